Context: an optimization exercise on an open-source flow, tuned for small area. The choices shown serve that exercise and are no tape-out recipe.
RTL that was checked went through simulation tests only; none was proved equivalent to the original.
Runs are listed by start time; runs that overlapped did not see each other's results, and the first one shown may already differ from the original design.
Some runs may be left out. An edit can pass the tests and still lose a function that they never use.
Function not checked in runs 3 to 6, 8 and 9: the RTL went through the layout flow alone. The flow treats the clock pin as an ideal source, which a real chip does not have.

<file path="flow/run.sh">
#!/bin/bash
# synth_recipe.tcl (not shown) runs the flow's synth.tcl, then flattens the netlist and writes it again
# the make line also repeats each setting of config.mk as NAME=value (left out here)
make -C /OpenROAD-flow-scripts/flow DESIGN_CONFIG=/design/flow/config.mk WORK_HOME=/design/flow/orfs CLKGATE_MAP_FILE= SYNTH_SCRIPT=/design/flow/synth_recipe.tcl finish
</file>
<file path="flow/constraint.sdc">
create_clock -name core_clock -period 15.0 [get_ports {clk}]
set_input_delay 3.0000 -clock core_clock [delete_from_list [all_inputs] [get_ports {clk}]]
set_output_delay 3.0000 -clock core_clock [all_outputs]
set_load 0.01 [all_outputs]
</file>
<file path="flow/design.v">
package rv_isa_pkg;
	localparam int XLEN       = 32;
	localparam int REG_ADDR_W = 5;
	localparam logic [6:0] OPC_LUI    = 7'b0110111;
	localparam logic [6:0] OPC_AUIPC  = 7'b0010111;
	localparam logic [6:0] OPC_JAL    = 7'b1101111;
	localparam logic [6:0] OPC_JALR   = 7'b1100111;
	localparam logic [6:0] OPC_BRANCH = 7'b1100011;
	localparam logic [6:0] OPC_LOAD   = 7'b0000011;
	localparam logic [6:0] OPC_STORE  = 7'b0100011;
	localparam logic [6:0] OPC_OP_IMM = 7'b0010011;
	localparam logic [6:0] OPC_OP     = 7'b0110011;
	typedef struct packed {
		logic [6:0] funct7;
		logic [4:0] rs2;
		logic [4:0] rs1;
		logic [2:0] funct3;
		logic [4:0] rd;
		logic [6:0] opcode;
	} r_fmt_t;
	typedef struct packed {
		logic [11:0] imm11_0;
		logic [4:0]  rs1;
		logic [2:0]  funct3;
		logic [4:0]  rd;
		logic [6:0]  opcode;
	} i_fmt_t;
	typedef struct packed {
		logic [6:0] imm11_5;
		logic [4:0] rs2;
		logic [4:0] rs1;
		logic [2:0] funct3;
		logic [4:0] imm4_0;
		logic [6:0] opcode;
	} s_fmt_t;
	typedef struct packed {
		logic       imm12;
		logic [5:0] imm10_5;
		logic [4:0] rs2;
		logic [4:0] rs1;
		logic [2:0] funct3;
		logic [3:0] imm4_1;
		logic       imm11;
		logic [6:0] opcode;
	} b_fmt_t;
	typedef struct packed {
		logic [19:0] imm31_12;
		logic [4:0]  rd;
		logic [6:0]  opcode;
	} u_fmt_t;
	typedef struct packed {
		logic       imm20;
		logic [9:0] imm10_1;
		logic       imm11;
		logic [7:0] imm19_12;
		logic [4:0] rd;
		logic [6:0] opcode;
	} j_fmt_t;
	typedef union packed {
		r_fmt_t r;
		i_fmt_t i;
		s_fmt_t s;
		b_fmt_t b;
		u_fmt_t u;
		j_fmt_t j;
	} instr_t;
	typedef enum logic [3:0] {
		ALU_ADD  = 4'd0,
		ALU_SUB  = 4'd1,
		ALU_SLL  = 4'd2,
		ALU_SLT  = 4'd3,
		ALU_SLTU = 4'd4,
		ALU_XOR  = 4'd5,
		ALU_SRL  = 4'd6,
		ALU_SRA  = 4'd7,
		ALU_OR   = 4'd8,
		ALU_AND  = 4'd9
	} alu_op_t;
endpackage
package cpu_ctrl_pkg;
	typedef enum logic [8:0] {
		S_INIT = 9'b000000001,
		S_IF   = 9'b000000010,  
		S_IW   = 9'b000000100,  
		S_ID   = 9'b000001000,
		S_EX   = 9'b000010000,
		S_LD   = 9'b000100000,
		S_ST   = 9'b001000000,
		S_RDW  = 9'b010000000,  
		S_WB   = 9'b100000000
	} state_t;
	typedef enum logic [2:0] {
		CLS_ALU    = 3'd0,
		CLS_LOAD   = 3'd1,
		CLS_STORE  = 3'd2,
		CLS_BRANCH = 3'd3,
		CLS_JUMP   = 3'd4,
		CLS_UPPER  = 3'd5
	} inst_class_t;
	localparam int EV_CYCLE      = 0;
	localparam int EV_FETCH      = 1;
	localparam int EV_LOAD       = 2;
	localparam int EV_STORE      = 3;
	localparam int EV_FETCH_WAIT = 4;
	localparam int EV_LOAD_WAIT  = 5;
	localparam int EV_STORE_WAIT = 6;
	localparam int EV_TAKEN      = 7;
	localparam int NUM_EVENTS    = 8;
endpackage
import rv_isa_pkg::*;
module alu
(
	input  logic [XLEN-1:0] a,
	input  logic [XLEN-1:0] b,
	input  rv_isa_pkg::alu_op_t         op,
	output logic [XLEN-1:0] result,
	output logic            zero
);
	logic [4:0] shamt;
	assign shamt = b[4:0];
	always_comb begin
		unique case (op)
			ALU_ADD:  result = a + b;
			ALU_SUB:  result = a - b;
			ALU_SLL:  result = a << shamt;
			ALU_SLT:  result = {{(XLEN-1){1'b0}}, $signed(a) < $signed(b)};
			ALU_SLTU: result = {{(XLEN-1){1'b0}}, a < b};
			ALU_XOR:  result = a ^ b;
			ALU_SRL:  result = a >> shamt;
			ALU_SRA:  result = $unsigned($signed(a) >>> shamt);  
			ALU_OR:   result = a | b;
			ALU_AND:  result = a & b;
			default:  result = '0;
		endcase
	end
	assign zero = (result == '0);
endmodule
import rv_isa_pkg::*;
module reg_file
(
	input  logic                  clk,
	input  logic                  wen,
	input  logic [REG_ADDR_W-1:0] waddr,
	input  logic [REG_ADDR_W-1:0] raddr1,
	input  logic [REG_ADDR_W-1:0] raddr2,
	input  logic [XLEN-1:0]       wdata,
	output logic [XLEN-1:0]       rdata1,
	output logic [XLEN-1:0]       rdata2
);
	logic [XLEN-1:0] regs [2**REG_ADDR_W];
	always_ff @(posedge clk) begin
		if (wen)
			regs[waddr] <= wdata;
	end
	assign rdata1 = (raddr1 == '0) ? '0 : regs[raddr1];
	assign rdata2 = (raddr2 == '0) ? '0 : regs[raddr2];
endmodule
module perf_counter #(
	parameter int CNT_W = 32
) (
	input  logic             clk,
	input  logic             rst,
	input  logic             event_hit,
	output logic [CNT_W-1:0] count
);
	always_ff @(posedge clk) begin
		if (rst)
			count <= '0;
		else if (event_hit)
			count <= count + CNT_W'(1);  
	end
endmodule
import cpu_ctrl_pkg::*;
module cpu_control
(
	input  logic                  clk,
	input  logic                  rst,
	output logic                  ctrl_inst_load,
	output logic                  ctrl_decode_latch,
	output logic                  ctrl_exec_latch,
	output logic                  ctrl_mem_latch,
	output logic                  ctrl_wb_en,
	input  cpu_ctrl_pkg::inst_class_t           ctrl_inst_class,
	input  logic                  ctrl_taken,
	input  logic                  ctrl_rd_nonzero_wen,
	output logic                  inst_req_valid,
	input  logic                  inst_req_ready,
	input  logic                  inst_valid,
	output logic                  inst_ready,
	output logic                  mem_read,
	output logic                  mem_write,
	input  logic                  mem_req_ready,
	input  logic                  read_data_valid,
	output logic                  read_data_ready,
	output logic                  retire_valid,
	output logic [NUM_EVENTS-1:0] events
);
	cpu_ctrl_pkg::state_t state;
	cpu_ctrl_pkg::state_t state_next;
	logic s_if, s_iw, s_id, s_ex, s_ld, s_st, s_rdw, s_wb;
	assign s_if  = (state == S_IF);
	assign s_iw  = (state == S_IW);
	assign s_id  = (state == S_ID);
	assign s_ex  = (state == S_EX);
	assign s_ld  = (state == S_LD);
	assign s_st  = (state == S_ST);
	assign s_rdw = (state == S_RDW);
	assign s_wb  = (state == S_WB);
	always_ff @(posedge clk) begin
		if (rst)
			state <= S_INIT;
		else
			state <= state_next;
	end
	always_comb begin
		state_next = state;  
		unique case (state)
			S_INIT: state_next = S_IF;
			S_IF:   if (inst_req_ready) state_next = S_IW;
			S_IW:   if (inst_valid) state_next = S_ID;
			S_ID:   state_next = S_EX;
			S_EX: begin
				unique case (ctrl_inst_class)
					CLS_LOAD:   state_next = S_LD;
					CLS_STORE:  state_next = S_ST;
					CLS_BRANCH: state_next = S_IF;  
					default:    state_next = S_WB;
				endcase
			end
			S_LD:   if (mem_req_ready) state_next = S_RDW;
			S_ST:   if (mem_req_ready) state_next = S_IF;
			S_RDW:  if (read_data_valid) state_next = S_WB;
			S_WB:   state_next = S_IF;
			default: state_next = S_INIT;
		endcase
	end
	assign inst_req_valid  = s_if;
	assign inst_ready      = s_iw;
	assign mem_read        = s_ld;
	assign mem_write       = s_st;
	assign read_data_ready = s_rdw;
	assign ctrl_inst_load    = s_iw & inst_valid;
	assign ctrl_decode_latch = s_id;
	assign ctrl_exec_latch   = s_ex;
	assign ctrl_mem_latch    = s_rdw & read_data_valid;
	assign ctrl_wb_en        = s_wb & ctrl_rd_nonzero_wen;
	assign retire_valid = s_wb
		| (s_ex & (ctrl_inst_class == CLS_BRANCH))
		| (s_st & mem_req_ready);
	always_comb begin
		events                = '0;
		events[EV_CYCLE]      = 1'b1;  
		events[EV_FETCH]      = s_if & inst_req_ready;
		events[EV_LOAD]       = s_ld & mem_req_ready;
		events[EV_STORE]      = s_st & mem_req_ready;
		events[EV_FETCH_WAIT] = s_if | s_iw;
		events[EV_LOAD_WAIT]  = s_ld | s_rdw;
		events[EV_STORE_WAIT] = s_st;
		events[EV_TAKEN]      = s_ex & ctrl_taken;
	end
endmodule
import rv_isa_pkg::*;
import cpu_ctrl_pkg::*;
module cpu_datapath
#(
	parameter logic [XLEN-1:0] RESET_PC = '0
) (
	input  logic                  clk,
	input  logic                  rst,
	input  logic                  ctrl_inst_load,
	input  logic                  ctrl_decode_latch,
	input  logic                  ctrl_exec_latch,
	input  logic                  ctrl_mem_latch,
	input  logic                  ctrl_wb_en,
	output cpu_ctrl_pkg::inst_class_t           ctrl_inst_class,
	output logic                  ctrl_taken,
	output logic                  ctrl_rd_nonzero_wen,
	input  logic [XLEN-1:0]       instruction,
	input  logic [XLEN-1:0]       read_data,
	output logic [XLEN-1:0]       pc,
	output logic [XLEN-1:0]       mem_address,
	output logic [XLEN-1:0]       write_data,
	output logic                  retire_wen,
	output logic [REG_ADDR_W-1:0] retire_rd,
	output logic [XLEN-1:0]       retire_data,
	output logic [XLEN-1:0]       retire_pc
);
	rv_isa_pkg::instr_t            ir;
	logic [XLEN-1:0]   inst_pc_q;   
	logic [XLEN-1:0]   pc_plus4_q;
	logic [XLEN-1:0]   op_a_q;
	logic [XLEN-1:0]   op_b_q;
	logic [XLEN-1:0]   target_q;
	logic [XLEN-1:0]   result_q;
	logic [XLEN-1:0]   mem_q;
	cpu_ctrl_pkg::inst_class_t       inst_class;
	rv_isa_pkg::alu_op_t           alu_op;
	logic [XLEN-1:0]   imm;
	logic [XLEN-1:0]   rdata1, rdata2;
	logic [XLEN-1:0]   alu_b, alu_result;
	logic              alu_zero;
	logic [XLEN-1:0]   target_sum;
	logic [XLEN-1:0]   wb_data;
	logic              is_jalr, is_op;
	assign is_jalr = (ir.r.opcode == OPC_JALR);
	assign is_op   = (ir.r.opcode == OPC_OP);
	always_comb begin
		unique case (ir.r.opcode)
			OPC_LOAD:          inst_class = CLS_LOAD;
			OPC_STORE:         inst_class = CLS_STORE;
			OPC_BRANCH:        inst_class = CLS_BRANCH;
			OPC_JAL, OPC_JALR: inst_class = CLS_JUMP;
			OPC_LUI, OPC_AUIPC: inst_class = CLS_UPPER;
			default:           inst_class = CLS_ALU;
		endcase
	end
	always_comb begin
		unique case (ir.r.opcode)
			OPC_STORE:
				imm = {{20{ir.s.imm11_5[6]}}, ir.s.imm11_5, ir.s.imm4_0};
			OPC_BRANCH:
				imm = {{19{ir.b.imm12}}, ir.b.imm12, ir.b.imm11, ir.b.imm10_5,
					ir.b.imm4_1, 1'b0};
			OPC_LUI, OPC_AUIPC:
				imm = {ir.u.imm31_12, 12'b0};
			OPC_JAL:
				imm = {{11{ir.j.imm20}}, ir.j.imm20, ir.j.imm19_12, ir.j.imm11,
					ir.j.imm10_1, 1'b0};
			default:
				imm = {{20{ir.i.imm11_0[11]}}, ir.i.imm11_0};
		endcase
	end
	always_comb begin
		alu_op = ALU_ADD;  
		if (inst_class == CLS_BRANCH) begin
			if (!ir.b.funct3[2])
				alu_op = ALU_SUB;
			else if (ir.b.funct3[1])
				alu_op = ALU_SLTU;
			else
				alu_op = ALU_SLT;
		end else if (inst_class == CLS_ALU) begin
			unique case (ir.r.funct3)
				3'b000: alu_op = (is_op && ir.r.funct7[5]) ? ALU_SUB : ALU_ADD;
				3'b001: alu_op = ALU_SLL;
				3'b010: alu_op = ALU_SLT;
				3'b011: alu_op = ALU_SLTU;
				3'b100: alu_op = ALU_XOR;
				3'b101: alu_op = ir.r.funct7[5] ? ALU_SRA : ALU_SRL;
				3'b110: alu_op = ALU_OR;
				default: alu_op = ALU_AND;
			endcase
		end
	end
	assign alu_b = (is_op || inst_class == CLS_BRANCH) ? op_b_q : imm;
	alu alu_inst (
		.a      (op_a_q),
		.b      (alu_b),
		.op     (alu_op),
		.result (alu_result),
		.zero   (alu_zero)
	);
	reg_file reg_file_inst (
		.clk    (clk),
		.wen    (ctrl_wb_en),
		.waddr  (ir.r.rd),
		.raddr1 (ir.r.rs1),
		.raddr2 (ir.r.rs2),
		.wdata  (wb_data),
		.rdata1 (rdata1),
		.rdata2 (rdata2)
	);
	assign target_sum = (is_jalr ? rdata1 : inst_pc_q) + imm;
	assign ctrl_inst_class     = inst_class;
	assign ctrl_taken          = (inst_class == CLS_JUMP)
		| ((inst_class == CLS_BRANCH) & (ir.b.funct3[2] ^ ir.b.funct3[0] ^ alu_zero));
	assign ctrl_rd_nonzero_wen = (inst_class != CLS_BRANCH) && (inst_class != CLS_STORE)
		&& (ir.r.rd != '0);
	always_ff @(posedge clk) begin
		if (ctrl_inst_load) begin
			ir         <= rv_isa_pkg::instr_t'(instruction);
			inst_pc_q  <= pc;
			pc_plus4_q <= pc + XLEN'(4);
		end
		if (ctrl_decode_latch) begin
			op_a_q   <= rdata1;
			op_b_q   <= rdata2;
			target_q <= {target_sum[XLEN-1:1], target_sum[0] & ~is_jalr};
		end
		if (ctrl_exec_latch) begin
			if (inst_class == CLS_UPPER)
				result_q <= (ir.r.opcode == OPC_LUI) ? imm : target_q;  
			else
				result_q <= alu_result;
		end
		if (ctrl_mem_latch)
			mem_q <= read_data;
	end
	always_ff @(posedge clk) begin
		if (rst)
			pc <= RESET_PC;
		else if (ctrl_exec_latch)
			pc <= ctrl_taken ? target_q : pc_plus4_q;
	end
	always_comb begin
		unique case (inst_class)
			CLS_JUMP: wb_data = pc_plus4_q;  
			CLS_LOAD: wb_data = mem_q;
			default:  wb_data = result_q;
		endcase
	end
	assign mem_address = result_q;
	assign write_data  = op_b_q;
	assign retire_wen  = ctrl_wb_en;
	assign retire_rd   = ir.r.rd;
	assign retire_data = wb_data;
	assign retire_pc   = inst_pc_q;
endmodule
import rv_isa_pkg::*;
import cpu_ctrl_pkg::*;
module riscv_multicycle_top
#(
	parameter int              CNT_W    = 32,
	parameter logic [XLEN-1:0] RESET_PC = '0
) (
	input  logic                                clk,
	input  logic                                rst,
	output logic [XLEN-1:0]                     pc,
	output logic                                inst_req_valid,
	input  logic                                inst_req_ready,
	input  logic [XLEN-1:0]                     instruction,
	input  logic                                inst_valid,
	output logic                                inst_ready,
	output logic [XLEN-1:0]                     mem_address,
	output logic                                mem_write,
	output logic [XLEN-1:0]                     write_data,
	output logic                                mem_read,
	input  logic                                mem_req_ready,
	input  logic [XLEN-1:0]                     read_data,
	input  logic                                read_data_valid,
	output logic                                read_data_ready,
	output logic                                retire_valid,
	output logic                                retire_wen,
	output logic [REG_ADDR_W-1:0]               retire_rd,
	output logic [XLEN-1:0]                     retire_data,
	output logic [XLEN-1:0]                     retire_pc,
	output logic [NUM_EVENTS-1:0][CNT_W-1:0]    perf_cnt
);
	logic [NUM_EVENTS-1:0] events;
	logic        ctrl_inst_load;
	logic        ctrl_decode_latch;
	logic        ctrl_exec_latch;
	logic        ctrl_mem_latch;
	logic        ctrl_wb_en;
	cpu_ctrl_pkg::inst_class_t ctrl_inst_class;
	logic        ctrl_taken;
	logic        ctrl_rd_nonzero_wen;
	cpu_control cpu_control_inst (
		.clk             (clk),
		.rst             (rst),
		.ctrl_inst_load      (ctrl_inst_load),
		.ctrl_decode_latch   (ctrl_decode_latch),
		.ctrl_exec_latch     (ctrl_exec_latch),
		.ctrl_mem_latch      (ctrl_mem_latch),
		.ctrl_wb_en          (ctrl_wb_en),
		.ctrl_inst_class     (ctrl_inst_class),
		.ctrl_taken          (ctrl_taken),
		.ctrl_rd_nonzero_wen (ctrl_rd_nonzero_wen),
		.inst_req_valid  (inst_req_valid),
		.inst_req_ready  (inst_req_ready),
		.inst_valid      (inst_valid),
		.inst_ready      (inst_ready),
		.mem_read        (mem_read),
		.mem_write       (mem_write),
		.mem_req_ready   (mem_req_ready),
		.read_data_valid (read_data_valid),
		.read_data_ready (read_data_ready),
		.retire_valid    (retire_valid),
		.events          (events)
	);
	cpu_datapath #(
		.RESET_PC (RESET_PC)
	) cpu_datapath_inst (
		.clk         (clk),
		.rst         (rst),
		.ctrl_inst_load      (ctrl_inst_load),
		.ctrl_decode_latch   (ctrl_decode_latch),
		.ctrl_exec_latch     (ctrl_exec_latch),
		.ctrl_mem_latch      (ctrl_mem_latch),
		.ctrl_wb_en          (ctrl_wb_en),
		.ctrl_inst_class     (ctrl_inst_class),
		.ctrl_taken          (ctrl_taken),
		.ctrl_rd_nonzero_wen (ctrl_rd_nonzero_wen),
		.instruction (instruction),
		.read_data   (read_data),
		.pc          (pc),
		.mem_address (mem_address),
		.write_data  (write_data),
		.retire_wen  (retire_wen),
		.retire_rd   (retire_rd),
		.retire_data (retire_data),
		.retire_pc   (retire_pc)
	);
	for (genvar i = 0; i < NUM_EVENTS; i++) begin : g_perf
		perf_counter #(
			.CNT_W (CNT_W)
		) perf_counter_inst (
			.clk       (clk),
			.rst       (rst),
			.event_hit (events[i]),
			.count     (perf_cnt[i])
		);
	end
endmodule
</file>
<file path="flow/config.mk">
export PLATFORM = sky130hd
export DESIGN_NAME = riscv_multicycle_top
export DESIGN_NICKNAME = riscv_multicycle_top
export VERILOG_FILES = /design/flow/design.v
export SDC_FILE = /design/flow/constraint.sdc
export NUM_CORES = 4
export LEC_CHECK = 0
export CAP_MARGIN = 20
export CORE_MARGIN = 2
export CORE_UTILIZATION = 40
export SLEW_MARGIN = 20
</file>
==> flow_metrics.env, run 1 <==
export IMPL_die_y_um=458
export IMPL_outcome="no timing/DRC/antenna violations"
export IMPL_viasPerCell=6.33
export IMPL_dr_total_vias=59500
export IMPL_io_buffers=497
export IMPL_use_met2_pct=47.8
export IMPL_syn_area_mm2=0.0823
export IMPL_synthArstFlopShare_pct=0
export IMPL_critPathArrivalTime_ns=11.00
export IMPL_grt_overflow_total=0
export IMPL_gp_congestion=1.07
export IMPL_critical_path_startpoint="cpu_datapath_inst.ir[1]"
export IMPL_ys_types=112
export IMPL_drc=0
export IMPL_met1_usage_pct=38.1
export IMPL_dp_hpwl_mm=221
export IMPL_drv_slew=0
export IMPL_grt_busiest_layer="met2"
export IMPL_core_area_mm2=0.205
export IMPL_required_ns=15.70
export IMPL_finalNetCount=6768
export IMPL_area_delta_synth_final_pct=17.5
export IMPL_synth_edff_count=1278
export IMPL_max_clock_path_buffers=3
export IMPL_drtPass1Iterations=8
export IMPL_cts_buffers=172
export IMPL_max_cap_violations=0
export IMPL_yosys_register_bits=1580
export IMPL_syn_area_per_cell_um2=13.5
export IMPL_period_needed_ns=10.30
export IMPL_cts_tree="done"
export IMPL_synth_main_ff_cell="edfxtp_1"
export IMPL_critPathLaunchType="flop"
export IMPL_critical_path_class="reg -> reg"
export IMPL_std_cell_rows=166
export IMPL_setup_tns_ns=0
export IMPL_max_slew_margin_pct=17.3
export IMPL_hold_buffers=0
export IMPL_setup_viol=0
export IMPL_postCtsSetupRepairBufs=0
export IMPL_ff2ff_path_depth=22
export IMPL_rrSetupSlack_ns=4.70
export IMPL_nFillCells=17800
export IMPL_routed_wl_mm=320
export IMPL_hold_viol_final=0
export IMPL_tightestPinTransition_ns=1.23
export IMPL_io_pins=498
export IMPL_critical_path_endpoint_type="flop"
export IMPL_final_cell_mix="edfxtp_1, mux4_2, nor2_1, clkdlybuf4s50_1, nand2_1"
export IMPL_start_util_pct=40.2
export IMPL_grt_pass1_wl_mm=448
export IMPL_finalCritPeriodShare_pct=68.7
export IMPL_wl_per_cell_um=34.0
export IMPL_clkTransAtPathRegs_ns=0.06
export IMPL_rsz0062_at_grt="false"
export IMPL_grtUsageTotal_pct=30.0
export IMPL_cts_resized=0
export IMPL_synth_cells=6088
export IMPL_drive_above_1_share_pct=18.6
export IMPL_worstPathMaxFanout=32
export IMPL_fmax_mhz=97.1
export IMPL_timing_rr_end="cpu_datapath_inst.pc[1]"
export IMPL_hold_path_class="reg -> reg"
export IMPL_grt_pass1_vias=58300
export IMPL_htreeDepth=4
export IMPL_fin_skew_ns=0.0688
export IMPL_critPathCapture="cpu_datapath_inst.pc[1]"
export IMPL_die_w_um=458
export IMPL_clock_latency_ns=0.88
export IMPL_antenna_found_initial=16
export IMPL_timing_rr_start="cpu_datapath_inst.ir[1]"
export IMPL_grt_max_degree=148
export IMPL_drt_iter0_drc=7226
export IMPL_ant_nets=0
export IMPL_ys_warn_count=5
export IMPL_cts_sinks=1580
export IMPL_cts_root_buf="clkbuf_16"
export IMPL_dieArea_mm2=0.209
export IMPL_grt_use_met3_pct=6.00
export IMPL_final_common_cell="edfxtp_1"
export IMPL_ys_seq_area_share_pct=54.0
## worst max-delay path, stage by stage (launching register included)
cell and delay [ns]:
edfxtp_1 0.52, nand3_1 0.63, nor2_4 0.76, nor2_1 0.44
a21oi_1 0.77, nand2_1 0.10, o21a_1 0.21, inv_1 0.13
ha_1 0.41, nor4_1 0.80, a21oi_1 0.23, o21ai_0 0.26
a31oi_1 0.10, o41ai_1 0.91, nand3_1 0.68, or4_1 0.61
nor4_1 0.48, nand3b_1 0.20, mux2i_1 0.36, or2_4 0.43
buf_4 0.63, mux2i_1 0.27, a211oi_1 0.10
## cells in the mapped netlist (43+ instances only)
cell type,number,area share [%]
a211oi_1,93,0.85
a21oi_1,256,1.6
a22oi_1,45,0.41
and3_1,85,0.65
buf_1,74,0.34
buf_2,43,0.26
clkbuf_1,255,1.2
dfxtp_1,302,7.3
edfxtp_1,1278,47
ha_1,131,2.0
inv_1,152,0.69
mux2_2,57,0.78
mux2i_1,200,2.4
mux4_2,648,18
nand2_1,425,1.9
nand3_1,156,0.95
nand4_1,75,0.57
nor2_1,591,2.7
nor3_1,69,0.42
o211ai_1,53,0.48
o21ai_0,171,1.0
or3_1,60,0.46
xnor2_1,103,1.1
xor2_1,154,1.6
## through the flow
stage	cell area, um^2	hold WS (ns)	worst slack, ns	util [%]	instances
5_1_grt	96700	0.496	4.75	47.3	9398
3_3_place_gp	90800	0.443	5.05	44.4	9074
6_report	96700	0.469	4.70	47.3	9402
3_5_place_dp	90900	0.455	4.85	44.4	9079
2_1_floorplan	82400	0.456	3.17	-	6119
4_1_cts	96700	0.473	4.77	47.3	9393
## per-layer routing
metal | up-vias | share of wire [%]
li1 | 24900 | -
met1 | 30600 | 37
met2 | 3298 | 47
met3 | 762 | 8.9
met4 | 8 | 6.8
met5 | - | 0.015
## logic make-up after synthesis
logic type      after synthesis  synth area share (%)
buf+inv                     554                  2.74
mux                         914                  21.1
xor+xnor                    257                  2.73
simple gates               1677                  9.57
flops                      1580                  54.0
compound gates              972                  7.90
fa+ha+maj                   133                  2.04
other cells                   1               0.00455
## sequential cells by signal, indices dropped and copies added (netlist names), named ones only
signal                                flops
cpu_datapath_inst.pc_plus4_q             32
cpu_datapath_inst.inst_pc_q              30
cpu_datapath_inst.target_q               32
cpu_datapath_inst.reg_file_inst.regs   1024
g_perf.perf_counter_inst.count          256
cpu_datapath_inst.result_q               32
cpu_datapath_inst.ir                     32
cpu_datapath_inst.mem_q                  32
cpu_datapath_inst.pc                     32
cpu_datapath_inst.op_b_q                 32
cpu_control_inst.state                    9
cpu_datapath_inst.op_a_q                 32
## final cells by class
cell class              instances  area, um^2  share of cell area (%)
clock buffers                 222        4620                    4.78
clock inverters                92        1160                    1.20
repair buffers                669        6350                    6.57
diodes                          9        22.5                  0.0233
multi-input cells            3985       36200                    37.4
inverters                     157         601                   0.621
well taps                    2688        3360                    3.48
flip-flops and latches       1580       44400                    45.9
## worst min path at each step
stage / slack (ns) / cells after the start / to / start
after floorplan: 0.46 / 2 / flop / cpu_datapath_inst.ir[19]
after global routing: 0.50 / 1 / g_perf[0].perf_counter_inst.count[0] / g_perf[0].perf_counter_inst.count[0]
after CTS: 0.47 / 1 / g_perf[0].perf_counter_inst.count[0] / g_perf[0].perf_counter_inst.count[0]
after global placement: 0.44 / 1 / g_perf[0].perf_counter_inst.count[0] / g_perf[0].perf_counter_inst.count[0]
after detailed placement: 0.45 / 1 / g_perf[0].perf_counter_inst.count[0] / g_perf[0].perf_counter_inst.count[0]
final: 0.47 / 1 / g_perf[0].perf_counter_inst.count[0] / g_perf[0].perf_counter_inst.count[0]
Power of run 1 is not shown: the default activity estimate is doubtful for this run.
==> inputs of run 2 (changes only) <==
==> flow/design.v (replaced) <==
package rv_isa_pkg;
	localparam int XLEN       = 32;
	localparam int REG_ADDR_W = 5;
	localparam logic [6:0] OPC_LUI    = 7'b0110111;
	localparam logic [6:0] OPC_AUIPC  = 7'b0010111;
	localparam logic [6:0] OPC_JAL    = 7'b1101111;
	localparam logic [6:0] OPC_JALR   = 7'b1100111;
	localparam logic [6:0] OPC_BRANCH = 7'b1100011;
	localparam logic [6:0] OPC_LOAD   = 7'b0000011;
	localparam logic [6:0] OPC_STORE  = 7'b0100011;
	localparam logic [6:0] OPC_OP_IMM = 7'b0010011;
	localparam logic [6:0] OPC_OP     = 7'b0110011;
	typedef struct packed {
		logic [6:0] funct7;
		logic [4:0] rs2;
		logic [4:0] rs1;
		logic [2:0] funct3;
		logic [4:0] rd;
		logic [6:0] opcode;
	} r_fmt_t;
	typedef struct packed {
		logic [11:0] imm11_0;
		logic [4:0]  rs1;
		logic [2:0]  funct3;
		logic [4:0]  rd;
		logic [6:0]  opcode;
	} i_fmt_t;
	typedef struct packed {
		logic [6:0] imm11_5;
		logic [4:0] rs2;
		logic [4:0] rs1;
		logic [2:0] funct3;
		logic [4:0] imm4_0;
		logic [6:0] opcode;
	} s_fmt_t;
	typedef struct packed {
		logic       imm12;
		logic [5:0] imm10_5;
		logic [4:0] rs2;
		logic [4:0] rs1;
		logic [2:0] funct3;
		logic [3:0] imm4_1;
		logic       imm11;
		logic [6:0] opcode;
	} b_fmt_t;
	typedef struct packed {
		logic [19:0] imm31_12;
		logic [4:0]  rd;
		logic [6:0]  opcode;
	} u_fmt_t;
	typedef struct packed {
		logic       imm20;
		logic [9:0] imm10_1;
		logic       imm11;
		logic [7:0] imm19_12;
		logic [4:0] rd;
		logic [6:0] opcode;
	} j_fmt_t;
	typedef union packed {
		r_fmt_t r;
		i_fmt_t i;
		s_fmt_t s;
		b_fmt_t b;
		u_fmt_t u;
		j_fmt_t j;
	} instr_t;
	typedef enum logic [3:0] {
		ALU_ADD  = 4'd0,
		ALU_SUB  = 4'd1,
		ALU_SLL  = 4'd2,
		ALU_SLT  = 4'd3,
		ALU_SLTU = 4'd4,
		ALU_XOR  = 4'd5,
		ALU_SRL  = 4'd6,
		ALU_SRA  = 4'd7,
		ALU_OR   = 4'd8,
		ALU_AND  = 4'd9
	} alu_op_t;
endpackage
package cpu_ctrl_pkg;
	typedef enum logic [8:0] {
		S_INIT = 9'b000000001,
		S_IF   = 9'b000000010,  
		S_IW   = 9'b000000100,  
		S_ID   = 9'b000001000,
		S_EX   = 9'b000010000,
		S_LD   = 9'b000100000,
		S_ST   = 9'b001000000,
		S_RDW  = 9'b010000000,  
		S_WB   = 9'b100000000
	} state_t;
	typedef enum logic [2:0] {
		CLS_ALU    = 3'd0,
		CLS_LOAD   = 3'd1,
		CLS_STORE  = 3'd2,
		CLS_BRANCH = 3'd3,
		CLS_JUMP   = 3'd4,
		CLS_UPPER  = 3'd5
	} inst_class_t;
	localparam int EV_CYCLE      = 0;
	localparam int EV_FETCH      = 1;
	localparam int EV_LOAD       = 2;
	localparam int EV_STORE      = 3;
	localparam int EV_FETCH_WAIT = 4;
	localparam int EV_LOAD_WAIT  = 5;
	localparam int EV_STORE_WAIT = 6;
	localparam int EV_TAKEN      = 7;
	localparam int NUM_EVENTS    = 8;
endpackage
import rv_isa_pkg::*;
module alu
(
	input  logic [XLEN-1:0] a,
	input  logic [XLEN-1:0] b,
	input  logic            sub,      
	input  logic            use_f3,   
	input  logic [2:0]      f3,
	input  logic            arith,    
	output logic [XLEN-1:0] result,
	output logic [XLEN-1:0] sum,
	output logic            eq,
	output logic            lt,
	output logic            ltu
);
	logic [XLEN:0]   sum_c;
	logic [XLEN-1:0] a_rev, sh_in, sh_r, sh_out;
	logic [4:0]      shamt;
	assign sum_c = {1'b0, a} + {1'b0, b ^ {XLEN{sub}}} + (XLEN+1)'(sub);
	assign sum   = sum_c[XLEN-1:0];
	assign ltu   = ~sum_c[XLEN];
	assign lt    = (a[XLEN-1] ^ b[XLEN-1]) ? a[XLEN-1] : sum[XLEN-1];
	assign eq    = (a == b);
	assign shamt = b[4:0];
	always_comb
		for (int i = 0; i < XLEN; i++)
			a_rev[i] = a[XLEN-1-i];
	assign sh_in = f3[2] ? a : a_rev;
	assign sh_r  = XLEN'($signed({arith & f3[2] & a[XLEN-1], sh_in}) >>> shamt);
	always_comb
		for (int i = 0; i < XLEN; i++)
			sh_out[i] = f3[2] ? sh_r[i] : sh_r[XLEN-1-i];
	always_comb begin
		if (!use_f3)
			result = sum;
		else begin
			unique case (f3)
				3'b000:  result = sum;
				3'b001:  result = sh_out;
				3'b010:  result = {{(XLEN-1){1'b0}}, lt};
				3'b011:  result = {{(XLEN-1){1'b0}}, ltu};
				3'b100:  result = a ^ b;
				3'b101:  result = sh_out;
				3'b110:  result = a | b;
				default: result = a & b;
			endcase
		end
	end
endmodule
import rv_isa_pkg::*;
module reg_file
(
	input  logic                  clk,
	input  logic                  wen,
	input  logic [REG_ADDR_W-1:0] waddr,
	input  logic [REG_ADDR_W-1:0] raddr,
	input  logic [XLEN-1:0]       wdata,
	output logic [XLEN-1:0]       rdata
);
	logic [XLEN-1:0] regs [1:31];
	for (genvar i = 1; i < 32; i++) begin : g_reg
		always_ff @(posedge clk) begin
			if (wen && waddr == REG_ADDR_W'(i))
				regs[i] <= wdata;
		end
	end
	always_comb begin
		rdata = '0;
		for (int i = 1; i < 32; i++)
			if (raddr == REG_ADDR_W'(i))
				rdata = regs[i];
	end
endmodule
module perf_counter #(
	parameter int CNT_W = 32
) (
	input  logic             clk,
	input  logic             rst,
	input  logic             event_hit,
	output logic [CNT_W-1:0] count
);
	always_ff @(posedge clk) begin
		if (rst)
			count <= '0;
		else
			count <= count + CNT_W'(event_hit);  
	end
endmodule
import rv_isa_pkg::*;
import cpu_ctrl_pkg::*;
module riscv_multicycle_top
#(
	parameter int              CNT_W    = 32,
	parameter logic [XLEN-1:0] RESET_PC = '0
) (
	input  logic                                clk,
	input  logic                                rst,
	output logic [XLEN-1:0]                     pc,
	output logic                                inst_req_valid,
	input  logic                                inst_req_ready,
	input  logic [XLEN-1:0]                     instruction,
	input  logic                                inst_valid,
	output logic                                inst_ready,
	output logic [XLEN-1:0]                     mem_address,
	output logic                                mem_write,
	output logic [XLEN-1:0]                     write_data,
	output logic                                mem_read,
	input  logic                                mem_req_ready,
	input  logic [XLEN-1:0]                     read_data,
	input  logic                                read_data_valid,
	output logic                                read_data_ready,
	output logic                                retire_valid,
	output logic                                retire_wen,
	output logic [REG_ADDR_W-1:0]               retire_rd,
	output logic [XLEN-1:0]                     retire_data,
	output logic [XLEN-1:0]                     retire_pc,
	output logic [NUM_EVENTS-1:0][CNT_W-1:0]    perf_cnt
);
	logic s_init, s_if, s_iw, s_id, s_ex, s_ld, s_st, s_rdw, s_wb;
	logic [31:2] ir;
	logic [31:2] pc_q;
	logic [XLEN-1:0] op_a;
	logic b6, b5, b4, b3, b2;
	assign {b6, b5, b4, b3, b2} = ir[6:2];
	logic is_branch, is_jal, is_jalr, is_jump, is_load, is_store, is_mem;
	logic is_lui, is_auipc, is_op, is_alu;
	assign is_branch = b6 & ~b2;
	assign is_jump   = b6 & b2;
	assign is_jal    = b6 & b3;
	assign is_jalr   = b6 & b2 & ~b3;
	assign is_mem    = ~b6 & ~b4;
	assign is_load   = is_mem & ~b5;
	assign is_store  = is_mem & b5;
	assign is_alu    = ~b6 & b4 & ~b2;           
	assign is_op     = is_alu & b5;
	assign is_lui    = ~b6 & b4 & b2 & b5;
	assign is_auipc  = ~b6 & b4 & b2 & ~b5;
	logic [2:0] f3;
	logic [4:0] rd, rs1, rs2;
	assign f3  = ir[14:12];
	assign rd  = ir[11:7];
	assign rs1 = ir[19:15];
	assign rs2 = ir[24:20];
	logic [XLEN-1:0] alu_imm;
	always_comb begin
		if (b4 & b2)         
			alu_imm = {ir[31:12], 12'b0};
		else if (is_store)
			alu_imm = {{20{ir[31]}}, ir[31:25], ir[11:7]};
		else
			alu_imm = {{20{ir[31]}}, ir[31:20]};
	end
	logic [31:2] pc_imm;
	always_comb begin
		if (~b6)             
			pc_imm = {ir[31:12], 10'b0};
		else if (b2)         
			pc_imm = {{12{ir[31]}}, ir[19:12], ir[20], ir[30:22]};
		else                 
			pc_imm = {{20{ir[31]}}, ir[7], ir[30:25], ir[11:9]};
	end
	logic [REG_ADDR_W-1:0] raddr;
	logic [XLEN-1:0]       rdata, wdata;
	logic                  wen;
	assign raddr = s_id ? (is_lui ? 5'd0 : rs1) : (s_wb ? rd : rs2);
	reg_file reg_file_inst (
		.clk   (clk),
		.wen   (wen),
		.waddr (rd),
		.raddr (raddr),
		.wdata (wdata),
		.rdata (rdata)
	);
	logic [XLEN-1:0] alu_b, alu_result, alu_sum;
	logic            alu_sub, eq, lt, ltu;
	assign alu_b   = (is_op | is_branch) ? rdata : alu_imm;
	assign alu_sub = is_branch | (is_alu & ((f3[2:1] == 2'b01) | ((f3 == 3'b000) & b5 & ir[30])));
	alu alu_inst (
		.a      (op_a),
		.b      (alu_b),
		.sub    (alu_sub),
		.use_f3 (is_alu),
		.f3     (f3),
		.arith  (ir[30]),
		.result (alu_result),
		.sum    (alu_sum),
		.eq     (eq),
		.lt     (lt),
		.ltu    (ltu)
	);
	logic br_cond, taken;
	assign br_cond = (f3[2] ? (f3[1] ? ltu : lt) : eq) ^ f3[0];
	assign taken   = is_jump | (is_branch & br_cond);
	logic        pc_use_imm;
	logic [31:2] pc_sum;
	assign pc_use_imm = (s_ex & ((is_branch & br_cond) | is_auipc)) | (s_wb & is_jal);
	assign pc_sum = pc_q + (pc_use_imm ? pc_imm : 30'd1);
	assign wdata = s_rdw ? read_data
		: ((is_jump | is_auipc) ? {pc_sum, 2'b00} : alu_result);
	assign wen = ~rst & ((s_ex & (is_jump | (~b6 & b4))) | (s_rdw & read_data_valid));
	always_ff @(posedge clk) begin
		if (s_iw & inst_valid)
			ir <= instruction[31:2];
		if (s_id)
			op_a <= rdata;
	end
	always_ff @(posedge clk) begin
		if (rst)
			pc_q <= RESET_PC[31:2];
		else if ((s_ex & is_branch) | (s_st & mem_req_ready) | (s_wb & ~is_jalr))
			pc_q <= pc_sum;
		else if (s_wb)
			pc_q <= alu_sum[31:2];
	end
	always_ff @(posedge clk) begin
		s_init <= rst;
		if (rst) begin
			{s_if, s_iw, s_id, s_ex, s_ld, s_st, s_rdw, s_wb} <= '0;
		end else begin
			s_if  <= s_init | (s_if & ~inst_req_ready) | (s_ex & is_branch)
				| (s_st & mem_req_ready) | s_wb;
			s_iw  <= (s_if & inst_req_ready) | (s_iw & ~inst_valid);
			s_id  <= s_iw & inst_valid;
			s_ex  <= s_id;
			s_ld  <= (s_ex & is_load) | (s_ld & ~mem_req_ready);
			s_st  <= (s_ex & is_store) | (s_st & ~mem_req_ready);
			s_rdw <= (s_ld & mem_req_ready) | (s_rdw & ~read_data_valid);
			s_wb  <= (s_ex & ~is_mem & ~is_branch) | (s_rdw & read_data_valid);
		end
	end
	assign pc              = {pc_q, 2'b00};
	assign inst_req_valid  = s_if;
	assign inst_ready      = s_iw;
	assign mem_read        = s_ld;
	assign mem_write       = s_st;
	assign read_data_ready = s_rdw;
	assign mem_address     = alu_sum;
	assign write_data      = rdata;
	assign retire_valid = s_wb | (s_ex & is_branch) | (s_st & mem_req_ready);
	assign retire_wen   = s_wb & (rd != 5'd0);
	assign retire_rd    = rd;
	assign retire_data  = rdata;
	assign retire_pc    = {pc_q, 2'b00};
	logic [NUM_EVENTS-1:0] events;
	always_comb begin
		events                = '0;
		events[EV_CYCLE]      = 1'b1;
		events[EV_FETCH]      = s_if & inst_req_ready;
		events[EV_LOAD]       = s_ld & mem_req_ready;
		events[EV_STORE]      = s_st & mem_req_ready;
		events[EV_FETCH_WAIT] = s_if | s_iw;
		events[EV_LOAD_WAIT]  = s_ld | s_rdw;
		events[EV_STORE_WAIT] = s_st;
		events[EV_TAKEN]      = s_ex & taken;
	end
	for (genvar i = 0; i < NUM_EVENTS; i++) begin : g_perf
		perf_counter #(
			.CNT_W (CNT_W)
		) perf_counter_inst (
			.clk       (clk),
			.rst       (rst),
			.event_hit (events[i]),
			.count     (perf_cnt[i])
		);
	end
endmodule
--- a/flow/config.mk
+++ b/flow/config.mk
@@ -5,6 +5,7 @@
 export SDC_FILE = /design/flow/constraint.sdc
 export NUM_CORES = 4
 export LEC_CHECK = 0
+export ABC_AREA = 1
 export CAP_MARGIN = 20
 export CORE_MARGIN = 2
 export CORE_UTILIZATION = 40
==> run 2 against run 1 <==
Effect of this change: die area is 25% lower; core utilization grew 1.7 points; highest routed layer is now met4; final cell count is 3.6% lower; clock skew fell by 0.014 ns; sequential share of layout area up 3.9 points; flip-flop and latch count decreased by 231; worst hold slack better by 0.0042 ns; area after synthesis decreased by 25%; setup slack got worse by 3.9 ns; synthesized cell count increased by 3.6%; critical endpoint is now reg_file_inst.regs[6][30]; global-route usage decreased by 2.1 points; maximum frequency down 28%.
==> flow_metrics.env, run 2 <==
export IMPL_htreeDepth=4
export IMPL_synthArstFlopShare_pct=0
export IMPL_ff2ff_path_depth=88
export IMPL_cts_buffers=148
export IMPL_drive_above_1_share_pct=8.85
export IMPL_routed_wl_mm=225
export IMPL_viasPerCell=5.43
export IMPL_syn_area_mm2=0.0617
export IMPL_grt_pass1_wl_mm=319
export IMPL_tightestPinTransition_ns=1.10
export IMPL_outcome="no timing/DRC/antenna violations"
export IMPL_place_ws_ns=0.626
export IMPL_ant_nets=0
export IMPL_ys_seq_area_share_pct=60.9
export IMPL_io_pins=498
export IMPL_die_y_um=397
export IMPL_grt_pass1_vias=45500
export IMPL_netlist_top_cells_area="edfxtp_1, dfxtp_1, nand2_1, nor2_1, inv_1"
export IMPL_critical_path_endpoint_type="flop"
export IMPL_synthMostInstantiatedCell="nand2_1"
export IMPL_min_from="g_perf[3].perf_counter_inst.count[24]"
export IMPL_ys_types=67
export IMPL_grtUsageTotal_pct=27.9
export IMPL_timing_rr_start="ir[6]"
export IMPL_synth_common_cells="nand2_1, edfxtp_1, nor2_1"
export IMPL_synth_edff_count=1054
export IMPL_drtPass1Iterations=7
export IMPL_dp_hpwl_mm=163
export IMPL_ys_warn_count=5
export IMPL_critPathLaunchType="flop"
export IMPL_grt_max_degree=88
export IMPL_setup_viol=0
export IMPL_finalCritPeriodShare_pct=94.8
export IMPL_layout_setup_ws_ns=0.775
export IMPL_clock_latency_ns=0.81
export IMPL_dieArea_mm2=0.157
export IMPL_cpPeakStageDelay_ns=0.49
export IMPL_cts_root_buf="clkbuf_16"
export IMPL_core_area_mm2=0.154
export IMPL_hold_path_class="reg -> reg"
export IMPL_hold_viol_final=0
export IMPL_placed_cell_area_mm2=0.0701
export IMPL_crit_top_cell="nand2_1"
export IMPL_final_common_cell="nand2_1"
export IMPL_fin_skew_ns=0.0546
export IMPL_die_w_um=397
export IMPL_reg_top3="reg_file_inst.regs (992), g_perf.perf_counter_inst.count (256), op_a (32)"
export IMPL_cp_buffers_inverters=10
export IMPL_timing_rr_end="reg_file_inst.regs[6][30]"
export IMPL_std_cell_rows=144
export IMPL_max_clock_path_buffers=3
export IMPL_synth_top_area_share_pct=51.3
export IMPL_rrSetupSlack_ns=0.78
export IMPL_syn_area_per_cell_um2=9.78
export IMPL_antenna_found_initial=8
export IMPL_max_slew_margin_pct=26.7
export IMPL_drv_slew=0
export IMPL_drt_iter0_drc=5393
export IMPL_synth_cells=6305
export IMPL_holdPathStages=2
export IMPL_io_buffers=491
export IMPL_required_ns=15.55
export IMPL_drc=0
export IMPL_critPathArrivalTime_ns=14.78
export IMPL_cp_top_family="compound AO/OA/AOI/OAI gates"
export IMPL_start_util_pct=40.1
export IMPL_grt_overflow_total=0
export IMPL_top_register="reg_file_inst.regs"
export IMPL_stdcell_area_mm2=0.0753
export IMPL_critical_path_class="reg -> reg"
export IMPL_fmax_mhz=70.3
export IMPL_clkTransAtPathRegs_ns=0.06
export IMPL_finalNetCount=7100
export IMPL_final_cell_mix="nand2_1, edfxtp_1, inv_1, nor2_1, clkdlybuf4s50_1"
export IMPL_hold_buffers=0
export IMPL_critPathSlowestCell="edfxtp_1"
export IMPL_period_needed_ns=14.22
export IMPL_area_delta_synth_final_pct=22.0
export IMPL_wl_per_cell_um=24.9
export IMPL_cts_tree="done"
export IMPL_max_cap_violations=0
export IMPL_synthDominantAreaCellType="edfxtp_1"
export IMPL_dr_total_vias=49200
export IMPL_largest_reg_flops=992
export IMPL_cts_sinks=1349
export IMPL_worstPathMaxFanout=31
export IMPL_synth_main_ff_cell="edfxtp_1"
export IMPL_hold_end="g_perf[3].perf_counter_inst.count[24]"
export IMPL_gp_congestion=1.04
export IMPL_yosys_register_bits=1349
run 2: worst max path at each step:
stage	start	endpoint	slack [ns]	depth (start not counted)
3_3_place_gp	ir[6]	reg_file_inst.regs[2][30]	0.63	89
5_1_grt	ir[6]	reg_file_inst.regs[6][30]	-0.04	88
2_1_floorplan	s_id	reg_file_inst.regs[10][30]	3.03	87
6_report	ir[6]	reg_file_inst.regs[6][30]	0.78	88
4_1_cts	ir[6]	reg_file_inst.regs[1][30]	0.49	89
3_5_place_dp	ir[6]	reg_file_inst.regs[2][30]	0.63	89
run 2: what timing repair did:
item	CTS	global route
setup buffers	0	7
endpoints found under the setup margin	0	306
resized for setup	0	19
run 2: worst register-to-register path, delay by kind of cell, from the launching register on:
family,cells,cell delay (ns)
compound gates,38,6.39
xor+xnor,2,0.37
fa+ha+maj,3,1.06
buf+inv,10,1.32
flops,1,0.49
simple gates,35,4.20
run 2: per-layer routing:
layer	GRT usage (%)	part of all wire (%)
met5	0	0
met4	11.9	4.3
met3	5.49	8.7
met2	42.6	44
met1	38.6	43
run 2: kinds of logic (layout without fill, tap and decap cells):
family                   count (synthesis)  count (layout)  synth area share (%)
AO/OA/AOI/OAI                         1077            1077                  10.1
buffers and inverters                  920            1621                  6.23
multiplexers                             6               6                0.0974
flip-flops                            1349            1349                  60.9
AND/OR/NAND/NOR                       2719            2719                  18.4
adder cells (fa/ha/maj)                141             141                  2.88
other                                    1              13               0.00608
XOR/XNOR                                92              92                  1.32
run 2: cell type report:
type	instances	area, um^2
Antenna cell	9	22.5
Multi-Input combinational cell	4039	20800
Clock buffer	183	3970
Fill cell	14100	78400
Sequential cell	1349	37600
Clock inverter	87	833
Timing Repair Buffer	739	7270
Inverter	612	2310
Tap cell	2044	2560
run 2: stage by stage:
| stage | utilization (%) | instances | hold WS (ns) | TNS [ns] |
|---|---|---|---|---|
| 2_1_floorplan | - | 6308 | 0.466 | 0 |
| 3_3_place_gp | 45.4 | 8756 | 0.462 | 0 |
| 3_5_place_dp | 45.6 | 8766 | 0.472 | 0 |
| 4_1_cts | 48.7 | 9036 | 0.480 | 0 |
| 5_1_grt | 49.0 | 9053 | 0.493 | -0.558 |
| 6_report | 49.0 | 9062 | 0.473 | 0 |
Power of run 2 is not shown: the default activity estimate is doubtful for this run.
==> inputs of run 3 (changes only) <==
--- a/flow/design.v
+++ b/flow/design.v
@@ -125,7 +125,12 @@
 	logic [XLEN:0]   sum_c;
 	logic [XLEN-1:0] a_rev, sh_in, sh_r, sh_out;
 	logic [4:0]      shamt;
-	assign sum_c = {1'b0, a} + {1'b0, b ^ {XLEN{sub}}} + (XLEN+1)'(sub);
+	adder adder_inst (
+		.a   (a),
+		.b   (b ^ {XLEN{sub}}),
+		.cin (sub),
+		.s   (sum_c)
+	);
 	assign sum   = sum_c[XLEN-1:0];
 	assign ltu   = ~sum_c[XLEN];
 	assign lt    = (a[XLEN-1] ^ b[XLEN-1]) ? a[XLEN-1] : sum[XLEN-1];
@@ -156,6 +161,37 @@
 		end
 	end
 endmodule
+module adder
+(
+	input  logic [XLEN-1:0] a,
+	input  logic [XLEN-1:0] b,
+	input  logic            cin,
+	output logic [XLEN:0]   s
+);
+	logic [XLEN-1:0] p, g, gg, pp, c;
+	always_comb begin
+		p  = a ^ b;
+		g  = a & b;
+		gg = g;
+		pp = p;
+		gg[0] = g[0] | (p[0] & cin);
+		for (int l = 1; l <= 5; l++)
+			for (int i = 0; i < XLEN; i++)
+				if ((i % (1 << l)) == (1 << l) - 1) begin
+					gg[i] = gg[i] | (pp[i] & gg[i - (1 << (l-1))]);
+					pp[i] = pp[i] & pp[i - (1 << (l-1))];
+				end
+		c = gg;
+		for (int l = 4; l >= 1; l--)
+			for (int i = 0; i < XLEN; i++)
+				if ((i % (1 << l)) == (1 << (l-1)) - 1 && i >= (1 << l))
+					c[i] = gg[i] | (pp[i] & c[i - (1 << (l-1))]);
+		s[0] = p[0] ^ cin;
+		for (int i = 1; i < XLEN; i++)
+			s[i] = p[i] ^ c[i-1];
+		s[XLEN] = c[XLEN-1];
+	end
+endmodule
 import rv_isa_pkg::*;
 module reg_file
 (
@@ -181,19 +217,32 @@
 	end
 endmodule
 module perf_counter #(
-	parameter int CNT_W = 32
+	parameter int CNT_W = 32,
+	parameter bit LATE  = 1'b0   
 ) (
 	input  logic             clk,
 	input  logic             rst,
 	input  logic             event_hit,
 	output logic [CNT_W-1:0] count
 );
-	always_ff @(posedge clk) begin
-		if (rst)
-			count <= '0;
-		else
-			count <= count + CNT_W'(event_hit);  
+	logic [CNT_W-1:0] step;
+	if (LATE) begin : g_late
+		logic [CNT_W:0] ones;
+		assign ones[0] = 1'b1;
+		for (genvar i = 0; i < CNT_W; i++) begin : g_bit
+			assign ones[i+1] = ones[i] & count[i];
+			assign step[i] = event_hit & ones[i];
+		end
+	end else begin : g_ripple
+		logic [CNT_W:0] carry;
+		assign carry[0] = event_hit;
+		for (genvar i = 0; i < CNT_W; i++) begin : g_bit
+			assign carry[i+1] = carry[i] & count[i];
+			assign step[i] = carry[i];
+		end
 	end
+	always_ff @(posedge clk)
+		count <= {CNT_W{~rst}} & (count ^ step);
 endmodule
 import rv_isa_pkg::*;
 import cpu_ctrl_pkg::*;
@@ -227,12 +276,13 @@
 );
 	logic s_init, s_if, s_iw, s_id, s_ex, s_ld, s_st, s_rdw, s_wb;
 	logic [31:2] ir;
-	logic [31:2] pc_q;
-	logic [XLEN-1:0] op_a;
+	logic [31:2] pc_q;       
+	logic [XLEN-1:0] op_a;   
+	logic taken_q;           
 	logic b6, b5, b4, b3, b2;
 	assign {b6, b5, b4, b3, b2} = ir[6:2];
 	logic is_branch, is_jal, is_jalr, is_jump, is_load, is_store, is_mem;
-	logic is_lui, is_auipc, is_op, is_alu;
+	logic is_lui, is_auipc, is_upper, is_op, is_alu;
 	assign is_branch = b6 & ~b2;
 	assign is_jump   = b6 & b2;
 	assign is_jal    = b6 & b3;
@@ -242,31 +292,27 @@
 	assign is_store  = is_mem & b5;
 	assign is_alu    = ~b6 & b4 & ~b2;           
 	assign is_op     = is_alu & b5;
-	assign is_lui    = ~b6 & b4 & b2 & b5;
-	assign is_auipc  = ~b6 & b4 & b2 & ~b5;
+	assign is_upper  = ~b6 & b4 & b2;
+	assign is_lui    = is_upper & b5;
+	assign is_auipc  = is_upper & ~b5;
 	logic [2:0] f3;
 	logic [4:0] rd, rs1, rs2;
 	assign f3  = ir[14:12];
 	assign rd  = ir[11:7];
 	assign rs1 = ir[19:15];
 	assign rs2 = ir[24:20];
-	logic [XLEN-1:0] alu_imm;
+	logic [XLEN-1:0] imm;
 	always_comb begin
-		if (b4 & b2)         
-			alu_imm = {ir[31:12], 12'b0};
+		if (is_upper)
+			imm = {ir[31:12], 12'b0};
 		else if (is_store)
-			alu_imm = {{20{ir[31]}}, ir[31:25], ir[11:7]};
+			imm = {{20{ir[31]}}, ir[31:25], ir[11:7]};
+		else if (is_branch)
+			imm = {{20{ir[31]}}, ir[7], ir[30:25], ir[11:8], 1'b0};
+		else if (is_jal)
+			imm = {{12{ir[31]}}, ir[19:12], ir[20], ir[30:21], 1'b0};
 		else
-			alu_imm = {{20{ir[31]}}, ir[31:20]};
-	end
-	logic [31:2] pc_imm;
-	always_comb begin
-		if (~b6)             
-			pc_imm = {ir[31:12], 10'b0};
-		else if (b2)         
-			pc_imm = {{12{ir[31]}}, ir[19:12], ir[20], ir[30:22]};
-		else                 
-			pc_imm = {{20{ir[31]}}, ir[7], ir[30:25], ir[11:9]};
+			imm = {{20{ir[31]}}, ir[31:20]};
 	end
 	logic [REG_ADDR_W-1:0] raddr;
 	logic [XLEN-1:0]       rdata, wdata;
@@ -280,12 +326,17 @@
 		.wdata (wdata),
 		.rdata (rdata)
 	);
-	logic [XLEN-1:0] alu_b, alu_result, alu_sum;
-	logic            alu_sub, eq, lt, ltu;
-	assign alu_b   = (is_op | is_branch) ? rdata : alu_imm;
-	assign alu_sub = is_branch | (is_alu & ((f3[2:1] == 2'b01) | ((f3 == 3'b000) & b5 & ir[30])));
+	logic [XLEN-1:0] alu_a, alu_b, alu_result, alu_sum;
+	logic            a_pc, b_reg, b_4, alu_sub, eq, lt, ltu;
+	assign a_pc  = (s_if & ~is_jalr) | (s_ex & (is_auipc | is_jump));
+	assign b_reg = s_ex & (is_op | is_branch);
+	assign b_4   = (s_if & ~is_jump & ~(is_branch & taken_q)) | (s_ex & is_jump);
+	assign alu_a = a_pc ? {pc_q, 2'b00} : op_a;
+	assign alu_b = b_reg ? rdata : (b_4 ? 32'd4 : imm);
+	assign alu_sub = s_ex & (is_branch
+		| (is_alu & ((f3[2:1] == 2'b01) | ((f3 == 3'b000) & b5 & ir[30]))));
 	alu alu_inst (
-		.a      (op_a),
+		.a      (alu_a),
 		.b      (alu_b),
 		.sub    (alu_sub),
 		.use_f3 (is_alu),
@@ -300,25 +351,29 @@
 	logic br_cond, taken;
 	assign br_cond = (f3[2] ? (f3[1] ? ltu : lt) : eq) ^ f3[0];
 	assign taken   = is_jump | (is_branch & br_cond);
-	logic        pc_use_imm;
-	logic [31:2] pc_sum;
-	assign pc_use_imm = (s_ex & ((is_branch & br_cond) | is_auipc)) | (s_wb & is_jal);
-	assign pc_sum = pc_q + (pc_use_imm ? pc_imm : 30'd1);
-	assign wdata = s_rdw ? read_data
-		: ((is_jump | is_auipc) ? {pc_sum, 2'b00} : alu_result);
+	assign wdata = s_rdw ? read_data : alu_result;
 	assign wen = ~rst & ((s_ex & (is_jump | (~b6 & b4))) | (s_rdw & read_data_valid));
 	always_ff @(posedge clk) begin
 		if (s_iw & inst_valid)
-			ir <= instruction[31:2];
+			ir[31:7] <= instruction[31:7];
+		if (s_iw & inst_valid)
+			ir[5:2] <= instruction[5:2];
 		if (s_id)
 			op_a <= rdata;
+		if (s_ex)
+			taken_q <= br_cond;
+	end
+	always_ff @(posedge clk) begin
+		if (rst)
+			ir[6] <= 1'b0;
+		else if (s_iw & inst_valid)
+			ir[6] <= instruction[6];
 	end
+	localparam logic [XLEN-1:0] PC_BEFORE_RESET = RESET_PC - XLEN'(4);
 	always_ff @(posedge clk) begin
 		if (rst)
-			pc_q <= RESET_PC[31:2];
-		else if ((s_ex & is_branch) | (s_st & mem_req_ready) | (s_wb & ~is_jalr))
-			pc_q <= pc_sum;
-		else if (s_wb)
+			pc_q <= PC_BEFORE_RESET[31:2];
+		else if (s_if & inst_req_ready)
 			pc_q <= alu_sum[31:2];
 	end
 	always_ff @(posedge clk) begin
@@ -337,7 +392,7 @@
 			s_wb  <= (s_ex & ~is_mem & ~is_branch) | (s_rdw & read_data_valid);
 		end
 	end
-	assign pc              = {pc_q, 2'b00};
+	assign pc              = {alu_sum[31:2], 2'b00};
 	assign inst_req_valid  = s_if;
 	assign inst_ready      = s_iw;
 	assign mem_read        = s_ld;
@@ -364,7 +419,8 @@
 	end
 	for (genvar i = 0; i < NUM_EVENTS; i++) begin : g_perf
 		perf_counter #(
-			.CNT_W (CNT_W)
+			.CNT_W (CNT_W),
+			.LATE  (i == EV_TAKEN)
 		) perf_counter_inst (
 			.clk       (clk),
 			.rst       (rst),
==> run 3 against run 2 <==
Effect of this change: largest cell class unchanged; die area shrank 2.9%; maximum frequency is 2.3% higher; first-iteration DRC count decreased by 16%; highest routed layer is now met5; final cell count shrank 11%; area after synthesis shrank 3.0%; clock skew shrank 0.015 ns; critical path depth fell by 45; wire length shrank 11%.
==> flow_metrics.env, run 3 <==
export IMPL_outcome="no timing/DRC/antenna violations"
export IMPL_yosys_register_bits=1350
export IMPL_grt_pass1_wl_mm=284
export IMPL_grt_overflow_total=0
export IMPL_synthDominantAreaCellType="edfxtp_1"
export IMPL_top_register="reg_file_inst.regs"
export IMPL_syn_area_per_cell_um2=10.8
export IMPL_fmax_mhz=71.9
export IMPL_start_util_pct=40.4
export IMPL_drc=0
export IMPL_drv_slew=0
export IMPL_hold_path_class="reg -> reg"
export IMPL_final_common_cell="nand2_1"
export IMPL_synth_cells=5556
export IMPL_synth_top_area_share_pct=52.9
export IMPL_wl_per_cell_um=24.7
export IMPL_synth_common_cells="nand2_1, edfxtp_1, nor2_1"
export IMPL_tightestPinTransition_ns=1.29
export IMPL_ys_types=64
export IMPL_cts_root_buf="clkbuf_16"
export IMPL_dp_cells=7812
export IMPL_ys_warn_count=7
export IMPL_clock_latency_ns=0.81
export IMPL_clkTransAtPathRegs_ns=0.06
export IMPL_worstPathMaxFanout=36
export IMPL_setup_tns_ns=0
export IMPL_dp_hpwl_mm=138
export IMPL_final_cell_mix="nand2_1, edfxtp_1, clkdlybuf4s50_1, nor2_1, inv_1"
export IMPL_critPathArrivalTime_ns=10.90
export IMPL_hold_viol_final=0
export IMPL_largest_reg_flops=992
export IMPL_die_y_um=391
export IMPL_gp_congestion=0.987
export IMPL_cts_buffers=144
export IMPL_dieArea_mm2=0.153
export IMPL_core_area_mm2=0.148
export IMPL_critical_path_endpoint_type="output port"
export IMPL_finalNetCount=6429
export IMPL_cts_sinks=1350
export IMPL_routed_wl_mm=200
export IMPL_drt_iter0_drc=4547
export IMPL_max_clock_path_buffers=3
export IMPL_rrSetupSlack_ns=3.06
export IMPL_postCtsSetupRepairBufs=0
export IMPL_die_w_um=391
export IMPL_setup_viol=0
export IMPL_std_cell_rows=141
export IMPL_critPathLaunchType="flop"
export IMPL_viasPerCell=5.35
export IMPL_netlist_top_cells_area="edfxtp_1, dfxtp_1, nand2_1, ha_1, nand3_1"
export IMPL_fin_skew_ns=0.0398
export IMPL_critical_path_class="reg -> out"
export IMPL_hold_buffers=0
export IMPL_critical_path_startpoint="s_id"
export IMPL_critPathCapture="mem_address[29]"
export IMPL_crit_top_cell="nand2_1"
export IMPL_ant_nets=0
export IMPL_synth_edff_count=1054
export IMPL_max_cap_violations=0
export IMPL_max_slew_margin_pct=12.8
export IMPL_critPathSlowestCell="xnor2_1"
export IMPL_fin_cells=8083
export IMPL_cts_resized=0
export IMPL_cpPeakStageDelay_ns=0.86
export IMPL_nFillCells=13300
export IMPL_timing_rr_start="s_id"
export IMPL_antenna_found_initial=22
export IMPL_dr_total_vias=43200
export IMPL_finalCritPeriodShare_pct=92.7
export IMPL_required_ns=12.00
export IMPL_period_needed_ns=13.90
export IMPL_synthMostInstantiatedCell="nand2_1"
export IMPL_cts_tree="done"
export IMPL_drive_above_1_share_pct=9.86
export IMPL_grt_max_degree=74
export IMPL_grt_pass1_vias=40300
export IMPL_io_buffers=491
export IMPL_rsz0062_at_grt="false"
export IMPL_reg_top3="reg_file_inst.regs (992), g_perf.perf_counter_inst.count (256), op_a (32)"
export IMPL_ys_seq_area_share_pct=62.8
export IMPL_grtUsageTotal_pct=25.6
export IMPL_timing_rr_end="g_perf[7].perf_counter_inst.count[27]"
export IMPL_synth_main_ff_cell="edfxtp_1"
export IMPL_ff2ff_path_depth=54
export IMPL_synthArstFlopShare_pct=0
export IMPL_htreeDepth=4
export IMPL_area_delta_synth_final_pct=20.0
export IMPL_io_pins=498
export IMPL_syn_area_mm2=0.0599
export IMPL_drtPass1Iterations=6
run 3: worst min-delay path by stage:
stage                                                      from                                     to  cells past startpoint
final                      g_perf[0].perf_counter_inst.count[0]   g_perf[0].perf_counter_inst.count[0]                      1
after CTS                  g_perf[0].perf_counter_inst.count[0]   g_perf[0].perf_counter_inst.count[0]                      1
after floorplan                                          s_init                                   s_if                      2
after global placement     g_perf[0].perf_counter_inst.count[0]   g_perf[0].perf_counter_inst.count[0]                      1
after detailed placement   g_perf[0].perf_counter_inst.count[0]   g_perf[0].perf_counter_inst.count[0]                      1
after global routing      g_perf[1].perf_counter_inst.count[31]  g_perf[1].perf_counter_inst.count[31]                      1
run 3: area by class of cell:
type                            instances  area (um^2)  area share, %
Sequential cell                      1350        37600           52.3
Multi-Input combinational cell       3421        19200           26.8
Timing Repair Buffer                  632         6070           8.44
Clock buffer                          185         3960           5.51
Tap cell                             1930         2410           3.36
Inverter                              483         1820           2.53
Clock inverter                         74          741           1.03
Antenna cell                            8         20.0         0.0279
run 3: per-stage QoR:
stage | util [%] | area (um^2) | hold slack, ns | worst slack [ns]
global route | 48.5 | 71800 | 0.470 | 0.782
global placement | 45.2 | 67000 | 0.411 | 2.17
CTS | 48.4 | 71700 | 0.447 | 1.35
floorplan | - | 59900 | 0.423 | 4.95
detailed placement | 45.2 | 67000 | 0.434 | 2.25
finish | 48.5 | 71800 | 0.444 | 1.10
run 3: critical path, delay by kind of cell (launching register included):
| family | cells | cell delay, ns |
|---|---|---|
| adders and majority gates | 2 | 0.79 |
| AOI/OAI and AO/OA | 14 | 3.67 |
| buffers and inverters | 6 | 1.55 |
| xor gates and xnor gates | 1 | 0.86 |
| DFF | 1 | 0.35 |
| and+or+nand+nor | 20 | 2.80 |
run 3: logic make-up after synthesis:
group / after synthesis / share of synthesized area (%)
compound gates: 617 / 6.30
mux: 4 / 0.0669
simple gates: 2439 / 17.6
flops: 1350 / 62.8
xor+xnor: 30 / 0.439
buf+inv: 788 / 5.75
other cells: 1 / 0.00627
fa+ha+maj: 327 / 7.04
run 3: metal layers:
metal	GRT usage, %	up-vias	share of wire, %
met5	0	-	0.013
met4	11.0	4	4.4
met3	5.66	339	8.6
met2	39.5	1819	45
met1	34.8	21000	42
li1	-	20100	-
Power of run 3 is not shown: the default activity estimate is doubtful for this run.
==> inputs of run 4 (changes only) <==
--- a/flow/design.v
+++ b/flow/design.v
@@ -118,23 +118,26 @@
 	input  logic            arith,    
 	output logic [XLEN-1:0] result,
 	output logic [XLEN-1:0] sum,
-	output logic            eq,
+	output logic            eq,       
 	output logic            lt,
 	output logic            ltu
 );
 	logic [XLEN:0]   sum_c;
+	logic [XLEN-1:0] p, g;
 	logic [XLEN-1:0] a_rev, sh_in, sh_r, sh_out;
 	logic [4:0]      shamt;
 	adder adder_inst (
 		.a   (a),
 		.b   (b ^ {XLEN{sub}}),
 		.cin (sub),
-		.s   (sum_c)
+		.s   (sum_c),
+		.p   (p),
+		.g   (g)
 	);
-	assign sum   = sum_c[XLEN-1:0];
-	assign ltu   = ~sum_c[XLEN];
-	assign lt    = (a[XLEN-1] ^ b[XLEN-1]) ? a[XLEN-1] : sum[XLEN-1];
-	assign eq    = (a == b);
+	assign sum = sum_c[XLEN-1:0];
+	assign ltu = ~sum_c[XLEN];
+	assign lt  = (a[XLEN-1] ^ b[XLEN-1]) ? a[XLEN-1] : sum[XLEN-1];
+	assign eq  = &p;                 
 	assign shamt = b[4:0];
 	always_comb
 		for (int i = 0; i < XLEN; i++)
@@ -153,10 +156,10 @@
 				3'b001:  result = sh_out;
 				3'b010:  result = {{(XLEN-1){1'b0}}, lt};
 				3'b011:  result = {{(XLEN-1){1'b0}}, ltu};
-				3'b100:  result = a ^ b;
+				3'b100:  result = p;         
 				3'b101:  result = sh_out;
-				3'b110:  result = a | b;
-				default: result = a & b;
+				3'b110:  result = p | g;     
+				default: result = g;         
 			endcase
 		end
 	end
@@ -166,9 +169,11 @@
 	input  logic [XLEN-1:0] a,
 	input  logic [XLEN-1:0] b,
 	input  logic            cin,
-	output logic [XLEN:0]   s
+	output logic [XLEN:0]   s,
+	output logic [XLEN-1:0] p,
+	output logic [XLEN-1:0] g
 );
-	logic [XLEN-1:0] p, g, gg, pp, c;
+	logic [XLEN-1:0] gg, pp, c;
 	always_comb begin
 		p  = a ^ b;
 		g  = a & b;
==> flow/flow/run.sh (new file) <==
#!/bin/bash
# Own layout flow: the standard layout (standard.sh), with two changes.
#  - Synthesis maps the combinational logic with an area-oriented ABC script
#    (flow/abc.script) instead of ORFS's. Flip-flops are mapped before ABC runs,
#    so they keep the standard synthesis's names and cells.
#  - Port buffers are sky130_fd_sc_hd__buf_1 cells (every port still gets one).
# Tool output: flow.log (make and the tools it runs); ORFS's per-step logs are
# under orfs/logs/.
set -euo pipefail
W=$(pwd)

# ORFS's synth.tcl with the ABC script swapped
sed -e "s#^source \$::env(SCRIPTS_DIR)/synth_preamble.tcl\$#&\nset abc_args [lreplace \$abc_args 1 1 $W/flow/abc.script]#" \
	"$FLOW_HOME/scripts/synth.tcl" > "$W/area_synth.tcl"
grep -q "flow/abc.script" "$W/area_synth.tcl"
# The standard flow's synthesis wrapper and layout command, pointed at it
sed -e "s#\$::env(SCRIPTS_DIR)/synth.tcl#$W/area_synth.tcl#" "$W/synth_recipe.tcl" > "$W/area_synth_recipe.tcl"
grep -q "area_synth.tcl" "$W/area_synth_recipe.tcl"
sed -e "s#SYNTH_SCRIPT=[^ ]*#SYNTH_SCRIPT=$W/area_synth_recipe.tcl#" "$W/standard.sh" > "$W/area_standard.sh"
grep -q "area_synth_recipe.tcl" "$W/area_standard.sh"

export BUFFER_PORTS_ARGS="-buffer_cell sky130_fd_sc_hd__buf_1"
bash "$W/area_standard.sh" finish > "$W/flow.log" 2>&1
==> flow/flow/abc.script (new file) <==
&get -n
&st
&dch -f
&nf -R 1000
&put
topo
stime -c
==> flow/standard.sh (new file) <==
#!/bin/bash
# synth_recipe.tcl (not shown) runs the flow's synth.tcl, then flattens the netlist and writes it again
# the make line also repeats each setting of config.mk as NAME=value (left out here)
make -C /OpenROAD-flow-scripts/flow DESIGN_CONFIG=/design/flow/config.mk WORK_HOME=/design/flow/orfs CLKGATE_MAP_FILE= SYNTH_SCRIPT=/design/flow/synth_recipe.tcl "${@:-finish}"
removed: flow/run.sh
==> run 4 against run 3 <==
Effect of this change: still clean; sequential share of layout area rose by 4.4 points; design area fell by 7.7%; setup slack got worse by 0.24 ns; clock skew rose by 0.016 ns; final cell count fell by 14%; global-route usage fell by 1.5 points; die area fell by 6.3%; non-clock buffer count rose by 47; wire length fell by 12%; largest cell class unchanged; highest routed layer is now met4.
==> flow_metrics.env, run 4 <==
export IMPL_synth_top_area_share_pct=56.5
export IMPL_dr_total_vias=38500
export IMPL_fin_skew_ns=0.0554
export IMPL_finalCritPeriodShare_pct=94.3
export IMPL_htreeDepth=4
export IMPL_drive_above_1_share_pct=9.72
export IMPL_stdcell_area_mm2=0.0663
export IMPL_hold_path_class="reg -> reg"
export IMPL_hold_end="g_perf[0].perf_counter_inst.count[0]"
export IMPL_drc=0
export IMPL_ant_nets=0
export IMPL_period_needed_ns=14.14
export IMPL_synthArstFlopShare_pct=0
export IMPL_core_area_mm2=0.139
export IMPL_critical_path_class="reg -> out"
export IMPL_setup_viol=0
export IMPL_tightestPinTransition_ns=1.08
export IMPL_outcome="no timing/DRC/antenna violations"
export IMPL_rrSetupSlack_ns=1.09
export IMPL_grt_pass1_wl_mm=253
export IMPL_synth_edff_count=1054
export IMPL_timing_rr_end="g_perf[7].perf_counter_inst.count[31]"
export IMPL_timing_rr_start="s_wb"
export IMPL_antenna_found_initial=0
export IMPL_fin_util_pct=47.6
export IMPL_dieArea_mm2=0.143
export IMPL_clock_latency_ns=0.80
export IMPL_io_pins=498
export IMPL_die_y_um=378
export IMPL_grt_max_degree=173
export IMPL_hold_buffers=0
export IMPL_gp_congestion=0.958
export IMPL_synth_cells=4229
export IMPL_critPathArrivalTime_ns=11.14
export IMPL_largest_reg_flops=992
export IMPL_synthMostInstantiatedCell="edfxtp_1"
export IMPL_ys_types=55
export IMPL_grtUsageTotal_pct=24.1
export IMPL_grt_pass1_vias=36900
export IMPL_placed_cell_area_mm2=0.0617
export IMPL_fmax_mhz=70.7
export IMPL_cts_buffers=142
export IMPL_cts_tree="done"
export IMPL_die_w_um=378
export IMPL_io_buffers=491
export IMPL_start_util_pct=40.2
export IMPL_synthDominantAreaCellType="edfxtp_1"
export IMPL_yosys_register_bits=1350
export IMPL_critPathSlowestCell="a31o_1"
export IMPL_netlist_top_cells_area="edfxtp_1, dfxtp_1, ha_1, nand2_1, a221o_1"
export IMPL_area_delta_synth_final_pct=18.3
export IMPL_max_clock_path_buffers=3
export IMPL_final_common_cell="edfxtp_1"
export IMPL_synth_common_cells="edfxtp_1, nand2_1, dfxtp_1"
export IMPL_drv_slew=0
export IMPL_whs_ns=0.434
export IMPL_drtPass1Iterations=5
export IMPL_reg_top3="reg_file_inst.regs (992), g_perf.perf_counter_inst.count (256), op_a (32)"
export IMPL_wl_per_cell_um=25.2
export IMPL_finalNetCount=5351
export IMPL_ys_seq_area_share_pct=67.1
export IMPL_dp_hpwl_mm=120
export IMPL_final_cell_mix="edfxtp_1, nand2_1, buf_1, dfxtp_1, ha_1"
export IMPL_min_from="g_perf[0].perf_counter_inst.count[0]"
export IMPL_syn_area_per_cell_um2=13.3
export IMPL_clkTransAtPathRegs_ns=0.06
export IMPL_routed_wl_mm=175
export IMPL_ys_warn_count=7
export IMPL_ff2ff_path_depth=54
export IMPL_syn_area_mm2=0.0560
export IMPL_cts_root_buf="clkbuf_16"
export IMPL_cpPeakStageDelay_ns=0.70
export IMPL_critPathLaunchType="flop"
export IMPL_worstPathMaxFanout=14
export IMPL_synth_main_ff_cell="edfxtp_1"
export IMPL_viasPerCell=5.53
export IMPL_rsz0062_at_grt="false"
export IMPL_setup_tns_ns=0
export IMPL_holdPathStages=1
export IMPL_cts_sinks=1350
export IMPL_critical_path_endpoint_type="output port"
export IMPL_hold_viol_final=0
export IMPL_drt_iter0_drc=3501
export IMPL_max_slew_margin_pct=28.2
export IMPL_top_register="reg_file_inst.regs"
export IMPL_max_cap_violations=0
export IMPL_std_cell_rows=137
export IMPL_required_ns=12.00
export IMPL_grt_overflow_total=0
export IMPL_crit_top_cell="a221o_1"
run 4: cell count changes after synthesis, sizes merged, moves of 163 or more:
| cell | previous run | this run |
|---|---|---|
| nor2 | 514 | 166 |
| nand2 | 1257 | 692 |
| a221o | 0 | 163 |
| inv | 476 | 0 |
| nor2b | 0 | 233 |
| nand3 | 417 | 106 |
run 4: metal layers:
layer	GRT usage (%)	wire length (um)
met1	31.0	72300
met2	39.3	82100
met3	4.58	12800
met4	11.1	8170
met5	0	0
run 4: layout make-up:
type | instances | area (um^2)
Antenna cell | 1 | 2.50
Clock buffer | 185 | 3850
Clock inverter | 66 | 647
Fill cell | 12500 | 73100
Inverter | 92 | 349
Multi-Input combinational cell | 2719 | 18200
Sequential cell | 1350 | 37600
Tap cell | 1876 | 2350
Timing Repair Buffer | 679 | 3290
run 4: cells by family (layout without fill, tap and decap cells):
| logic type | count (synthesis) | after routing | synth area share (%) |
|---|---|---|---|
| adders and majority gates | 297 | 297 | 6.85 |
| DFF | 1350 | 1350 | 67.1 |
| other | 1 | 5 | 0.00669 |
| and+or+nand+nor | 1394 | 1394 | 11.5 |
| buffers and inverters | 163 | 1022 | 1.57 |
| muxes | 86 | 86 | 1.55 |
| AOI/OAI and AO/OA | 879 | 879 | 10.6 |
| xor gates and xnor gates | 59 | 59 | 0.922 |
run 4: how the worst max path moves through the flow:
| stage | start | endpoint | slack (ns) | cells past startpoint |
|---|---|---|---|---|
| floorplan | s_id | g_perf[7].perf_counter_inst.count[31] | 0.03 | 53 |
| CTS | ir[4] | mem_address[31] | 0.07 | 46 |
| global route | ir[6] | g_perf[7].perf_counter_inst.count[31] | 0.1 | 62 |
| global placement | ir[4] | g_perf[7].perf_counter_inst.count[31] | 0.36 | 61 |
| finish | s_wb | mem_address[31] | 0.86 | 38 |
| detailed placement | ir[4] | g_perf[7].perf_counter_inst.count[31] | 0.27 | 62 |
run 4: critical path, delay by kind of cell, from the launching register on:
kind / cells / cell delay [ns]
compound gates: 20 / 5.93
buf+inv: 7 / 1.44
simple gates: 6 / 0.94
fa+ha+maj: 2 / 0.81
flops: 1 / 0.65
xor+xnor: 2 / 0.43
mux: 1 / 0.18
run 4: through the flow:
stage                     worst slack (ns)  instances
after floorplan                     0.0278       4232
after global placement               0.357       6711
after detailed placement             0.270       6711
after CTS                           0.0709       6962
after global routing                0.0975       6967
final                                0.858       6968
run 4: repair_timing:
action / 4_1_cts / 5_1_grt
setup buffers: 0 / 4
endpoints found under the setup margin: 0 / 34
gates resized for setup: 0 / 14
Power of run 4 is not shown: the default activity estimate is doubtful for this run.
==> inputs of run 5 (changes only) <==
--- a/flow/design.v
+++ b/flow/design.v
@@ -208,17 +208,18 @@
 	output logic [XLEN-1:0]       rdata
 );
 	logic [XLEN-1:0] regs [1:31];
+	logic [31:1] rsel;
 	for (genvar i = 1; i < 32; i++) begin : g_reg
 		always_ff @(posedge clk) begin
 			if (wen && waddr == REG_ADDR_W'(i))
 				regs[i] <= wdata;
 		end
+		assign rsel[i] = (raddr == REG_ADDR_W'(i));
 	end
 	always_comb begin
 		rdata = '0;
 		for (int i = 1; i < 32; i++)
-			if (raddr == REG_ADDR_W'(i))
-				rdata = regs[i];
+			rdata = rdata | ({XLEN{rsel[i]}} & regs[i]);
 	end
 endmodule
 module perf_counter #(
--- a/flow/config.mk
+++ b/flow/config.mk
@@ -6,7 +6,9 @@
 export NUM_CORES = 4
 export LEC_CHECK = 0
 export ABC_AREA = 1
-export CAP_MARGIN = 20
+export CAP_MARGIN = 10
 export CORE_MARGIN = 2
-export CORE_UTILIZATION = 40
-export SLEW_MARGIN = 20
+export CORE_UTILIZATION = 55
+export CTS_CLUSTER_DIAMETER = 80
+export CTS_CLUSTER_SIZE = 28
+export SLEW_MARGIN = 10
==> run 5 against run 4 <==
Effect of this change: still clean on timing, DRC and antenna; worst hold slack improved by 0.0080 ns; flip-flop and latch count unchanged; design area is 7.6% lower; die area shrank 28%; register-to-register slack improved by 0.96 ns; wire length rose by 2.5%; first-iteration DRC count grew 57%; clock skew rose by 0.0082 ns; synthesized cell count decreased by 9.3%; via count down 3.6%; clock-buffer cell count decreased by 117; largest cell class unchanged; highest routed layer is now met5.
==> flow_metrics.env, run 5 <==
export IMPL_outcome="no timing/DRC/antenna violations"
export IMPL_yosys_register_bits=1350
export IMPL_start_util_pct=55.7
export IMPL_fmax_mhz=71.7
export IMPL_synthDominantAreaCellType="edfxtp_1"
export IMPL_clock_latency_ns=0.75
export IMPL_final_common_cell="edfxtp_1"
export IMPL_tightestPinTransition_ns=1.36
export IMPL_gp_congestion=0.956
export IMPL_grt_pass1_wl_mm=251
export IMPL_netlist_top_cells_area="edfxtp_1, dfxtp_1, ha_1, a222oi_1, nor2b_1"
export IMPL_wl_per_cell_um=31.2
export IMPL_drv_slew=0
export IMPL_ys_types=50
export IMPL_finalCritPeriodShare_pct=92.9
export IMPL_cts_resized=0
export IMPL_critPathLaunchType="flop"
export IMPL_cts_sinks=1350
export IMPL_cts_root_buf="clkbuf_16"
export IMPL_grt_max_degree=213
export IMPL_viasPerCell=6.44
export IMPL_critPathSlowestCell="a31oi_2"
export IMPL_cp_buffers_inverters=3
export IMPL_drt_iter0_drc=5496
export IMPL_reg_top3="reg_file_inst.regs (992), g_perf.perf_counter_inst.count (256), op_a (32)"
export IMPL_die_y_um=320
export IMPL_synth_main_ff_cell="edfxtp_1"
export IMPL_die_w_um=320
export IMPL_fin_skew_ns=0.0636
export IMPL_grtUsageTotal_pct=34.3
export IMPL_drtPass1Iterations=6
export IMPL_hold_buffers=0
export IMPL_io_buffers=491
export IMPL_cp_top_family="compound AO/OA/AOI/OAI gates"
export IMPL_htreeDepth=2
export IMPL_dr_total_vias=37100
export IMPL_finalNetCount=4817
export IMPL_largest_reg_flops=992
export IMPL_synth_edff_count=1054
export IMPL_io_pins=498
export IMPL_drive_above_1_share_pct=7.02
export IMPL_period_needed_ns=13.94
export IMPL_synth_top_area_share_pct=57.6
export IMPL_setup_viol=0
export IMPL_required_ns=12.00
export IMPL_synth_common_cells="edfxtp_1, nand2_1, dfxtp_1"
export IMPL_syn_area_mm2=0.0550
export IMPL_clkTransAtPathRegs_ns=0.10
export IMPL_synthArstFlopShare_pct=0
export IMPL_ys_seq_area_share_pct=68.3
export IMPL_max_slew_margin_pct=9.48
export IMPL_routed_wl_mm=180
export IMPL_cts_buffers=57
export IMPL_ant_nets=0
export IMPL_cpPeakStageDelay_ns=0.88
export IMPL_critical_path_endpoint_type="output port"
export IMPL_core_area_mm2=0.0987
export IMPL_top_register="reg_file_inst.regs"
export IMPL_postCtsSetupRepairBufs=0
export IMPL_dp_hpwl_mm=118
export IMPL_syn_area_per_cell_um2=14.3
export IMPL_max_cap_violations=0
export IMPL_std_cell_rows=115
export IMPL_synth_cells=3836
export IMPL_synthMostInstantiatedCell="edfxtp_1"
export IMPL_grt_pass1_vias=34100
export IMPL_hold_viol_final=0
export IMPL_crit_top_cell="nand2_1"
export IMPL_max_clock_path_buffers=3
export IMPL_final_cell_mix="edfxtp_1, buf_1, nand2_1, dfxtp_1, ha_1"
export IMPL_ys_warn_count=7
export IMPL_drc=0
export IMPL_critical_path_class="reg -> out"
export IMPL_area_delta_synth_final_pct=11.5
export IMPL_setup_tns_ns=0
export IMPL_grt_overflow_total=0
export IMPL_critPathArrivalTime_ns=10.94
export IMPL_rsz0062_at_grt="false"
export IMPL_cts_tree="done"
export IMPL_worstPathMaxFanout=36
export IMPL_dieArea_mm2=0.103
export IMPL_antenna_found_initial=9
export IMPL_hold_path_class="reg -> reg"
## run 5: worst register-to-register path: cells and delay by family, from the launching register on
kind	cells	cell delay, ns
AND/OR/NAND/NOR	20	4.54
flip-flops	1	0.43
adder cells (fa/ha/maj)	2	0.75
buffers and inverters	2	0.66
AO/OA/AOI/OAI	15	5.45
XOR/XNOR	4	1.00
## run 5: final cells by class
cell class                      count  area [um^2]
Sequential cell                  1350        37600
Timing Repair Buffer              623         2850
Tap cell                         1287         1610
Antenna cell                        2         5.00
Fill cell                        7697        37400
Clock buffer                       68         1490
Multi-Input combinational cell   2333        17300
Clock inverter                     14          181
Inverter                           85          319
## run 5: path summary, 6_finish.rpt
kind | startpoint | end | slack (ns) | cells after the start
worst max register to register | ir[6] | g_perf[7].perf_counter_inst.count[31] | 2.05 | 43
worst min register to register | g_perf[0].perf_counter_inst.count[0] | g_perf[0].perf_counter_inst.count[0] | 0.44 | 1
worst max-delay path | ir[6] | mem_address[31] | 1.06 | 31
worst min-delay path | g_perf[0].perf_counter_inst.count[0] | g_perf[0].perf_counter_inst.count[0] | 0.44 | 1
## run 5: kinds of logic after synthesis
group | synth area share [%]
buf+inv | 1.55
simple gates | 8.57
fa+ha+maj | 6.98
compound gates | 11.3
mux | 2.38
other cells | 0.00682
xor+xnor | 0.924
flops | 68.3
## run 5: layer usage
layer  track usage [%]  vias to the layer above  routed length (um)
li1                  -                    16200                   -
met1              47.0                    18400               69700
met2              54.3                     2158               82300
met3              7.35                      315               20100
met4              12.3                        4                7310
met5              1.42                        -                 192
## run 5: through the flow
stage          worst slack, ns  hold slack (ns)  instances  util (%)  area [um^2]
2_1_floorplan            0.931            0.442       3839         -        55000
3_3_place_gp              2.17            0.425       5678      60.3        59600
3_5_place_dp              1.97            0.425       5678      60.3        59600
4_1_cts                   1.13            0.446       5760      62.0        61200
5_1_grt                  0.390            0.454       5761      62.1        61300
6_report                  1.06            0.442       5762      62.1        61300
Power of run 5 is not shown: the default activity estimate is doubtful for this run.
==> inputs of run 6 (changes only) <==
--- a/flow/config.mk
+++ b/flow/config.mk
@@ -6,9 +6,9 @@
 export NUM_CORES = 4
 export LEC_CHECK = 0
 export ABC_AREA = 1
-export CAP_MARGIN = 10
+export CAP_MARGIN = 20
 export CORE_MARGIN = 2
 export CORE_UTILIZATION = 55
-export CTS_CLUSTER_DIAMETER = 80
-export CTS_CLUSTER_SIZE = 28
-export SLEW_MARGIN = 10
+export CTS_CLUSTER_DIAMETER = 60
+export CTS_CLUSTER_SIZE = 20
+export SLEW_MARGIN = 20
==> run 6 against run 5 <==
Effect of this change: global-route usage increased by 0.19 points; flip-flop and latch count is the same; sequential share of layout area shrank 1.7 points; critical path depth did not move; design area increased by 2.8%; non-clock buffer count up 1; core utilization rose by 1.7 points; maximum frequency is 0.92% lower; wire length grew 0.40%; clock-buffer cell count rose by 44; worst hold slack worse by 0.00095 ns; die area did not move; critical endpoint unchanged; highest routed layer unchanged.
==> flow_metrics.env, run 6 <==
export IMPL_syn_area_mm2=0.0550
export IMPL_cts_resized=0
export IMPL_drv_slew=0
export IMPL_min_from="g_perf[0].perf_counter_inst.count[0]"
export IMPL_top_register="reg_file_inst.regs"
export IMPL_fmax_mhz=71.1
export IMPL_io_buffers=491
export IMPL_synthDominantAreaCellType="edfxtp_1"
export IMPL_gp_congestion=0.956
export IMPL_placed_cell_area_mm2=0.0596
export IMPL_grt_pass1_wl_mm=252
export IMPL_io_pins=498
export IMPL_synth_common_cells="edfxtp_1, nand2_1, dfxtp_1"
export IMPL_cts_sinks=1350
export IMPL_synth_edff_count=1054
export IMPL_finalCritPeriodShare_pct=93.8
export IMPL_cpPeakStageDelay_ns=0.89
export IMPL_synth_cells=3836
export IMPL_ff2ff_path_depth=43
export IMPL_ys_warn_count=7
export IMPL_synth_top_area_share_pct=57.6
export IMPL_holdPathStages=1
export IMPL_ant_nets=0
export IMPL_drtPass1Iterations=9
export IMPL_max_clock_path_buffers=3
export IMPL_core_area_mm2=0.0987
export IMPL_grt_max_degree=213
export IMPL_cts_root_buf="clkbuf_16"
export IMPL_layout_setup_ws_ns=0.928
export IMPL_grt_pass1_vias=34500
export IMPL_cts_tree="done"
export IMPL_outcome="no timing/DRC/antenna violations"
export IMPL_timing_rr_end="g_perf[7].perf_counter_inst.count[31]"
export IMPL_synthArstFlopShare_pct=0
export IMPL_grtUsageTotal_pct=34.5
export IMPL_setup_tns_ns=0
export IMPL_synth_main_ff_cell="edfxtp_1"
export IMPL_required_ns=12.00
export IMPL_crit_top_cell="nand2_1"
export IMPL_dr_total_vias=37400
export IMPL_fin_skew_ns=0.0495
export IMPL_synthMostInstantiatedCell="edfxtp_1"
export IMPL_nFillCells=7526
export IMPL_critPathArrivalTime_ns=11.07
export IMPL_hold_buffers=0
export IMPL_syn_area_per_cell_um2=14.3
export IMPL_start_util_pct=55.7
export IMPL_max_cap_violations=0
export IMPL_place_ws_ns=1.87
export IMPL_dp_hpwl_mm=118
export IMPL_die_w_um=320
export IMPL_critPathSlowestCell="a31oi_2"
export IMPL_finalNetCount=4858
export IMPL_htreeDepth=3
export IMPL_critPathLaunchType="flop"
export IMPL_critical_path_class="reg -> out"
export IMPL_ys_types=50
export IMPL_rsz0062_at_grt="false"
export IMPL_postCtsSetupRepairBufs=0
export IMPL_wl_per_cell_um=30.8
export IMPL_drive_above_1_share_pct=8.84
export IMPL_largest_reg_flops=992
export IMPL_std_cell_rows=115
export IMPL_ys_seq_area_share_pct=68.3
export IMPL_hold_viol_final=0
export IMPL_timing_rr_start="ir[6]"
export IMPL_reg_top3="reg_file_inst.regs (992), g_perf.perf_counter_inst.count (256), op_a (32)"
export IMPL_dieArea_mm2=0.103
export IMPL_final_common_cell="edfxtp_1"
export IMPL_area_delta_synth_final_pct=14.6
export IMPL_period_needed_ns=14.07
export IMPL_grt_overflow_total=0
export IMPL_rrSetupSlack_ns=1.88
export IMPL_final_cell_mix="edfxtp_1, buf_1, nand2_1, dfxtp_1, ha_1"
export IMPL_worstPathMaxFanout=36
export IMPL_dp_cells=5678
export IMPL_yosys_register_bits=1350
export IMPL_stdcell_area_mm2=0.0630
export IMPL_routed_wl_mm=180
export IMPL_cts_buffers=97
export IMPL_antenna_found_initial=8
export IMPL_drt_iter0_drc=5741
export IMPL_drc=0
export IMPL_hold_end="g_perf[0].perf_counter_inst.count[0]"
export IMPL_viasPerCell=6.38
export IMPL_setup_viol=0
export IMPL_tightestPinTransition_ns=1.10
export IMPL_fin_cells=5861
export IMPL_max_slew_margin_pct=26.6
export IMPL_die_y_um=320
export IMPL_clock_latency_ns=0.73
export IMPL_netlist_top_cells_area="edfxtp_1, dfxtp_1, ha_1, a222oi_1, nor2b_1"
export IMPL_hold_path_class="reg -> reg"
export IMPL_clkTransAtPathRegs_ns=0.08
export IMPL_critical_path_endpoint_type="output port"
==> run 6: cell counts after synthesis <==
Identical to the previous run, type by type.
==> run 6: cell families after synthesis <==
logic type      Yosys count  synth area share (%)
flops                  1350                  68.3
other cells               1               0.00682
mux                     125                  2.38
compound gates          872                  11.3
xor+xnor                 58                 0.924
simple gates            977                  8.57
buf+inv                 156                  1.55
fa+ha+maj               297                  6.98
==> run 6: cell type report <==
class / instances / area (um^2) / share of cell area, %
multi-input combinational: 2333 / 17300 / 27.5
timing repair buffer: 624 / 2880 / 4.57
tap: 1287 / 1610 / 2.56
inverter: 85 / 319 / 0.506
clock buffer: 112 / 2570 / 4.08
sequential: 1350 / 37600 / 59.6
clock inverter: 67 / 737 / 1.17
antenna: 3 / 7.51 / 0.0119
==> run 6: worst max path at each step <==
| stage | from | endpoint | slack (ns) | cells past startpoint |
|---|---|---|---|---|
| 2_1_floorplan | s_id | pc[31] | 0.93 | 26 |
| 3_3_place_gp | ir[6] | mem_address[31] | 2.17 | 31 |
| 3_5_place_dp | ir[6] | mem_address[31] | 1.87 | 31 |
| 4_1_cts | ir[6] | mem_address[31] | 1.0 | 31 |
| 5_1_grt | ir[6] | pc[31] | 0.23 | 31 |
| 6_report | ir[6] | mem_address[31] | 0.93 | 31 |
==> run 6: critical path: cells and delay by family, from the launching register on <==
| family | cells | cell delay (ns) |
|---|---|---|
| AND/OR/NAND/NOR | 12 | 2.84 |
| XOR/XNOR | 2 | 0.62 |
| AO/OA/AOI/OAI | 12 | 4.82 |
| adder cells (fa/ha/maj) | 2 | 0.75 |
| flip-flops | 1 | 0.42 |
| buffers and inverters | 3 | 0.86 |
==> run 6: layer usage <==
layer	track usage (%)	part of all wire [%]	vias up	wire [um]
met3	7.50	11	291	19400
li1	-	-	16400	-
met4	11.4	3.7	4	6690
met1	47.3	39	18600	70800
met2	55.1	46	2141	83300
met5	0	0.083	-	150
==> run 6: through the flow <==
stage | util (%) | hold WS, ns
global route | 63.8 | 0.453
detailed placement | 60.4 | 0.426
finish | 63.8 | 0.441
floorplan | - | 0.442
CTS | 63.7 | 0.445
global placement | 60.3 | 0.425
Power of run 6 is not shown: the default activity estimate is doubtful for this run.
==> inputs of run 7 (changes only) <==
--- a/flow/design.v
+++ b/flow/design.v
@@ -146,7 +146,7 @@
 	assign sh_r  = XLEN'($signed({arith & f3[2] & a[XLEN-1], sh_in}) >>> shamt);
 	always_comb
 		for (int i = 0; i < XLEN; i++)
-			sh_out[i] = f3[2] ? sh_r[i] : sh_r[XLEN-1-i];
+			sh_out[i] = sh_r[XLEN-1-i];     
 	always_comb begin
 		if (!use_f3)
 			result = sum;
@@ -157,7 +157,7 @@
 				3'b010:  result = {{(XLEN-1){1'b0}}, lt};
 				3'b011:  result = {{(XLEN-1){1'b0}}, ltu};
 				3'b100:  result = p;         
-				3'b101:  result = sh_out;
+				3'b101:  result = sh_r;
 				3'b110:  result = p | g;     
 				default: result = g;         
 			endcase
@@ -247,8 +247,10 @@
 			assign step[i] = carry[i];
 		end
 	end
-	always_ff @(posedge clk)
-		count <= {CNT_W{~rst}} & (count ^ step);
+	for (genvar i = 0; i < CNT_W; i++) begin : g_d
+		always_ff @(posedge clk)
+			count[i] <= step[i] ? ~(count[i] | rst) : (count[i] & ~rst);
+	end
 endmodule
 import rv_isa_pkg::*;
 import cpu_ctrl_pkg::*;
@@ -285,6 +287,7 @@
 	logic [31:2] pc_q;       
 	logic [XLEN-1:0] op_a;   
 	logic taken_q;           
+	logic first;             
 	logic b6, b5, b4, b3, b2;
 	assign {b6, b5, b4, b3, b2} = ir[6:2];
 	logic is_branch, is_jal, is_jalr, is_jump, is_load, is_store, is_mem;
@@ -333,12 +336,15 @@
 		.rdata (rdata)
 	);
 	logic [XLEN-1:0] alu_a, alu_b, alu_result, alu_sum;
-	logic            a_pc, b_reg, b_4, alu_sub, eq, lt, ltu;
-	assign a_pc  = (s_if & ~is_jalr) | (s_ex & (is_auipc | is_jump));
+	logic            a_pc, a_op, b_reg, b_4, b_imm, alu_sub, eq, lt, ltu;
+	assign a_pc  = (s_if & ~first & ~is_jalr) | (s_ex & (is_auipc | is_jump));
+	assign a_op  = ~a_pc & ~(s_if & first);
 	assign b_reg = s_ex & (is_op | is_branch);
-	assign b_4   = (s_if & ~is_jump & ~(is_branch & taken_q)) | (s_ex & is_jump);
-	assign alu_a = a_pc ? {pc_q, 2'b00} : op_a;
-	assign alu_b = b_reg ? rdata : (b_4 ? 32'd4 : imm);
+	assign b_4   = (s_if & ~first & ~is_jump & ~(is_branch & taken_q)) | (s_ex & is_jump);
+	assign b_imm = ~b_reg & ~b_4 & ~(s_if & first);
+	assign alu_a = ({XLEN{a_pc}} & {pc_q, 2'b00}) | ({XLEN{a_op}} & op_a);
+	assign alu_b = ({XLEN{b_reg}} & rdata) | ({XLEN{b_4}} & 32'd4) | ({XLEN{b_imm}} & imm)
+		| ({XLEN{s_if & first}} & RESET_PC);
 	assign alu_sub = s_ex & (is_branch
 		| (is_alu & ((f3[2:1] == 2'b01) | ((f3 == 3'b000) & b5 & ir[30]))));
 	alu alu_inst (
@@ -361,27 +367,16 @@
 	assign wen = ~rst & ((s_ex & (is_jump | (~b6 & b4))) | (s_rdw & read_data_valid));
 	always_ff @(posedge clk) begin
 		if (s_iw & inst_valid)
-			ir[31:7] <= instruction[31:7];
-		if (s_iw & inst_valid)
-			ir[5:2] <= instruction[5:2];
+			ir <= instruction[31:2];
 		if (s_id)
 			op_a <= rdata;
 		if (s_ex)
 			taken_q <= br_cond;
-	end
-	always_ff @(posedge clk) begin
-		if (rst)
-			ir[6] <= 1'b0;
-		else if (s_iw & inst_valid)
-			ir[6] <= instruction[6];
-	end
-	localparam logic [XLEN-1:0] PC_BEFORE_RESET = RESET_PC - XLEN'(4);
-	always_ff @(posedge clk) begin
-		if (rst)
-			pc_q <= PC_BEFORE_RESET[31:2];
-		else if (s_if & inst_req_ready)
+		if (s_if & inst_req_ready)
 			pc_q <= alu_sum[31:2];
 	end
+	always_ff @(posedge clk)
+		first <= rst | (first & ~(s_if & inst_req_ready));
 	always_ff @(posedge clk) begin
 		s_init <= rst;
 		if (rst) begin
--- a/flow/config.mk
+++ b/flow/config.mk
@@ -6,9 +6,9 @@
 export NUM_CORES = 4
 export LEC_CHECK = 0
 export ABC_AREA = 1
-export CAP_MARGIN = 20
+export CAP_MARGIN = 10
 export CORE_MARGIN = 2
 export CORE_UTILIZATION = 55
-export CTS_CLUSTER_DIAMETER = 60
-export CTS_CLUSTER_SIZE = 20
-export SLEW_MARGIN = 20
+export CTS_CLUSTER_DIAMETER = 80
+export CTS_CLUSTER_SIZE = 28
+export SLEW_MARGIN = 10
==> run 7 against run 6 <==
Effect of this change: still clean on timing, DRC and antenna; final cell count decreased by 0.58%; setup slack got worse by 0.23 ns; critical path depth increased by 8; non-clock buffer count increased by 17; worst hold slack improved by 0.058 ns; first-iteration DRC count decreased by 8.5%; design area decreased by 4.1%; maximum frequency decreased by 1.6%; synthesized cell count increased by 1.2%; critical endpoint is now pc[31]; largest cell class unchanged; highest routed layer unchanged.
==> flow_metrics.env, run 7 <==
export IMPL_std_cell_rows=114
export IMPL_required_ns=12.00
export IMPL_cts_sinks=1351
export IMPL_setup_tns_ns=0
export IMPL_ff_latch_area_mm2=0.0379
export IMPL_syn_area_mm2=0.0539
export IMPL_crit_top_cell="a221o_1"
export IMPL_finalCritPeriodShare_pct=95.3
export IMPL_critPathLaunchType="flop"
export IMPL_cts_buffers=58
export IMPL_viasPerCell=6.53
export IMPL_hold_buffers=0
export IMPL_dieArea_mm2=0.101
export IMPL_tightestPinTransition_ns=1.24
export IMPL_start_util_pct=55.6
export IMPL_grt_pass1_wl_mm=250
export IMPL_synth_top_area_share_pct=60.4
export IMPL_period_needed_ns=14.30
export IMPL_outcome="no timing/DRC/antenna violations"
export IMPL_syn_area_per_cell_um2=13.9
export IMPL_setup_viol=0
export IMPL_ys_warn_count=7
export IMPL_drc=0
export IMPL_critPathSlowestCell="edfxtp_1"
export IMPL_dp_hpwl_mm=119
export IMPL_core_area_mm2=0.0970
export IMPL_clock_latency_ns=0.73
export IMPL_grt_overflow_total=0
export IMPL_area_delta_synth_final_pct=12.1
export IMPL_htreeDepth=2
export IMPL_routed_wl_mm=180
export IMPL_ys_types=48
export IMPL_dr_total_vias=38100
export IMPL_critical_path_class="reg -> out"
export IMPL_max_slew_margin_pct=17.2
export IMPL_wl_per_cell_um=30.9
export IMPL_cts_root_buf="clkbuf_16"
export IMPL_top_register="reg_file_inst.regs"
export IMPL_grt_pass1_vias=34000
export IMPL_nFillCells=7611
export IMPL_synthDominantAreaCellType="edfxtp_1"
export IMPL_synth_main_ff_cell="edfxtp_1"
export IMPL_multi_input_area_mm2=0.0158
export IMPL_synthArstFlopShare_pct=0
export IMPL_grt_max_degree=112
export IMPL_yosys_register_bits=1351
export IMPL_largest_reg_flops=992
export IMPL_io_buffers=491
export IMPL_grtUsageTotal_pct=35.0
export IMPL_max_cap_violations=0
export IMPL_fin_skew_ns=0.0381
export IMPL_synth_edff_count=1085
export IMPL_hold_path_class="reg -> reg"
export IMPL_drt_iter0_drc=5254
export IMPL_synth_common_cells="edfxtp_1, a21oi_1, nor2_1"
export IMPL_antenna_found_initial=3
export IMPL_drtPass1Iterations=8
export IMPL_drive_above_1_share_pct=7.50
export IMPL_cts_tree="done"
export IMPL_ys_seq_area_share_pct=70.3
export IMPL_critical_path_endpoint_type="output port"
export IMPL_ant_nets=0
export IMPL_max_clock_path_buffers=3
export IMPL_critPathArrivalTime_ns=11.30
export IMPL_die_w_um=317
export IMPL_synthMostInstantiatedCell="edfxtp_1"
export IMPL_fmax_mhz=69.9
export IMPL_clkTransAtPathRegs_ns=0.11
export IMPL_gp_congestion=0.959
export IMPL_reg_top3="reg_file_inst.regs (992), g_perf.perf_counter_inst.count (256), op_a (32)"
export IMPL_rsz0062_at_grt="false"
export IMPL_cpPeakStageDelay_ns=0.53
export IMPL_cts_resized=0
export IMPL_postCtsSetupRepairBufs=0
export IMPL_drv_slew=0
export IMPL_synth_cells=3882
export IMPL_netlist_top_cells_area="edfxtp_1, dfxtp_1, a21oi_1, a222oi_1, a22oi_1"
export IMPL_finalNetCount=4665
export IMPL_die_y_um=317
export IMPL_final_cell_mix="edfxtp_1, buf_1, a21oi_1, nor2_1, dfxtp_1"
export IMPL_worstPathMaxFanout=10
export IMPL_hold_viol_final=0
export IMPL_final_common_cell="edfxtp_1"
export IMPL_io_pins=498
## run 7: cell types whose count changed after synthesis, moves of 28 or more
cell,before,now
a22o_1,32,60
nor2b_1,231,14
nor2_1,167,302
a21oi_1,209,311
nand2_1,347,253
dfxtp_1,296,266
a221o_1,1,32
ha_1,281,64
o21ai_0,158,109
and2_0,8,78
nor3_1,53,204
edfxtp_1,1054,1085
o21bai_1,1,79
and3_1,18,92
## run 7: cell type report
| cell class | count | area share, % |
|---|---|---|
| Antenna cell | 4 | 0.0166 |
| Clock buffer | 75 | 2.54 |
| Clock inverter | 17 | 0.360 |
| Inverter | 81 | 0.503 |
| Multi-Input combinational cell | 2382 | 26.2 |
| Sequential cell | 1351 | 62.7 |
| Tap cell | 1276 | 2.64 |
| Timing Repair Buffer | 641 | 4.99 |
## run 7: cells by family after synthesis
logic type                 count (synthesis)  share of synthesized area, %
muxes                                     93                          1.77
DFF                                     1351                          70.3
xor gates and xnor gates                  57                         0.926
adders and majority gates                 80                          2.08
and+or+nand+nor                         1108                          9.75
buffers and inverters                    152                          1.55
AOI/OAI and AO/OA                       1040                          13.6
other                                      1                       0.00695
## run 7: routing by layer
metal	routed length, um	track usage (%)	share of wire, %	vias to the layer above
li1	-	-	-	16700
met1	70200	48.3	39	18900
met2	82200	54.3	46	2143
met3	18500	6.64	10	310
met4	8970	16.3	5.0	2
met5	11	0	0.0061	-
## run 7: worst max-delay path: cells and delay by family, from the launching register on
kind / cells / cell delay [ns]
xor+xnor: 2 / 0.70
flops: 1 / 0.53
buf+inv: 1 / 0.19
fa+ha+maj: 2 / 0.79
simple gates: 12 / 1.89
compound gates: 22 / 6.47
## run 7: worst paths after layout
kind | cells past startpoint | end | slack [ns] | startpoint
setup / recovery | 39 | pc[31] | 0.70 | ir[6]
hold / removal | 1 | g_perf[0].perf_counter_inst.count[6] | 0.50 | g_perf[0].perf_counter_inst.count[6]
setup reg to reg | 51 | g_perf[7].perf_counter_inst.count[31] | 1.42 | ir[6]
hold reg to reg | 1 | g_perf[0].perf_counter_inst.count[6] | 0.50 | g_perf[0].perf_counter_inst.count[6]
## run 7: through the flow
stage	instance area [um^2]	util [%]	hold slack [ns]	instances	worst slack [ns]
floorplan	53900	-	0.465	3885	1.22
CTS	60400	62.2	0.496	5822	0.432
global placement	58600	60.4	0.468	5730	1.28
detailed placement	58600	60.4	0.472	5730	1.27
finish	60400	62.3	0.500	5827	0.698
global route	60400	62.3	0.519	5824	0.0921
Power of run 7 is not shown: the default activity estimate is doubtful for this run.
==> inputs of run 8 (changes only) <==
--- a/flow/design.v
+++ b/flow/design.v
@@ -216,11 +216,17 @@
 		end
 		assign rsel[i] = (raddr == REG_ADDR_W'(i));
 	end
-	always_comb begin
-		rdata = '0;
-		for (int i = 1; i < 32; i++)
-			rdata = rdata | ({XLEN{rsel[i]}} & regs[i]);
+	logic [XLEN-1:0] grp [0:10];
+	for (genvar j = 0; j < 11; j++) begin : g_grp
+		always_comb begin
+			grp[j] = '0;
+			for (int k = 3*j; k < 3*j+3; k++)
+				if (k >= 1 && k <= 31)
+					grp[j] = grp[j] | ({XLEN{rsel[k]}} & regs[k]);
+		end
 	end
+	assign rdata = ((grp[0] | grp[1]) | (grp[2] | grp[3])) | ((grp[4] | grp[5]) | (grp[6] | grp[7]))
+		| ((grp[8] | grp[9]) | grp[10]);
 endmodule
 module perf_counter #(
 	parameter int CNT_W = 32,
@@ -310,19 +316,14 @@
 	assign rd  = ir[11:7];
 	assign rs1 = ir[19:15];
 	assign rs2 = ir[24:20];
+	logic            fmt_i;
 	logic [XLEN-1:0] imm;
-	always_comb begin
-		if (is_upper)
-			imm = {ir[31:12], 12'b0};
-		else if (is_store)
-			imm = {{20{ir[31]}}, ir[31:25], ir[11:7]};
-		else if (is_branch)
-			imm = {{20{ir[31]}}, ir[7], ir[30:25], ir[11:8], 1'b0};
-		else if (is_jal)
-			imm = {{12{ir[31]}}, ir[19:12], ir[20], ir[30:21], 1'b0};
-		else
-			imm = {{20{ir[31]}}, ir[31:20]};
-	end
+	assign fmt_i = ~is_upper & ~is_store & ~is_branch & ~is_jal;
+	assign imm = ({XLEN{is_upper}}  & {ir[31:12], 12'b0})
+		| ({XLEN{is_store}}  & {{20{ir[31]}}, ir[31:25], ir[11:7]})
+		| ({XLEN{is_branch}} & {{20{ir[31]}}, ir[7], ir[30:25], ir[11:8], 1'b0})
+		| ({XLEN{is_jal}}    & {{12{ir[31]}}, ir[19:12], ir[20], ir[30:21], 1'b0})
+		| ({XLEN{fmt_i}}     & {{20{ir[31]}}, ir[31:20]});
 	logic [REG_ADDR_W-1:0] raddr;
 	logic [XLEN-1:0]       rdata, wdata;
 	logic                  wen;
==> flow/flow/abc.script (replaced) <==
&get -n
&st
&dch -f
&nf -R 1000 -p -F 8 -C 32
&put
topo
stime -c
==> run 8 against run 7 <==
Effect of this change: clock-buffer cell count grew 3; die area shrank 1.2%; setup slack gained 0.61 ns; register-to-register slack gained 0.20 ns; wire length shrank 12%; sequential share of layout area grew 0.77 points; worst hold slack lost 0.010 ns; area after synthesis shrank 1.2%.
==> flow_metrics.env, run 8 <==
export IMPL_critical_path_startpoint="s_id"
export IMPL_critPathArrivalTime_ns=10.69
export IMPL_grt_max_degree=217
export IMPL_worstPathMaxFanout=43
export IMPL_htreeDepth=2
export IMPL_die_y_um=315
export IMPL_nFillCells=7532
export IMPL_gp_congestion=0.972
export IMPL_synth_main_ff_cell="edfxtp_1"
export IMPL_hold_end="g_perf[0].perf_counter_inst.count[0]"
export IMPL_synthDominantAreaCellType="edfxtp_1"
export IMPL_synth_adder_area_share_pct=2.12
export IMPL_max_clock_path_buffers=3
export IMPL_synthSimpleGateAreaFrac_pct=8.83
export IMPL_timing_rr_start="s_id"
export IMPL_rsz0062_at_grt="false"
export IMPL_ys_types=51
export IMPL_grt_pass1_wl_mm=225
export IMPL_reg_top3="reg_file_inst.regs (992), g_perf.perf_counter_inst.count (256), op_a (32)"
export IMPL_outcome="no timing/DRC/antenna violations"
export IMPL_setup_viol=0
export IMPL_die_w_um=315
export IMPL_setup_tns_ns=0
export IMPL_layout_setup_ws_ns=1.31
export IMPL_fmax_mhz=73.0
export IMPL_netlist_top_cells_area="edfxtp_1, dfxtp_1, a222oi_1, a21oi_1, nor2_1"
export IMPL_dieArea_mm2=0.0994
export IMPL_hold_viol_final=0
export IMPL_cts_root_buf="clkbuf_16"
export IMPL_period_needed_ns=13.69
export IMPL_postCtsSetupRepairBufs=0
export IMPL_synthArstFlopShare_pct=0
export IMPL_critPathSlowestCell="dfxtp_2"
export IMPL_finalCritPeriodShare_pct=91.3
export IMPL_synth_top_area_share_pct=61.2
export IMPL_synth_edff_count=1085
export IMPL_critPathLaunchType="flop"
export IMPL_fin_skew_ns=0.0421
export IMPL_syn_area_mm2=0.0533
export IMPL_drt_met1_wl_mm=64.6
export IMPL_cp_buffers_inverters=4
export IMPL_synth_xor_area_share_pct=0.937
export IMPL_yosys_register_bits=1351
export IMPL_final_cell_mix="edfxtp_1, buf_1, a21oi_1, a222oi_1, dfxtp_1"
export IMPL_cp_top_family="compound AO/OA/AOI/OAI gates"
export IMPL_timing_rr_end="g_perf[7].perf_counter_inst.count[27]"
export IMPL_wl_per_cell_um=28.1
export IMPL_std_cell_rows=114
export IMPL_synth_compound_area_share_pct=13.8
export IMPL_muxShareOfSynthArea_pct=1.61
export IMPL_max_cap_violations=0
export IMPL_drt_iter0_drc=5088
export IMPL_cpPeakStageDelay_ns=1.10
export IMPL_start_util_pct=55.3
export IMPL_holdPathStages=1
export IMPL_drive_above_1_share_pct=7.27
export IMPL_drc=0
export IMPL_top_layer="met5"
export IMPL_synth_common_cells="edfxtp_1, a21oi_1, a222oi_1"
export IMPL_routed_wl_mm=158
export IMPL_finalNetCount=4449
export IMPL_ff_latch_area_mm2=0.0379
export IMPL_largest_reg_flops=992
export IMPL_routed_wl_met3_mm=14.5
export IMPL_synth_comb_area_leader="compound AO/OA/AOI/OAI gates"
export IMPL_cts_tree="done"
export IMPL_synthMostInstantiatedCell="edfxtp_1"
export IMPL_fin_cells=5617
export IMPL_rrSetupSlack_ns=1.62
export IMPL_dp_cells=5514
export IMPL_io_pins=498
export IMPL_clock_latency_ns=0.73
export IMPL_drtPass1Iterations=9
export IMPL_min_from="g_perf[0].perf_counter_inst.count[0]"
export IMPL_max_slew_margin_pct=23.2
export IMPL_ys_warn_count=8
export IMPL_viasPerCell=6.45
export IMPL_ff2ff_path_depth=39
export IMPL_syn_area_per_cell_um2=14.4
export IMPL_cts_sinks=1351
export IMPL_dp_hpwl_mm=105
export IMPL_drv_slew=0
export IMPL_clkTransAtPathRegs_ns=0.10
export IMPL_cts_buffers=58
export IMPL_fin_util_pct=62.0
export IMPL_area_delta_synth_final_pct=12.0
export IMPL_core_area_mm2=0.0963
export IMPL_final_common_cell="edfxtp_1"
export IMPL_grt_pass1_vias=32800
export IMPL_grt_overflow_total=0
export IMPL_grtUsageTotal_pct=30.9
export IMPL_synth_cells=3692
export IMPL_ys_seq_area_share_pct=71.1
export IMPL_top_register="reg_file_inst.regs"
export IMPL_hold_buffers=0
export IMPL_critical_path_endpoint_type="output port"
export IMPL_required_ns=12.00
export IMPL_tightestPinTransition_ns=1.15
export IMPL_io_buffers=491
export IMPL_multi_input_area_mm2=0.0152
export IMPL_ant_nets=0
export IMPL_dr_total_vias=36200
export IMPL_hold_path_class="reg -> reg"
export IMPL_route_met2_wl_mm=74.6
export IMPL_place_ws_ns=1.91
export IMPL_cts_resized=0
export IMPL_antenna_found_initial=11
export IMPL_critical_path_class="reg -> out"
==> run 8: changes by cell type after synthesis, moves of 25 or more <==
cell      before  now
a222oi_1     151  289
nand3_1       51   17
xor2_1        44   19
nand2_1      253  157
nand4_1       83  123
xnor2_1       13   38
nor3_1       204  176
a22oi_1      168  105
a22o_1        60   28
nor2_1       302  253
a221o_1       32    0
==> run 8: stage by stage <==
| stage | hold slack, ns | instance area [um^2] |
|---|---|---|
| 2_1_floorplan | 0.465 | 53300 |
| 3_3_place_gp | 0.447 | 57800 |
| 3_5_place_dp | 0.466 | 57800 |
| 4_1_cts | 0.489 | 59600 |
| 5_1_grt | 0.510 | 59700 |
| 6_report | 0.489 | 59700 |
==> run 8: cells by family after synthesis <==
| family | Yosys count |
|---|---|
| AOI/OAI and AO/OA | 1019 |
| xor gates and xnor gates | 57 |
| adders and majority gates | 81 |
| buffers and inverters | 149 |
| DFF | 1351 |
| muxes | 84 |
| other | 1 |
| and+or+nand+nor | 950 |
==> run 8: worst max-delay path by stage <==
| stage | end | slack (ns) | cells past startpoint |
|---|---|---|---|
| after floorplan | pc[31] | 1.06 | 21 |
| after global placement | g_perf[7].perf_counter_inst.count[27] | 2.09 | 43 |
| after detailed placement | g_perf[7].perf_counter_inst.count[27] | 1.91 | 43 |
| after CTS | mem_address[31] | 1.46 | 32 |
| after global routing | mem_address[31] | 0.84 | 32 |
| final | mem_address[31] | 1.31 | 28 |
==> run 8: layout make-up <==
class	instances	area share (%)
Sequential cell	1351	63.5
Multi-Input combinational cell	2195	25.5
Timing Repair Buffer	615	4.69
Clock buffer	78	2.70
Tap cell	1276	2.67
Inverter	78	0.490
Clock inverter	17	0.377
Antenna cell	7	0.0293
==> run 8: per-layer routing <==
layer,up-vias,GRT usage (%)
li1,16300,-
met1,18000,44.2
met2,1730,49.3
met3,219,4.92
met4,4,8.71
met5,-,0
Power of run 8 is not shown: the default activity estimate is doubtful for this run.
==> inputs of run 9 (changes only) <==
--- a/flow/design.v
+++ b/flow/design.v
@@ -378,8 +378,8 @@
 	end
 	always_ff @(posedge clk)
 		first <= rst | (first & ~(s_if & inst_req_ready));
+	assign s_init = first & ~s_if;
 	always_ff @(posedge clk) begin
-		s_init <= rst;
 		if (rst) begin
 			{s_if, s_iw, s_id, s_ex, s_ld, s_st, s_rdw, s_wb} <= '0;
 		end else begin
--- a/flow/config.mk
+++ b/flow/config.mk
@@ -6,9 +6,9 @@
 export NUM_CORES = 4
 export LEC_CHECK = 0
 export ABC_AREA = 1
-export CAP_MARGIN = 10
+export CAP_MARGIN = 5
 export CORE_MARGIN = 2
-export CORE_UTILIZATION = 55
+export CORE_UTILIZATION = 65
 export CTS_CLUSTER_DIAMETER = 80
 export CTS_CLUSTER_SIZE = 28
-export SLEW_MARGIN = 10
+export SLEW_MARGIN = 5
==> run 9 against run 8 <==
Effect of this change: worst hold slack got worse by 0.00060 ns; clock skew is 0.023 ns higher; core utilization is 11 points higher; global-route usage up 4.9 points.
==> flow_metrics.env, run 9 <==
export IMPL_timing_rr_end="g_perf[7].perf_counter_inst.count[27]"
export IMPL_clock_latency_ns=0.71
export IMPL_final_common_cell="edfxtp_1"
export IMPL_cts_buffers=57
export IMPL_dieArea_mm2=0.0843
export IMPL_postCtsSetupRepairBufs=0
export IMPL_crit_top_cell="buf_4"
export IMPL_fin_cells=5372
export IMPL_cts_resized=0
export IMPL_hold_path_class="reg -> reg"
export IMPL_grt_pass1_wl_mm=223
export IMPL_core_area_mm2=0.0808
export IMPL_cts_tree="done"
export IMPL_required_ns=12.00
export IMPL_std_cell_rows=104
export IMPL_viasPerCell=6.87
export IMPL_critical_path_endpoint_type="output port"
export IMPL_io_buffers=491
export IMPL_drtPass1Iterations=14
export IMPL_critPathSlowestCell="or2_0"
export IMPL_grt_pass1_vias=33300
export IMPL_hold_viol_final=0
export IMPL_critical_path_class="reg -> out"
export IMPL_wl_per_cell_um=28.7
export IMPL_hold_buffers=0
export IMPL_cts_sinks=1350
export IMPL_ant_nets=0
export IMPL_period_needed_ns=13.30
export IMPL_synth_common_cells="edfxtp_1, a21oi_1, a222oi_1"
export IMPL_ys_types=50
export IMPL_outcome="no timing/DRC/antenna violations"
export IMPL_fin_util_pct=73.2
export IMPL_critPathLaunchType="flop"
export IMPL_holdPathStages=1
export IMPL_dp_hpwl_mm=103
export IMPL_synth_compound_area_share_pct=13.8
export IMPL_muxShareOfSynthArea_pct=1.77
export IMPL_grt_max_degree=243
export IMPL_netlist_top_cells_area="edfxtp_1, dfxtp_1, a222oi_1, a21oi_1, nor3_1"
export IMPL_antenna_found_initial=8
export IMPL_io_pins=498
export IMPL_area_delta_synth_final_pct=11.0
export IMPL_finalNetCount=4429
export IMPL_critPathArrivalTime_ns=10.30
export IMPL_dp_cells=5276
export IMPL_ys_warn_count=8
export IMPL_top_register="reg_file_inst.regs"
export IMPL_synth_edff_count=1085
export IMPL_yosys_register_bits=1350
export IMPL_gp_congestion=1.02
export IMPL_drt_iter0_drc=6254
export IMPL_synth_xor_area_share_pct=0.904
export IMPL_max_slew_margin_pct=12.4
export IMPL_hold_end="g_perf[0].perf_counter_inst.count[0]"
export IMPL_reg_top3="reg_file_inst.regs (992), g_perf.perf_counter_inst.count (256), op_a (32)"
export IMPL_synth_cells=3686
export IMPL_timing_rr_start="ir[6]"
export IMPL_synth_comb_area_leader="compound AO/OA/AOI/OAI gates"
export IMPL_ys_seq_area_share_pct=71.1
export IMPL_cpPeakStageDelay_ns=0.79
export IMPL_drc=0
export IMPL_tightestPinTransition_ns=1.31
export IMPL_clkTransAtPathRegs_ns=0.11
export IMPL_synthSimpleGateAreaFrac_pct=8.79
export IMPL_cts_root_buf="clkbuf_16"
export IMPL_synth_main_ff_cell="edfxtp_1"
export IMPL_max_clock_path_buffers=3
export IMPL_die_y_um=290
export IMPL_grt_overflow_total=0
export IMPL_start_util_pct=65.9
export IMPL_worstPathMaxFanout=50
export IMPL_syn_area_per_cell_um2=14.5
export IMPL_synthDominantAreaCellType="edfxtp_1"
export IMPL_synth_top_area_share_pct=61.1
export IMPL_rrSetupSlack_ns=1.77
export IMPL_die_w_um=290
export IMPL_nFillCells=5420
export IMPL_fin_skew_ns=0.0651
export IMPL_largest_reg_flops=992
export IMPL_dr_total_vias=36900
export IMPL_min_from="g_perf[0].perf_counter_inst.count[0]"
export IMPL_grtUsageTotal_pct=35.7
export IMPL_syn_area_mm2=0.0533
export IMPL_finalCritPeriodShare_pct=88.6
export IMPL_final_cell_mix="edfxtp_1, buf_1, a21oi_1, a222oi_1, dfxtp_1"
export IMPL_htreeDepth=2
export IMPL_setup_tns_ns=0
export IMPL_fmax_mhz=75.2
export IMPL_ff2ff_path_depth=45
export IMPL_synthMostInstantiatedCell="edfxtp_1"
export IMPL_synthArstFlopShare_pct=0
export IMPL_rsz0062_at_grt="false"
export IMPL_max_cap_violations=0
export IMPL_setup_viol=0
export IMPL_routed_wl_mm=154
export IMPL_drive_above_1_share_pct=6.80
export IMPL_drv_slew=0
export IMPL_synth_adder_area_share_pct=2.12
## run 9: critical path, delay by kind of cell, from the launching register on
kind / cells / cell delay (ns)
buffers and inverters: 5 / 1.42
xor gates and xnor gates: 2 / 0.68
adders and majority gates: 2 / 0.86
AOI/OAI and AO/OA: 10 / 3.04
and+or+nand+nor: 12 / 3.00
DFF: 1 / 0.57
## run 9: how the worst max path moves through the flow
stage	start	to	slack (ns)	cells past startpoint
2_1_floorplan	ir[6]	pc[31]	1.30	25
6_report	ir[6]	mem_address[31]	1.70	31
4_1_cts	ir[6]	mem_address[31]	1.97	29
3_3_place_gp	ir[6]	g_perf[7].perf_counter_inst.count[27]	2.46	43
3_5_place_dp	ir[6]	g_perf[7].perf_counter_inst.count[27]	2.25	43
5_1_grt	ir[6]	g_perf[7].perf_counter_inst.count[27]	0.98	45
## run 9: kinds of logic after synthesis
logic type	Yosys count
adder cells (fa/ha/maj)	81
flip-flops	1350
XOR/XNOR	55
AND/OR/NAND/NOR	949
multiplexers	92
buffers and inverters	145
AO/OA/AOI/OAI	1013
other	1
## run 9: area by class of cell
class                      instances  area, um^2  area share [%]
clock inverter                    12         184           0.311
tap                             1060        1330            2.24
antenna                            2        5.00         0.00846
multi-input combinational       2194       15200            25.7
sequential                      1350       37900            64.0
inverter                          74         278           0.469
clock buffer                      78        1560            2.63
timing repair buffer             602        2720            4.60
## run 9: metrics by stage
step	cell area (um^2)	setup WS [ns]	hold WS, ns
2_1_floorplan	53300	1.30	0.469
3_3_place_gp	57400	2.46	0.456
3_5_place_dp	57400	2.25	0.463
4_1_cts	59100	1.97	0.488
5_1_grt	59200	0.978	0.510
6_report	59200	1.70	0.488
## run 9: layer usage
layer | track usage (%) | vias up | routed length (um)
li1 | - | 16200 | -
met1 | 50.4 | 18100 | 58000
met2 | 57.6 | 2282 | 73400
met3 | 6.92 | 279 | 18200
met4 | 9.87 | 8 | 4840
met5 | 0 | - | 57
Power of run 9 is not shown: the default activity estimate is doubtful for this run.
==> inputs of run 10 (changes only) <==
--- a/flow/design.v
+++ b/flow/design.v
@@ -209,11 +209,20 @@
 );
 	logic [XLEN-1:0] regs [1:31];
 	logic [31:1] rsel;
+	logic [3:0] wlo;    
+	logic [7:0] whi;    
+	for (genvar j = 0; j < 4; j++) begin : g_wlo
+		assign wlo[j] = (waddr[1:0] == 2'(j));
+	end
+	for (genvar j = 0; j < 8; j++) begin : g_whi
+		assign whi[j] = wen & (waddr[4:2] == 3'(j));
+	end
 	for (genvar i = 1; i < 32; i++) begin : g_reg
-		always_ff @(posedge clk) begin
-			if (wen && waddr == REG_ADDR_W'(i))
-				regs[i] <= wdata;
-		end
+		logic wsel, keep;
+		assign wsel = whi[i / 4] & wlo[i % 4];
+		assign keep = ~wen | (waddr != REG_ADDR_W'(i));
+		always_ff @(posedge clk)
+			regs[i] <= ({XLEN{wsel}} & wdata) | ({XLEN{keep}} & regs[i]);
 		assign rsel[i] = (raddr == REG_ADDR_W'(i));
 	end
 	logic [XLEN-1:0] grp [0:10];
--- a/flow/flow/run.sh
+++ b/flow/flow/run.sh
@@ -1,9 +1,10 @@
 #!/bin/bash
-# Own layout flow: the standard layout (standard.sh), with two changes.
+# Own layout flow: the standard layout (standard.sh), with three changes.
 #  - Synthesis maps the combinational logic with an area-oriented ABC script
 #    (flow/abc.script) instead of ORFS's. Flip-flops are mapped before ABC runs,
 #    so they keep the standard synthesis's names and cells.
 #  - Port buffers are sky130_fd_sc_hd__buf_1 cells (every port still gets one).
+#  - Clock tree synthesis inserts no dummy loads.
 # Tool output: flow.log (make and the tools it runs); ORFS's per-step logs are
 # under orfs/logs/.
 set -euo pipefail
@@ -20,4 +21,6 @@
 grep -q "area_synth_recipe.tcl" "$W/area_standard.sh"
 
 export BUFFER_PORTS_ARGS="-buffer_cell sky130_fd_sc_hd__buf_1"
+# ORFS's clock tree options with config.mk's clustering (28 sinks, 80 um), no dummy loads
+export CTS_ARGS="-sink_clustering_enable -repair_clock_nets -sink_clustering_size 28 -sink_clustering_max_diameter 80 -dont_use_dummy_load"
 bash "$W/area_standard.sh" finish > "$W/flow.log" 2>&1
==> flow/flow/abc.script (replaced) <==
&get -n
&st
&dch
&nf -R 1000 -p -F 8 -C 32
&put
topo
stime -c
==> run 10 against run 9 <==
Effect of this change: synthesized cell count is 52% higher; maximum frequency is 5.3% lower; flip-flop and latch count unchanged; via count is 29% higher; core utilization decreased by 0.24 points; critical path type unchanged; first-iteration DRC count increased by 7.5%; area after synthesis shrank 2.3%; register-to-register slack lost 0.13 ns; wire length rose by 13%; sequential share of layout area down 16 points; critical path depth unchanged; non-clock buffer count rose by 13.
==> flow_metrics.env, run 10 <==
export IMPL_synth_compound_area_share_pct=25.0
export IMPL_setup_viol=0
export IMPL_wl_per_cell_um=23.9
export IMPL_critPathSlowestCell="a211oi_1"
export IMPL_cts_resized=0
export IMPL_drive_above_1_share_pct=4.69
export IMPL_syn_area_per_cell_um2=9.29
export IMPL_cts_buffers=56
export IMPL_grt_pass1_wl_mm=257
export IMPL_viasPerCell=6.55
export IMPL_hold_viol_final=0
export IMPL_htreeDepth=2
export IMPL_std_cell_rows=103
export IMPL_ys_warn_count=8
export IMPL_max_cap_violations=0
export IMPL_cts_root_buf="clkbuf_16"
export IMPL_synthArstFlopShare_pct=0
export IMPL_required_ns=12.00
export IMPL_dieArea_mm2=0.0824
export IMPL_cts_sinks=1350
export IMPL_synth_xor_area_share_pct=0.824
export IMPL_gp_congestion=1.03
export IMPL_clock_latency_ns=0.67
export IMPL_postCtsSetupRepairBufs=0
export IMPL_cts_tree="done"
export IMPL_die_y_um=287
export IMPL_synthMostInstantiatedCell="dfxtp_1"
export IMPL_finalNetCount=6358
export IMPL_outcome="no timing/DRC/antenna violations"
export IMPL_drtPass1Iterations=10
export IMPL_hold_path_class="reg -> reg"
export IMPL_cpPeakStageDelay_ns=0.63
export IMPL_synth_main_ff_cell="dfxtp_1"
export IMPL_syn_area_mm2=0.0521
export IMPL_fmax_mhz=71.2
export IMPL_synth_comb_area_leader="compound AO/OA/AOI/OAI gates"
export IMPL_critical_path_class="reg -> out"
export IMPL_critical_path_endpoint_type="output port"
export IMPL_final_common_cell="dfxtp_1"
export IMPL_ant_nets=0
export IMPL_max_clock_path_buffers=3
export IMPL_max_slew_margin_pct=12.9
export IMPL_yosys_register_bits=1350
export IMPL_ys_seq_area_share_pct=53.7
export IMPL_io_buffers=491
export IMPL_synthSimpleGateAreaFrac_pct=14.7
export IMPL_core_area_mm2=0.0791
export IMPL_period_needed_ns=14.04
export IMPL_hold_buffers=0
export IMPL_dr_total_vias=47500
export IMPL_synth_adder_area_share_pct=2.17
export IMPL_finalCritPeriodShare_pct=93.6
export IMPL_tightestPinTransition_ns=1.28
export IMPL_drv_slew=0
export IMPL_crit_top_cell="buf_4"
export IMPL_top_register="reg_file_inst.regs"
export IMPL_muxShareOfSynthArea_pct=1.89
export IMPL_drt_iter0_drc=6721
export IMPL_worstPathMaxFanout=32
export IMPL_die_w_um=287
export IMPL_grt_pass1_vias=42600
export IMPL_grt_overflow_total=0
export IMPL_io_pins=498
export IMPL_reg_top3="reg_file_inst.regs (992), g_perf.perf_counter_inst.count (256), op_a (32)"
export IMPL_rsz0062_at_grt="false"
export IMPL_grt_max_degree=206
export IMPL_drc=0
export IMPL_synth_top_area_share_pct=48.3
export IMPL_whs_ns=0.464
export IMPL_netlist_top_cells_area="dfxtp_1, a21oi_1, nor2_1, a222oi_1, edfxtp_1"
export IMPL_setup_tns_ns=0
export IMPL_largest_reg_flops=992
export IMPL_grtUsageTotal_pct=40.5
export IMPL_clkTransAtPathRegs_ns=0.10
export IMPL_dp_hpwl_mm=115
export IMPL_start_util_pct=65.8
export IMPL_critPathArrivalTime_ns=11.04
export IMPL_synth_cells=5603
export IMPL_area_delta_synth_final_pct=10.9
export IMPL_synth_common_cells="dfxtp_1, a21oi_1, nor2_1"
export IMPL_critPathLaunchType="flop"
export IMPL_synth_edff_count=93
export IMPL_final_cell_mix="dfxtp_1, a21oi_1, nor2_1, buf_1, nand2_1"
export IMPL_synthDominantAreaCellType="dfxtp_1"
export IMPL_routed_wl_mm=174
export IMPL_antenna_found_initial=5
export IMPL_fin_skew_ns=0.102
export IMPL_ys_types=59
## run 10: cell count changes in the layout (fill, tap and decap cells not counted), sizes merged, moves of 117 or more
cell | previous run | this run
nand2 | 158 | 480
dfxtp | 265 | 1257
o21ai | 89 | 438
nor2 | 252 | 800
o21a | 3 | 120
edfxtp | 1085 | 93
a21oi | 325 | 985
## run 10: logic make-up after synthesis
kind of cell    Yosys count
fa+ha+maj                81
other cells               1
compound gates         2093
flops                  1350
buf+inv                 159
simple gates           1773
xor+xnor                 49
mux                      97
## run 10: worst paths after layout
check	startpoint	end	slack (ns)	cells after the start
max	ir[6]	pc[31]	0.96	31
min	reg_file_inst.regs[14][27]	reg_file_inst.regs[14][27]	0.46	2
max reg2reg	ir[6]	g_perf[7].perf_counter_inst.count[31]	1.64	41
min reg2reg	reg_file_inst.regs[14][27]	reg_file_inst.regs[14][27]	0.46	2
## run 10: worst max-delay path: cells and delay by family (launching register included)
family,cells,cell delay [ns]
buf+inv,5,1.27
compound gates,11,4.24
mux,1,0.45
xor+xnor,1,0.44
fa+ha+maj,2,0.56
flops,1,0.59
simple gates,11,2.79
## run 10: per-layer routing
| metal | routed length (um) | GRT usage (%) |
|---|---|---|
| met5 | 23 | 0 |
| met4 | 10400 | 21.4 |
| met1 | 68700 | 55.9 |
| met3 | 19600 | 7.68 |
| met2 | 75000 | 60.5 |
## run 10: through the flow
step | util, % | instance area (um^2) | setup slack [ns] | instances
floorplan | - | 52100 | 0.315 | 5606
global placement | 71.2 | 56300 | 2.16 | 7200
detailed placement | 71.2 | 56300 | 2.00 | 7200
CTS | 73.0 | 57700 | 1.20 | 7256
global route | 73.0 | 57700 | 0.573 | 7258
finish | 73.0 | 57700 | 0.962 | 7263
## run 10: final cells by class
class / instances / area [um^2]
Inverter: 88 / 330
Fill cell: 6129 / 21400
Antenna cell: 7 / 17.5
Timing Repair Buffer: 615 / 2790
Clock buffer: 56 / 1400
Sequential cell: 1350 / 28000
Multi-Input combinational cell: 4097 / 23900
Tap cell: 1050 / 1310
Power of run 10 is not shown: the default activity estimate is doubtful for this run.
==> inputs of run 11 (changes only) <==
--- a/flow/flow/run.sh
+++ b/flow/flow/run.sh
@@ -1,10 +1,9 @@
 #!/bin/bash
-# Own layout flow: the standard layout (standard.sh), with three changes.
+# Own layout flow: the standard layout (standard.sh), with two changes.
 #  - Synthesis maps the combinational logic with an area-oriented ABC script
 #    (flow/abc.script) instead of ORFS's. Flip-flops are mapped before ABC runs,
 #    so they keep the standard synthesis's names and cells.
 #  - Port buffers are sky130_fd_sc_hd__buf_1 cells (every port still gets one).
-#  - Clock tree synthesis inserts no dummy loads.
 # Tool output: flow.log (make and the tools it runs); ORFS's per-step logs are
 # under orfs/logs/.
 set -euo pipefail
@@ -21,6 +20,4 @@
 grep -q "area_synth_recipe.tcl" "$W/area_standard.sh"
 
 export BUFFER_PORTS_ARGS="-buffer_cell sky130_fd_sc_hd__buf_1"
-# ORFS's clock tree options with config.mk's clustering (28 sinks, 80 um), no dummy loads
-export CTS_ARGS="-sink_clustering_enable -repair_clock_nets -sink_clustering_size 28 -sink_clustering_max_diameter 80 -dont_use_dummy_load"
 bash "$W/area_standard.sh" finish > "$W/flow.log" 2>&1
==> flow/flow/abc.script (replaced) <==
&get -n
&st
&dch -f
&nf -R 1000 -p -F 8 -C 32
&put
topo
stime -c
==> run 11 against run 10 <==
Effect of this change: area after synthesis barely moved; clock skew shrank 0.056 ns; flip-flop and latch count is the same; setup slack improved by 0.25 ns; maximum frequency is 1.8% higher; non-clock buffer count decreased by 3; synthesized cell count increased by 0.43%; worst hold slack about the same; highest routed layer is now met4.
==> flow_metrics.env, run 11 <==
export IMPL_dieArea_mm2=0.0825
export IMPL_critPathLaunchType="flop"
export IMPL_std_cell_rows=103
export IMPL_drive_above_1_share_pct=4.80
export IMPL_synth_cells=5627
export IMPL_synthMostInstantiatedCell="dfxtp_1"
export IMPL_clock_latency_ns=0.71
export IMPL_start_util_pct=65.9
export IMPL_grt_overflow_total=0
export IMPL_synthDominantAreaCellType="dfxtp_1"
export IMPL_drt_iter0_drc=6531
export IMPL_dp_hpwl_mm=115
export IMPL_grtUsageTotal_pct=39.7
export IMPL_rsz0062_at_grt="false"
export IMPL_ys_seq_area_share_pct=53.6
export IMPL_fmax_mhz=72.5
export IMPL_fin_skew_ns=0.0469
export IMPL_grt_max_degree=103
export IMPL_synth_edff_count=93
export IMPL_finalCritPeriodShare_pct=91.9
export IMPL_hold_buffers=0
export IMPL_grt_pass1_wl_mm=254
export IMPL_synthArstFlopShare_pct=0
export IMPL_antenna_found_initial=5
export IMPL_critical_path_endpoint_type="output port"
export IMPL_syn_area_per_cell_um2=9.26
export IMPL_dr_total_vias=47300
export IMPL_io_buffers=491
export IMPL_netlist_top_cells_area="dfxtp_1, a21oi_1, o21ai_0, a222oi_1, edfxtp_1"
export IMPL_area_delta_synth_final_pct=11.2
export IMPL_setup_viol=0
export IMPL_synth_top_area_share_pct=48.3
export IMPL_grt_pass1_vias=42800
export IMPL_max_slew_margin_pct=18.8
export IMPL_cts_resized=0
export IMPL_max_clock_path_buffers=3
export IMPL_ys_warn_count=8
export IMPL_reg_top3="reg_file_inst.regs (992), g_perf.perf_counter_inst.count (256), op_a (32)"
export IMPL_outcome="no timing/DRC/antenna violations"
export IMPL_synth_common_cells="dfxtp_1, a21oi_1, nor2_1"
export IMPL_ys_types=56
export IMPL_ant_nets=0
export IMPL_gp_congestion=1.05
export IMPL_core_area_mm2=0.0791
export IMPL_yosys_register_bits=1350
export IMPL_synth_main_ff_cell="dfxtp_1"
export IMPL_whs_ns=0.463
export IMPL_hold_path_class="reg -> reg"
export IMPL_drv_slew=0
export IMPL_fin_util_pct=73.2
export IMPL_max_cap_violations=0
export IMPL_nFillCells=6145
export IMPL_tightestPinTransition_ns=1.21
export IMPL_syn_area_mm2=0.0521
export IMPL_top_register="reg_file_inst.regs"
export IMPL_ff_latch_area_mm2=0.0280
export IMPL_postCtsSetupRepairBufs=0
export IMPL_drtPass1Iterations=9
export IMPL_required_ns=12.00
export IMPL_io_pins=498
export IMPL_wl_per_cell_um=23.3
export IMPL_finalNetCount=6380
export IMPL_period_needed_ns=13.79
export IMPL_cts_tree="done"
export IMPL_final_cell_mix="dfxtp_1, a21oi_1, nor2_1, nand2_1, o21ai_0"
export IMPL_setup_tns_ns=0
export IMPL_htreeDepth=2
export IMPL_hold_viol_final=0
export IMPL_viasPerCell=6.48
export IMPL_die_y_um=287
export IMPL_multi_input_area_mm2=0.0239
export IMPL_final_common_cell="dfxtp_1"
export IMPL_worstPathMaxFanout=32
export IMPL_drc=0
export IMPL_cts_sinks=1350
export IMPL_critical_path_class="reg -> out"
export IMPL_cts_root_buf="clkbuf_16"
export IMPL_cts_buffers=57
export IMPL_clkTransAtPathRegs_ns=0.11
export IMPL_critPathArrivalTime_ns=10.79
export IMPL_die_w_um=287
export IMPL_largest_reg_flops=992
export IMPL_routed_wl_mm=170
[run 11: worst paths after layout]
path              slack, ns                       start  cells after the start                                    end
hold reg to reg        0.46  reg_file_inst.regs[17][20]                      2             reg_file_inst.regs[17][20]
setup reg to reg       1.55                       ir[6]                     39  g_perf[7].perf_counter_inst.count[30]
setup / recovery       1.21                       ir[6]                     27                        mem_address[31]
hold / removal         0.46  reg_file_inst.regs[17][20]                      2             reg_file_inst.regs[17][20]
[run 11: cell families (layout without fill, tap and decap cells)]
logic type / count (synthesis) / count (layout) / synth area share (%)
muxes: 103 / 103 / 2.01
adders and majority gates: 81 / 81 / 2.17
xor gates and xnor gates: 55 / 55 / 0.924
other: 1 / 8 / 0.00720
buffers and inverters: 159 / 774 / 1.66
and+or+nand+nor: 1885 / 1885 / 15.8
AOI/OAI and AO/OA: 1993 / 1993 / 23.8
DFF: 1350 / 1350 / 53.6
[run 11: per-stage QoR]
stage	setup slack (ns)	instances	cell area, um^2
floorplan	1.03	5630	52100
global placement	2.05	7221	56300
CTS	1.47	7295	57900
finish	1.21	7299	57900
detailed placement	1.93	7221	56300
global route	0.651	7298	57900
[run 11: cell type report]
class,instances,area share (%)
Sequential cell,1350,48.3
Multi-Input combinational cell,4121,41.2
Timing Repair Buffer,612,4.76
Clock buffer,64,2.52
Tap cell,1050,2.27
Inverter,88,0.570
Clock inverter,10,0.352
Antenna cell,4,0.0173
[run 11: critical path: stages (launching register included)]
cell,delay [ns]
edfxtp_1,0.58
and3b_1,0.72
nand2_1,0.29
nand3_1,0.14
o21ai_0,0.24
nand2b_1,0.59
nor3_2,0.06
buf_4,0.34
a222oi_1,0.46
nand4_1,0.24
nor2_1,0.29
nand4_1,0.49
a221oi_4,0.49
xnor2_1,0.14
ha_1,0.38
nand2_1,0.09
nor2_1,0.04
a211oi_1,0.63
o221a_1,0.46
o221a_1,0.47
o221ai_1,0.26
a21oi_1,0.60
o221a_1,0.49
o221ai_1,0.40
a31oi_1,0.36
fa_1,0.23
xnor2_1,0.29
buf_1,0.29
[run 11: per-layer routing]
metal / vias to the layer above / GRT usage [%] / routed length, um
li1: 22200 / - / -
met1: 22200 / 51.9 / 66000
met2: 2467 / 63.1 / 77300
met3: 485 / 7.90 / 17700
met4: 0 / 19.4 / 9190
met5: - / 0 / 0
Power of run 11 is not shown: the default activity estimate is doubtful for this run.
==> inputs of run 12 (changes only) <==
--- a/flow/design.v
+++ b/flow/design.v
@@ -375,15 +375,21 @@
 	assign taken   = is_jump | (is_branch & br_cond);
 	assign wdata = s_rdw ? read_data : alu_result;
 	assign wen = ~rst & ((s_ex & (is_jump | (~b6 & b4))) | (s_rdw & read_data_valid));
+	logic ld_ir, ld_a, ld_t, ld_pc;
+	logic kp_ir, kp_a, kp_t, kp_pc;
+	assign ld_ir = s_iw & inst_valid;
+	assign ld_a  = s_id;
+	assign ld_t  = s_ex;
+	assign ld_pc = s_if & inst_req_ready;
+	assign kp_ir = s_init | s_if | s_id | s_ex | s_ld | s_st | s_rdw | s_wb | ~inst_valid;
+	assign kp_a  = s_init | s_if | s_iw | s_ex | s_ld | s_st | s_rdw | s_wb;
+	assign kp_t  = s_init | s_if | s_iw | s_id | s_ld | s_st | s_rdw | s_wb;
+	assign kp_pc = s_init | s_iw | s_id | s_ex | s_ld | s_st | s_rdw | s_wb | ~inst_req_ready;
 	always_ff @(posedge clk) begin
-		if (s_iw & inst_valid)
-			ir <= instruction[31:2];
-		if (s_id)
-			op_a <= rdata;
-		if (s_ex)
-			taken_q <= br_cond;
-		if (s_if & inst_req_ready)
-			pc_q <= alu_sum[31:2];
+		ir      <= ({30{ld_ir}} & instruction[31:2]) | ({30{kp_ir}} & ir);
+		op_a    <= ({XLEN{ld_a}} & rdata) | ({XLEN{kp_a}} & op_a);
+		taken_q <= (ld_t & br_cond) | (kp_t & taken_q);
+		pc_q    <= ({30{ld_pc}} & alu_sum[31:2]) | ({30{kp_pc}} & pc_q);
 	end
 	always_ff @(posedge clk)
 		first <= rst | (first & ~(s_if & inst_req_ready));
--- a/flow/flow/run.sh
+++ b/flow/flow/run.sh
@@ -1,9 +1,10 @@
 #!/bin/bash
-# Own layout flow: the standard layout (standard.sh), with two changes.
+# Own layout flow: the standard layout (standard.sh), with three changes.
 #  - Synthesis maps the combinational logic with an area-oriented ABC script
 #    (flow/abc.script) instead of ORFS's. Flip-flops are mapped before ABC runs,
 #    so they keep the standard synthesis's names and cells.
 #  - Port buffers are sky130_fd_sc_hd__buf_1 cells (every port still gets one).
+#  - Clock tree synthesis inserts no dummy loads.
 # Tool output: flow.log (make and the tools it runs); ORFS's per-step logs are
 # under orfs/logs/.
 set -euo pipefail
@@ -20,4 +21,6 @@
 grep -q "area_synth_recipe.tcl" "$W/area_standard.sh"
 
 export BUFFER_PORTS_ARGS="-buffer_cell sky130_fd_sc_hd__buf_1"
+# ORFS's clock tree options with config.mk's clustering (28 sinks, 80 um), no dummy loads
+export CTS_ARGS="-sink_clustering_enable -repair_clock_nets -sink_clustering_size 28 -sink_clustering_max_diameter 80 -dont_use_dummy_load"
 bash "$W/area_standard.sh" finish > "$W/flow.log" 2>&1
==> flow/flow/abc.script (replaced) <==
&get -n
&st
&dch
&nf -R 1000 -p -F 8 -C 32
&put
topo
stime -c
==> run 12 against run 11 <==
Effect of this change: sequential share of layout area down 1.2 points; first-iteration DRC count up 0.51%; die area decreased by 0.40%; non-clock buffer count grew 12; critical path depth rose by 4; clock-buffer cell count shrank 8; wire length is essentially flat; highest routed layer is now met5; largest cell class unchanged; flip-flop and latch count unchanged; setup slack worse by 0.23 ns; design area decreased by 0.78%; maximum frequency decreased by 1.7%; synthesized cell count increased by 1.8%.
==> flow_metrics.env, run 12 <==
export IMPL_critPathSlowestCell="a221oi_1"
export IMPL_syn_area_mm2=0.0519
export IMPL_synth_top_area_share_pct=52.1
export IMPL_finalCritPeriodShare_pct=93.5
export IMPL_cts_tree="done"
export IMPL_grt_max_degree=89
export IMPL_whs_ns=0.464
export IMPL_setup_viol=0
export IMPL_finalNetCount=6491
export IMPL_final_common_cell="dfxtp_1"
export IMPL_cts_buffers=56
export IMPL_critPathCapture="pc[31]"
export IMPL_cp_top_family="simple AND/OR/NAND/NOR gates"
export IMPL_ff_latch_area_mm2=0.0270
export IMPL_hold_viol_final=0
export IMPL_dr_total_vias=48300
export IMPL_synth_cells=5727
export IMPL_cpPeakStageDelay_ns=0.75
export IMPL_wl_per_cell_um=23.0
export IMPL_ys_warn_count=8
export IMPL_io_pins=498
export IMPL_syn_area_per_cell_um2=9.06
export IMPL_grt_pass1_vias=43300
export IMPL_placed_cell_area_mm2=0.0561
export IMPL_yosys_register_bits=1350
export IMPL_place_ws_ns=2.18
export IMPL_critical_path_endpoint_type="output port"
export IMPL_grt_pass1_wl_mm=255
export IMPL_ant_nets=0
export IMPL_std_cell_rows=103
export IMPL_synth_common_cells="dfxtp_1, a21oi_1, nor2_1"
export IMPL_area_delta_synth_final_pct=10.7
export IMPL_drtPass1Iterations=11
export IMPL_ff2ff_path_depth=43
export IMPL_postCtsSetupRepairBufs=0
export IMPL_required_ns=12.00
export IMPL_critical_path_startpoint="ir[6]"
export IMPL_synthDominantAreaCellType="dfxtp_1"
export IMPL_die_w_um=287
export IMPL_drc=0
export IMPL_synthMostInstantiatedCell="dfxtp_1"
export IMPL_routed_wl_mm=170
export IMPL_ys_types=55
export IMPL_max_clock_path_buffers=3
export IMPL_crit_top_cell="nand2_1"
export IMPL_setup_tns_ns=0
export IMPL_hold_path_class="reg -> reg"
export IMPL_hold_buffers=0
export IMPL_max_cap_violations=0
export IMPL_critPathArrivalTime_ns=11.02
export IMPL_htreeDepth=2
export IMPL_antenna_found_initial=8
export IMPL_rrSetupSlack_ns=1.81
export IMPL_worstPathMaxFanout=44
export IMPL_clock_latency_ns=0.68
export IMPL_io_buffers=491
export IMPL_synth_main_ff_cell="dfxtp_1"
export IMPL_die_y_um=287
export IMPL_tightestPinTransition_ns=1.28
export IMPL_multi_input_area_mm2=0.0246
export IMPL_ys_seq_area_share_pct=52.1
export IMPL_netlist_top_cells_area="dfxtp_1, a21oi_1, a222oi_1, nor2_1, o21ai_0"
export IMPL_final_cell_mix="dfxtp_1, a21oi_1, nor2_1, nand2_1, o21ai_0"
export IMPL_period_needed_ns=14.02
export IMPL_start_util_pct=65.7
export IMPL_outcome="no timing/DRC/antenna violations"
export IMPL_grtUsageTotal_pct=39.6
export IMPL_drv_slew=0
export IMPL_core_area_mm2=0.0790
export IMPL_fmax_mhz=71.3
export IMPL_cts_sinks=1350
export IMPL_top_register="reg_file_inst.regs"
export IMPL_reg_top3="reg_file_inst.regs (992), g_perf.perf_counter_inst.count (256), op_a (32)"
export IMPL_layout_setup_ws_ns=0.978
export IMPL_fin_skew_ns=0.116
export IMPL_critical_path_class="reg -> out"
export IMPL_grt_overflow_total=0
export IMPL_stdcell_area_mm2=0.0575
export IMPL_cts_resized=0
export IMPL_cts_root_buf="clkbuf_16"
export IMPL_drt_iter0_drc=6564
export IMPL_dieArea_mm2=0.0821
export IMPL_max_slew_margin_pct=14.8
export IMPL_cp_depth=31
export IMPL_cp_buffers_inverters=3
export IMPL_viasPerCell=6.53
export IMPL_nFillCells=6165
export IMPL_clkTransAtPathRegs_ns=0.10
export IMPL_dp_hpwl_mm=113
export IMPL_timing_rr_end="g_perf[7].perf_counter_inst.count[31]"
export IMPL_synth_edff_count=0
export IMPL_synthArstFlopShare_pct=0
export IMPL_timing_rr_start="ir[6]"
export IMPL_rsz0062_at_grt="false"
export IMPL_gp_congestion=1.03
export IMPL_drive_above_1_share_pct=4.70
export IMPL_largest_reg_flops=992
export IMPL_critPathLaunchType="flop"
==> run 12: cell count changes in the layout (fill, tap and decap cells not counted), sizes merged, moves of 33 or more <==
cell and delta:
a21oi +177, o21a +113, dfxtp +93, edfxtp -93
a22o +89, o21ai -84, o21bai -80, and2 -61
nand2 -43, nor2 +33
==> run 12: how the worst min path moves through the flow <==
stage,from,endpoint,slack (ns),depth (start not counted)
finish,reg_file_inst.regs[14][5],reg_file_inst.regs[14][5],0.46,2
global route,reg_file_inst.regs[6][13],reg_file_inst.regs[6][13],0.48,2
CTS,reg_file_inst.regs[9][19],reg_file_inst.regs[9][19],0.46,2
detailed placement,reg_file_inst.regs[9][19],reg_file_inst.regs[9][19],0.44,2
global placement,reg_file_inst.regs[12][21],reg_file_inst.regs[12][21],0.43,2
floorplan,reg_file_inst.regs[12][0],reg_file_inst.regs[12][0],0.42,2
==> run 12: metrics by stage <==
step | util [%] | instances
after global placement | 71.0 | 7333
after floorplan | - | 5730
after global routing | 72.8 | 7392
after detailed placement | 71.0 | 7333
final | 72.8 | 7394
after CTS | 72.7 | 7389
==> run 12: logic make-up after synthesis <==
logic type,after synthesis,share of synthesized area [%]
AO/OA/AOI/OAI,2218,26.9
AND/OR/NAND/NOR,1791,14.8
flip-flops,1350,52.1
buffers and inverters,156,1.64
adder cells (fa/ha/maj),81,2.18
multiplexers,81,1.58
XOR/XNOR,49,0.827
other,1,0.00723
==> run 12: per-layer routing <==
layer	vias to the layer above	GRT usage, %	share of wire, %
met2	2500	60.9	44
met4	4	19.6	5.4
met1	22700	53.6	40
met3	446	7.44	11
li1	22600	-	-
met5	-	0	0.016
==> run 12: cell type report <==
type / instances / share of cell area [%]
flip-flops and latches: 1350 / 47.0
diodes: 5 / 0.0218
well taps: 1050 / 2.29
inverters: 85 / 0.555
repair buffers: 624 / 4.95
clock buffers: 56 / 2.44
multi-input cells: 4224 / 42.7
==> run 12: worst register-to-register path, delay by kind of cell, from the launching register on <==
family	cells	cell delay, ns
AND/OR/NAND/NOR	23	5.38
AO/OA/AOI/OAI	11	4.17
adder cells (fa/ha/maj)	3	1.14
XOR/XNOR	3	1.08
buffers and inverters	2	0.81
flip-flops	1	0.39
multiplexers	1	0.08
Power of run 12 is not shown: the default activity estimate is doubtful for this run.
==> inputs of run 13 (changes only) <==
--- a/flow/config.mk
+++ b/flow/config.mk
@@ -8,7 +8,7 @@
 export ABC_AREA = 1
 export CAP_MARGIN = 5
 export CORE_MARGIN = 2
-export CORE_UTILIZATION = 65
+export CORE_UTILIZATION = 72
 export CTS_CLUSTER_DIAMETER = 80
 export CTS_CLUSTER_SIZE = 28
 export SLEW_MARGIN = 5
==> run 13 against run 12 <==
Effect of this change: still clean; design area is 0.21% lower; global-route usage is 5.1 points higher; final cell count is 1.3% lower; worst hold slack worse by 0.0016 ns; clock skew is 0.027 ns lower; non-clock buffer count is 3 higher; clock-buffer cell count stayed put.
==> flow_metrics.env, run 13 <==
export IMPL_io_pins=498
export IMPL_cts_resized=0
export IMPL_cts_buffers=56
export IMPL_die_w_um=272
export IMPL_drc=0
export IMPL_viasPerCell=6.83
export IMPL_synthDominantAreaCellType="dfxtp_1"
export IMPL_period_needed_ns=13.84
export IMPL_cts_sinks=1350
export IMPL_fmax_mhz=72.3
export IMPL_critical_path_class="reg -> out"
export IMPL_dp_hpwl_mm=113
export IMPL_grt_overflow_total=0
export IMPL_required_ns=12.00
export IMPL_htreeDepth=2
export IMPL_grt_max_degree=91
export IMPL_ys_warn_count=8
export IMPL_worstPathMaxFanout=39
export IMPL_area_delta_synth_final_pct=10.5
export IMPL_grt_pass1_vias=45700
export IMPL_gp_congestion=1.06
export IMPL_max_cap_violations=0
export IMPL_synth_cells=5727
export IMPL_synthMostInstantiatedCell="dfxtp_1"
export IMPL_reg_top3="reg_file_inst.regs (992), g_perf.perf_counter_inst.count (256), op_a (32)"
export IMPL_clock_latency_ns=0.68
export IMPL_tightestPinTransition_ns=1.40
export IMPL_hold_path_class="reg -> reg"
export IMPL_netlist_top_cells_area="dfxtp_1, a21oi_1, a222oi_1, nor2_1, o21ai_0"
export IMPL_dieArea_mm2=0.0743
export IMPL_cts_root_buf="clkbuf_16"
export IMPL_finalCritPeriodShare_pct=92.3
export IMPL_critical_path_endpoint_type="output port"
export IMPL_drt_iter0_drc=7963
export IMPL_postCtsSetupRepairBufs=0
export IMPL_grtUsageTotal_pct=44.7
export IMPL_holdPathStages=2
export IMPL_clkTransAtPathRegs_ns=0.11
export IMPL_grt_pass1_wl_mm=260
export IMPL_synth_main_ff_cell="dfxtp_1"
export IMPL_ys_seq_area_share_pct=52.1
export IMPL_final_common_cell="dfxtp_1"
export IMPL_ys_types=55
export IMPL_ant_nets=0
export IMPL_io_buffers=491
export IMPL_finalNetCount=6494
export IMPL_std_cell_rows=98
export IMPL_outcome="no timing/DRC/antenna violations"
export IMPL_syn_area_mm2=0.0519
export IMPL_routed_wl_mm=174
export IMPL_syn_area_per_cell_um2=9.06
export IMPL_max_slew_margin_pct=5.73
export IMPL_ff2ff_path_depth=39
export IMPL_max_clock_path_buffers=3
export IMPL_hold_viol_final=0
export IMPL_cpPeakStageDelay_ns=0.99
export IMPL_critPathLaunchType="flop"
export IMPL_fin_skew_ns=0.0890
export IMPL_drv_slew=0
export IMPL_cts_tree="done"
export IMPL_setup_tns_ns=0
export IMPL_rsz0062_at_grt="false"
export IMPL_drive_above_1_share_pct=4.73
export IMPL_largest_reg_flops=992
export IMPL_die_y_um=272
export IMPL_antenna_found_initial=4
export IMPL_critPathSlowestCell="dfxtp_1"
export IMPL_drtPass1Iterations=10
export IMPL_yosys_register_bits=1350
export IMPL_wl_per_cell_um=23.9
export IMPL_hold_buffers=0
export IMPL_core_area_mm2=0.0715
export IMPL_dr_total_vias=49800
export IMPL_setup_viol=0
export IMPL_crit_top_cell="buf_4"
export IMPL_final_cell_mix="dfxtp_1, a21oi_1, nor2_1, nand2_1, o21ai_0"
export IMPL_start_util_pct=72.6
export IMPL_synth_edff_count=0
export IMPL_critPathArrivalTime_ns=10.84
export IMPL_synthArstFlopShare_pct=0
export IMPL_top_register="reg_file_inst.regs"
export IMPL_synth_common_cells="dfxtp_1, a21oi_1, nor2_1"
export IMPL_synth_top_area_share_pct=52.1
-- run 13: cell counts after synthesis --
Identical to the previous run, type by type.
-- run 13: cell families after synthesis --
kind of cell	synth area share, %
adder cells (fa/ha/maj)	2.18
other	0.00723
XOR/XNOR	0.827
flip-flops	52.1
multiplexers	1.58
buffers and inverters	1.64
AND/OR/NAND/NOR	14.8
AO/OA/AOI/OAI	26.9
-- run 13: layout make-up --
type / instances / area [um^2]
fill: 4876 / 14100
antenna: 3 / 7.51
multi-input combinational: 4224 / 24500
sequential: 1350 / 27000
inverter: 85 / 319
tap: 950 / 1190
timing repair buffer: 627 / 2870
clock buffer: 56 / 1400
-- run 13: worst max-delay path: cells and delay by family, from the launching register on --
| family | cells | cell delay [ns] |
|---|---|---|
| buffers and inverters | 4 | 1.24 |
| muxes | 2 | 0.47 |
| adders and majority gates | 2 | 0.74 |
| DFF | 1 | 0.99 |
| xor gates and xnor gates | 1 | 0.37 |
| AOI/OAI and AO/OA | 9 | 3.94 |
| and+or+nand+nor | 9 | 2.36 |
-- run 13: through the flow --
step | worst slack [ns] | cell area, um^2 | util [%] | std cells | hold WS (ns)
finish | 1.16 | 57400 | 80.2 | 7295 | 0.462
global route | 0.965 | 57400 | 80.2 | 7294 | 0.484
CTS | 1.57 | 57400 | 80.2 | 7292 | 0.465
detailed placement | 2.42 | 56000 | 78.3 | 7236 | 0.441
global placement | 2.56 | 56000 | 78.3 | 7236 | 0.432
floorplan | 1.60 | 51900 | - | 5730 | 0.424
-- run 13: worst paths after layout --
path | from | end | slack [ns]
setup / recovery | ir[8] | pc[31] | 1.16
hold / removal | reg_file_inst.regs[13][22] | reg_file_inst.regs[13][22] | 0.46
setup reg to reg | ir[8] | g_perf[7].perf_counter_inst.count[31] | 1.94
hold reg to reg | reg_file_inst.regs[13][22] | reg_file_inst.regs[13][22] | 0.46
-- run 13: routing by layer --
layer	vias up	track usage, %	wire, um
li1	22600	-	-
met1	23200	56.4	63000
met2	3331	68.1	75000
met3	687	11.4	23300
met4	2	29.6	12800
met5	-	0	11
Power of run 13 is not shown: the default activity estimate is doubtful for this run.
==> inputs of run 14 (changes only) <==
--- a/flow/design.v
+++ b/flow/design.v
@@ -124,7 +124,7 @@
 );
 	logic [XLEN:0]   sum_c;
 	logic [XLEN-1:0] p, g;
-	logic [XLEN-1:0] a_rev, sh_in, sh_r, sh_out;
+	logic [XLEN-1:0] sh_r, sh_out;
 	logic [4:0]      shamt;
 	adder adder_inst (
 		.a   (a),
@@ -139,11 +139,7 @@
 	assign lt  = (a[XLEN-1] ^ b[XLEN-1]) ? a[XLEN-1] : sum[XLEN-1];
 	assign eq  = &p;                 
 	assign shamt = b[4:0];
-	always_comb
-		for (int i = 0; i < XLEN; i++)
-			a_rev[i] = a[XLEN-1-i];
-	assign sh_in = f3[2] ? a : a_rev;
-	assign sh_r  = XLEN'($signed({arith & f3[2] & a[XLEN-1], sh_in}) >>> shamt);
+	assign sh_r  = XLEN'($signed({arith & f3[2] & a[XLEN-1], a}) >>> shamt);
 	always_comb
 		for (int i = 0; i < XLEN; i++)
 			sh_out[i] = sh_r[XLEN-1-i];     
@@ -348,13 +344,13 @@
 	logic [XLEN-1:0] alu_a, alu_b, alu_result, alu_sum;
 	logic            a_pc, a_op, b_reg, b_4, b_imm, alu_sub, eq, lt, ltu;
 	assign a_pc  = (s_if & ~first & ~is_jalr) | (s_ex & (is_auipc | is_jump));
-	assign a_op  = ~a_pc & ~(s_if & first);
+	assign a_op  = ~a_pc & ~(s_if & first) & ~s_rdw;
 	assign b_reg = s_ex & (is_op | is_branch);
 	assign b_4   = (s_if & ~first & ~is_jump & ~(is_branch & taken_q)) | (s_ex & is_jump);
-	assign b_imm = ~b_reg & ~b_4 & ~(s_if & first);
+	assign b_imm = ~b_reg & ~b_4 & ~(s_if & first) & ~s_rdw;
 	assign alu_a = ({XLEN{a_pc}} & {pc_q, 2'b00}) | ({XLEN{a_op}} & op_a);
 	assign alu_b = ({XLEN{b_reg}} & rdata) | ({XLEN{b_4}} & 32'd4) | ({XLEN{b_imm}} & imm)
-		| ({XLEN{s_if & first}} & RESET_PC);
+		| ({XLEN{s_if & first}} & RESET_PC) | ({XLEN{s_rdw}} & read_data);
 	assign alu_sub = s_ex & (is_branch
 		| (is_alu & ((f3[2:1] == 2'b01) | ((f3 == 3'b000) & b5 & ir[30]))));
 	alu alu_inst (
@@ -373,8 +369,14 @@
 	logic br_cond, taken;
 	assign br_cond = (f3[2] ? (f3[1] ? ltu : lt) : eq) ^ f3[0];
 	assign taken   = is_jump | (is_branch & br_cond);
-	assign wdata = s_rdw ? read_data : alu_result;
+	assign wdata = alu_result;   
 	assign wen = ~rst & ((s_ex & (is_jump | (~b6 & b4))) | (s_rdw & read_data_valid));
+	logic            is_sll;
+	logic [XLEN-1:0] rdata_rev;
+	assign is_sll = is_alu & (f3 == 3'b001);
+	always_comb
+		for (int i = 0; i < XLEN; i++)
+			rdata_rev[i] = rdata[XLEN-1-i];
 	logic ld_ir, ld_a, ld_t, ld_pc;
 	logic kp_ir, kp_a, kp_t, kp_pc;
 	assign ld_ir = s_iw & inst_valid;
@@ -387,7 +389,8 @@
 	assign kp_pc = s_init | s_iw | s_id | s_ex | s_ld | s_st | s_rdw | s_wb | ~inst_req_ready;
 	always_ff @(posedge clk) begin
 		ir      <= ({30{ld_ir}} & instruction[31:2]) | ({30{kp_ir}} & ir);
-		op_a    <= ({XLEN{ld_a}} & rdata) | ({XLEN{kp_a}} & op_a);
+		op_a    <= ({XLEN{ld_a & ~is_sll}} & rdata) | ({XLEN{ld_a & is_sll}} & rdata_rev)
+			| ({XLEN{kp_a}} & op_a);
 		taken_q <= (ld_t & br_cond) | (kp_t & taken_q);
 		pc_q    <= ({30{ld_pc}} & alu_sum[31:2]) | ({30{kp_pc}} & pc_q);
 	end
--- a/flow/config.mk
+++ b/flow/config.mk
@@ -8,7 +8,7 @@
 export ABC_AREA = 1
 export CAP_MARGIN = 5
 export CORE_MARGIN = 2
-export CORE_UTILIZATION = 72
+export CORE_UTILIZATION = 65
 export CTS_CLUSTER_DIAMETER = 80
 export CTS_CLUSTER_SIZE = 28
 export SLEW_MARGIN = 5
==> run 14 against run 13 <==
Effect of this change: core utilization down 7.6 points; non-clock buffer count up 9; synthesized cell count down 0.68%; maximum frequency down 1.9%; setup slack worse by 0.27 ns; area after synthesis down 0.50%; still clean on timing, DRC and antenna; via count down 2.9%.
==> flow_metrics.env, run 14 <==
export IMPL_outcome="no timing/DRC/antenna violations"
export IMPL_timing_rr_end="g_perf[7].perf_counter_inst.count[31]"
export IMPL_cp_depth=32
export IMPL_finalCritPeriodShare_pct=94.1
export IMPL_hold_buffers=0
export IMPL_yosys_register_bits=1350
export IMPL_finalNetCount=6464
export IMPL_holdPathStages=2
export IMPL_core_area_mm2=0.0789
export IMPL_synth_common_cells="dfxtp_1, a21oi_1, nor2_1"
export IMPL_syn_area_per_cell_um2=9.08
export IMPL_synthArstFlopShare_pct=0
export IMPL_gp_congestion=1.03
export IMPL_critPathSlowestCell="a21oi_1"
export IMPL_ant_nets=0
export IMPL_critPathCapture="mem_address[31]"
export IMPL_ys_seq_area_share_pct=52.3
export IMPL_synth_edff_count=0
export IMPL_htreeDepth=2
export IMPL_dp_hpwl_mm=114
export IMPL_ys_types=56
export IMPL_std_cell_rows=103
export IMPL_ff_latch_area_mm2=0.0270
export IMPL_ys_warn_count=8
export IMPL_fin_skew_ns=0.0938
export IMPL_synth_main_ff_cell="dfxtp_1"
export IMPL_required_ns=12.00
export IMPL_final_cell_mix="dfxtp_1, a21oi_1, nor2_1, nand2_1, buf_1"
export IMPL_netlist_top_cells_area="dfxtp_1, a21oi_1, a222oi_1, nor2_1, o21ai_0"
export IMPL_io_pins=498
export IMPL_hold_path_class="reg -> reg"
export IMPL_dieArea_mm2=0.0817
export IMPL_grt_max_degree=91
export IMPL_fmax_mhz=70.9
export IMPL_cts_root_buf="clkbuf_16"
export IMPL_cts_resized=0
export IMPL_start_util_pct=65.5
export IMPL_cp_top_family="compound AO/OA/AOI/OAI gates"
export IMPL_synth_cells=5688
export IMPL_setup_tns_ns=0
export IMPL_critical_path_startpoint="ir[6]"
export IMPL_antenna_found_initial=9
export IMPL_max_slew_margin_pct=12.0
export IMPL_critPathLaunchType="flop"
export IMPL_viasPerCell=6.57
export IMPL_drc=0
export IMPL_final_common_cell="dfxtp_1"
export IMPL_critical_path_class="reg -> out"
export IMPL_synthDominantAreaCellType="dfxtp_1"
export IMPL_worstPathMaxFanout=42
export IMPL_clkTransAtPathRegs_ns=0.08
export IMPL_max_cap_violations=0
export IMPL_rsz0062_at_grt="false"
export IMPL_drtPass1Iterations=10
export IMPL_multi_input_area_mm2=0.0242
export IMPL_die_y_um=286
export IMPL_nFillCells=6238
export IMPL_fin_util_pct=72.6
export IMPL_reg_top3="reg_file_inst.regs (992), g_perf.perf_counter_inst.count (256), op_a (32)"
export IMPL_ff2ff_path_depth=47
export IMPL_grt_pass1_wl_mm=261
export IMPL_cts_tree="done"
export IMPL_dr_total_vias=48400
export IMPL_routed_wl_mm=175
export IMPL_tightestPinTransition_ns=1.32
export IMPL_clock_latency_ns=0.68
export IMPL_largest_reg_flops=992
export IMPL_grt_pass1_vias=44400
export IMPL_critPathArrivalTime_ns=11.11
export IMPL_critical_path_endpoint_type="output port"
export IMPL_cpPeakStageDelay_ns=0.70
export IMPL_grtUsageTotal_pct=41.0
export IMPL_rrSetupSlack_ns=1.50
export IMPL_hold_viol_final=0
export IMPL_cts_sinks=1350
export IMPL_timing_rr_start="ir[6]"
export IMPL_syn_area_mm2=0.0516
export IMPL_io_buffers=491
export IMPL_grt_overflow_total=0
export IMPL_postCtsSetupRepairBufs=0
export IMPL_setup_viol=0
export IMPL_crit_top_cell="nand2_1"
export IMPL_drv_slew=0
export IMPL_top_register="reg_file_inst.regs"
export IMPL_wl_per_cell_um=23.7
export IMPL_period_needed_ns=14.11
export IMPL_cp_buffers_inverters=5
export IMPL_drt_iter0_drc=7323
export IMPL_drive_above_1_share_pct=4.83
export IMPL_area_delta_synth_final_pct=10.9
export IMPL_synthMostInstantiatedCell="dfxtp_1"
export IMPL_cts_buffers=56
export IMPL_max_clock_path_buffers=3
export IMPL_synth_top_area_share_pct=52.3
export IMPL_die_w_um=286
-- run 14: cell count changes after synthesis, moves of 24 or more --
cell | previous run | this run
a21oi_1 | 944 | 988
a222oi_1 | 289 | 332
a22o_1 | 119 | 83
clkinv_1 | 85 | 109
nand2_1 | 607 | 531
nor2_1 | 712 | 752
o21ai_0 | 521 | 445
-- run 14: area by class of cell --
class,count,area share (%)
repair buffers,636,5.13
flip-flops and latches,1350,47.2
well taps,1050,2.29
multi-input cells,4161,42.2
inverters,109,0.714
diodes,7,0.0306
clock buffers,56,2.45
-- run 14: stage by stage --
step / area (um^2) / setup WS, ns / instances / hold WS [ns]
3_5_place_dp: 55800 / 2.09 / 7306 / 0.443
2_1_floorplan: 51700 / 1.55 / 5691 / 0.424
6_report: 57300 / 0.890 / 7369 / 0.457
4_1_cts: 57200 / 1.36 / 7362 / 0.460
5_1_grt: 57300 / 0.662 / 7368 / 0.481
3_3_place_gp: 55800 / 2.16 / 7306 / 0.432
-- run 14: worst reg2reg max path, delay by kind of cell (launching register included) --
| kind | cells | cell delay, ns |
|---|---|---|
| buffers and inverters | 6 | 1.67 |
| DFF | 1 | 0.54 |
| adders and majority gates | 2 | 0.68 |
| AOI/OAI and AO/OA | 15 | 5.00 |
| xor gates and xnor gates | 3 | 0.91 |
| and+or+nand+nor | 21 | 4.55 |
-- run 14: worst min-delay path by stage --
stage | start | endpoint | slack (ns)
2_1_floorplan | reg_file_inst.regs[10][0] | reg_file_inst.regs[10][0] | 0.42
3_3_place_gp | reg_file_inst.regs[3][2] | reg_file_inst.regs[3][2] | 0.43
3_5_place_dp | reg_file_inst.regs[1][28] | reg_file_inst.regs[1][28] | 0.44
4_1_cts | op_a[0] | op_a[0] | 0.46
5_1_grt | reg_file_inst.regs[2][17] | reg_file_inst.regs[2][17] | 0.48
6_report | reg_file_inst.regs[12][17] | reg_file_inst.regs[12][17] | 0.46
-- run 14: per-layer routing --
metal / share of wire, % / vias to the layer above / track usage [%]
met5: 0.010 / - / 0
met3: 12 / 552 / 8.69
met4: 6.1 / 4 / 23.1
met1: 38 / 22600 / 53.4
li1: - / 22500 / -
met2: 44 / 2667 / 63.7
-- run 14: logic make-up after synthesis --
family,synth area share [%]
adders and majority gates,2.17
xor gates and xnor gates,0.831
other,0.00726
muxes,1.16
AOI/OAI and AO/OA,26.8
buffers and inverters,1.82
DFF,52.3
and+or+nand+nor,14.9
Power of run 14 is not shown: the default activity estimate is doubtful for this run.
==> inputs of run 15 (changes only) <==
--- a/flow/flow/run.sh
+++ b/flow/flow/run.sh
@@ -21,6 +21,6 @@
 grep -q "area_synth_recipe.tcl" "$W/area_standard.sh"
 
 export BUFFER_PORTS_ARGS="-buffer_cell sky130_fd_sc_hd__buf_1"
-# ORFS's clock tree options with config.mk's clustering (28 sinks, 80 um), no dummy loads
-export CTS_ARGS="-sink_clustering_enable -repair_clock_nets -sink_clustering_size 28 -sink_clustering_max_diameter 80 -dont_use_dummy_load"
+# ORFS's clock tree options with config.mk's clustering (32 sinks, 90 um), no dummy loads
+export CTS_ARGS="-sink_clustering_enable -repair_clock_nets -sink_clustering_size 32 -sink_clustering_max_diameter 90 -dont_use_dummy_load"
 bash "$W/area_standard.sh" finish > "$W/flow.log" 2>&1
--- a/flow/config.mk
+++ b/flow/config.mk
@@ -9,6 +9,6 @@
 export CAP_MARGIN = 5
 export CORE_MARGIN = 2
 export CORE_UTILIZATION = 65
-export CTS_CLUSTER_DIAMETER = 80
-export CTS_CLUSTER_SIZE = 28
+export CTS_CLUSTER_DIAMETER = 90
+export CTS_CLUSTER_SIZE = 32
 export SLEW_MARGIN = 5
==> run 15 against run 14 <==
Effect of this change: still clean on timing, DRC and antenna; wire length shrank 0.29%; core utilization shrank 0.22 points; maximum frequency grew 0.90%; register-to-register slack gained 0.15 ns; sequential share of layout area grew 0.14 points; critical path type unchanged; highest routed layer unchanged.
==> flow_metrics.env, run 15 <==
export IMPL_outcome="no timing/DRC/antenna violations"
export IMPL_critPathArrivalTime_ns=10.98
export IMPL_cpPeakStageDelay_ns=0.65
export IMPL_max_cap_violations=0
export IMPL_reg_top3="reg_file_inst.regs (992), g_perf.perf_counter_inst.count (256), op_a (32)"
export IMPL_clkTransAtPathRegs_ns=0.10
export IMPL_ys_warn_count=8
export IMPL_drtPass1Iterations=10
export IMPL_top_register="reg_file_inst.regs"
export IMPL_synth_edff_count=0
export IMPL_wl_per_cell_um=23.6
export IMPL_cts_root_buf="clkbuf_16"
export IMPL_viasPerCell=6.57
export IMPL_drc=0
export IMPL_drv_slew=0
export IMPL_antenna_found_initial=11
export IMPL_clock_latency_ns=0.69
export IMPL_syn_area_per_cell_um2=9.08
export IMPL_placed_cell_area_mm2=0.0558
export IMPL_ys_types=56
export IMPL_hold_viol_final=0
export IMPL_dieArea_mm2=0.0817
export IMPL_postCtsSetupRepairBufs=0
export IMPL_hold_path_class="reg -> reg"
export IMPL_cts_sinks=1350
export IMPL_syn_area_mm2=0.0516
export IMPL_die_w_um=286
export IMPL_core_area_mm2=0.0789
export IMPL_largest_reg_flops=992
export IMPL_htreeDepth=2
export IMPL_fin_skew_ns=0.0858
export IMPL_routed_wl_mm=174
export IMPL_period_needed_ns=13.98
export IMPL_critical_path_endpoint_type="output port"
export IMPL_stdcell_area_mm2=0.0571
export IMPL_critical_path_class="reg -> out"
export IMPL_ys_seq_area_share_pct=52.3
export IMPL_max_slew_margin_pct=14.9
export IMPL_area_delta_synth_final_pct=10.6
export IMPL_grt_overflow_total=0
export IMPL_cp_buffers_inverters=5
export IMPL_final_common_cell="dfxtp_1"
export IMPL_drt_iter0_drc=7459
export IMPL_synth_top_area_share_pct=52.3
export IMPL_grt_pass1_vias=44200
export IMPL_crit_top_cell="nand2_1"
export IMPL_finalNetCount=6457
export IMPL_die_y_um=286
export IMPL_dp_hpwl_mm=114
export IMPL_finalCritPeriodShare_pct=93.2
export IMPL_grt_pass1_wl_mm=260
export IMPL_cts_buffers=49
export IMPL_gp_congestion=1.03
export IMPL_final_cell_mix="dfxtp_1, a21oi_1, nor2_1, nand2_1, buf_1"
export IMPL_tightestPinTransition_ns=1.27
export IMPL_hold_buffers=0
export IMPL_ant_nets=0
export IMPL_synth_main_ff_cell="dfxtp_1"
export IMPL_std_cell_rows=103
export IMPL_setup_tns_ns=0
export IMPL_netlist_top_cells_area="dfxtp_1, a21oi_1, a222oi_1, nor2_1, o21ai_0"
export IMPL_synthDominantAreaCellType="dfxtp_1"
export IMPL_place_ws_ns=2.09
export IMPL_critPathLaunchType="flop"
export IMPL_drive_above_1_share_pct=4.73
export IMPL_synth_common_cells="dfxtp_1, a21oi_1, nor2_1"
export IMPL_cts_resized=0
export IMPL_io_buffers=491
export IMPL_required_ns=12.00
export IMPL_rsz0062_at_grt="false"
export IMPL_io_pins=498
export IMPL_max_clock_path_buffers=3
export IMPL_cp_top_family="compound AO/OA/AOI/OAI gates"
export IMPL_layout_setup_ws_ns=1.02
export IMPL_grtUsageTotal_pct=40.9
export IMPL_fmax_mhz=71.5
export IMPL_critPathSlowestCell="a21oi_1"
export IMPL_synthMostInstantiatedCell="dfxtp_1"
export IMPL_synthArstFlopShare_pct=0
export IMPL_cts_tree="done"
export IMPL_start_util_pct=65.5
export IMPL_grt_max_degree=91
export IMPL_dr_total_vias=48400
export IMPL_yosys_register_bits=1350
export IMPL_setup_viol=0
export IMPL_worstPathMaxFanout=42
export IMPL_synth_cells=5688
## run 15: metrics by stage
stage / cells / hold WS, ns / util [%]
finish: 7364 / 0.459 / 72.4
global route: 7362 / 0.485 / 72.4
CTS: 7355 / 0.465 / 72.4
detailed placement: 7306 / 0.443 / 70.8
global placement: 7306 / 0.432 / 70.8
floorplan: 5691 / 0.424 / -
## run 15: path summary, 6_finish.rpt
path | startpoint | to | slack [ns] | depth (start not counted)
min reg2reg | reg_file_inst.regs[4][16] | reg_file_inst.regs[4][16] | 0.46 | 2
max | ir[6] | mem_address[31] | 1.02 | 32
max reg2reg | ir[6] | g_perf[7].perf_counter_inst.count[31] | 1.65 | 47
min | reg_file_inst.regs[4][16] | reg_file_inst.regs[4][16] | 0.46 | 2
## run 15: cell families (layout without fill, tap and decap cells)
| group | count (synthesis) | count (layout) | synth area share, % |
|---|---|---|---|
| simple gates | 1775 | 1775 | 14.9 |
| compound gates | 2194 | 2194 | 26.8 |
| other cells | 1 | 13 | 0.00726 |
| xor+xnor | 49 | 49 | 0.831 |
| flops | 1350 | 1350 | 52.3 |
| fa+ha+maj | 80 | 80 | 2.17 |
| mux | 59 | 59 | 1.16 |
| buf+inv | 180 | 794 | 1.82 |
## run 15: metal layers
layer  share of wire (%)  vias up  GRT usage [%]  wire (um)
li1                    -    22500              -          -
met1                  38    22600           53.6      66500
met2                  44     2697           63.2      76900
met3                  12      522           8.56      20100
met4                 6.1        6           23.1      10700
met5               0.017        -              0         29
## run 15: layout make-up
type / instances / area (um^2)
sequential: 1350 / 27000
inverter: 109 / 409
multi-input combinational: 4161 / 24200
fill: 6279 / 21800
tap: 1050 / 1310
antenna: 9 / 22.5
clock buffer: 49 / 1230
timing repair buffer: 636 / 2940
## run 15: worst register-to-register path: cells and delay by family (launching register included)
kind                       cells  cell delay (ns)
adders and majority gates      2             0.68
AOI/OAI and AO/OA             15             4.90
xor gates and xnor gates       3             0.91
and+or+nand+nor               21             4.52
buffers and inverters          6             1.64
DFF                            1             0.54
Power of run 15 is not shown: the default activity estimate is doubtful for this run.

## separate check: timing with driven ports
The results above use ideal ports. As a check the final layouts listed here were re-extracted and re-timed, cells and wires unchanged. Step 1, drivers: a clkbuf_16 drives clk and a buf_2 each remaining input, both assumed. Step 2 also shifts input and output timing later by t, the mid clock arrival at the registers, as if the neighbouring blocks saw the same clock. Slacks: no drivers / after step 1 / after step 2; pairs: no drivers / after step 1.
| run | t (ns) | setup WS [ns] | worst hold slack (ns) | worst setup path at the end | clock arrival spread, ns |
|---|---|---|---|---|---|
| run 1 | 0.923 | 4.701 / 4.701 / 4.701 | 0.469 / 0.469 / 0.469 | register to register | 0.072 / 0.071 |
| run 2 | 0.859 | 0.775 / 0.775 / 0.775 | 0.473 / 0.473 / 0.473 | register to register | 0.055 / 0.055 |
| run 3 | 0.865 | 1.099 / 1.021 / 1.886 | 0.444 / 0.444 / 0.444 | register to output | 0.040 / 0.040 |
| run 4 | 0.859 | 0.858 / 0.768 / 1.089 | 0.434 / 0.434 / 0.434 | register to register | 0.055 / 0.055 |
| run 5 | 0.784 | 1.058 / 0.989 / 1.773 | 0.442 / 0.442 / 0.442 | register to output | 0.064 / 0.064 |
| run 6 | 0.783 | 0.928 / 0.850 / 1.633 | 0.441 / 0.441 / 0.441 | register to output | 0.050 / 0.050 |
| run 7 | 0.786 | 0.698 / 0.627 / 1.413 | 0.500 / 0.500 / 0.500 | register to output | 0.038 / 0.038 |
| run 8 | 0.788 | 1.309 / 1.231 / 1.622 | 0.489 / 0.489 / 0.489 | register to register | 0.042 / 0.042 |
| run 9 | 0.758 | 1.704 / 1.629 / 1.766 | 0.488 / 0.488 / 0.488 | register to register | 0.065 / 0.065 |
| run 10 | 0.694 | 0.962 / 0.887 / 1.581 | 0.464 / 0.464 / 0.464 | register to output | 0.103 / 0.104 |
| run 11 | 0.760 | 1.210 / 1.136 / 1.546 | 0.463 / 0.463 / 0.463 | register to register | 0.047 / 0.047 |
| run 12 | 0.697 | 0.978 / 0.903 / 1.600 | 0.464 / 0.464 / 0.464 | register to output | 0.116 / 0.116 |
| run 13 | 0.692 | 1.162 / 1.102 / 1.794 | 0.462 / 0.462 / 0.462 | register to output | 0.089 / 0.089 |
| run 14 | 0.683 | 0.890 / 0.839 / 1.503 | 0.457 / 0.457 / 0.457 | register to register | 0.094 / 0.094 |
| run 15 | 0.694 | 1.016 / 0.965 / 1.645 | 0.459 / 0.459 / 0.459 | register to register | 0.085 / 0.086 |
After both steps setup and hold are still met in every run listed.
